This is an optimization exercise on Yosys and OpenROAD, whose aim is small area, a short achievable clock period and few clock cycles per item, not a production implementation. At most, simulation tests tie the RTL to the original design; equivalence was not proved. The runs stand in the order in which they began. Some may have run side by side, so a run need not build on the results above it, and the first need not be the original design. Not every run is shown, and edits may drop behaviour that the tests do not exercise. For runs 2, 3, 5 and 9, only the layout was checked, not whether the RTL still works. Power and IR drop assume default switching activity.

**flow/design.v**
```verilog
`timescale 1ns/1ps
`default_nettype none
package ex_pkg;
    localparam int XLEN       = 64;  
    localparam int REG_ADDR_W = 5;
    typedef enum logic [4:0] {
        ALU_ADD,
        ALU_SUB,
        ALU_AND,
        ALU_OR,
        ALU_XOR,
        ALU_SLT,
        ALU_SLTU,
        ALU_SLL,
        ALU_SRL,
        ALU_SRA,
        ALU_ADDW,
        ALU_SUBW,
        ALU_BEQ,
        ALU_BNE,
        ALU_BLT,
        ALU_BGE,
        ALU_BLTU,
        ALU_BGEU,
        ALU_JAL,
        ALU_JALR,
        ALU_DIV,
        ALU_DIVU,
        ALU_REM,
        ALU_REMU
    } alu_op_e;
    function automatic is_div_op(input logic [4:0] op);
        is_div_op = op == ex_pkg::ALU_DIV || op == ex_pkg::ALU_DIVU || op == ex_pkg::ALU_REM || op == ex_pkg::ALU_REMU;
    endfunction
    function automatic is_branch_op(input logic [4:0] op);
        is_branch_op = op == ex_pkg::ALU_BEQ || op == ex_pkg::ALU_BNE || op == ex_pkg::ALU_BLT || op == ex_pkg::ALU_BGE ||
               op == ex_pkg::ALU_BLTU || op == ex_pkg::ALU_BGEU;
    endfunction
endpackage
`default_nettype wire
`timescale 1ns/1ps
`default_nettype none
module ex_alu (
    input  wire [4:0]                   op_i,
    input  wire [ex_pkg::XLEN-1:0]      pc_i,
    input  wire [ex_pkg::XLEN-1:0]      op1_i,
    input  wire [ex_pkg::XLEN-1:0]      op2_i,
    input  wire [ex_pkg::XLEN-1:0]      imm_i,
    output logic [ex_pkg::XLEN-1:0]     wdata_o,
    output logic                        jump_o,
    output logic [ex_pkg::XLEN-1:0]     jump_addr_o
);
    localparam int XLEN = ex_pkg::XLEN;
    logic [XLEN-1:0]    pc_plus4;
    logic [XLEN-1:0]    pc_imm;
    logic [XLEN-1:0]    jalr_sum;
    logic [31:0]        sum_w;
    logic [31:0]        diff_w;
    logic [5:0]         shamt;
    logic               eq;
    logic               lt_s;
    logic               lt_u;
    logic               taken;
    assign pc_plus4 = pc_i + XLEN'(4);
    assign pc_imm   = pc_i + imm_i;
    assign jalr_sum = op1_i + imm_i;
    assign sum_w    = op1_i[31:0] + op2_i[31:0];
    assign diff_w   = op1_i[31:0] - op2_i[31:0];
    assign shamt    = op2_i[5:0];
    assign eq       = op1_i == op2_i;
    assign lt_s     = $signed(op1_i) < $signed(op2_i);
    assign lt_u     = op1_i < op2_i;
    always_comb begin
        wdata_o     = '0;
        jump_o      = 1'b0;
        jump_addr_o = pc_plus4;
        taken       = 1'b0;
        case (op_i)
            ex_pkg::ALU_ADD:  wdata_o = op1_i + op2_i;
            ex_pkg::ALU_SUB:  wdata_o = op1_i - op2_i;
            ex_pkg::ALU_AND:  wdata_o = op1_i & op2_i;
            ex_pkg::ALU_OR:   wdata_o = op1_i | op2_i;
            ex_pkg::ALU_XOR:  wdata_o = op1_i ^ op2_i;
            ex_pkg::ALU_SLT:  wdata_o = {{(XLEN-1){1'b0}}, lt_s};
            ex_pkg::ALU_SLTU: wdata_o = {{(XLEN-1){1'b0}}, lt_u};
            ex_pkg::ALU_SLL:  wdata_o = op1_i << shamt;
            ex_pkg::ALU_SRL:  wdata_o = op1_i >> shamt;
            ex_pkg::ALU_SRA:  wdata_o = $signed(op1_i) >>> shamt;
            ex_pkg::ALU_ADDW: wdata_o = {{(XLEN-32){sum_w[31]}}, sum_w};   
            ex_pkg::ALU_SUBW: wdata_o = {{(XLEN-32){diff_w[31]}}, diff_w};
            ex_pkg::ALU_BEQ:  taken = eq;
            ex_pkg::ALU_BNE:  taken = !eq;
            ex_pkg::ALU_BLT:  taken = lt_s;
            ex_pkg::ALU_BGE:  taken = !lt_s;
            ex_pkg::ALU_BLTU: taken = lt_u;
            ex_pkg::ALU_BGEU: taken = !lt_u;
            ex_pkg::ALU_JAL: begin
                wdata_o     = pc_plus4;
                jump_o      = 1'b1;
                jump_addr_o = pc_imm;
            end
            ex_pkg::ALU_JALR: begin
                wdata_o     = pc_plus4;
                jump_o      = 1'b1;
                jump_addr_o = {jalr_sum[XLEN-1:1], 1'b0};   
            end
            default: wdata_o = '0;   
        endcase
        if (ex_pkg::is_branch_op(op_i)) begin
            jump_o      = taken;
            jump_addr_o = taken ? pc_imm : pc_plus4;
        end
    end
endmodule
`default_nettype wire
`timescale 1ns/1ps
`default_nettype none
module ex_divider (
    input  wire                         clk,
    input  wire                         rst_n_i,
    input  wire                         start_i,
    input  wire [4:0]                   op_i,
    input  wire [ex_pkg::XLEN-1:0]      op1_i,
    input  wire [ex_pkg::XLEN-1:0]      op2_i,
    output logic                        done_o,
    output logic [ex_pkg::XLEN-1:0]     result_o
);
    localparam int XLEN  = ex_pkg::XLEN;
    localparam int CNT_W = $clog2(XLEN);
    typedef enum logic [1:0] {
        IDLE,
        BUSY,
        DONE
    } div_state_e;
    div_state_e         state_q;
    logic [CNT_W-1:0]   cnt_q;
    logic [XLEN-1:0]    quo_q;
    logic [XLEN-1:0]    rem_q;
    logic [XLEN-1:0]    dvs_q;
    logic               neg_quo_q;
    logic               neg_rem_q;
    logic               want_rem_q;
    logic               zero_dvs_q;
    logic               is_signed;
    logic               op1_neg;
    logic               op2_neg;
    logic [XLEN-1:0]    op1_mag;
    logic [XLEN-1:0]    op2_mag;
    logic [XLEN:0]      shifted;
    logic               fits;
    logic [XLEN-1:0]    quo_fix;
    logic [XLEN-1:0]    rem_fix;
    assign is_signed = op_i == ex_pkg::ALU_DIV || op_i == ex_pkg::ALU_REM;
    assign op1_neg   = is_signed & op1_i[XLEN-1];
    assign op2_neg   = is_signed & op2_i[XLEN-1];
    assign op1_mag   = op1_neg ? -op1_i : op1_i;
    assign op2_mag   = op2_neg ? -op2_i : op2_i;
    assign shifted = {rem_q, quo_q[XLEN-1]};
    assign fits    = shifted >= {1'b0, dvs_q};
    always_ff @(posedge clk) begin
        if (!rst_n_i) begin
            state_q <= IDLE;
            cnt_q   <= '0;
        end else begin
            case (state_q)
                IDLE: begin
                    if (start_i) begin
                        state_q <= BUSY;
                        cnt_q   <= CNT_W'(XLEN - 1);
                    end
                end
                BUSY: begin
                    cnt_q <= cnt_q - 1'b1;
                    if (cnt_q == '0) begin
                        state_q <= DONE;
                    end
                end
                default: state_q <= IDLE;   
            endcase
        end
    end
    always_ff @(posedge clk) begin
        if (state_q == IDLE && start_i) begin
            quo_q      <= op1_mag;
            rem_q      <= '0;
            dvs_q      <= op2_mag;
            neg_quo_q  <= op1_neg ^ op2_neg;
            neg_rem_q  <= op1_neg;   
            want_rem_q <= op_i == ex_pkg::ALU_REM || op_i == ex_pkg::ALU_REMU;
            zero_dvs_q <= op2_i == '0;
        end else if (state_q == BUSY) begin
            quo_q <= {quo_q[XLEN-2:0], fits};
            rem_q <= fits ? shifted[XLEN-1:0] - dvs_q : shifted[XLEN-1:0];
        end
    end
    assign quo_fix  = zero_dvs_q ? '1 : (neg_quo_q ? -quo_q : quo_q);
    assign rem_fix  = neg_rem_q ? -rem_q : rem_q;
    assign result_o = want_rem_q ? rem_fix : quo_fix;
    assign done_o   = state_q == DONE;
endmodule
`default_nettype wire
`timescale 1ns/1ps
`default_nettype none
module ex_credit_counter #(
    parameter int RES_CREDITS = 2
) (
    input  wire     clk,
    input  wire     rst_n_i,
    input  wire     send_i,
    input  wire     credit_i,
    output logic    can_send_o
);
    localparam int                  CNT_W   = $clog2(RES_CREDITS + 1);
    localparam logic [CNT_W-1:0]    CNT_MAX = CNT_W'(RES_CREDITS);
    logic [CNT_W-1:0]   count_q;
    always_ff @(posedge clk) begin
        if (!rst_n_i) begin
            count_q <= CNT_MAX;
        end else if (send_i && !credit_i && count_q != '0) begin
            count_q <= count_q - 1'b1;
        end else if (credit_i && !send_i && count_q != CNT_MAX) begin
            count_q <= count_q + 1'b1;   
        end
    end
    assign can_send_o = count_q != '0;
endmodule
`default_nettype wire
`timescale 1ns/1ps
`default_nettype none
module ex_stage #(
    parameter int RES_CREDITS = 2
) (
    input  wire                                 clk,
    input  wire                                 rst_n_i,
    input  wire                                 in_valid_i,
    input  wire [4:0]                           in_op_i,
    input  wire [ex_pkg::XLEN-1:0]              in_pc_i,
    input  wire [ex_pkg::XLEN-1:0]              in_op1_i,
    input  wire [ex_pkg::XLEN-1:0]              in_op2_i,
    input  wire [ex_pkg::XLEN-1:0]              in_imm_i,
    input  wire [ex_pkg::REG_ADDR_W-1:0]        in_rd_i,
    input  wire                                 res_credit_i,
    output logic                                in_credit_o,
    output logic                                out_valid_o,
    output logic [ex_pkg::XLEN-1:0]             out_wdata_o,
    output logic [ex_pkg::REG_ADDR_W-1:0]       out_rd_o,
    output logic                                out_jump_o,
    output logic [ex_pkg::XLEN-1:0]             out_jump_addr_o
);
    localparam int XLEN = ex_pkg::XLEN;
    logic [4:0]                     op_q;
    logic [XLEN-1:0]                pc_q;
    logic [XLEN-1:0]                op1_q;
    logic [XLEN-1:0]                op2_q;
    logic [XLEN-1:0]                imm_q;
    logic                           alu_pend_q;
    logic                           div_start_q;
    logic                           res_valid_q;
    logic [ex_pkg::REG_ADDR_W-1:0]  rd_q;
    logic [XLEN-1:0]                res_wdata_q;
    logic [ex_pkg::REG_ADDR_W-1:0]  res_rd_q;
    logic                           res_jump_q;
    logic [XLEN-1:0]                res_jump_addr_q;
    logic [XLEN-1:0]                alu_wdata;
    logic                           alu_jump;
    logic [XLEN-1:0]                alu_jump_addr;
    logic                           div_done;
    logic [XLEN-1:0]                div_result;
    logic                           can_send;
    logic                           capture;
    logic                           send;
    ex_alu u_alu (
        .op_i        (op_q),
        .pc_i        (pc_q),
        .op1_i       (op1_q),
        .op2_i       (op2_q),
        .imm_i       (imm_q),
        .wdata_o     (alu_wdata),
        .jump_o      (alu_jump),
        .jump_addr_o (alu_jump_addr)
    );
    ex_divider u_divider (
        .clk      (clk),
        .rst_n_i  (rst_n_i),
        .start_i  (div_start_q),
        .op_i     (op_q),
        .op1_i    (op1_q),
        .op2_i    (op2_q),
        .done_o   (div_done),
        .result_o (div_result)
    );
    ex_credit_counter #(
        .RES_CREDITS (RES_CREDITS)
    ) u_credit (
        .clk        (clk),
        .rst_n_i    (rst_n_i),
        .send_i     (send),
        .credit_i   (res_credit_i),
        .can_send_o (can_send)
    );
    always_ff @(posedge clk) begin
        if (in_valid_i) begin
            op_q       <= in_op_i;
            pc_q       <= in_pc_i;
            op1_q      <= in_op1_i;
            op2_q      <= in_op2_i;
            imm_q      <= in_imm_i;
            rd_q       <= in_rd_i;
        end
    end
    always_ff @(posedge clk) begin
        if (!rst_n_i) begin
            alu_pend_q  <= 1'b0;
            div_start_q <= 1'b0;
            res_valid_q <= 1'b0;
        end else begin
            alu_pend_q  <= in_valid_i & !ex_pkg::is_div_op(in_op_i);
            div_start_q <= in_valid_i & ex_pkg::is_div_op(in_op_i);   
            if (capture) begin
                res_valid_q <= 1'b1;
            end else if (send) begin
                res_valid_q <= 1'b0;
            end
        end
    end
    assign capture = alu_pend_q | div_done;
    always_ff @(posedge clk) begin
        if (capture) begin
            res_wdata_q     <= div_done ? div_result : alu_wdata;
            res_rd_q        <= rd_q;
            res_jump_q      <= alu_jump;
            res_jump_addr_q <= alu_jump_addr;
        end
    end
    assign send            = res_valid_q & can_send;
    assign out_valid_o     = send;
    assign in_credit_o     = send;   
    assign out_wdata_o     = res_wdata_q;
    assign out_rd_o        = res_rd_q;
    assign out_jump_o      = res_jump_q;
    assign out_jump_addr_o = res_jump_addr_q;
endmodule
`default_nettype wire
```
**flow/run.sh**
```bash
#!/bin/bash
# synth_recipe.tcl (not shown) runs the flow's synth.tcl, then flattens the netlist and writes it again
# the make line also repeats each setting of config.mk as NAME=value (left out here)
make -C /OpenROAD-flow-scripts/flow DESIGN_CONFIG=/design/flow/config.mk WORK_HOME=/design/flow/orfs CLKGATE_MAP_FILE= SYNTH_SCRIPT=/design/flow/synth_recipe.tcl finish
```
**flow/config.mk**
```make
export PLATFORM = sky130hd
export DESIGN_NAME = ex_stage
export DESIGN_NICKNAME = ex_stage
export VERILOG_FILES = /design/flow/design.v
export SDC_FILE = /design/flow/constraint.sdc
export NUM_CORES = 4
export LEC_CHECK = 0
export CAP_MARGIN = 40
export CORE_MARGIN = 2
export CORE_UTILIZATION = 40
export SETUP_SLACK_MARGIN = 0.1
export SLEW_MARGIN = 20
```
**flow/constraint.sdc**
```tcl
create_clock -name core_clock -period 6.5 [get_ports {clk}]
set_input_delay 1.3000 -clock core_clock [delete_from_list [all_inputs] [get_ports {clk}]]
set_output_delay 1.3000 -clock core_clock [all_outputs]
set_load 0.01 [all_outputs]
```
==> results of run 1 <==
routing by layer:
layer,wire (µm),vias to the layer above
met2,129000,3633
li1,-,27400
met5,69,-
met1,125000,30000
met4,17100,10
met3,33000,590
final timing paths:
check	end	depth (start not counted)	slack, ns
setup reg to reg	res_wdata_q[57]$_DFFE_PP_	14	0.29
setup / recovery	res_wdata_q[57]$_DFFE_PP_	14	0.29
hold reg to reg	res_rd_q[3]$_DFFE_PP_	0	0.42
hold / removal	res_rd_q[3]$_DFFE_PP_	0	0.42
final cells by class:
cell class              count  area share
multi-input cells        5763       0.565
clock inverters            39     0.00762
clock buffers             106      0.0321
flip-flops and latches    609       0.253
well taps                1930      0.0348
diodes                      2   0.0000722
repair buffers            676      0.0904
inverters                 319      0.0173
what timing repair did:
item	CTS	global route
gates resized for setup	0	0
setup buffers	0	3
hold buffers	0	0
setup endpoints to repair	0	3
cell usage in the layout (no fill, tap or decap), types with 82 or more instances in the layout:
cell	Yosys	layout
xor2_1	187	187
nor2_1	650	644
nor3_1	139	134
xnor2_1	321	321
clkbuf_16	0	83
a21oi_1	646	643
a211oi_1	95	95
a21o_1	157	157
nand2_1	612	609
buf_4	1	227
o31ai_1	83	82
inv_1	308	305
mux2i_1	181	181
edfxtp_1	532	532
nand3_1	131	130
o21ai_0	687	686
ha_1	406	406
nand4_1	88	88
clkdlybuf4s50_1	0	404
cells by family (layout without fill, tap and decap cells):
group	after synthesis	in the layout	synth area share
mux	287	287	0.0640
buf+inv	782	1140	0.0496
compound gates	2514	2514	0.271
fa+ha+maj	411	411	0.0871
other cells	0	2	0
simple gates	2043	2043	0.159
flops	609	609	0.295
xor+xnor	508	508	0.0749
power groups by stage:
stage                     Sequential [mW]  Clock, mW  Combinational [mW]
after floorplan                      4.87          0                3.92
after global placement               4.98          0                6.34
after detailed placement             4.98          0                6.34
after CTS                            4.90       4.84                6.38
after global routing                 4.93       4.98                7.00
final                                4.92       4.77                6.64
registers in the layout, summed over array words and instances, names as in the netlist, 6 cells and up:
signal / cells
res_jump_addr_q: 64
op2_q: 64
u_divider.dvs_q: 64
u_divider.quo_q: 64
res_wdata_q: 64
u_divider.cnt_q: 6
imm_q: 64
u_divider.rem_q: 64
pc_q: 64
op1_q: 64
worst max-delay path: cells and delay by family, from the launching register on:
family / cells / cell delay [ns]
and+or+nand+nor: 1 / 0.61
AOI/OAI and AO/OA: 9 / 3.73
adders and majority gates: 1 / 0.45
xor gates and xnor gates: 1 / 0.10
DFF: 1 / 0.59
buffers and inverters: 2 / 0.43
==> out/metrics.cfg, run 1 <==
[hold_path]
hold_start=rd_q[3]$_DFFE_PP_
hold_path.class=reg2reg

[clock_tree]
clock-sinks=609
clkLatencyLatePin_ns=0.74
cts_root_buf=clkbuf_16
cts.clk_slew.worst_paths_ns=0.06
numCtsBuffers=80
h-tree-depth=3
cts_max_path_buffers=3
cts_tree=built

[logic_synthesis]
async_flop_share=0
synth_fp_nets=7835
yosysTopAreaCellShare=0.269
synth_area_mm2=0.0594
syn_avg_cell_area_um2=8.31
ys_warn_count=4
ys_seq_elements=609
synth.distinct_cells=90
synth_edf_count=532
ys_seq_area_frac=0.295
ys.flop_type=edfxtp_1
synthTopCellsByCount=o21ai_0 (687), nor2_1 (650), a21oi_1 (646)
synth_top_area_cell=edfxtp_1
yosysMostFrequentCell=o21ai_0
synthCells=7154
synthTopCellsByArea=edfxtp_1 (27%), ha_1 (8.5%), o21ai_0 (5.8%)

[power]
p_switching_mw=6.59
internal_power_mw=9.73
p_leak_nw=27.2
vdd_drop_max_v=0.000190
pwr-share-comb=0.406
power_density_mw_per_mm2=235
switching_share=0.404
clkPwrFrac=0.292
total_power_mw=16.3
sequentialPowerShare=0.302

[detailed_routing]
vias=61600
first_iter_violations=8055
detail-route-antenna-nets=0
drtPass1Iterations=6
via_per_inst=6.52
wl_um=304000
drc_errors=0
wl_per_cell_um=32.2

[floorplan]
initial_core_util=0.403
dieWidth_um=389
io_pins=406
design.die.area_mm2=0.152
row_count=141
core_mm2=0.148
die_h_um=389

[worst_setup_path]
r2r_start=op1_q[8]$_DFFE_PP_
crit_fanout=9
cp_slowest_stage_delay_ns=0.70
worstPathArrival_ns=6.65
critPathKind=reg2reg
critPathLaunch=op1_q[8]$_DFFE_PP_
worst_path_max_delay_cell=o21ai_0
crit_top_cell=o21ai_0
endpoint_kind=flip-flop
required_ns=6.95
start_kind=flip-flop
crit_chain=inv_1 -> ha_1 -> or4_1 -> a2111oi_0 -> o31ai_1 -> o211ai_1 -> a21oi_1 -> o21ai_0 -> a211oi_1 -> o21ai_0 -> xnor2_1 -> a2111oi_0 -> buf_1 -> o21ai_0

[global_routing]
met3_usage=0.101
antenna_found_initial=17
overflow=0
first_global_vias=58300
track_usage=0.387
grt_pass1_wl_um=426000
met1_usage=0.516
grt_max_degree=152
grt_use_met2=0.579
grt.busiest_layer=met2

[timing]
finalClockSkew_ns=0.0310
relSlewSlack=0.229
hold_slack_ns=0.419
fmax_mhz=161
final-setup-viol-count=0
fin_tns_setup_ns=0
period_minus_slack_ns=6.21
finalWorstSetupSlack_ns=0.294
tightestPinTransition_ns=1.16
slew_viol_final=0
hold_violations=0
period_share=0.955
rsz0062_at_grt=false

[layout]
drive_gt1_frac=0.0801
synthToLayoutAreaGrowth_pct=16.6
final_nets=8130
fin_util=0.470
layout.cells.non_filler=9444
multi_input_area_mm2=0.0392
fillCellCount=14600
final_area_mm2=0.0693
regArea_mm2=0.0175

[place]
hpwlAfterDp_um=242000
dp_slack_ns=0.350
dp_cells=9278
gp_congestion=1.03
dpl_cell_area_mm2=0.0664
io_buffers=405

[outcome]
status=no timing/DRC/antenna violations

[run]
cap_violations=0

Testbench counts, summed over its fixed seeds: cycles 20,780, items 3,200.
==> inputs of run 2 (changes only) <==
==> flow/design.v (replaced) <==
`timescale 1ns/1ps
`default_nettype none
package ex_pkg;
    localparam int XLEN       = 64;  
    localparam int REG_ADDR_W = 5;
    typedef enum logic [4:0] {
        ALU_ADD,
        ALU_SUB,
        ALU_AND,
        ALU_OR,
        ALU_XOR,
        ALU_SLT,
        ALU_SLTU,
        ALU_SLL,
        ALU_SRL,
        ALU_SRA,
        ALU_ADDW,
        ALU_SUBW,
        ALU_BEQ,
        ALU_BNE,
        ALU_BLT,
        ALU_BGE,
        ALU_BLTU,
        ALU_BGEU,
        ALU_JAL,
        ALU_JALR,
        ALU_DIV,
        ALU_DIVU,
        ALU_REM,
        ALU_REMU
    } alu_op_e;
    function automatic is_div_op(input logic [4:0] op);
        is_div_op = op == ex_pkg::ALU_DIV || op == ex_pkg::ALU_DIVU || op == ex_pkg::ALU_REM || op == ex_pkg::ALU_REMU;
    endfunction
    function automatic is_branch_op(input logic [4:0] op);
        is_branch_op = op == ex_pkg::ALU_BEQ || op == ex_pkg::ALU_BNE || op == ex_pkg::ALU_BLT || op == ex_pkg::ALU_BGE ||
               op == ex_pkg::ALU_BLTU || op == ex_pkg::ALU_BGEU;
    endfunction
endpackage
`default_nettype wire
`timescale 1ns/1ps
`default_nettype none
module ex_alu (
    input  wire [4:0]                   op_i,
    input  wire [ex_pkg::XLEN-1:0]      pc_i,
    input  wire [ex_pkg::XLEN-1:0]      op1_i,
    input  wire [ex_pkg::XLEN-1:0]      op2_i,
    input  wire [ex_pkg::XLEN-1:0]      imm_i,
    input  wire                         shift_i,      
    input  wire [ex_pkg::XLEN-1:0]      shift_src_i,
    input  wire [5:0]                   shift_amt_i,
    output logic [ex_pkg::XLEN-1:0]     shift_o,
    output logic [ex_pkg::XLEN-1:0]     wdata_o,
    output logic                        jump_o,
    output logic [ex_pkg::XLEN-1:0]     jump_addr_o
);
    localparam int XLEN = ex_pkg::XLEN;
    logic            do_add;
    logic [XLEN-1:0] bx;
    logic [XLEN+1:0] as_full;
    logic [XLEN-1:0] sum;
    logic            lt_u, lt_s, eq;
    assign do_add  = op_i == ex_pkg::ALU_ADD || op_i == ex_pkg::ALU_ADDW;
    assign bx      = op2_i ^ {XLEN{!do_add}};
    assign as_full = {1'b0, op1_i, 1'b1} + {1'b0, bx, !do_add};
    assign sum     = as_full[XLEN:1];
    assign lt_u    = !as_full[XLEN+1];
    assign lt_s    = (op1_i[XLEN-1] ^ op2_i[XLEN-1]) ? op1_i[XLEN-1] : sum[XLEN-1];
    assign eq      = op1_i == op2_i;
    logic            is_jalr;
    logic [XLEN-1:0] tgt;
    logic [XLEN-1:0] pc_plus4;
    assign is_jalr  = op_i == ex_pkg::ALU_JALR;
    assign tgt      = (is_jalr ? op1_i : pc_i) + imm_i;
    assign pc_plus4 = {pc_i[XLEN-1:2] + 62'd1, pc_i[1:0]};
    logic            sh_left;
    logic            sh_fill;
    logic [5:0]      sh_amt;
    logic [XLEN-1:0] sh_src;
    logic [XLEN-1:0] sh_in;
    logic [XLEN:0]   sh_r;
    logic [XLEN-1:0] sh_out;
    assign sh_left = shift_i || op_i == ex_pkg::ALU_SLL;
    assign sh_src  = shift_i ? shift_src_i : op1_i;
    assign sh_amt  = shift_i ? shift_amt_i : op2_i[5:0];
    assign sh_fill = !shift_i && op_i == ex_pkg::ALU_SRA && op1_i[XLEN-1];
    always_comb begin
        for (int i = 0; i < XLEN; i++) sh_in[i] = sh_left ? sh_src[XLEN-1-i] : sh_src[i];
    end
    assign sh_r = $signed({sh_fill, sh_in}) >>> sh_amt;
    always_comb begin
        for (int i = 0; i < XLEN; i++) sh_out[i] = sh_left ? sh_r[XLEN-1-i] : sh_r[i];
    end
    assign shift_o = sh_out;
    logic taken;
    always_comb begin
        wdata_o = '0;
        taken   = 1'b0;
        case (op_i)
            ex_pkg::ALU_ADD, ex_pkg::ALU_SUB: wdata_o = sum;
            ex_pkg::ALU_AND:  wdata_o = op1_i & op2_i;
            ex_pkg::ALU_OR:   wdata_o = op1_i | op2_i;
            ex_pkg::ALU_XOR:  wdata_o = op1_i ^ op2_i;
            ex_pkg::ALU_SLT:  wdata_o = {{(XLEN-1){1'b0}}, lt_s};
            ex_pkg::ALU_SLTU: wdata_o = {{(XLEN-1){1'b0}}, lt_u};
            ex_pkg::ALU_SLL, ex_pkg::ALU_SRL, ex_pkg::ALU_SRA: wdata_o = sh_out;
            ex_pkg::ALU_ADDW, ex_pkg::ALU_SUBW: wdata_o = {{(XLEN-32){sum[31]}}, sum[31:0]};
            ex_pkg::ALU_BEQ:  taken = eq;
            ex_pkg::ALU_BNE:  taken = !eq;
            ex_pkg::ALU_BLT:  taken = lt_s;
            ex_pkg::ALU_BGE:  taken = !lt_s;
            ex_pkg::ALU_BLTU: taken = lt_u;
            ex_pkg::ALU_BGEU: taken = !lt_u;
            ex_pkg::ALU_JAL, ex_pkg::ALU_JALR: begin
                wdata_o = pc_plus4;
                taken   = 1'b1;
            end
            default: wdata_o = '0;
        endcase
        jump_o      = taken;
        jump_addr_o = taken ? {tgt[XLEN-1:1], tgt[0] & !is_jalr} : pc_plus4;
    end
endmodule
`default_nettype wire
`timescale 1ns/1ps
`default_nettype none
module ex_divider (
    input  wire                         clk,
    input  wire                         rst_n_i,
    input  wire                         start_i,
    input  wire [4:0]                   op_i,
    input  wire [ex_pkg::XLEN-1:0]      op1_i,
    input  wire [ex_pkg::XLEN-1:0]      op2_i,
    input  wire [ex_pkg::XLEN-1:0]      q_i,
    input  wire [ex_pkg::XLEN-1:0]      shift_i,
    output logic                        busy_o,
    output logic                        align_o,
    output logic [ex_pkg::XLEN-1:0]     dvs_o,
    output logic [5:0]                  amt_o,
    output logic                        done_o,
    output logic                        q_we_o,
    output logic [ex_pkg::XLEN-1:0]     q_o,
    output logic [ex_pkg::XLEN-1:0]     rem_o,
    output logic                        neg_o,
    output logic                        want_rem_o
);
    localparam int XLEN = ex_pkg::XLEN;
    logic               busy_q;
    logic               align_q;
    logic [5:0]         cnt_q;
    logic [XLEN-1:0]    rem_q;
    logic [XLEN-1:0]    dvs_q;
    logic               neg_quo_q;
    logic               neg_rem_q;
    logic               want_rem_q;
    logic               is_signed;
    logic               op1_neg;
    logic               op2_neg;
    assign is_signed = op_i == ex_pkg::ALU_DIV || op_i == ex_pkg::ALU_REM;
    assign op1_neg   = is_signed & op1_i[XLEN-1];
    assign op2_neg   = is_signed & op2_i[XLEN-1];
    function automatic logic [6:0] bitlen(input logic [XLEN-1:0] x);
        bitlen = '0;
        for (int i = 0; i < XLEN; i++) if (x[i]) bitlen = 7'(i + 1);
    endfunction
    logic [6:0]         len_rem;
    logic [6:0]         len_dvs;
    logic [6:0]         len_diff;
    logic               dvs_zero;
    logic               no_quo;
    logic [XLEN:0]      diff;
    logic               fits;
    assign len_rem  = bitlen(rem_q);
    assign len_dvs  = bitlen(dvs_q);
    assign len_diff = len_rem - len_dvs;
    assign dvs_zero = len_dvs == 7'd0;
    assign no_quo   = len_diff[6];           
    assign diff     = {1'b0, rem_q} - {1'b0, dvs_q};
    assign fits     = !diff[XLEN];
    assign align_o = align_q;
    assign dvs_o   = dvs_q;
    assign amt_o   = len_diff[5:0];
    always_comb begin
        done_o = 1'b0;
        q_we_o = 1'b0;
        q_o    = {q_i[XLEN-2:0], fits};
        if (busy_q) begin
            q_we_o = 1'b1;
            if (align_q) begin
                q_o    = {XLEN{dvs_zero}};
                done_o = dvs_zero | no_quo;
            end else begin
                done_o = cnt_q == '0;
            end
        end
    end
    always_ff @(posedge clk) begin
        if (!rst_n_i) begin
            busy_q  <= 1'b0;
            align_q <= 1'b0;
        end else if (start_i) begin
            busy_q  <= 1'b1;
            align_q <= 1'b1;
        end else begin
            if (done_o) busy_q <= 1'b0;
            align_q <= 1'b0;
        end
    end
    always_ff @(posedge clk) begin
        if (start_i) begin
            rem_q      <= op1_neg ? -op1_i : op1_i;
            dvs_q      <= op2_neg ? -op2_i : op2_i;
            neg_quo_q  <= op1_neg ^ op2_neg;
            neg_rem_q  <= op1_neg;
            want_rem_q <= op_i == ex_pkg::ALU_REM || op_i == ex_pkg::ALU_REMU;
        end else if (busy_q) begin
            if (align_q) begin
                dvs_q <= shift_i;
                cnt_q <= len_diff[5:0];
                if (dvs_zero) neg_quo_q <= 1'b0;   
            end else begin
                if (fits) rem_q <= diff[XLEN-1:0];
                dvs_q <= dvs_q >> 1;
                cnt_q <= cnt_q - 1'b1;
            end
        end
    end
    assign busy_o     = busy_q;
    assign rem_o      = rem_q;
    assign want_rem_o = want_rem_q;
    assign neg_o      = want_rem_q ? neg_rem_q : (neg_quo_q & !(align_q & dvs_zero));
endmodule
`default_nettype wire
`timescale 1ns/1ps
`default_nettype none
module ex_credit_counter (
    input  wire     clk,
    input  wire     rst_n_i,
    input  wire     send_i,
    input  wire     credit_i,
    output logic    can_send_o,    
    output logic    can_send_next_o   
);
    logic [1:0] count_q;
    logic [1:0] count_d;
    always_comb begin
        count_d = count_q;
        if (send_i && !credit_i)      count_d = count_q - 2'd1;
        else if (credit_i && !send_i) count_d = count_q + 2'd1;
    end
    always_ff @(posedge clk) begin
        if (!rst_n_i) count_q <= 2'd2;
        else          count_q <= count_d;
    end
    assign can_send_o      = count_q != 2'd0;
    assign can_send_next_o = count_d != 2'd0;
endmodule
`default_nettype wire
`timescale 1ns/1ps
`default_nettype none
module ex_stage (
    input  wire                                 clk,
    input  wire                                 rst_n_i,
    input  wire                                 in_valid_i,
    input  wire [4:0]                           in_op_i,
    input  wire [ex_pkg::XLEN-1:0]              in_pc_i,
    input  wire [ex_pkg::XLEN-1:0]              in_op1_i,
    input  wire [ex_pkg::XLEN-1:0]              in_op2_i,
    input  wire [ex_pkg::XLEN-1:0]              in_imm_i,
    input  wire [ex_pkg::REG_ADDR_W-1:0]        in_rd_i,
    input  wire                                 res_credit_i,
    output logic                                in_credit_o,
    output logic                                out_valid_o,
    output logic [ex_pkg::XLEN-1:0]             out_wdata_o,
    output logic [ex_pkg::REG_ADDR_W-1:0]       out_rd_o,
    output logic                                out_jump_o,
    output logic [ex_pkg::XLEN-1:0]             out_jump_addr_o
);
    localparam int XLEN = ex_pkg::XLEN;
    logic                           res_valid_q;
    logic [XLEN-1:0]                res_wdata_q;
    logic [ex_pkg::REG_ADDR_W-1:0]  res_rd_q;
    logic                           res_jump_q;
    logic [XLEN-1:0]                res_jump_addr_q;
    logic                           res_neg_q;
    logic                           res_rem_q;
    logic                           issuer_credit_q;
    logic [XLEN-1:0]                alu_wdata;
    logic                           alu_jump;
    logic [XLEN-1:0]                alu_jump_addr;
    logic [XLEN-1:0]                shift_res;
    logic                           in_div;
    logic                           alu_issue;
    logic                           div_start;
    logic                           div_busy;
    logic                           div_align;
    logic [XLEN-1:0]                div_dvs;
    logic [5:0]                     div_amt;
    logic                           div_done;
    logic                           div_q_we;
    logic [XLEN-1:0]                div_q;
    logic [XLEN-1:0]                div_rem;
    logic                           div_neg;
    logic                           div_want_rem;
    logic                           can_send;
    logic                           can_send_next;
    logic                           send;
    logic                           res_full_next;
    assign in_div    = ex_pkg::is_div_op(in_op_i);
    assign alu_issue = in_valid_i & !in_div;
    assign div_start = in_valid_i & in_div;
    ex_alu u_alu (
        .op_i        (in_op_i),
        .pc_i        (in_pc_i),
        .op1_i       (in_op1_i),
        .op2_i       (in_op2_i),
        .imm_i       (in_imm_i),
        .shift_i     (div_align),
        .shift_src_i (div_dvs),
        .shift_amt_i (div_amt),
        .shift_o     (shift_res),
        .wdata_o     (alu_wdata),
        .jump_o      (alu_jump),
        .jump_addr_o (alu_jump_addr)
    );
    ex_divider u_divider (
        .clk        (clk),
        .rst_n_i    (rst_n_i),
        .start_i    (div_start),
        .op_i       (in_op_i),
        .op1_i      (in_op1_i),
        .op2_i      (in_op2_i),
        .q_i        (res_wdata_q),
        .shift_i    (shift_res),
        .busy_o     (div_busy),
        .align_o    (div_align),
        .dvs_o      (div_dvs),
        .amt_o      (div_amt),
        .done_o     (div_done),
        .q_we_o     (div_q_we),
        .q_o        (div_q),
        .rem_o      (div_rem),
        .neg_o      (div_neg),
        .want_rem_o (div_want_rem)
    );
    ex_credit_counter u_credit (
        .clk             (clk),
        .rst_n_i         (rst_n_i),
        .send_i          (send),
        .credit_i        (res_credit_i),
        .can_send_o      (can_send),
        .can_send_next_o (can_send_next)
    );
    assign send = res_valid_q & can_send;
    always_ff @(posedge clk) begin
        if (!rst_n_i) begin
            res_valid_q <= 1'b0;
        end else if (alu_issue | div_done) begin
            res_valid_q <= 1'b1;
        end else if (send) begin
            res_valid_q <= 1'b0;
        end
    end
    always_ff @(posedge clk) begin
        if (in_valid_i) begin
            res_rd_q        <= in_rd_i;
            res_jump_q      <= alu_jump;
            res_jump_addr_q <= alu_jump_addr;
        end
        if (in_valid_i) begin
            res_wdata_q <= alu_wdata;
        end else if (div_q_we) begin
            res_wdata_q <= div_q;
        end
        if (alu_issue) begin
            res_neg_q <= 1'b0;
            res_rem_q <= 1'b0;
        end else if (div_done) begin
            res_neg_q <= div_neg;
            res_rem_q <= div_want_rem;
        end
    end
    assign res_full_next = alu_issue | div_done | (res_valid_q & !send);
    assign in_credit_o   = !(issuer_credit_q & !in_valid_i) &
                           !(div_start | (div_busy & !div_done)) &
                           (!res_full_next | can_send_next);
    always_ff @(posedge clk) begin
        if (!rst_n_i) issuer_credit_q <= 1'b1;
        else          issuer_credit_q <= (issuer_credit_q & !in_valid_i) | in_credit_o;
    end
    logic [XLEN-1:0] out_mag;
    assign out_mag         = res_rem_q ? div_rem : res_wdata_q;
    assign out_valid_o     = send;
    assign out_wdata_o     = res_neg_q ? -out_mag : out_mag;
    assign out_rd_o        = res_rd_q;
    assign out_jump_o      = res_jump_q;
    assign out_jump_addr_o = res_jump_addr_q;
endmodule
`default_nettype wire
==> out/metrics.cfg, run 2 <==
[outcome]
status=no timing/DRC/antenna violations  ; unchanged

[detailed_routing]
drc_errors=0  ; unchanged
top_layer_used=met5  ; unchanged
vias=55700  ; was 61600
met2_length_um=111000  ; was 129000 µm
drtPass1Iterations=10  ; was 6
wl_per_cell_um=35.2  ; was 32.2 µm
wl_met3_um=47200  ; was 33000 µm
wl_um=295000  ; was 304000 µm
first_iter_violations=8701  ; was 8055
detail-route-antenna-nets=0  ; unchanged
via_per_inst=6.66  ; was 6.52
wl_met1_um=111000  ; was 125000 µm

[clock_tree]
clock-sinks=279  ; was 609
cts_tree=built  ; unchanged
numCtsBuffers=42  ; was 80
cts_root_buf=clkbuf_16  ; unchanged
cts_max_path_buffers=3  ; unchanged
cts.clk_slew.worst_paths_ns=0.06  ; about the same
h-tree-depth=2  ; was 3
cts_hold_buf=0  ; unchanged
clkLatencyLatePin_ns=0.70  ; was 0.74 ns

[timing]
fmax_mhz=157  ; was 161 MHz
relSlewSlack=0.297  ; was 0.229
slew_viol_final=0  ; unchanged
fin_tns_setup_ns=0  ; unchanged
final-setup-viol-count=0  ; unchanged
hold_violations=0  ; unchanged
finalClockSkew_ns=0.0712  ; was 0.0310 ns
period_share=0.981  ; was 0.955
period_minus_slack_ns=6.37  ; was 6.21 ns
rsz0062_at_grt=true  ; was false
tightestPinTransition_ns=1.03  ; was 1.16 ns

[global_routing]
track_usage=0.508  ; was 0.387
first_global_vias=51400  ; was 58300
grt_pass1_wl_um=399000  ; was 426000 µm
overflow=0  ; unchanged
grt_max_degree=87  ; was 152
antenna_found_initial=22  ; was 17

[logic_synthesis]
synthTopCellsByArea=edfxtp_1 (19%), ha_1 (9.6%), xnor2_1 (6.6%)  ; was edfxtp_1 (27%), ha_1 (8.5%), o21ai_0 (5.8%)
yosysMostFrequentCell=nand2_1  ; was o21ai_0
ys.flop_type=edfxtp_1  ; unchanged
synth_edf_count=271  ; was 532
synthTopCellsByCount=nand2_1 (572), a21oi_1 (473), o21ai_0 (473)  ; was o21ai_0 (687), nor2_1 (650), a21oi_1 (646)
synth.distinct_cells=103  ; was 90
synth_area_mm2=0.0433  ; was 0.0594 mm²
yosysTopAreaCellShare=0.188  ; was 0.269
synth_top_area_cell=edfxtp_1  ; unchanged
ys_seq_elements=279  ; was 609
async_flop_share=0  ; unchanged
synth_fp_nets=6241  ; was 7835
ys_seq_area_frac=0.191  ; was 0.295
synthCells=5637  ; was 7154
ys_warn_count=4  ; unchanged
syn_avg_cell_area_um2=7.69  ; was 8.31 µm²

[floorplan]
design.die.area_mm2=0.111  ; was 0.152 mm²
initial_core_util=0.404  ; was 0.403
die_h_um=333  ; was 389 µm
core_mm2=0.107  ; was 0.148 mm²
row_count=120  ; was 141
dieWidth_um=333  ; was 389 µm
io_pins=406  ; unchanged

[layout]
layout.cells.non_filler=8374  ; was 9444
final_nets=7530  ; was 8130
layout_common_cells=buf_4 (1058), nand2_1 (555), a21oi_1 (438), o21ai_0 (438), nor2_1 (402)  ; was o21ai_0 (686), nor2_1 (644), a21oi_1 (643), nand2_1 (609), edfxtp_1 (532)
synthToLayoutAreaGrowth_pct=39.8  ; was 16.6%
layout_commonest_cell=buf_4  ; was o21ai_0
fillCellCount=10100  ; was 14600
drive_gt1_frac=0.234  ; was 0.0801

[worst_setup_path]
crit_end=res_wdata_q[12]$_DFFE_PP_  ; was res_wdata_q[57]$_DFFE_PP_
critPathKind=reg2reg  ; unchanged
start_kind=flip-flop  ; unchanged
endpoint_kind=flip-flop  ; unchanged
worst-path-stages=32  ; was 14
r2r_cells=32  ; was 14
cp_slowest_stage_delay_ns=0.43  ; was 0.70 ns
critPathBufInv=10  ; was 2
worstPathArrival_ns=6.88  ; was 6.65 ns
worst_path_max_delay_cell=fa_2  ; was o21ai_0
r2r_start=u_divider.rem_q[1]$_DFFE_PP_  ; was op1_q[8]$_DFFE_PP_
r2r_slack_ns=0.13  ; was 0.29 ns
crit_fanout=4  ; was 9
worstReg2RegEnd=res_wdata_q[12]$_DFFE_PP_  ; was res_wdata_q[57]$_DFFE_PP_
critPathLaunch=u_divider.rem_q[1]$_DFFE_PP_  ; was op1_q[8]$_DFFE_PP_
critPathTopFamily=compound AO/OA/AOI/OAI gates  ; unchanged
crit_top_cell=buf_4  ; was o21ai_0
required_ns=7.01  ; was 6.95 ns

[hold_path]
hold_path.class=reg2reg  ; unchanged
hold_start=issuer_credit_q$_SDFF_PN1_  ; was rd_q[3]$_DFFE_PP_

[place]
gp_congestion=1.20  ; was 1.03
hpwlAfterDp_um=243000  ; was 242000 µm
io_buffers=405  ; unchanged
dp_cells=8208  ; was 9278

[power]
p_leak_nw=25.0  ; was 27.2 nW
vdd_drop_max_v=0.000184  ; was 0.000190 V
power_density_mw_per_mm2=167  ; was 235 mW/mm²

[run]
cap_violations=0  ; unchanged

run 2: worst register-to-register path, delay by kind of cell, from the launching register on:
family / cells / cell delay [ns]
AOI/OAI and AO/OA: 14 / 2.59
muxes: 2 / 0.46
and+or+nand+nor: 3 / 0.32
buffers and inverters: 10 / 1.49
adders and majority gates: 2 / 0.63
DFF: 1 / 0.41
xor gates and xnor gates: 1 / 0.31
run 2: what timing repair did:
action,in CTS,in global routing
endpoints found under the hold margin,0,0
pin swaps,62,78
setup buffers,34,33
gates resized for setup,202,198
endpoints found under the setup margin,182,181
gates cloned,1,3
run 2: cells by family (layout without fill, tap and decap cells):
| group | Yosys count | after routing | share of synthesized area |
|---|---|---|---|
| mux | 353 | 353 | 0.0935 |
| other cells | 0 | 13 | 0 |
| compound gates | 1941 | 1941 | 0.289 |
| xor+xnor | 480 | 480 | 0.0970 |
| simple gates | 1639 | 1639 | 0.175 |
| flops | 279 | 279 | 0.191 |
| fa+ha+maj | 334 | 334 | 0.0969 |
| buf+inv | 611 | 1932 | 0.0568 |
run 2: worst min path at each step:
| stage | to | slack [ns] | cells after the start |
|---|---|---|---|
| floorplan | issuer_credit_q$_SDFF_PN1_ | 0.44 | 2 |
| global placement | issuer_credit_q$_SDFF_PN1_ | 0.46 | 2 |
| detailed placement | issuer_credit_q$_SDFF_PN1_ | 0.47 | 2 |
| CTS | issuer_credit_q$_SDFF_PN1_ | 0.48 | 2 |
| global route | issuer_credit_q$_SDFF_PN1_ | 0.50 | 2 |
| finish | issuer_credit_q$_SDFF_PN1_ | 0.48 | 2 |
run 2: cell type report:
| type | instances | area, µm² | share of cell area |
|---|---|---|---|
| clock inverter | 26 | 358 | 0.00591 |
| tap | 1403 | 1760 | 0.0290 |
| clock buffer | 50 | 1080 | 0.0178 |
| timing repair buffer | 1567 | 13700 | 0.225 |
| antenna | 13 | 32.5 | 0.000537 |
| sequential | 279 | 8310 | 0.137 |
| inverter | 289 | 1090 | 0.0180 |
| multi-input combinational | 4747 | 34300 | 0.566 |
run 2: per-layer routing:
| metal | global-route usage | vias up |
|---|---|---|
| met5 | 0 | - |
| met3 | 0.252 | 926 |
| li1 | - | 23700 |
| met4 | 0.329 | 10 |
| met2 | 0.685 | 4388 |
| met1 | 0.633 | 26700 |
run 2: power by group:
part,total [mW],switching (mW),leakage (nW),internal (mW)
combinational,5.25,3.14,21.7,2.11
sequential,2.28,0.131,2.66,2.15
clock,2.57,1.09,0.702,1.48
run 2: stage by stage:
| step | area (µm²) | power, mW | util | worst slack, ns | hold WS, ns |
|---|---|---|---|---|---|
| global placement | 56500 | 6.96 | 0.526 | -1.13 | 0.459 |
| finish | 60600 | 10.1 | 0.564 | 0.126 | 0.481 |
| detailed placement | 56600 | 6.97 | 0.528 | -1.06 | 0.469 |
| floorplan | 43400 | 4.39 | - | 0.139 | 0.442 |
| CTS | 59200 | 9.60 | 0.552 | -0.0213 | 0.483 |
| global route | 60600 | 10.2 | 0.564 | -0.0509 | 0.501 |
==> inputs of run 3 (changes only) <==
==> flow/design.v (replaced) <==
`timescale 1ns/1ps
`default_nettype none
package ex_pkg;
    localparam int XLEN       = 64;  
    localparam int REG_ADDR_W = 5;
    typedef enum logic [4:0] {
        ALU_ADD,
        ALU_SUB,
        ALU_AND,
        ALU_OR,
        ALU_XOR,
        ALU_SLT,
        ALU_SLTU,
        ALU_SLL,
        ALU_SRL,
        ALU_SRA,
        ALU_ADDW,
        ALU_SUBW,
        ALU_BEQ,
        ALU_BNE,
        ALU_BLT,
        ALU_BGE,
        ALU_BLTU,
        ALU_BGEU,
        ALU_JAL,
        ALU_JALR,
        ALU_DIV,
        ALU_DIVU,
        ALU_REM,
        ALU_REMU
    } alu_op_e;
    function automatic is_div_op(input logic [4:0] op);
        is_div_op = op == ex_pkg::ALU_DIV || op == ex_pkg::ALU_DIVU || op == ex_pkg::ALU_REM || op == ex_pkg::ALU_REMU;
    endfunction
    function automatic is_branch_op(input logic [4:0] op);
        is_branch_op = op == ex_pkg::ALU_BEQ || op == ex_pkg::ALU_BNE || op == ex_pkg::ALU_BLT || op == ex_pkg::ALU_BGE ||
               op == ex_pkg::ALU_BLTU || op == ex_pkg::ALU_BGEU;
    endfunction
endpackage
`default_nettype wire
`timescale 1ns/1ps
`default_nettype none
module ex_alu (
    input  wire [4:0]                   op_i,
    input  wire [ex_pkg::XLEN-1:0]      pc_i,
    input  wire [ex_pkg::XLEN-1:0]      op1_i,
    input  wire [ex_pkg::XLEN-1:0]      op2_i,
    input  wire [ex_pkg::XLEN-1:0]      imm_i,
    input  wire                         div_busy_i,
    input  wire                         div_use_rem_i,  
    input  wire [ex_pkg::XLEN-1:0]      div_rem_i,
    input  wire [ex_pkg::XLEN-1:0]      div_b_i,
    input  wire                         shift_i,        
    input  wire [ex_pkg::XLEN-1:0]      shift_src_i,
    input  wire [5:0]                   shift_amt_i,
    output logic [ex_pkg::XLEN-1:0]     shift_o,
    output logic [ex_pkg::XLEN-1:0]     sum_o,
    output logic                        carry_o,
    output logic [ex_pkg::XLEN-1:0]     wdata_o,
    output logic                        jump_o,
    output logic [ex_pkg::XLEN-1:0]     tgt_o,         
    output logic [ex_pkg::XLEN-1:0]     pc_plus4_o
);
    localparam int XLEN = ex_pkg::XLEN;
    logic            inv_b;
    logic [XLEN-1:0] a_in;
    logic [XLEN-1:0] b_in;
    logic [XLEN-1:0] b_x;
    logic [XLEN+1:0] as_full;
    logic [XLEN-1:0] sum;
    logic            carry;
    logic            lt_u, lt_s, eq;
    logic [XLEN-1:0] x_ab;
    assign inv_b   = div_busy_i | op_i[0] | op_i[2] | op_i[4];
    assign a_in    = (op1_i & {XLEN{!div_busy_i}}) | (div_rem_i & {XLEN{div_use_rem_i}});
    assign b_in    = div_busy_i ? div_b_i : op2_i;
    assign b_x     = b_in ^ {XLEN{inv_b}};
    assign as_full = {1'b0, a_in, 1'b1} + {1'b0, b_x, inv_b};
    assign sum     = as_full[XLEN:1];
    assign carry   = as_full[XLEN+1];
    logic            sgn_diff;
    assign sgn_diff = op1_i[XLEN-1] ^ op2_i[XLEN-1];
    assign lt_u     = !carry;
    assign lt_s     = !carry ^ sgn_diff;
    assign x_ab    = op1_i ^ op2_i;
    assign eq      = x_ab == '0;
    assign sum_o   = sum;
    assign carry_o = carry;
    logic            is_jalr;
    logic [XLEN-1:0] tgt;
    logic [XLEN-1:0] pc_plus4;
    assign is_jalr  = op_i == ex_pkg::ALU_JALR;
    assign tgt      = (is_jalr ? op1_i : pc_i) + imm_i;
    assign pc_plus4 = {pc_i[XLEN-1:2] + 62'd1, pc_i[1:0]};
    assign tgt_o      = {tgt[XLEN-1:1], tgt[0] & !is_jalr};
    assign pc_plus4_o = pc_plus4;
    logic            sh_left;
    logic            sh_fill;
    logic [5:0]      sh_amt;
    logic [XLEN-1:0] sh_src;
    logic [XLEN-1:0] sh_in;
    logic [XLEN:0]   sh_r;
    logic [XLEN-1:0] sh_out;
    assign sh_left = shift_i || op_i == ex_pkg::ALU_SLL;
    assign sh_src  = shift_i ? shift_src_i : op1_i;
    assign sh_amt  = shift_i ? shift_amt_i : op2_i[5:0];
    assign sh_fill = !shift_i && op_i == ex_pkg::ALU_SRA && op1_i[XLEN-1];
    always_comb begin
        for (int i = 0; i < XLEN; i++) sh_in[i] = sh_left ? sh_src[XLEN-1-i] : sh_src[i];
    end
    assign sh_r = $signed({sh_fill, sh_in}) >>> sh_amt;
    always_comb begin
        for (int i = 0; i < XLEN; i++) sh_out[i] = sh_left ? sh_r[XLEN-1-i] : sh_r[i];
    end
    assign shift_o = sh_out;
    logic taken;
    logic taken_c0;    
    logic taken_c1;    
    always_comb begin
        taken_c0 = 1'b0;
        taken_c1 = 1'b0;
        case (op_i)
            ex_pkg::ALU_BEQ:  begin taken_c0 = eq;        taken_c1 = eq;        end
            ex_pkg::ALU_BNE:  begin taken_c0 = !eq;       taken_c1 = !eq;       end
            ex_pkg::ALU_BLT:  begin taken_c0 = !sgn_diff; taken_c1 = sgn_diff;  end
            ex_pkg::ALU_BGE:  begin taken_c0 = sgn_diff;  taken_c1 = !sgn_diff; end
            ex_pkg::ALU_BLTU: begin taken_c0 = 1'b1;      taken_c1 = 1'b0;      end
            ex_pkg::ALU_BGEU: begin taken_c0 = 1'b0;      taken_c1 = 1'b1;      end
            ex_pkg::ALU_JAL, ex_pkg::ALU_JALR: begin taken_c0 = 1'b1; taken_c1 = 1'b1; end
            default: ;
        endcase
        taken = carry ? taken_c1 : taken_c0;
    end
    always_comb begin
        wdata_o = '0;
        case (op_i)
            ex_pkg::ALU_ADD, ex_pkg::ALU_SUB: wdata_o = sum;
            ex_pkg::ALU_AND:  wdata_o = op1_i & op2_i;
            ex_pkg::ALU_OR:   wdata_o = op1_i | op2_i;
            ex_pkg::ALU_XOR:  wdata_o = x_ab;
            ex_pkg::ALU_SLT:  wdata_o = {{(XLEN-1){1'b0}}, lt_s};
            ex_pkg::ALU_SLTU: wdata_o = {{(XLEN-1){1'b0}}, lt_u};
            ex_pkg::ALU_SLL, ex_pkg::ALU_SRL, ex_pkg::ALU_SRA: wdata_o = sh_out;
            ex_pkg::ALU_ADDW, ex_pkg::ALU_SUBW: wdata_o = {{(XLEN-32){sum[31]}}, sum[31:0]};
            ex_pkg::ALU_JAL, ex_pkg::ALU_JALR: wdata_o = pc_plus4;
            default: wdata_o = '0;
        endcase
        jump_o = taken;
    end
endmodule
`default_nettype wire
`timescale 1ns/1ps
`default_nettype none
module ex_divider (
    input  wire                         clk,
    input  wire                         rst_n_i,
    input  wire                         start_i,
    input  wire [4:0]                   op_i,
    input  wire [ex_pkg::XLEN-1:0]      op1_i,
    input  wire [ex_pkg::XLEN-1:0]      op2_i,
    input  wire [ex_pkg::XLEN-1:0]      q_i,
    input  wire [ex_pkg::XLEN-1:0]      sum_i,      
    input  wire                         carry_i,
    input  wire [ex_pkg::XLEN-1:0]      shift_i,
    input  wire [ex_pkg::XLEN-1:0]      dvs_i,      
    output logic                        busy_o,
    output logic                        use_rem_o,
    output logic [ex_pkg::XLEN-1:0]     b_o,
    output logic                        align_o,
    output logic [ex_pkg::XLEN-1:0]     rem_o,
    output logic [ex_pkg::XLEN-1:0]     dvs_o,      
    output logic [5:0]                  amt_o,
    output logic                        done_o,
    output logic                        q_we_o,
    output logic [ex_pkg::XLEN-1:0]     q_o
);
    localparam int XLEN = ex_pkg::XLEN;
    logic               busy_q;
    logic               abs1_q;      
    logic               abs2_q;      
    logic               meas_q;
    logic               iter_q;
    logic               last_q;      
    logic               align_q;
    logic [5:0]         amt_q;
    logic               fix_q;
    logic [5:0]         cnt_q;
    logic [XLEN-1:0]    rem_q;
    logic               neg_quo_q;
    logic               neg_rem_q;
    logic               neg_dvs_q;
    logic               want_rem_q;
    logic               is_signed;
    logic               neg1;
    logic               neg2;
    assign is_signed = op_i == ex_pkg::ALU_DIV || op_i == ex_pkg::ALU_REM;
    assign neg1      = is_signed & op1_i[XLEN-1];
    assign neg2      = is_signed & op2_i[XLEN-1];
    function automatic logic [6:0] clz(input logic [XLEN-1:0] x);
        logic        v1 [32]; logic [0:0] c1 [32];
        logic        v2 [16]; logic [1:0] c2 [16];
        logic        v3 [8];  logic [2:0] c3 [8];
        logic        v4 [4];  logic [3:0] c4 [4];
        logic        v5 [2];  logic [4:0] c5 [2];
        logic        v6;      logic [5:0] c6;
        for (int i = 0; i < 32; i++) begin
            v1[i] = x[2*i+1] | x[2*i];
            c1[i] = !x[2*i+1];
        end
        for (int i = 0; i < 16; i++) begin
            v2[i] = v1[2*i+1] | v1[2*i];
            c2[i] = v1[2*i+1] ? {1'b0, c1[2*i+1]} : {1'b1, c1[2*i]};
        end
        for (int i = 0; i < 8; i++) begin
            v3[i] = v2[2*i+1] | v2[2*i];
            c3[i] = v2[2*i+1] ? {1'b0, c2[2*i+1]} : {1'b1, c2[2*i]};
        end
        for (int i = 0; i < 4; i++) begin
            v4[i] = v3[2*i+1] | v3[2*i];
            c4[i] = v3[2*i+1] ? {1'b0, c3[2*i+1]} : {1'b1, c3[2*i]};
        end
        for (int i = 0; i < 2; i++) begin
            v5[i] = v4[2*i+1] | v4[2*i];
            c5[i] = v4[2*i+1] ? {1'b0, c4[2*i+1]} : {1'b1, c4[2*i]};
        end
        v6 = v5[1] | v5[0];
        c6 = v5[1] ? {1'b0, c5[1]} : {1'b1, c5[0]};
        clz = v6 ? {1'b0, c6} : 7'd64;
    endfunction
    logic [6:0]         clz_rem;
    logic [6:0]         clz_dvs;
    logic [6:0]         len_diff;
    logic               dvs_zero;
    logic               no_quo;
    logic               iter;
    logic               need_fix;
    logic               last;
    assign clz_rem  = clz(rem_q);
    assign clz_dvs  = clz(dvs_i);
    assign len_diff = clz_dvs - clz_rem;
    assign dvs_zero = clz_dvs[6];
    assign no_quo   = len_diff[6];           
    assign iter     = iter_q;
    assign need_fix = want_rem_q | neg_quo_q;
    assign last     = last_q;
    logic a_rem_q;
    logic b_rem_q;
    logic b_quo_q;
    logic b_dvs_q;
    assign busy_o    = busy_q;
    assign use_rem_o = a_rem_q;
    assign b_o       = (rem_q & {XLEN{b_rem_q}}) | (q_i & {XLEN{b_quo_q}}) | (dvs_i & {XLEN{b_dvs_q}});
    assign q_we_o = busy_q & !(fix_q & !want_rem_q & !neg_quo_q);
    assign align_o   = align_q;
    assign rem_o     = rem_q;
    assign amt_o     = amt_q;
    assign done_o    = fix_q | (last & !need_fix);
    always_comb begin
        if (meas_q | align_q) q_o = {XLEN{dvs_zero}};
        else if (fix_q)       q_o = sum_i;
        else                  q_o = {q_i[XLEN-2:0], carry_i};
    end
    logic abs1_d, abs2_d, meas_d, align_d, fix_d, iter_d;
    always_comb begin
        if (start_i) begin
            abs1_d  = neg1;
            abs2_d  = !neg1 & neg2;
            meas_d  = !neg1 & !neg2;
            align_d = 1'b0;
            fix_d   = 1'b0;
            iter_d  = 1'b0;
        end else begin
            abs1_d  = 1'b0;
            abs2_d  = abs1_q & neg_dvs_q;
            meas_d  = (abs1_q & !neg_dvs_q) | abs2_q;
            align_d = meas_q & !(dvs_zero | no_quo);
            fix_d   = (meas_q & (dvs_zero | no_quo)) | (last & need_fix);
            iter_d  = align_q | (iter & !last);
        end
    end
    always_ff @(posedge clk) begin
        if (!rst_n_i) begin
            busy_q  <= 1'b0;
            abs1_q  <= 1'b0;
            abs2_q  <= 1'b0;
            meas_q  <= 1'b0;
            align_q <= 1'b0;
            fix_q   <= 1'b0;
            iter_q  <= 1'b0;
            last_q  <= 1'b0;
            a_rem_q <= 1'b0;
            b_rem_q <= 1'b0;
            b_quo_q <= 1'b0;
            b_dvs_q <= 1'b0;
        end else begin
            if (start_i)     busy_q <= 1'b1;
            else if (done_o) busy_q <= 1'b0;
            abs1_q  <= abs1_d;
            abs2_q  <= abs2_d;
            meas_q  <= meas_d;
            align_q <= align_d;
            fix_q   <= fix_d;
            iter_q  <= iter_d;
            last_q  <= !start_i & ((align_q & cnt_q == 6'd0) | (iter & cnt_q == 6'd1));
            a_rem_q <= iter_d | (fix_d & want_rem_q & !neg_rem_q);
            b_rem_q <= abs1_d | (fix_d & want_rem_q & neg_rem_q);
            b_quo_q <= fix_d & !want_rem_q;
            b_dvs_q <= iter_d | abs2_d;
        end
    end
    always_comb begin
        if (start_i)      dvs_o = op2_i;
        else if (abs2_q)  dvs_o = sum_i;
        else if (align_q) dvs_o = shift_i;
        else if (iter)    dvs_o = dvs_i >> 1;
        else              dvs_o = dvs_i;
    end
    always_ff @(posedge clk) begin
        if (start_i) begin
            rem_q      <= op1_i;
            neg_quo_q  <= neg1 ^ neg2;
            neg_rem_q  <= neg1;
            neg_dvs_q  <= neg2;
            want_rem_q <= op_i == ex_pkg::ALU_REM || op_i == ex_pkg::ALU_REMU;
        end else if (abs1_q) begin
            rem_q <= sum_i;
        end else if (meas_q) begin
            amt_q <= len_diff[5:0];
            cnt_q <= len_diff[5:0];
            if (dvs_zero | no_quo) neg_quo_q <= 1'b0;
        end else if (iter) begin
            if (carry_i) rem_q <= sum_i;
            cnt_q <= cnt_q - 1'b1;
        end
    end
endmodule
`default_nettype wire
`timescale 1ns/1ps
`default_nettype none
module ex_credit_counter (
    input  wire     clk,
    input  wire     rst_n_i,
    input  wire     send_i,
    input  wire     credit_i,
    output logic    can_send_o,    
    output logic    can_send_next_o   
);
    logic [1:0] count_q;
    logic [1:0] count_d;
    always_comb begin
        count_d = count_q;
        if (send_i && !credit_i)      count_d = count_q - 2'd1;
        else if (credit_i && !send_i) count_d = count_q + 2'd1;
    end
    always_ff @(posedge clk) begin
        if (!rst_n_i) count_q <= 2'd2;
        else          count_q <= count_d;
    end
    assign can_send_o      = count_q != 2'd0;
    assign can_send_next_o = count_d != 2'd0;
endmodule
`default_nettype wire
`timescale 1ns/1ps
`default_nettype none
module ex_stage (
    input  wire                                 clk,
    input  wire                                 rst_n_i,
    input  wire                                 in_valid_i,
    input  wire [4:0]                           in_op_i,
    input  wire [ex_pkg::XLEN-1:0]              in_pc_i,
    input  wire [ex_pkg::XLEN-1:0]              in_op1_i,
    input  wire [ex_pkg::XLEN-1:0]              in_op2_i,
    input  wire [ex_pkg::XLEN-1:0]              in_imm_i,
    input  wire [ex_pkg::REG_ADDR_W-1:0]        in_rd_i,
    input  wire                                 res_credit_i,
    output logic                                in_credit_o,
    output logic                                out_valid_o,
    output logic [ex_pkg::XLEN-1:0]             out_wdata_o,
    output logic [ex_pkg::REG_ADDR_W-1:0]       out_rd_o,
    output logic                                out_jump_o,
    output logic [ex_pkg::XLEN-1:0]             out_jump_addr_o
);
    localparam int XLEN = ex_pkg::XLEN;
    logic                           res_valid_q;
    logic [XLEN-1:0]                res_wdata_q;
    logic [ex_pkg::REG_ADDR_W-1:0]  res_rd_q;
    logic                           res_jump_q;
    logic [XLEN-1:0]                res_tgt_q;
    logic [XLEN-1:0]                res_pc4_q;
    logic                           issuer_credit_q;
    logic [XLEN-1:0]                alu_wdata;
    logic                           alu_jump;
    logic [XLEN-1:0]                alu_tgt;
    logic [XLEN-1:0]                alu_pc4;
    logic [XLEN-1:0]                shift_res;
    logic [XLEN-1:0]                alu_sum;
    logic                           alu_carry;
    logic                           div_use_rem;
    logic                           div_q_we;
    logic [XLEN-1:0]                div_b;
    logic                           in_div;
    logic                           alu_issue;
    logic                           div_start;
    logic                           div_busy;
    logic                           div_align;
    logic [XLEN-1:0]                div_dvs;
    logic [5:0]                     div_amt;
    logic                           div_done;
    logic [XLEN-1:0]                div_q;
    logic [XLEN-1:0]                div_rem;
    logic                           can_send;
    logic                           can_send_next;
    logic                           send;
    logic                           res_full_next;
    assign in_div    = ex_pkg::is_div_op(in_op_i);
    assign alu_issue = in_valid_i & !in_div;
    assign div_start = in_valid_i & in_div;
    ex_alu u_alu (
        .op_i          (in_op_i),
        .pc_i          (in_pc_i),
        .op1_i         (in_op1_i),
        .op2_i         (in_op2_i),
        .imm_i         (in_imm_i),
        .div_busy_i    (div_busy),
        .div_use_rem_i (div_use_rem),
        .div_rem_i     (div_rem),
        .div_b_i       (div_b),
        .shift_i       (div_align),
        .shift_src_i   (res_tgt_q),
        .shift_amt_i   (div_amt),
        .shift_o       (shift_res),
        .sum_o         (alu_sum),
        .carry_o       (alu_carry),
        .wdata_o       (alu_wdata),
        .jump_o        (alu_jump),
        .tgt_o         (alu_tgt),
        .pc_plus4_o    (alu_pc4)
    );
    ex_divider u_divider (
        .clk       (clk),
        .rst_n_i   (rst_n_i),
        .start_i   (div_start),
        .op_i      (in_op_i),
        .op1_i     (in_op1_i),
        .op2_i     (in_op2_i),
        .q_i       (res_wdata_q),
        .sum_i     (alu_sum),
        .carry_i   (alu_carry),
        .shift_i   (shift_res),
        .dvs_i     (res_tgt_q),
        .busy_o    (div_busy),
        .use_rem_o (div_use_rem),
        .b_o       (div_b),
        .align_o   (div_align),
        .rem_o     (div_rem),
        .dvs_o     (div_dvs),
        .amt_o     (div_amt),
        .done_o    (div_done),
        .q_we_o    (div_q_we),
        .q_o       (div_q)
    );
    ex_credit_counter u_credit (
        .clk             (clk),
        .rst_n_i         (rst_n_i),
        .send_i          (send),
        .credit_i        (res_credit_i),
        .can_send_o      (can_send),
        .can_send_next_o (can_send_next)
    );
    assign send = res_valid_q & can_send;
    always_ff @(posedge clk) begin
        if (!rst_n_i) begin
            res_valid_q <= 1'b0;
        end else if (alu_issue | div_done) begin
            res_valid_q <= 1'b1;
        end else if (send) begin
            res_valid_q <= 1'b0;
        end
    end
    always_ff @(posedge clk) begin
        if (in_valid_i) begin
            res_rd_q   <= in_rd_i;
            res_jump_q <= alu_jump;
            res_pc4_q  <= alu_pc4;
        end
        if (alu_issue) begin
            res_tgt_q  <= alu_tgt;
        end else if (div_start | div_busy) begin
            res_tgt_q  <= div_dvs;
        end
        if (in_valid_i) begin
            res_wdata_q <= alu_wdata;
        end else if (div_q_we) begin
            res_wdata_q <= div_q;
        end
    end
    assign res_full_next = alu_issue | div_done | (res_valid_q & !send);
    assign in_credit_o   = !(issuer_credit_q & !in_valid_i) &
                           !(div_start | (div_busy & !div_done)) &
                           (!res_full_next | can_send_next);
    always_ff @(posedge clk) begin
        if (!rst_n_i) issuer_credit_q <= 1'b1;
        else          issuer_credit_q <= (issuer_credit_q & !in_valid_i) | in_credit_o;
    end
    assign out_valid_o     = send;
    assign out_wdata_o     = res_wdata_q;
    assign out_rd_o        = res_rd_q;
    assign out_jump_o      = res_jump_q;
    assign out_jump_addr_o = res_jump_q ? res_tgt_q : res_pc4_q;
endmodule
`default_nettype wire
==> flow/flow/run.sh (new file) <==
#!/bin/bash
# The standard layout, except that the ports get plain buffers
# (sky130_fd_sc_hd__buf_2) instead of the delay cells buffer_ports picks by
# default. make's output goes to standard_flow.log; each ORFS step keeps its
# own log under orfs/logs/.
set -euo pipefail
bash standard.sh "BUFFER_PORTS_ARGS=-buffer_cell sky130_fd_sc_hd__buf_2" finish > standard_flow.log 2>&1
==> flow/standard.sh (new file) <==
#!/bin/bash
# synth_recipe.tcl (not shown) runs the flow's synth.tcl, then flattens the netlist and writes it again
# the make line also repeats each setting of config.mk as NAME=value (left out here)
make -C /OpenROAD-flow-scripts/flow DESIGN_CONFIG=/design/flow/config.mk WORK_HOME=/design/flow/orfs CLKGATE_MAP_FILE= SYNTH_SCRIPT=/design/flow/synth_recipe.tcl "${@:-finish}"
--- a/flow/config.mk
+++ b/flow/config.mk
@@ -8,5 +8,5 @@
 export CAP_MARGIN = 40
 export CORE_MARGIN = 2
 export CORE_UTILIZATION = 40
-export SETUP_SLACK_MARGIN = 0.1
+export SETUP_SLACK_MARGIN = 1.5
 export SLEW_MARGIN = 20
removed: flow/run.sh
==> out/metrics.cfg, run 3 <==
[outcome]
status=no timing/DRC/antenna violations  ; unchanged

[power]
power_density_mw_per_mm2=206  ; was 167 mW/mm²
p_leak_nw=20.7  ; was 25.0 nW
total_power_mw=10.6  ; was 10.1 mW
pwr-share-comb=0.528  ; was 0.520
p_switching_mw=5.04  ; was 4.36 mW
sequentialPowerShare=0.246  ; was 0.226
switching_share=0.474  ; was 0.432
vdd_drop_max_v=0.000185  ; was 0.000184 V
clkPwrFrac=0.227  ; was 0.254
internal_power_mw=5.59  ; was 5.74 mW

[floorplan]
row_count=116  ; was 120
design.die.area_mm2=0.104  ; was 0.111 mm²
io_pins=406  ; unchanged
dieWidth_um=322  ; was 333 µm
initial_core_util=0.404  ; about the same
die_h_um=322  ; was 333 µm
core_mm2=0.100  ; was 0.107 mm²

[layout]
drive_gt1_frac=0.250  ; was 0.234
layout.cells.non_filler=7477  ; was 8374
layout_commonest_cell=nand2_1  ; was buf_4
fillCellCount=9862  ; was 10100
synthToLayoutAreaGrowth_pct=27.0  ; was 39.8%
layout_common_cells=nand2_1 (628), o21ai_0 (522), buf_4 (502), nor2_1 (486), a21oi_1 (465)  ; was buf_4 (1058), nand2_1 (555), a21oi_1 (438), o21ai_0 (438), nor2_1 (402)
final_nets=6602  ; was 7530

[timing]
fin_tns_setup_ns=0  ; unchanged
hold_slack_ns=0.473  ; was 0.481 ns
fmax_mhz=189  ; was 157 MHz
relSlewSlack=0.297  ; about the same
period_minus_slack_ns=5.30  ; was 6.37 ns
period_share=0.816  ; was 0.981
finalClockSkew_ns=0.0666  ; was 0.0712 ns
hold_violations=0  ; unchanged
tightestPinTransition_ns=1.05  ; was 1.03 ns
slew_viol_final=0  ; unchanged
rsz0062_at_grt=true  ; unchanged
final-setup-viol-count=0  ; unchanged

[clock_tree]
cts_hold_buf=0  ; unchanged
cts_tree=built  ; unchanged
cts.clk_slew.worst_paths_ns=0.06  ; about the same
clock-sinks=294  ; was 279
cts_root_buf=clkbuf_16  ; unchanged
clkLatencyLatePin_ns=0.69  ; was 0.70 ns
h-tree-depth=2  ; unchanged
cts_max_path_buffers=3  ; unchanged
numCtsBuffers=42  ; unchanged

[worst_setup_path]
worstPathArrival_ns=5.69  ; was 6.88 ns
critPathKind=in2reg  ; was reg2reg
crit_fanout=6  ; was 4
worstReg2RegEnd=u_divider.b_rem_q$_SDFF_PN0_  ; was res_wdata_q[12]$_DFFE_PP_
r2r_start=u_divider.rem_q[34]$_DFFE_PP_  ; was u_divider.rem_q[1]$_DFFE_PP_
required_ns=6.89  ; was 7.01 ns
start_kind=input port  ; was flip-flop
r2r_slack_ns=1.50  ; was 0.13 ns
r2r_cells=22  ; was 32
endpoint_kind=flip-flop  ; unchanged

[hold_path]
whs_path_depth=1  ; was 2
hold_path.class=reg2reg  ; unchanged
hold_start=u_divider.neg_rem_q$_DFFE_PP_  ; was issuer_credit_q$_SDFF_PN1_
hold_end=u_divider.a_rem_q$_SDFF_PN0_  ; was issuer_credit_q$_SDFF_PN1_

[place]
io_buffers=405  ; unchanged
hpwlAfterDp_um=241000  ; was 243000 µm
dp_cells=7242  ; was 8208
gp_congestion=1.18  ; was 1.20

[logic_synthesis]
synthTopCellsByCount=nand2_1 (643), o21ai_0 (574), nor2_1 (504)  ; was nand2_1 (572), a21oi_1 (473), o21ai_0 (473)
synth_fp_nets=5959  ; was 6241
synthCells=5420  ; was 5637
synth_top_area_cell=edfxtp_1  ; unchanged
synth_edf_count=278  ; was 271
ys.flop_type=edfxtp_1  ; unchanged
ys_warn_count=24  ; was 4
synth.distinct_cells=97  ; was 103
synth_area_mm2=0.0406  ; was 0.0433 mm²
syn_avg_cell_area_um2=7.48  ; was 7.69 µm²
ys_seq_area_frac=0.214  ; was 0.191
yosysMostFrequentCell=nand2_1  ; unchanged
synthTopCellsByArea=edfxtp_1 (21%), ha_1 (8.2%), o21ai_0 (7.1%)  ; was edfxtp_1 (19%), ha_1 (9.6%), xnor2_1 (6.6%)
ys_seq_elements=294  ; was 279
async_flop_share=0  ; unchanged
yosysTopAreaCellShare=0.206  ; was 0.188

[global_routing]
antenna_found_initial=37  ; was 22
grt_max_degree=119  ; was 87
first_global_vias=49200  ; was 51400
grt_pass1_wl_um=410000  ; was 399000 µm
overflow=0  ; unchanged
track_usage=0.571  ; was 0.508

[detailed_routing]
drtPass1Iterations=11  ; was 10
first_iter_violations=10800  ; was 8701
via_per_inst=7.37  ; was 6.66
wl_per_cell_um=41.5  ; was 35.2 µm
drc_errors=0  ; unchanged
detail-route-antenna-nets=0  ; unchanged
vias=55100  ; was 55700
wl_um=310000  ; was 295000 µm

[run]
cap_violations=0  ; unchanged

==> run 3: worst max path at each step <==
stage / to / from
finish: res_tgt_q[63]$_DFFE_PP_ / in_op_i[3]
detailed placement: u_divider.rem_q[57]$_DFFE_PP_ / in_op_i[0]
CTS: res_wdata_q[32]$_DFFE_PP_ / in_op_i[0]
global route: res_tgt_q[63]$_DFFE_PP_ / in_op_i[3]
floorplan: u_divider.rem_q[0]$_DFFE_PP_ / in_op_i[0]
global placement: u_divider.rem_q[57]$_DFFE_PP_ / in_op_i[0]
==> run 3: final cells by class <==
| cell class | instances | area [µm²] | area share |
|---|---|---|---|
| Multi-Input combinational cell | 4522 | 31500 | 0.611 |
| Timing Repair Buffer | 998 | 7480 | 0.145 |
| Sequential cell | 294 | 8690 | 0.169 |
| Clock inverter | 22 | 175 | 0.00340 |
| Clock buffer | 54 | 1160 | 0.0225 |
| Inverter | 205 | 769 | 0.0149 |
| Antenna cell | 25 | 62.6 | 0.00121 |
| Tap cell | 1357 | 1700 | 0.0330 |
==> run 3: power groups by stage <==
stage / registers [mW] / logic [mW] / clock network, mW
2_1_floorplan: 2.49 / 2.55 / 0
3_3_place_gp: 2.61 / 4.81 / 0
3_5_place_dp: 2.61 / 4.81 / 0
4_1_cts: 2.57 / 5.01 / 2.36
5_1_grt: 2.58 / 5.68 / 2.43
6_report: 2.61 / 5.61 / 2.41
==> run 3: critical path, cell delays in order <==
cell,delay (ns)
buf_8,0.10
nor2_4,0.10
and3_4,0.23
nand2_8,0.12
bufbuf_16,0.31
nand2_1,0.06
o21ai_0,0.08
ha_1,0.34
nand2_1,0.06
o21ai_1,0.62
nor4_1,0.14
nor4_1,0.49
nor3b_4,0.13
o41ai_4,0.21
buf_4,0.25
a21oi_4,0.12
o21ai_2,0.55
nor2_1,0.12
a31oi_1,0.20
o211ai_1,0.12
==> run 3: repair_timing <==
action / in CTS / in global routing
gates resized for setup: 125 / 212
cloned: 11 / 1
pin swaps: 50 / 77
setup buffers: 53 / 63
setup endpoints to repair: 162 / 171
==> run 3: kinds of logic after synthesis <==
family	Yosys count	synth area share
buffers and inverters	604	0.0598
xor gates and xnor gates	257	0.0555
and+or+nand+nor	1771	0.202
muxes	221	0.0672
AOI/OAI and AO/OA	2002	0.318
adders and majority gates	271	0.0838
DFF	294	0.214
==> run 3: routing by layer <==
layer | wire (µm) | global-route usage
met1 | 110000 | 0.697
met2 | 116000 | 0.764
met3 | 51400 | 0.263
met4 | 32400 | 0.449
met5 | 623 | 0.0259
==> run 3: per-stage QoR <==
stage                     setup WS [ns]  utilization  cell area, µm²
after floorplan                   0.484            -           41100
after global placement           -0.732        0.468           46900
after detailed placement         -0.261        0.470           47100
after CTS                          1.46        0.497           49900
after global routing               1.21        0.513           51400
final                              1.20        0.513           51500
==> inputs of run 4 (changes only) <==
--- a/flow/design.v
+++ b/flow/design.v
@@ -179,8 +179,6 @@
     logic               abs1_q;      
     logic               abs2_q;      
     logic               meas_q;
-    logic               iter_q;
-    logic               last_q;      
     logic               align_q;
     logic [5:0]         amt_q;
     logic               fix_q;
@@ -240,9 +238,9 @@
     assign len_diff = clz_dvs - clz_rem;
     assign dvs_zero = clz_dvs[6];
     assign no_quo   = len_diff[6];           
-    assign iter     = iter_q;
+    assign iter     = busy_q & !abs1_q & !abs2_q & !meas_q & !align_q & !fix_q;
     assign need_fix = want_rem_q | neg_quo_q;
-    assign last     = last_q;
+    assign last     = iter & cnt_q == '0;
     logic a_rem_q;
     logic b_rem_q;
     logic b_quo_q;
@@ -286,8 +284,6 @@
             meas_q  <= 1'b0;
             align_q <= 1'b0;
             fix_q   <= 1'b0;
-            iter_q  <= 1'b0;
-            last_q  <= 1'b0;
             a_rem_q <= 1'b0;
             b_rem_q <= 1'b0;
             b_quo_q <= 1'b0;
@@ -300,8 +296,6 @@
             meas_q  <= meas_d;
             align_q <= align_d;
             fix_q   <= fix_d;
-            iter_q  <= iter_d;
-            last_q  <= !start_i & ((align_q & cnt_q == 6'd0) | (iter & cnt_q == 6'd1));
             a_rem_q <= iter_d | (fix_d & want_rem_q & !neg_rem_q);
             b_rem_q <= abs1_d | (fix_d & want_rem_q & neg_rem_q);
             b_quo_q <= fix_d & !want_rem_q;
--- a/flow/config.mk
+++ b/flow/config.mk
@@ -8,5 +8,5 @@
 export CAP_MARGIN = 40
 export CORE_MARGIN = 2
 export CORE_UTILIZATION = 40
-export SETUP_SLACK_MARGIN = 1.5
+export SETUP_SLACK_MARGIN = 0.4
 export SLEW_MARGIN = 20
==> out/metrics.cfg, run 4 <==
[layout]
fillCellCount=9822  ; was 9862
layout_common_cells=nand2_1 (633), o21ai_0 (535), a21oi_1 (493), nor2_1 (486), buf_4 (417)  ; was nand2_1 (628), o21ai_0 (522), buf_4 (502), nor2_1 (486), a21oi_1 (465)
drive_gt1_frac=0.194  ; was 0.250
synthToLayoutAreaGrowth_pct=18.9  ; was 27.0%
final_nets=6302  ; was 6602
final_area_mm2=0.0467  ; was 0.0515 mm²
layout_commonest_cell=nand2_1  ; unchanged

[worst_setup_path]
critPathTopFamily=simple AND/OR/NAND/NOR gates  ; was compound AO/OA/AOI/OAI gates
start_kind=input port  ; unchanged
cp_slowest_stage_delay_ns=0.46  ; was 0.62 ns
crit_fanout=34  ; was 6
worst_path_max_delay_cell=ha_1  ; was o21ai_1
crit_top_cell=buf_4
endpoint_kind=flip-flop  ; unchanged
worstPathArrival_ns=6.40  ; was 5.69 ns
crit_chain=buf_4 -> nor3_2 -> buf_12 -> xnor2_1 -> o21ai_0 -> ha_1 -> nand4_1 -> nor3_1 -> nand4_1 -> a21oi_2 -> o211ai_1 -> buf_4 -> nand2_1 -> buf_4 -> mux2i_2 -> buf_4 -> and2_1 -> o211ai_1 -> o21ai_0 -> o221ai_1  ; was buf_8 -> nor2_4 -> and3_4 -> nand2_8 -> bufbuf_16 -> nand2_1 -> o21ai_0 -> ha_1 -> nand2_1 -> o21ai_1 -> nor4_1 -> nor4_1 -> nor3b_4 -> o41ai_4 -> buf_4 -> a21oi_4 -> o21ai_2 -> nor2_1 -> a31oi_1 -> o211ai_1
critPathBufInv=5  ; was 3
critPathKind=in2reg  ; unchanged
required_ns=6.87  ; was 6.89 ns

[power]
power_density_mw_per_mm2=210  ; was 206 mW/mm²
clkPwrFrac=0.259  ; was 0.227
pwr-share-comb=0.479  ; was 0.528
total_power_mw=9.79  ; was 10.6 mW
internal_power_mw=5.35  ; was 5.59 mW
p_switching_mw=4.45  ; was 5.04 mW
sequentialPowerShare=0.262  ; was 0.246
switching_share=0.454  ; was 0.474
p_leak_nw=19.2  ; was 20.7 nW
vdd_drop_max_v=0.000228  ; was 0.000185 V

[clock_tree]
cts_hold_buf=0  ; unchanged
cts_root_buf=clkbuf_16  ; unchanged
clock-sinks=292  ; was 294
numCtsBuffers=43  ; was 42
cts_tree=built  ; unchanged
h-tree-depth=2  ; unchanged
cts.clk_slew.worst_paths_ns=0.06  ; about the same
clkLatencyLatePin_ns=0.66  ; was 0.69 ns
cts_max_path_buffers=3  ; unchanged

[place]
gp_congestion=1.11  ; was 1.18
io_buffers=405  ; unchanged
dpl_cell_area_mm2=0.0452  ; was 0.0471 mm²
hpwlAfterDp_um=219000  ; was 241000 µm

[detailed_routing]
first_iter_violations=9246  ; was 10800
via_per_inst=7.07  ; was 7.37
drc_errors=0  ; unchanged
wl_um=272000  ; was 310000 µm
detail-route-antenna-nets=0  ; unchanged
wl_per_cell_um=38.4  ; was 41.5 µm
vias=50100  ; was 55100
drtPass1Iterations=10  ; was 11

[logic_synthesis]
ys_seq_area_frac=0.219  ; was 0.214
synthCells=5227  ; was 5420
yosysTopAreaCellShare=0.212  ; was 0.206
synth_top_area_cell=edfxtp_1  ; unchanged
synth.distinct_cells=111  ; was 97
ys_warn_count=24  ; unchanged
synth_edf_count=278  ; unchanged
synth_fp_nets=5765  ; was 5959
syn_avg_cell_area_um2=7.52  ; was 7.48 µm²
synth_area_mm2=0.0393  ; was 0.0406 mm²
async_flop_share=0  ; unchanged
ys_seq_elements=292  ; was 294
synthTopCellsByArea=edfxtp_1 (21%), ha_1 (8.5%), o21ai_0 (6.9%)  ; was edfxtp_1 (21%), ha_1 (8.2%), o21ai_0 (7.1%)
synthTopCellsByCount=nand2_1 (635), o21ai_0 (543), a21oi_1 (494)  ; was nand2_1 (643), o21ai_0 (574), nor2_1 (504)
ys.flop_type=edfxtp_1  ; unchanged
yosysMostFrequentCell=nand2_1  ; unchanged

[timing]
tightestPinTransition_ns=1.00  ; was 1.05 ns
slew_viol_final=0  ; unchanged
final-setup-viol-count=0  ; unchanged
finalClockSkew_ns=0.0429  ; was 0.0666 ns
hold_slack_ns=0.454  ; was 0.473 ns
relSlewSlack=0.328  ; was 0.297
period_minus_slack_ns=6.03  ; was 5.30 ns
rsz0062_at_grt=false  ; was true
fmax_mhz=166  ; was 189 MHz
hold_violations=0  ; unchanged
period_share=0.927  ; was 0.816

[run]
cap_violations=0  ; unchanged

[floorplan]
core_mm2=0.0970  ; was 0.100 mm²
design.die.area_mm2=0.101  ; was 0.104 mm²
dieWidth_um=317  ; was 322 µm
row_count=114  ; was 116
die_h_um=317  ; was 322 µm
io_pins=406  ; unchanged
initial_core_util=0.405  ; was 0.404

[global_routing]
track_usage=0.516  ; was 0.571
first_global_vias=46600  ; was 49200
grt_pass1_wl_um=370000  ; was 410000 µm
overflow=0  ; unchanged
grt_max_degree=118  ; was 119
antenna_found_initial=30  ; was 37

[outcome]
status=no timing/DRC/antenna violations  ; unchanged

[hold_path]
hold_path.class=reg2reg  ; unchanged

[run 4: final cells by class]
class                   count  area (µm²)  share of cell area
clock inverters            26         293             0.00627
multi-input cells        4350       28500               0.609
clock buffers              53        1120              0.0240
repair buffers            857        5740               0.123
flip-flops and latches    292        8640               0.185
well taps                1276        1600              0.0342
inverters                 220         827              0.0177
diodes                     18        45.0            0.000964
[run 4: routing by layer]
layer,routed length [µm],track usage,vias to the layer above,share of wire
li1,-,-,20700,-
met1,98800,0.633,23900,0.36
met2,108000,0.737,4399,0.40
met3,40400,0.195,1045,0.15
met4,24500,0.378,22,0.090
met5,154,0,-,0.00057
[run 4: per-stage QoR]
stage               setup WS (ns)  utilization  cells  TNS, ns
floorplan                   0.402            -   5227        0
global placement           -0.189        0.465   6976   -0.724
detailed placement         -0.187        0.466   6988   -0.435
CTS                         0.481        0.481   7067        0
global route                0.426        0.481   7076        0
finish                      0.474        0.482   7092        0
[run 4: final timing paths]
check / startpoint / end / slack, ns / cells after the start
max: in_op_i[0] / res_wdata_q[44]$_DFFE_PP_ / 0.47 / 20
min: u_divider.neg_rem_q$_DFFE_PP_ / u_divider.a_rem_q$_SDFF_PN0_ / 0.45 / 1
max reg2reg: u_divider.b_quo_q$_SDFF_PN0_ / res_wdata_q[44]$_DFFE_PP_ / 0.70 / 19
min reg2reg: u_divider.neg_rem_q$_DFFE_PP_ / u_divider.a_rem_q$_SDFF_PN0_ / 0.45 / 1
[run 4: timing repair]
action,in CTS,in global routing
endpoints found under the setup margin,0,13
hold endpoints to repair,0,0
setup buffers,0,0
gates resized for setup,0,1
[run 4: power groups by stage]
stage          Clock [mW]  Combinational, mW  Sequential [mW]
3_3_place_gp            0               4.42             2.57
4_1_cts              2.51               4.44             2.53
6_report             2.54               4.69             2.56
3_5_place_dp            0               4.42             2.57
2_1_floorplan           0               2.35             2.48
5_1_grt              2.57               4.83             2.55
[run 4: cell families (layout without fill, tap and decap cells)]
family,after synthesis,after routing,share of synthesized area
compound gates,1899,1899,0.314
xor+xnor,259,259,0.0577
fa+ha+maj,268,268,0.0857
buf+inv,585,1156,0.0620
flops,292,292,0.219
mux,222,222,0.0646
other cells,0,18,0
simple gates,1702,1702,0.196
[run 4: worst register-to-register path: cells and delay by family, from the launching register on]
kind | cells | cell delay (ns)
AO/OA/AOI/OAI | 7 | 1.60
adder cells (fa/ha/maj) | 1 | 0.46
buffers and inverters | 4 | 1.14
flip-flops | 1 | 0.62
multiplexers | 1 | 0.33
AND/OR/NAND/NOR | 6 | 1.38
Testbench counts for the RTL of run 4, summed over its fixed seeds: cycles 6,413, items 3,200.
==> inputs of run 5 (changes only) <==
--- a/flow/design.v
+++ b/flow/design.v
@@ -51,8 +51,14 @@
     input  wire [ex_pkg::XLEN-1:0]      div_rem_i,
     input  wire [ex_pkg::XLEN-1:0]      div_b_i,
     input  wire                         shift_i,        
+    input  wire                         shift_left_i,   
     input  wire [ex_pkg::XLEN-1:0]      shift_src_i,
     input  wire [5:0]                   shift_amt_i,
+    input  wire                         issue_i,
+    input  wire                         div_fix_i,      
+    input  wire                         div_qshift_i,   
+    input  wire                         div_ones_i,     
+    input  wire [ex_pkg::XLEN-1:0]      q_i,
     output logic [ex_pkg::XLEN-1:0]     shift_o,
     output logic [ex_pkg::XLEN-1:0]     sum_o,
     output logic                        carry_o,
@@ -89,7 +95,7 @@
     logic            is_jalr;
     logic [XLEN-1:0] tgt;
     logic [XLEN-1:0] pc_plus4;
-    assign is_jalr  = op_i == ex_pkg::ALU_JALR;
+    assign is_jalr  = op_i[4] & op_i[1] & op_i[0];
     assign tgt      = (is_jalr ? op1_i : pc_i) + imm_i;
     assign pc_plus4 = {pc_i[XLEN-1:2] + 62'd1, pc_i[1:0]};
     assign tgt_o      = {tgt[XLEN-1:1], tgt[0] & !is_jalr};
@@ -101,7 +107,7 @@
     logic [XLEN-1:0] sh_in;
     logic [XLEN:0]   sh_r;
     logic [XLEN-1:0] sh_out;
-    assign sh_left = shift_i || op_i == ex_pkg::ALU_SLL;
+    assign sh_left = shift_i ? shift_left_i : op_i == ex_pkg::ALU_SLL;
     assign sh_src  = shift_i ? shift_src_i : op1_i;
     assign sh_amt  = shift_i ? shift_amt_i : op2_i[5:0];
     assign sh_fill = !shift_i && op_i == ex_pkg::ALU_SRA && op1_i[XLEN-1];
@@ -131,20 +137,43 @@
         endcase
         taken = carry ? taken_c1 : taken_c0;
     end
+    logic s_sum, s_sumw, s_and, s_or, s_xor, s_slt, s_sltu, s_sh, s_pc4;
     always_comb begin
-        wdata_o = '0;
-        case (op_i)
-            ex_pkg::ALU_ADD, ex_pkg::ALU_SUB: wdata_o = sum;
-            ex_pkg::ALU_AND:  wdata_o = op1_i & op2_i;
-            ex_pkg::ALU_OR:   wdata_o = op1_i | op2_i;
-            ex_pkg::ALU_XOR:  wdata_o = x_ab;
-            ex_pkg::ALU_SLT:  wdata_o = {{(XLEN-1){1'b0}}, lt_s};
-            ex_pkg::ALU_SLTU: wdata_o = {{(XLEN-1){1'b0}}, lt_u};
-            ex_pkg::ALU_SLL, ex_pkg::ALU_SRL, ex_pkg::ALU_SRA: wdata_o = sh_out;
-            ex_pkg::ALU_ADDW, ex_pkg::ALU_SUBW: wdata_o = {{(XLEN-32){sum[31]}}, sum[31:0]};
-            ex_pkg::ALU_JAL, ex_pkg::ALU_JALR: wdata_o = pc_plus4;
-            default: wdata_o = '0;
-        endcase
+        s_sum  = div_fix_i;
+        s_sumw = 1'b0;
+        s_and  = 1'b0;
+        s_or   = 1'b0;
+        s_xor  = 1'b0;
+        s_slt  = 1'b0;
+        s_sltu = 1'b0;
+        s_sh   = 1'b0;
+        s_pc4  = 1'b0;
+        if (issue_i) begin
+            case (op_i)
+                ex_pkg::ALU_ADD, ex_pkg::ALU_SUB:   s_sum  = 1'b1;
+                ex_pkg::ALU_AND:                    s_and  = 1'b1;
+                ex_pkg::ALU_OR:                     s_or   = 1'b1;
+                ex_pkg::ALU_XOR:                    s_xor  = 1'b1;
+                ex_pkg::ALU_SLT:                    s_slt  = 1'b1;
+                ex_pkg::ALU_SLTU:                   s_sltu = 1'b1;
+                ex_pkg::ALU_SLL, ex_pkg::ALU_SRL, ex_pkg::ALU_SRA: s_sh = 1'b1;
+                ex_pkg::ALU_ADDW, ex_pkg::ALU_SUBW: s_sumw = 1'b1;
+                ex_pkg::ALU_JAL, ex_pkg::ALU_JALR:  s_pc4  = 1'b1;
+                default: ;
+            endcase
+        end
+    end
+    always_comb begin
+        wdata_o = (sum & {XLEN{s_sum}})
+                | ({{(XLEN-32){sum[31]}}, sum[31:0]} & {XLEN{s_sumw}})
+                | (op1_i & op2_i & {XLEN{s_and}})
+                | ((op1_i | op2_i) & {XLEN{s_or}})
+                | (x_ab & {XLEN{s_xor}})
+                | (sh_out & {XLEN{s_sh}})
+                | (pc_plus4 & {XLEN{s_pc4}})
+                | ({q_i[XLEN-2:0], carry} & {XLEN{div_qshift_i}})
+                | {XLEN{div_ones_i}};
+        wdata_o[0] = wdata_o[0] | (lt_s & s_slt) | (lt_u & s_sltu);
         jump_o = taken;
     end
 endmodule
@@ -170,15 +199,20 @@
     output logic [ex_pkg::XLEN-1:0]     rem_o,
     output logic [ex_pkg::XLEN-1:0]     dvs_o,      
     output logic [5:0]                  amt_o,
+    output logic                        shift_o,    
+    output logic                        qshift_o,   
+    output logic                        ones_o,     
+    output logic                        fix_o,
     output logic                        done_o,
-    output logic                        q_we_o,
-    output logic [ex_pkg::XLEN-1:0]     q_o
+    output logic                        q_we_o
 );
     localparam int XLEN = ex_pkg::XLEN;
     logic               busy_q;
     logic               abs1_q;      
     logic               abs2_q;      
     logic               meas_q;
+    logic               iter_q;
+    logic               last_q;      
     logic               align_q;
     logic [5:0]         amt_q;
     logic               fix_q;
@@ -238,9 +272,9 @@
     assign len_diff = clz_dvs - clz_rem;
     assign dvs_zero = clz_dvs[6];
     assign no_quo   = len_diff[6];           
-    assign iter     = busy_q & !abs1_q & !abs2_q & !meas_q & !align_q & !fix_q;
+    assign iter     = iter_q;
     assign need_fix = want_rem_q | neg_quo_q;
-    assign last     = iter & cnt_q == '0;
+    assign last     = last_q;
     logic a_rem_q;
     logic b_rem_q;
     logic b_quo_q;
@@ -253,12 +287,13 @@
     assign rem_o     = rem_q;
     assign amt_o     = amt_q;
     assign done_o    = fix_q | (last & !need_fix);
-    always_comb begin
-        if (meas_q | align_q) q_o = {XLEN{dvs_zero}};
-        else if (fix_q)       q_o = sum_i;
-        else                  q_o = {q_i[XLEN-2:0], carry_i};
-    end
+    assign shift_o  = align_q | iter;
+    assign qshift_o = iter;
+    assign ones_o   = meas_q & dvs_zero;
+    assign fix_o    = fix_q;
     logic abs1_d, abs2_d, meas_d, align_d, fix_d, iter_d;
+    logic busy_d;
+    assign busy_d = start_i | (busy_q & !done_o);
     always_comb begin
         if (start_i) begin
             abs1_d  = neg1;
@@ -284,29 +319,31 @@
             meas_q  <= 1'b0;
             align_q <= 1'b0;
             fix_q   <= 1'b0;
+            iter_q  <= 1'b0;
+            last_q  <= 1'b0;
             a_rem_q <= 1'b0;
             b_rem_q <= 1'b0;
             b_quo_q <= 1'b0;
             b_dvs_q <= 1'b0;
         end else begin
-            if (start_i)     busy_q <= 1'b1;
-            else if (done_o) busy_q <= 1'b0;
+            busy_q  <= busy_d;
             abs1_q  <= abs1_d;
             abs2_q  <= abs2_d;
             meas_q  <= meas_d;
             align_q <= align_d;
             fix_q   <= fix_d;
-            a_rem_q <= iter_d | (fix_d & want_rem_q & !neg_rem_q);
-            b_rem_q <= abs1_d | (fix_d & want_rem_q & neg_rem_q);
-            b_quo_q <= fix_d & !want_rem_q;
+            iter_q  <= iter_d;
+            last_q  <= !start_i & ((align_q & cnt_q == 6'd0) | (iter & cnt_q == 6'd1));
+            a_rem_q <= iter_d | (busy_d & !abs1_d & !abs2_d & want_rem_q & !neg_rem_q);
+            b_rem_q <= abs1_d | (busy_d & !iter_d & !abs2_d & want_rem_q & neg_rem_q);
+            b_quo_q <= busy_d & !iter_d & !abs1_d & !abs2_d & !want_rem_q;
             b_dvs_q <= iter_d | abs2_d;
         end
     end
     always_comb begin
         if (start_i)      dvs_o = op2_i;
         else if (abs2_q)  dvs_o = sum_i;
-        else if (align_q) dvs_o = shift_i;
-        else if (iter)    dvs_o = dvs_i >> 1;
+        else if (align_q | iter) dvs_o = shift_i;     
         else              dvs_o = dvs_i;
     end
     always_ff @(posedge clk) begin
@@ -322,6 +359,8 @@
             amt_q <= len_diff[5:0];
             cnt_q <= len_diff[5:0];
             if (dvs_zero | no_quo) neg_quo_q <= 1'b0;
+        end else if (align_q) begin
+            amt_q <= 6'd1;                       
         end else if (iter) begin
             if (carry_i) rem_q <= sum_i;
             cnt_q <= cnt_q - 1'b1;
@@ -337,7 +376,7 @@
     input  wire     send_i,
     input  wire     credit_i,
     output logic    can_send_o,    
-    output logic    can_send_next_o   
+    output logic    keep_o           
 );
     logic [1:0] count_q;
     logic [1:0] count_d;
@@ -351,7 +390,7 @@
         else          count_q <= count_d;
     end
     assign can_send_o      = count_q != 2'd0;
-    assign can_send_next_o = count_d != 2'd0;
+    assign keep_o          = count_q[1] | (count_q[0] & !send_i);
 endmodule
 `default_nettype wire
 `timescale 1ns/1ps
@@ -400,13 +439,17 @@
     logic [XLEN-1:0]                div_dvs;
     logic [5:0]                     div_amt;
     logic                           div_done;
-    logic [XLEN-1:0]                div_q;
+    logic                           div_shift;
+    logic                           div_qshift;
+    logic                           div_ones;
+    logic                           div_fix;
     logic [XLEN-1:0]                div_rem;
     logic                           can_send;
-    logic                           can_send_next;
+    logic                           credit_keep;
     logic                           send;
-    logic                           res_full_next;
-    assign in_div    = ex_pkg::is_div_op(in_op_i);
+    logic                           div_free;
+    logic                           res_leaves;
+    assign in_div    = in_op_i[4] & in_op_i[2];     
     assign alu_issue = in_valid_i & !in_div;
     assign div_start = in_valid_i & in_div;
     ex_alu u_alu (
@@ -419,9 +462,15 @@
         .div_use_rem_i (div_use_rem),
         .div_rem_i     (div_rem),
         .div_b_i       (div_b),
-        .shift_i       (div_align),
+        .shift_i       (div_shift),
+        .shift_left_i  (div_align),
         .shift_src_i   (res_tgt_q),
         .shift_amt_i   (div_amt),
+        .issue_i       (in_valid_i),
+        .div_fix_i     (div_fix),
+        .div_qshift_i  (div_qshift),
+        .div_ones_i    (div_ones),
+        .q_i           (res_wdata_q),
         .shift_o       (shift_res),
         .sum_o         (alu_sum),
         .carry_o       (alu_carry),
@@ -449,9 +498,12 @@
         .rem_o     (div_rem),
         .dvs_o     (div_dvs),
         .amt_o     (div_amt),
+        .shift_o   (div_shift),
+        .qshift_o  (div_qshift),
+        .ones_o    (div_ones),
+        .fix_o     (div_fix),
         .done_o    (div_done),
-        .q_we_o    (div_q_we),
-        .q_o       (div_q)
+        .q_we_o    (div_q_we)
     );
     ex_credit_counter u_credit (
         .clk             (clk),
@@ -459,7 +511,7 @@
         .send_i          (send),
         .credit_i        (res_credit_i),
         .can_send_o      (can_send),
-        .can_send_next_o (can_send_next)
+        .keep_o          (credit_keep)
     );
     assign send = res_valid_q & can_send;
     always_ff @(posedge clk) begin
@@ -482,16 +534,14 @@
         end else if (div_start | div_busy) begin
             res_tgt_q  <= div_dvs;
         end
-        if (in_valid_i) begin
+        if (in_valid_i | div_q_we) begin
             res_wdata_q <= alu_wdata;
-        end else if (div_q_we) begin
-            res_wdata_q <= div_q;
         end
     end
-    assign res_full_next = alu_issue | div_done | (res_valid_q & !send);
-    assign in_credit_o   = !(issuer_credit_q & !in_valid_i) &
-                           !(div_start | (div_busy & !div_done)) &
-                           (!res_full_next | can_send_next);
+    assign div_free    = !(div_busy & !div_done);
+    assign res_leaves  = !(div_done | (res_valid_q & !send));
+    assign in_credit_o = div_free & (in_valid_i ? (!in_div & (credit_keep | res_credit_i))
+                                                : (!issuer_credit_q & (res_leaves | credit_keep | res_credit_i)));
     always_ff @(posedge clk) begin
         if (!rst_n_i) issuer_credit_q <= 1'b1;
         else          issuer_credit_q <= (issuer_credit_q & !in_valid_i) | in_credit_o;
--- a/flow/config.mk
+++ b/flow/config.mk
@@ -8,5 +8,5 @@
 export CAP_MARGIN = 40
 export CORE_MARGIN = 2
 export CORE_UTILIZATION = 40
-export SETUP_SLACK_MARGIN = 0.4
+export SETUP_SLACK_MARGIN = 1.2
 export SLEW_MARGIN = 20
==> out/metrics.cfg, run 5 <==
[power]
power_density_mw_per_mm2=219  ; was 210 mW/mm²
pwr-share-comb=0.510  ; was 0.479
vdd_drop_max_v=0.000172  ; was 0.000228 V
internal_power_mw=5.50  ; was 5.35 mW
clkPwrFrac=0.236  ; was 0.259
sequentialPowerShare=0.254  ; was 0.262
switching_share=0.467  ; was 0.454
p_leak_nw=19.1  ; was 19.2 nW
p_switching_mw=4.83  ; was 4.45 mW

[logic_synthesis]
ys.flop_type=edfxtp_1  ; unchanged
synth_edf_count=278  ; unchanged
synthTopCellsByArea=edfxtp_1 (21%), ha_1 (8.5%), o21ai_0 (6.0%)  ; was edfxtp_1 (21%), ha_1 (8.5%), o21ai_0 (6.9%)
synthTopCellsByCount=nand2_1 (572), o21ai_0 (468), nor2_1 (431)  ; was nand2_1 (635), o21ai_0 (543), a21oi_1 (494)
yosysMostFrequentCell=nand2_1  ; unchanged
ys_seq_area_frac=0.222  ; was 0.219
syn_avg_cell_area_um2=7.67  ; was 7.52 µm²
synthCells=5097  ; was 5227
synth_area_mm2=0.0391  ; was 0.0393 mm²
synth_top_area_cell=edfxtp_1  ; unchanged
synth_fp_nets=5636  ; was 5765
async_flop_share=0  ; unchanged
ys_seq_elements=294  ; was 292
synth.distinct_cells=99  ; was 111
yosysTopAreaCellShare=0.214  ; was 0.212
ys_warn_count=24  ; unchanged

[global_routing]
grt_max_degree=112  ; was 118
first_global_vias=44900  ; was 46600
overflow=0  ; unchanged
antenna_found_initial=34  ; was 30
track_usage=0.521  ; was 0.516
grt_pass1_wl_um=365000  ; was 370000 µm

[place]
io_buffers=405  ; unchanged
dpl_cell_area_mm2=0.0446  ; was 0.0452 mm²
hpwlAfterDp_um=215000  ; was 219000 µm
dp_slack_ns=-0.0862  ; was -0.187 ns
gp_congestion=1.13  ; was 1.11

[worst_setup_path]
endpoint_kind=flip-flop  ; unchanged
start_kind=input port  ; unchanged
worst_path_max_delay_cell=a221oi_1  ; was ha_1
critPathBufInv=5  ; unchanged
cp_slowest_stage_delay_ns=0.91  ; was 0.46 ns
crit_top_cell=buf_4  ; unchanged
crit_chain=buf_2 -> buf_4 -> and4b_2 -> buf_12 -> a211oi_1 -> nor2_1 -> a22oi_1 -> a21boi_2 -> buf_4 -> mux2i_1 -> mux2i_1 -> a221oi_1 -> buf_4 -> nor2_1 -> nor3_1  ; was buf_4 -> nor3_2 -> buf_12 -> xnor2_1 -> o21ai_0 -> ha_1 -> nand4_1 -> nor3_1 -> nand4_1 -> a21oi_2 -> o211ai_1 -> buf_4 -> nand2_1 -> buf_4 -> mux2i_2 -> buf_4 -> and2_1 -> o211ai_1 -> o21ai_0 -> o221ai_1
critPathKind=in2reg  ; unchanged
critPathTopFamily=compound AO/OA/AOI/OAI gates  ; was simple AND/OR/NAND/NOR gates
crit_fanout=39  ; was 34
worstPathArrival_ns=5.93  ; was 6.40 ns
required_ns=6.97  ; was 6.87 ns

[clock_tree]
cts_max_path_buffers=3  ; unchanged
clock-sinks=294  ; was 292
clkLatencyLatePin_ns=0.65  ; was 0.66 ns
cts_tree=built  ; unchanged
numCtsBuffers=41  ; was 43
cts.clk_slew.worst_paths_ns=0.06  ; about the same
cts_root_buf=clkbuf_16  ; unchanged
h-tree-depth=2  ; unchanged
cts_hold_buf=0  ; unchanged

[floorplan]
io_pins=406  ; unchanged
row_count=114  ; unchanged
die_h_um=317  ; about the same
design.die.area_mm2=0.100  ; was 0.101 mm²
core_mm2=0.0967  ; was 0.0970 mm²
initial_core_util=0.404  ; was 0.405
dieWidth_um=317  ; about the same

[timing]
tightestPinTransition_ns=1.03  ; was 1.00 ns
final-setup-viol-count=0  ; unchanged
hold_violations=0  ; unchanged
slew_viol_final=0  ; unchanged
period_minus_slack_ns=5.46  ; was 6.03 ns
rsz0062_at_grt=true  ; was false
fmax_mhz=183  ; was 166 MHz
relSlewSlack=0.311  ; was 0.328
finalClockSkew_ns=0.0316  ; was 0.0429 ns
finalWorstSetupSlack_ns=1.04  ; was 0.474 ns
period_share=0.840  ; was 0.927

[outcome]
status=no timing/DRC/antenna violations  ; unchanged

[layout]
drive_gt1_frac=0.219  ; was 0.194
layout_common_cells=nand2_1 (563), o21ai_0 (449), nor2_1 (419), buf_2 (409), buf_4 (397)  ; was nand2_1 (633), o21ai_0 (535), a21oi_1 (493), nor2_1 (486), buf_4 (417)
layout_commonest_cell=nand2_1  ; unchanged
final_area_mm2=0.0472  ; was 0.0467 mm²
synthToLayoutAreaGrowth_pct=20.8  ; was 18.9%
final_nets=6131  ; was 6302

[hold_path]
hold_path.class=reg2reg  ; unchanged

[detailed_routing]
drtPass1Iterations=11  ; was 10
vias=49700  ; was 50100
wl_per_cell_um=39.5  ; was 38.4 µm
drc_errors=0  ; unchanged
first_iter_violations=8903  ; was 9246
via_per_inst=7.17  ; was 7.07
detail-route-antenna-nets=0  ; unchanged
wl_um=274000  ; was 272000 µm

[run]
cap_violations=0  ; unchanged

[run 5: worst paths after layout]
kind                                             to                          from  slack [ns]  cells past startpoint
hold / removal          u_divider.last_q$_SDFF_PN0_  u_divider.cnt_q[5]$_DFFE_PP_        0.46                      1
setup reg to reg  u_divider.neg_quo_q$_SDFFCE_PN0P_        res_tgt_q[6]$_DFFE_PP_        1.14                     15
hold reg to reg         u_divider.last_q$_SDFF_PN0_  u_divider.cnt_q[5]$_DFFE_PP_        0.46                      1
setup / recovery            res_tgt_q[59]$_DFFE_PP_                    in_op_i[2]        1.04                     15
[run 5: area by class of cell]
| class | instances | area [µm²] |
|---|---|---|
| Fill cell | 9705 | 49500 |
| Clock buffer | 52 | 1160 |
| Antenna cell | 25 | 62.6 |
| Tap cell | 1276 | 1600 |
| Inverter | 211 | 795 |
| Timing Repair Buffer | 856 | 5840 |
| Sequential cell | 294 | 8680 |
| Multi-Input combinational cell | 4188 | 28800 |
| Clock inverter | 24 | 213 |
[run 5: logic make-up (layout without fill, tap and decap cells)]
family | count (synthesis) | count (layout) | synth area share
AO/OA/AOI/OAI | 1837 | 1837 | 0.315
other | 0 | 25 | 0
AND/OR/NAND/NOR | 1587 | 1587 | 0.187
XOR/XNOR | 252 | 252 | 0.0565
flip-flops | 294 | 294 | 0.222
buffers and inverters | 615 | 1143 | 0.0632
adder cells (fa/ha/maj) | 269 | 269 | 0.0865
multiplexers | 243 | 243 | 0.0693
[run 5: worst register-to-register path, delay by kind of cell (launching register included)]
family                     cells  cell delay (ns)
AOI/OAI and AO/OA              9             2.74
xor gates and xnor gates       1             0.26
adders and majority gates      2             0.49
DFF                            1             0.53
and+or+nand+nor                3             1.03
[run 5: power by group through the flow]
| stage | combinational, mW | sequential, mW | clock (mW) |
|---|---|---|---|
| floorplan | 2.63 | 2.52 | 0 |
| global placement | 4.78 | 2.64 | 0 |
| detailed placement | 4.78 | 2.64 | 0 |
| CTS | 4.84 | 2.60 | 2.41 |
| global route | 5.42 | 2.62 | 2.46 |
| finish | 5.27 | 2.63 | 2.43 |
[run 5: timing repair]
item,4_1_cts,5_1_grt
gates cloned,1,5
gates resized for setup,31,110
setup endpoints to repair,58,147
pin swaps,6,39
setup buffers,6,34
[run 5: metrics by stage]
stage / setup TNS, ns / total power, mW / instances / hold WS [ns] / util
after floorplan: 0 / 5.15 / 5097 / 0.441 / -
after global placement: -0.155 / 7.42 / 6749 / 0.450 / 0.459
after detailed placement: -0.355 / 7.42 / 6764 / 0.459 / 0.461
after CTS: 0 / 9.85 / 6847 / 0.462 / 0.478
after global routing: 0 / 10.5 / 6911 / 0.481 / 0.488
final: 0 / 10.3 / 6926 / 0.458 / 0.488
[run 5: metal layers]
metal | track usage | part of all wire
met1 | 0.653 | 0.37
met4 | 0.373 | 0.094
met5 | 0.0123 | 0.0014
met2 | 0.713 | 0.38
met3 | 0.216 | 0.15
==> inputs of run 6 (changes only) <==
--- a/flow/design.v
+++ b/flow/design.v
@@ -358,7 +358,7 @@
         end else if (meas_q) begin
             amt_q <= len_diff[5:0];
             cnt_q <= len_diff[5:0];
-            if (dvs_zero | no_quo) neg_quo_q <= 1'b0;
+            if (dvs_zero) neg_quo_q <= 1'b0;    
         end else if (align_q) begin
             amt_q <= 6'd1;                       
         end else if (iter) begin
--- a/flow/config.mk
+++ b/flow/config.mk
@@ -7,6 +7,6 @@
 export LEC_CHECK = 0
 export CAP_MARGIN = 40
 export CORE_MARGIN = 2
-export CORE_UTILIZATION = 40
+export CORE_UTILIZATION = 50
 export SETUP_SLACK_MARGIN = 1.2
 export SLEW_MARGIN = 20
==> out/metrics.cfg, run 6 <==
[global_routing]
track_usage=0.588  ; was 0.521
grt_pass1_wl_um=331000  ; was 365000 µm
first_global_vias=44100  ; was 44900
grt_max_degree=79  ; was 112
antenna_found_initial=26  ; was 34
overflow=0  ; unchanged

[hold_path]
hold_path.class=reg2reg  ; unchanged

[power]
vdd_drop_max_v=0.000195  ; was 0.000172 V
p_leak_nw=18.0  ; was 19.1 nW
power_density_mw_per_mm2=224  ; was 219 mW/mm²

[worst_setup_path]
r2r_cells=11  ; was 15
required_ns=6.82  ; was 6.97 ns
critPathLaunch=in_op_i[2]  ; unchanged
critPathKind=in2reg  ; unchanged
r2r_start=u_divider.align_q$_SDFF_PP0_  ; was res_tgt_q[6]$_DFFE_PP_
critPathBufInv=2  ; was 5
crit_fanout=23  ; was 39
crit_top_cell=mux2i_1  ; was buf_4
crit_end=res_wdata_q[42]$_DFFE_PP_  ; was res_tgt_q[59]$_DFFE_PP_
worst-path-stages=13  ; was 15
worstPathArrival_ns=5.74  ; was 5.93 ns
crit_chain=clkbuf_4 -> or3b_4 -> buf_4 -> nor4_1 -> a221oi_1 -> mux2i_1 -> mux2i_1 -> mux2i_1 -> mux2i_1 -> nor2_1 -> nor2_1 -> a2bb2oi_1 -> o2111ai_1  ; was buf_2 -> buf_4 -> and4b_2 -> buf_12 -> a211oi_1 -> nor2_1 -> a22oi_1 -> a21boi_2 -> buf_4 -> mux2i_1 -> mux2i_1 -> a221oi_1 -> buf_4 -> nor2_1 -> nor3_1
start_kind=input port  ; unchanged
worst_path_max_delay_cell=a221oi_1  ; unchanged
worstReg2RegEnd=res_wdata_q[42]$_DFFE_PP_  ; was u_divider.neg_quo_q$_SDFFCE_PN0P_
r2r_slack_ns=1.13  ; was 1.14 ns
critPathTopFamily=compound AO/OA/AOI/OAI gates  ; unchanged
endpoint_kind=flip-flop  ; unchanged
cp_slowest_stage_delay_ns=0.80  ; was 0.91 ns

[timing]
slew_viol_final=0  ; unchanged
period_share=0.833  ; was 0.840
fin_tns_setup_ns=0  ; unchanged
period_minus_slack_ns=5.41  ; was 5.46 ns
tightestPinTransition_ns=1.13  ; was 1.03 ns
hold_violations=0  ; unchanged
finalClockSkew_ns=0.0544  ; was 0.0316 ns
relSlewSlack=0.237  ; was 0.311
final-setup-viol-count=0  ; unchanged
fmax_mhz=185  ; was 183 MHz
hold_slack_ns=0.459  ; was 0.458 ns
rsz0062_at_grt=true  ; unchanged

[logic_synthesis]
ys.flop_type=edfxtp_1  ; unchanged
synth_area_mm2=0.0384  ; was 0.0391 mm²
synthCells=4998  ; was 5097
ys_warn_count=24  ; unchanged
synth_top_area_cell=edfxtp_1  ; unchanged
ys_seq_area_frac=0.226  ; was 0.222
synth.distinct_cells=99  ; unchanged
synth_fp_nets=5537  ; was 5636
synthTopCellsByCount=nand2_1 (593), o21ai_0 (466), nor2_1 (446)  ; was nand2_1 (572), o21ai_0 (468), nor2_1 (431)
yosysMostFrequentCell=nand2_1  ; unchanged
synth_edf_count=278  ; unchanged
yosysTopAreaCellShare=0.217  ; was 0.214
synthTopCellsByArea=edfxtp_1 (22%), ha_1 (8.7%), o21ai_0 (6.1%)  ; was edfxtp_1 (21%), ha_1 (8.5%), o21ai_0 (6.0%)
async_flop_share=0  ; unchanged
ys_seq_elements=294  ; unchanged
syn_avg_cell_area_um2=7.69  ; was 7.67 µm²

[clock_tree]
cts_tree=built  ; unchanged
cts_root_buf=clkbuf_16  ; unchanged
cts_max_path_buffers=3  ; unchanged
clock-sinks=294  ; unchanged
clkLatencyLatePin_ns=0.63  ; was 0.65 ns
h-tree-depth=2  ; unchanged
numCtsBuffers=41  ; unchanged
cts.clk_slew.worst_paths_ns=0.06  ; about the same

[detailed_routing]
wl_per_cell_um=37.7  ; was 39.5 µm
detail-route-antenna-nets=0  ; unchanged
first_iter_violations=10600  ; was 8903
drtPass1Iterations=13  ; was 11
drc_errors=0  ; unchanged
wl_um=242000  ; was 274000 µm
vias=49200  ; was 49700
via_per_inst=7.65  ; was 7.17

[floorplan]
design.die.area_mm2=0.0791  ; was 0.100 mm²
initial_core_util=0.506  ; was 0.404
core_mm2=0.0759  ; was 0.0967 mm²
io_pins=406  ; unchanged
row_count=101  ; was 114
dieWidth_um=281  ; was 317 µm
die_h_um=281  ; was 317 µm

[outcome]
status=no timing/DRC/antenna violations  ; unchanged

[layout]
drive_gt1_frac=0.189  ; was 0.219
layout_common_cells=nand2_1 (583), o21ai_0 (457), nor2_1 (438), buf_2 (408), a21oi_1 (383)  ; was nand2_1 (563), o21ai_0 (449), nor2_1 (419), buf_2 (409), buf_4 (397)
layout_commonest_cell=nand2_1  ; unchanged
final_nets=5894  ; was 6131
fillCellCount=7121  ; was 9705
synthToLayoutAreaGrowth_pct=16.4  ; was 20.8%

[place]
io_buffers=405  ; unchanged
gp_congestion=1.18  ; was 1.13
hpwlAfterDp_um=184000  ; was 215000 µm

[run]
cap_violations=0  ; unchanged

==> run 6: cell types whose count changed after synthesis, sizes merged, moves of 15 or more <==
cell     previous run  this run
nor3              113        93
a221oi             64        87
a21oi             414       393
nor2              432       447
nand4              81        61
clkbuf            290       264
a22oi              69        52
o2111ai            35        19
nand2             573       593
a31oi              31        59
==> run 6: what timing repair did <==
item	CTS	global route
pin swaps	3	17
setup buffers	3	11
setup endpoints to repair	92	153
resized for setup	23	63
cloned	1	1
hold buffers	0	0
==> run 6: worst min-delay path by stage <==
stage / start / to / cells past startpoint
CTS: u_divider.cnt_q[5]$_DFFE_PP_ / u_divider.last_q$_SDFF_PN0_ / 1
global placement: u_divider.cnt_q[5]$_DFFE_PP_ / u_divider.last_q$_SDFF_PN0_ / 1
finish: u_divider.cnt_q[5]$_DFFE_PP_ / u_divider.last_q$_SDFF_PN0_ / 1
global route: u_divider.cnt_q[5]$_DFFE_PP_ / u_divider.last_q$_SDFF_PN0_ / 1
floorplan: issuer_credit_q$_SDFF_PN1_ / issuer_credit_q$_SDFF_PN1_ / 1
detailed placement: u_divider.cnt_q[5]$_DFFE_PP_ / u_divider.last_q$_SDFF_PN0_ / 1
==> run 6: through the flow <==
stage	utilization	cells	setup slack, ns	total power, mW	area (µm²)
after floorplan	-	4998	0.995	5.08	38700
after global placement	0.556	6293	0.158	6.97	42300
after detailed placement	0.559	6306	0.122	7.00	42400
after CTS	0.580	6385	1.09	9.49	44100
after global routing	0.588	6417	1.11	10.1	44700
final	0.589	6432	1.09	10.0	44700
==> run 6: logic make-up after synthesis <==
group | synth area share
simple gates | 0.183
flops | 0.226
xor+xnor | 0.0588
mux | 0.0761
compound gates | 0.308
buf+inv | 0.0597
fa+ha+maj | 0.0880
==> run 6: cell type report <==
| cell class | count | area [µm²] | share of cell area |
|---|---|---|---|
| diodes | 15 | 37.5 | 0.000839 |
| inverters | 202 | 761 | 0.0170 |
| multi-input cells | 4129 | 28000 | 0.627 |
| clock buffers | 54 | 1220 | 0.0274 |
| well taps | 1030 | 1290 | 0.0288 |
| clock inverters | 21 | 233 | 0.00520 |
| repair buffers | 687 | 4440 | 0.0993 |
| flip-flops and latches | 294 | 8680 | 0.194 |
==> run 6: worst register-to-register path, delay by kind of cell, from the launching register on <==
family,cells,cell delay (ns)
AO/OA/AOI/OAI,3,1.65
multiplexers,4,1.10
buffers and inverters,1,0.63
AND/OR/NAND/NOR,3,1.03
flip-flops,1,0.67
==> run 6: report_power, final <==
part,leakage (nW),internal (mW),switching [mW]
sequential,2.85,2.34,0.352
clock,0.727,1.50,1.03
combinational,14.5,1.58,3.22
total,18.0,5.42,4.60
==> run 6: per-layer routing <==
layer | GRT usage | wire (µm) | vias up
met5 | 0.0500 | 610 | -
met4 | 0.465 | 25500 | 40
met3 | 0.324 | 45300 | 1478
met2 | 0.778 | 89600 | 5183
met1 | 0.690 | 81400 | 22900
li1 | - | - | 19700
Testbench counts for the RTL of run 6, summed over its fixed seeds: cycles 6,413, items 3,200.
==> inputs of run 7 (changes only) <==
--- a/flow/config.mk
+++ b/flow/config.mk
@@ -7,6 +7,6 @@
 export LEC_CHECK = 0
 export CAP_MARGIN = 40
 export CORE_MARGIN = 2
-export CORE_UTILIZATION = 50
+export CORE_UTILIZATION = 40
 export SETUP_SLACK_MARGIN = 1.2
 export SLEW_MARGIN = 20
==> out/metrics.cfg, run 7 <==
[outcome]
status=no timing/DRC/antenna violations  ; unchanged

[timing]
tightestPinTransition_ns=1.04  ; was 1.13 ns
relSlewSlack=0.301  ; was 0.237
period_minus_slack_ns=5.33  ; was 5.41 ns
hold_violations=0  ; unchanged
final-setup-viol-count=0  ; unchanged
hold_slack_ns=0.452  ; was 0.459 ns
finalClockSkew_ns=0.0415  ; was 0.0544 ns
period_share=0.820  ; was 0.833
fin_tns_setup_ns=0  ; unchanged
fmax_mhz=188  ; was 185 MHz
slew_viol_final=0  ; unchanged
rsz0062_at_grt=true  ; unchanged

[worst_setup_path]
endpoint_kind=flip-flop  ; unchanged
critPathKind=reg2reg  ; was in2reg
crit_fanout=30  ; was 23
required_ns=6.85  ; was 6.82 ns
start_kind=flip-flop  ; was input port
worstPathArrival_ns=5.68  ; was 5.74 ns

[clock_tree]
cts_root_buf=clkbuf_16  ; unchanged
h-tree-depth=2  ; unchanged
clkLatencyLatePin_ns=0.65  ; was 0.63 ns
numCtsBuffers=41  ; unchanged
cts_max_path_buffers=3  ; unchanged
cts.clk_slew.worst_paths_ns=0.06  ; about the same
clock-sinks=294  ; unchanged
cts_tree=built  ; unchanged

[global_routing]
antenna_found_initial=22  ; was 26
grt_pass1_wl_um=352000  ; was 331000 µm
grt_max_degree=123  ; was 79
track_usage=0.508  ; was 0.588
first_global_vias=43700  ; was 44100
overflow=0  ; unchanged

[place]
hpwlAfterDp_um=206000  ; was 184000 µm
io_buffers=405  ; unchanged
gp_congestion=1.13  ; was 1.18
dp_cells=6626  ; was 6306

[power]
power_density_mw_per_mm2=220  ; was 224 mW/mm²
total_power_mw=10.1  ; was 10.0 mW
p_leak_nw=18.5  ; was 18.0 nW
vdd_drop_max_v=0.000190  ; was 0.000195 V

[detailed_routing]
drtPass1Iterations=13  ; unchanged
drc_errors=0  ; unchanged
wl_um=261000  ; was 242000 µm
vias=48200  ; was 49200
via_per_inst=7.14  ; was 7.65
first_iter_violations=8668  ; was 10600
detail-route-antenna-nets=0  ; unchanged
wl_per_cell_um=38.7  ; was 37.7 µm

[floorplan]
dieWidth_um=314  ; was 281 µm
die_h_um=314  ; was 281 µm
design.die.area_mm2=0.0986  ; was 0.0791 mm²
row_count=113  ; was 101
core_mm2=0.0952  ; was 0.0759 mm²
initial_core_util=0.404  ; was 0.506
io_pins=406  ; unchanged

[layout]
layout_commonest_cell=nand2_1  ; unchanged
synthToLayoutAreaGrowth_pct=19.3  ; was 16.4%
layout.cells.non_filler=6754  ; was 6432
drive_gt1_frac=0.205  ; was 0.189
final_nets=5988  ; was 5894
layout_common_cells=nand2_1 (580), o21ai_0 (460), nor2_1 (434), buf_2 (410), a21oi_1 (378)  ; was nand2_1 (583), o21ai_0 (457), nor2_1 (438), buf_2 (408), a21oi_1 (383)

[logic_synthesis]
synth.distinct_cells=99  ; unchanged
syn_avg_cell_area_um2=7.69  ; unchanged
synth_top_area_cell=edfxtp_1  ; unchanged
synth_area_mm2=0.0384  ; unchanged
ys_seq_elements=294  ; unchanged
yosysTopAreaCellShare=0.217  ; unchanged
synthCells=4998  ; unchanged
ys.flop_type=edfxtp_1  ; unchanged
async_flop_share=0  ; unchanged
ys_warn_count=24  ; unchanged
ys_seq_area_frac=0.226  ; unchanged
synth_fp_nets=5537  ; unchanged
yosysMostFrequentCell=nand2_1  ; unchanged
synth_edf_count=278  ; unchanged
synthTopCellsByCount=nand2_1 (593), o21ai_0 (466), nor2_1 (446)  ; unchanged
synthTopCellsByArea=edfxtp_1 (22%), ha_1 (8.7%), o21ai_0 (6.1%)  ; unchanged

[hold_path]
hold_path.class=reg2reg  ; unchanged

[run]
cap_violations=0  ; unchanged

run 7: path summary, 6_finish.rpt:
| path | startpoint | to | slack [ns] | cells after the start |
|---|---|---|---|---|
| setup / recovery | u_divider.iter_q$_SDFF_PN0_ | res_tgt_q[31]$_DFFE_PP_ | 1.17 | 11 |
| hold / removal | u_divider.cnt_q[5]$_DFFE_PP_ | u_divider.last_q$_SDFF_PN0_ | 0.45 | 1 |
| setup reg to reg | u_divider.iter_q$_SDFF_PN0_ | res_tgt_q[31]$_DFFE_PP_ | 1.17 | 11 |
| hold reg to reg | u_divider.cnt_q[5]$_DFFE_PP_ | u_divider.last_q$_SDFF_PN0_ | 0.45 | 1 |
run 7: report_power, final:
part	switching, mW	internal [mW]
clock	1.07	1.37
combinational	3.32	1.70
sequential	0.295	2.34
run 7: layer usage:
layer	track usage	vias to the layer above	routed length, µm
li1	-	19900	-
met3	0.190	946	39100
met5	0	-	162
met2	0.696	4348	101000
met4	0.359	20	22800
met1	0.650	23000	97900
run 7: timing repair:
item	in CTS	in global routing
hold buffers	0	0
gates cloned	0	3
pin swaps	2	14
setup endpoints to repair	55	122
gates resized for setup	14	76
setup buffers	0	30
run 7: final cells by class:
| cell class | count | area [µm²] |
|---|---|---|
| Antenna cell | 9 | 22.5 |
| Sequential cell | 294 | 8680 |
| Clock inverter | 24 | 213 |
| Inverter | 202 | 761 |
| Fill cell | 9568 | 49300 |
| Multi-Input combinational cell | 4129 | 28100 |
| Clock buffer | 50 | 1140 |
| Tap cell | 1265 | 1580 |
| Timing Repair Buffer | 781 | 5340 |
run 7: logic make-up (layout without fill, tap and decap cells):
group	count (synthesis)	after routing	synth area share
flops	294	294	0.226
fa+ha+maj	269	269	0.0880
mux	261	261	0.0761
buf+inv	575	1057	0.0597
compound gates	1786	1786	0.308
other cells	0	9	0
xor+xnor	258	258	0.0588
simple gates	1555	1555	0.183
run 7: per-stage QoR:
stage / area [µm²] / setup slack [ns] / util
3_5_place_dp: 43600 / 0.192 / 0.459
4_1_cts: 45100 / 1.16 / 0.474
6_report: 45900 / 1.17 / 0.482
2_1_floorplan: 38700 / 0.995 / -
3_3_place_gp: 43400 / 0.329 / 0.456
5_1_grt: 45800 / 1.11 / 0.482
run 7: critical path: stages (launching register included):
cell	delay (ns)
dfxtp_4	0.79
buf_6	0.44
mux2i_1	0.38
nor2_1	0.17
a221oi_1	0.62
mux2i_1	0.30
mux2i_2	0.46
mux2i_1	0.18
mux2_2	0.36
mux4_2	0.57
mux2i_1	0.51
a21oi_1	0.20
==> inputs of run 8 (changes only) <==
--- a/flow/config.mk
+++ b/flow/config.mk
@@ -8,5 +8,5 @@
 export CAP_MARGIN = 40
 export CORE_MARGIN = 2
 export CORE_UTILIZATION = 40
-export SETUP_SLACK_MARGIN = 1.2
+export SETUP_SLACK_MARGIN = 1.0
 export SLEW_MARGIN = 20
==> out/metrics.cfg, run 8 <==
[logic_synthesis]
synth_fp_nets=5537  ; unchanged
yosysMostFrequentCell=nand2_1  ; unchanged
ys_seq_area_frac=0.226  ; unchanged
yosysTopAreaCellShare=0.217  ; unchanged
synth.distinct_cells=99  ; unchanged
syn_avg_cell_area_um2=7.69  ; unchanged
ys_warn_count=24  ; unchanged
ys.flop_type=edfxtp_1  ; unchanged
synthCells=4998  ; unchanged
async_flop_share=0  ; unchanged
synth_edf_count=278  ; unchanged
synth_area_mm2=0.0384  ; unchanged
ys_seq_elements=294  ; unchanged
synthTopCellsByArea=edfxtp_1 (22%), ha_1 (8.7%), o21ai_0 (6.1%)  ; unchanged
synth_top_area_cell=edfxtp_1  ; unchanged
synthTopCellsByCount=nand2_1 (593), o21ai_0 (466), nor2_1 (446)  ; unchanged

[detailed_routing]
drtPass1Iterations=12  ; was 13
wl_per_cell_um=38.5  ; was 38.7 µm
via_per_inst=7.09  ; was 7.14
drc_errors=0  ; unchanged
wl_um=260000  ; was 261000 µm
vias=47900  ; was 48200
detail-route-antenna-nets=0  ; unchanged
first_iter_violations=8552  ; was 8668

[place]
dp_slack_ns=-0.0887  ; was 0.192 ns
gp_congestion=1.10  ; was 1.13
dp_cells=6650  ; was 6626
io_buffers=405  ; unchanged
hpwlAfterDp_um=207000  ; was 206000 µm

[global_routing]
track_usage=0.506  ; was 0.508
antenna_found_initial=22  ; unchanged
grt_max_degree=119  ; was 123
grt_pass1_wl_um=351000  ; was 352000 µm
first_global_vias=44000  ; was 43700
overflow=0  ; unchanged

[worst_setup_path]
crit_end=u_divider.fix_q$_SDFF_PP0_  ; was res_tgt_q[31]$_DFFE_PP_
worstReg2RegEnd=u_divider.fix_q$_SDFF_PP0_  ; was res_tgt_q[31]$_DFFE_PP_
r2r_cells=15  ; was 11
critPathKind=reg2reg  ; unchanged
r2r_slack_ns=0.98  ; was 1.17 ns
start_kind=flip-flop  ; unchanged
required_ns=7.09  ; was 6.85 ns
r2r_start=res_tgt_q[50]$_DFFE_PP_  ; was u_divider.iter_q$_SDFF_PN0_
worstPathArrival_ns=6.11  ; was 5.68 ns
critPathLaunch=res_tgt_q[50]$_DFFE_PP_  ; was u_divider.iter_q$_SDFF_PN0_
endpoint_kind=flip-flop  ; unchanged
crit_fanout=6  ; was 30

[timing]
period_minus_slack_ns=5.52  ; was 5.33 ns
fmax_mhz=181  ; was 188 MHz
tightestPinTransition_ns=1.04  ; about the same
hold_slack_ns=0.470  ; was 0.452 ns
fin_tns_setup_ns=0  ; unchanged
period_share=0.849  ; was 0.820
finalWorstSetupSlack_ns=0.984  ; was 1.17 ns
rsz0062_at_grt=false  ; was true
hold_violations=0  ; unchanged
relSlewSlack=0.305  ; was 0.301
final-setup-viol-count=0  ; unchanged
slew_viol_final=0  ; unchanged
finalClockSkew_ns=0.0411  ; was 0.0415 ns

[clock_tree]
cts_root_buf=clkbuf_16  ; unchanged
clkLatencyLatePin_ns=0.66  ; was 0.65 ns
numCtsBuffers=41  ; unchanged
cts_max_path_buffers=3  ; unchanged
clock-sinks=294  ; unchanged
cts_hold_buf=0  ; unchanged
cts_tree=built  ; unchanged
cts.clk_slew.worst_paths_ns=0.07  ; was 0.06 ns
h-tree-depth=2  ; unchanged

[floorplan]
initial_core_util=0.404  ; unchanged
design.die.area_mm2=0.0986  ; unchanged
dieWidth_um=314  ; unchanged
io_pins=406  ; unchanged
die_h_um=314  ; unchanged
row_count=113  ; unchanged
core_mm2=0.0952  ; unchanged

[layout]
layout_common_cells=nand2_1 (583), o21ai_0 (459), nor2_1 (438), buf_2 (407), a21oi_1 (385)  ; was nand2_1 (580), o21ai_0 (460), nor2_1 (434), buf_2 (410), a21oi_1 (378)
layout.cells.non_filler=6753  ; was 6754
drive_gt1_frac=0.197  ; was 0.205
synthToLayoutAreaGrowth_pct=18.2  ; was 19.3%
final_nets=5977  ; was 5988
layout_commonest_cell=nand2_1  ; unchanged

[power]
total_power_mw=9.96  ; was 10.1 mW
power_density_mw_per_mm2=219  ; was 220 mW/mm²
vdd_drop_max_v=0.000171  ; was 0.000190 V
p_leak_nw=18.4  ; was 18.5 nW

[hold_path]
hold_path.class=reg2reg  ; unchanged

[outcome]
status=no timing/DRC/antenna violations  ; unchanged

[run]
cap_violations=0  ; unchanged

## run 8: cell types whose count changed in the layout (fill, tap and decap cells not counted), moves of 5 or more
cell,previous run,this run
clkinv_2,7,12
buf_4,322,331
diode_2,9,18
buf_12,32,23
ha_2,10,4
ha_1,257,263
a21oi_1,378,385
## run 8: critical path, cell delays in order, from the launching register on
cell      delay [ns]
edfxtp_1        0.58
nor4_2          0.82
and3_1          0.49
nand3_1         0.40
nor3_1          0.90
a21oi_1         0.24
nor2_1          0.20
ha_1            0.27
nor2b_1         0.16
o21ai_0         0.18
nor2b_1         0.23
o21bai_1        0.08
a21oi_1         0.17
xor2_1          0.43
o21ai_0         0.16
a21oi_1         0.14
## run 8: cells by family after synthesis
logic type | Yosys count | share of synthesized area
adder cells (fa/ha/maj) | 269 | 0.0880
buffers and inverters | 575 | 0.0597
XOR/XNOR | 258 | 0.0588
flip-flops | 294 | 0.226
multiplexers | 261 | 0.0761
AND/OR/NAND/NOR | 1555 | 0.183
AO/OA/AOI/OAI | 1786 | 0.308
## run 8: area by class of cell
type,count,area [µm²]
Fill cell,9616,49700
Multi-Input combinational cell,4129,27900
Sequential cell,294,8680
Timing Repair Buffer,770,5100
Tap cell,1265,1580
Clock buffer,53,1190
Inverter,202,761
Clock inverter,22,174
Antenna cell,18,45.0
## run 8: routing by layer
| layer | vias up | GRT usage | part of all wire |
|---|---|---|---|
| met3 | 898 | 0.194 | 0.15 |
| met2 | 4176 | 0.700 | 0.39 |
| met1 | 22900 | 0.643 | 0.38 |
| met4 | 22 | 0.353 | 0.085 |
| li1 | 19900 | - | - |
| met5 | - | 0 | 0.00057 |
## run 8: timing repair
item                       4_1_cts  5_1_grt
hold endpoints to repair         0        0
cloned                           0        1
resized for setup                8       29
pin swaps                        0        6
setup endpoints to repair       63      113
setup buffers                    0        2
## run 8: metrics by stage
step	utilization	area, µm²
after floorplan	-	38600
after global placement	0.458	43600
after detailed placement	0.460	43800
after CTS	0.475	45200
after global routing	0.477	45400
final	0.477	45400
## run 8: how the worst min path moves through the flow
stage                                  from                          end  slack [ns]  cells past startpoint
6_report         issuer_credit_q$_SDFF_PN1_   issuer_credit_q$_SDFF_PN1_        0.47                      1
5_1_grt        u_divider.cnt_q[5]$_DFFE_PP_  u_divider.last_q$_SDFF_PN0_        0.49                      1
4_1_cts          issuer_credit_q$_SDFF_PN1_   issuer_credit_q$_SDFF_PN1_        0.47                      1
3_5_place_dp     issuer_credit_q$_SDFF_PN1_   issuer_credit_q$_SDFF_PN1_        0.46                      1
3_3_place_gp     issuer_credit_q$_SDFF_PN1_   issuer_credit_q$_SDFF_PN1_        0.45                      1
2_1_floorplan    issuer_credit_q$_SDFF_PN1_   issuer_credit_q$_SDFF_PN1_        0.44                      1
## run 8: report_power, final
group          total, mW  leakage [nW]  switching (mW)  internal (mW)
clock               2.44         0.674            1.07           1.37
combinational       4.88          14.9            3.23           1.65
sequential          2.64          2.85           0.297           2.34
==> inputs of run 9 (changes only) <==
--- a/flow/design.v
+++ b/flow/design.v
@@ -50,6 +50,7 @@
     input  wire                         div_use_rem_i,  
     input  wire [ex_pkg::XLEN-1:0]      div_rem_i,
     input  wire [ex_pkg::XLEN-1:0]      div_b_i,
+    input  wire                         div_add_i,      
     input  wire                         shift_i,        
     input  wire                         shift_left_i,   
     input  wire [ex_pkg::XLEN-1:0]      shift_src_i,
@@ -81,7 +82,7 @@
     assign a_in    = (op1_i & {XLEN{!div_busy_i}}) | (div_rem_i & {XLEN{div_use_rem_i}});
     assign b_in    = div_busy_i ? div_b_i : op2_i;
     assign b_x     = b_in ^ {XLEN{inv_b}};
-    assign as_full = {1'b0, a_in, 1'b1} + {1'b0, b_x, inv_b};
+    assign as_full = {1'b0, a_in, 1'b1} + {1'b0, b_x, inv_b & !div_add_i};
     assign sum     = as_full[XLEN:1];
     assign carry   = as_full[XLEN+1];
     logic            sgn_diff;
@@ -195,6 +196,7 @@
     output logic                        busy_o,
     output logic                        use_rem_o,
     output logic [ex_pkg::XLEN-1:0]     b_o,
+    output logic                        add_o,      
     output logic                        align_o,
     output logic [ex_pkg::XLEN-1:0]     rem_o,
     output logic [ex_pkg::XLEN-1:0]     dvs_o,      
@@ -216,6 +218,8 @@
     logic               align_q;
     logic [5:0]         amt_q;
     logic               fix_q;
+    logic               corr_q;      
+    logic               rem_neg_q;   
     logic [5:0]         cnt_q;
     logic [XLEN-1:0]    rem_q;
     logic               neg_quo_q;
@@ -279,9 +283,12 @@
     logic b_rem_q;
     logic b_quo_q;
     logic b_dvs_q;
+    logic b_ndvs_q;
     assign busy_o    = busy_q;
     assign use_rem_o = a_rem_q;
-    assign b_o       = (rem_q & {XLEN{b_rem_q}}) | (q_i & {XLEN{b_quo_q}}) | (dvs_i & {XLEN{b_dvs_q}});
+    assign b_o       = (rem_q & {XLEN{b_rem_q}}) | (q_i & {XLEN{b_quo_q}})
+                     | (dvs_i & {XLEN{b_dvs_q}}) | (~dvs_i & {XLEN{b_ndvs_q}});
+    assign add_o     = b_ndvs_q;
     assign q_we_o = busy_q & !(fix_q & !want_rem_q & !neg_quo_q);
     assign align_o   = align_q;
     assign rem_o     = rem_q;
@@ -291,8 +298,11 @@
     assign qshift_o = iter;
     assign ones_o   = meas_q & dvs_zero;
     assign fix_o    = fix_q;
-    logic abs1_d, abs2_d, meas_d, align_d, fix_d, iter_d;
+    logic abs1_d, abs2_d, meas_d, align_d, fix_d, iter_d, corr_d;
     logic busy_d;
+    logic rem_neg_d;    
+    logic end_neg;      
+    assign end_neg = last & !carry_i;
     assign busy_d = start_i | (busy_q & !done_o);
     always_comb begin
         if (start_i) begin
@@ -302,15 +312,22 @@
             align_d = 1'b0;
             fix_d   = 1'b0;
             iter_d  = 1'b0;
+            corr_d  = 1'b0;
         end else begin
             abs1_d  = 1'b0;
             abs2_d  = abs1_q & neg_dvs_q;
             meas_d  = (abs1_q & !neg_dvs_q) | abs2_q;
             align_d = meas_q & !(dvs_zero | no_quo);
-            fix_d   = (meas_q & (dvs_zero | no_quo)) | (last & need_fix);
+            corr_d  = end_neg & want_rem_q;
+            fix_d   = (meas_q & (dvs_zero | no_quo)) | (last & need_fix & !corr_d) | corr_q;
             iter_d  = align_q | (iter & !last);
         end
     end
+    always_comb begin
+        if (iter)                            rem_neg_d = !carry_i;
+        else if (start_i | abs1_q | corr_q) rem_neg_d = 1'b0;
+        else                                 rem_neg_d = rem_neg_q;
+    end
     always_ff @(posedge clk) begin
         if (!rst_n_i) begin
             busy_q  <= 1'b0;
@@ -319,12 +336,14 @@
             meas_q  <= 1'b0;
             align_q <= 1'b0;
             fix_q   <= 1'b0;
+            corr_q  <= 1'b0;
             iter_q  <= 1'b0;
             last_q  <= 1'b0;
             a_rem_q <= 1'b0;
             b_rem_q <= 1'b0;
             b_quo_q <= 1'b0;
             b_dvs_q <= 1'b0;
+            b_ndvs_q <= 1'b0;
         end else begin
             busy_q  <= busy_d;
             abs1_q  <= abs1_d;
@@ -332,21 +351,24 @@
             meas_q  <= meas_d;
             align_q <= align_d;
             fix_q   <= fix_d;
+            corr_q  <= corr_d;
             iter_q  <= iter_d;
             last_q  <= !start_i & ((align_q & cnt_q == 6'd0) | (iter & cnt_q == 6'd1));
-            a_rem_q <= iter_d | (busy_d & !abs1_d & !abs2_d & want_rem_q & !neg_rem_q);
-            b_rem_q <= abs1_d | (busy_d & !iter_d & !abs2_d & want_rem_q & neg_rem_q);
-            b_quo_q <= busy_d & !iter_d & !abs1_d & !abs2_d & !want_rem_q;
-            b_dvs_q <= iter_d | abs2_d;
+            a_rem_q <= iter_d | corr_d | (busy_d & !abs1_d & !abs2_d & want_rem_q & !neg_rem_q);
+            b_rem_q <= abs1_d | (busy_d & !iter_d & !corr_d & !abs2_d & want_rem_q & neg_rem_q);
+            b_quo_q <= busy_d & !iter_d & !corr_d & !abs1_d & !abs2_d & !want_rem_q;
+            b_dvs_q <= (iter_d & !rem_neg_d) | abs2_d;
+            b_ndvs_q <= (iter_d & rem_neg_d) | corr_d;
         end
     end
     always_comb begin
         if (start_i)      dvs_o = op2_i;
         else if (abs2_q)  dvs_o = sum_i;
-        else if (align_q | iter) dvs_o = shift_i;     
+        else if (align_q | (iter & !last)) dvs_o = shift_i;     
         else              dvs_o = dvs_i;
     end
     always_ff @(posedge clk) begin
+        rem_neg_q <= rem_neg_d;
         if (start_i) begin
             rem_q      <= op1_i;
             neg_quo_q  <= neg1 ^ neg2;
@@ -362,8 +384,10 @@
         end else if (align_q) begin
             amt_q <= 6'd1;                       
         end else if (iter) begin
-            if (carry_i) rem_q <= sum_i;
+            rem_q <= sum_i;
             cnt_q <= cnt_q - 1'b1;
+        end else if (corr_q) begin
+            rem_q <= sum_i;
         end
     end
 endmodule
@@ -431,6 +455,7 @@
     logic                           div_use_rem;
     logic                           div_q_we;
     logic [XLEN-1:0]                div_b;
+    logic                           div_add;
     logic                           in_div;
     logic                           alu_issue;
     logic                           div_start;
@@ -462,6 +487,7 @@
         .div_use_rem_i (div_use_rem),
         .div_rem_i     (div_rem),
         .div_b_i       (div_b),
+        .div_add_i     (div_add),
         .shift_i       (div_shift),
         .shift_left_i  (div_align),
         .shift_src_i   (res_tgt_q),
@@ -494,6 +520,7 @@
         .busy_o    (div_busy),
         .use_rem_o (div_use_rem),
         .b_o       (div_b),
+        .add_o     (div_add),
         .align_o   (div_align),
         .rem_o     (div_rem),
         .dvs_o     (div_dvs),
--- a/flow/config.mk
+++ b/flow/config.mk
@@ -8,5 +8,5 @@
 export CAP_MARGIN = 40
 export CORE_MARGIN = 2
 export CORE_UTILIZATION = 40
-export SETUP_SLACK_MARGIN = 1.0
+export SETUP_SLACK_MARGIN = 1.2
 export SLEW_MARGIN = 20
==> out/metrics.cfg, run 9 <==
[detailed_routing]
wl_per_cell_um=38.9  ; was 38.5 µm
wl_um=274000  ; was 260000 µm
drc_errors=0  ; unchanged
vias=50500  ; was 47900
drtPass1Iterations=9  ; was 12
via_per_inst=7.15  ; was 7.09
detail-route-antenna-nets=0  ; unchanged
first_iter_violations=8768  ; was 8552

[clock_tree]
cts_tree=built  ; unchanged
cts_max_path_buffers=3  ; unchanged
h-tree-depth=2  ; unchanged
cts_hold_buf=0  ; unchanged
numCtsBuffers=43  ; was 41
cts_root_buf=clkbuf_16  ; unchanged
clock-sinks=297  ; was 294
cts.clk_slew.worst_paths_ns=0.06  ; was 0.07 ns
clkLatencyLatePin_ns=0.65  ; was 0.66 ns

[logic_synthesis]
ys_seq_elements=297  ; was 294
synth_top_area_cell=edfxtp_1  ; unchanged
async_flop_share=0  ; unchanged
synth_edf_count=278  ; unchanged
synth.distinct_cells=100  ; was 99
synth_area_mm2=0.0404  ; was 0.0384 mm²
synthTopCellsByArea=edfxtp_1 (21%), ha_1 (8.3%), a21oi_1 (6.2%)  ; was edfxtp_1 (22%), ha_1 (8.7%), o21ai_0 (6.1%)
ys_seq_area_frac=0.216  ; was 0.226
syn_avg_cell_area_um2=7.68  ; was 7.69 µm²
synthCells=5258  ; was 4998
ys_warn_count=24  ; unchanged
synth_fp_nets=5798  ; was 5537
yosysMostFrequentCell=nand2_1  ; unchanged
ys.flop_type=edfxtp_1  ; unchanged
synthTopCellsByCount=nand2_1 (614), a21oi_1 (497), o21ai_0 (401)  ; was nand2_1 (593), o21ai_0 (466), nor2_1 (446)
yosysTopAreaCellShare=0.207  ; was 0.217

[floorplan]
die_h_um=322  ; was 314 µm
design.die.area_mm2=0.104  ; was 0.0986 mm²
initial_core_util=0.403  ; was 0.404
row_count=116  ; was 113
io_pins=406  ; unchanged
dieWidth_um=322  ; was 314 µm
core_mm2=0.100  ; was 0.0952 mm²

[worst_setup_path]
crit_fanout=15  ; was 6
endpoint_kind=flip-flop  ; unchanged
critPathLaunch=in_op_i[0]  ; was res_tgt_q[50]$_DFFE_PP_
critPathKind=in2reg  ; was reg2reg
required_ns=6.89  ; was 7.09 ns
worstPathArrival_ns=5.82  ; was 6.11 ns
r2r_start=res_tgt_q[28]$_DFFE_PP_  ; was res_tgt_q[50]$_DFFE_PP_
start_kind=input port  ; was flip-flop

[global_routing]
met1_usage=0.655  ; was 0.643
first_global_vias=46300  ; was 44000
grt_max_degree=127  ; was 119
track_usage=0.509  ; was 0.506
grt.busiest_layer=met2  ; unchanged
antenna_found_initial=30  ; was 22
grt_pass1_wl_um=371000  ; was 351000 µm
met3_usage=0.190  ; was 0.194
overflow=0  ; unchanged
grt_use_met2=0.695  ; was 0.700

[layout]
final_nets=6247  ; was 5977
multi_input_area_mm2=0.0298  ; was 0.0279 mm²
fillCellCount=10100  ; was 9616
layout_commonest_cell=nand2_1  ; unchanged
regArea_mm2=0.00875  ; was 0.00868 mm²
drive_gt1_frac=0.210  ; was 0.197
layout.cells.non_filler=7055  ; was 6753
fin_util=0.481  ; was 0.477
layout_common_cells=nand2_1 (608), a21oi_1 (489), buf_2 (411), buf_4 (401), o21ai_0 (390)  ; was nand2_1 (583), o21ai_0 (459), nor2_1 (438), buf_2 (407), a21oi_1 (385)
synthToLayoutAreaGrowth_pct=19.2  ; was 18.2%

[timing]
final-setup-viol-count=0  ; unchanged
fmax_mhz=184  ; was 181 MHz
hold_violations=0  ; unchanged
period_share=0.836  ; was 0.849
relSlewSlack=0.337  ; was 0.305
period_minus_slack_ns=5.43  ; was 5.52 ns
tightestPinTransition_ns=0.988  ; was 1.04 ns
finalClockSkew_ns=0.0516  ; was 0.0411 ns
rsz0062_at_grt=true  ; was false
finalWorstSetupSlack_ns=1.07  ; was 0.984 ns
slew_viol_final=0  ; unchanged

[hold_path]
hold_start=u_divider.cnt_q[5]$_DFFE_PP_  ; was issuer_credit_q$_SDFF_PN1_
hold_path.class=reg2reg  ; unchanged

[place]
dp_cells=6934  ; was 6650
io_buffers=405  ; unchanged
hpwlAfterDp_um=217000  ; was 207000 µm
dp_slack_ns=-0.161  ; was -0.0887 ns
gp_congestion=1.16  ; was 1.10

[power]
power_density_mw_per_mm2=218  ; was 219 mW/mm²
vdd_drop_max_v=0.000176  ; was 0.000171 V
p_leak_nw=20.2  ; was 18.4 nW

[run]
cap_violations=0  ; unchanged

[outcome]
status=no timing/DRC/antenna violations  ; unchanged

[run 9: changes by cell type after synthesis, sizes merged, moves of 27 or more]
cell	before	now
a222oi	95	9
clkbuf	264	324
a21oi	393	501
o22ai	29	60
a211oi	76	107
o211ai	67	97
a221oi	87	54
xor2	78	137
a311oi	6	33
xnor2	180	113
nor2	447	349
mux2i	144	221
o21ai	490	434
a22oi	52	166
[run 9: logic make-up after synthesis]
group                      count (synthesis)  synth area share
AOI/OAI and AO/OA                       1974             0.325
and+or+nand+nor                         1482             0.167
buffers and inverters                    657            0.0656
muxes                                    328            0.0882
DFF                                      297             0.216
adders and majority gates                270            0.0842
xor gates and xnor gates                 250            0.0542
[run 9: per-stage QoR]
stage	area (µm²)	setup TNS (ns)	power (mW)	hold slack [ns]
after detailed placement	46000	-0.663	7.65	0.470
final	48200	0	10.5	0.481
after CTS	47600	0	10.1	0.479
after global placement	45800	-0.277	7.65	0.460
after global routing	48100	0	10.7	0.509
after floorplan	40400	0	5.25	0.440
[run 9: worst paths after layout]
kind	endpoint	slack (ns)	cells after the start
setup / recovery	res_tgt_q[32]$_DFFE_PP_	1.07	17
hold / removal	u_divider.last_q$_SDFF_PN0_	0.48	1
setup reg to reg	u_divider.fix_q$_SDFF_PP0_	1.15	17
hold reg to reg	u_divider.last_q$_SDFF_PN0_	0.48	1
[run 9: repair_timing]
item / 4_1_cts / 5_1_grt
setup buffers: 7 / 14
gates resized for setup: 29 / 83
setup endpoints to repair: 77 / 62
pin swaps: 9 / 22
gates cloned: 0 / 2
[run 9: worst max-delay path, cell delays in order]
cell and delay, ns:
buf_2 0.27, buf_4 0.27, and3b_2 0.49, a21oi_2 0.09, buf_4 0.26, mux2i_1 0.33, a32oi_1 0.18, buf_4 0.22
mux2i_1 0.50, mux2i_1 0.29, a22oi_1 0.32, a21oi_1 0.10, buf_4 0.20, a21oi_1 0.24, buf_4 0.22, mux2i_1 0.08
a222oi_1 0.42
[run 9: final cells by class]
| type | instances | share of cell area |
|---|---|---|
| clock inverters | 22 | 0.00317 |
| repair buffers | 855 | 0.121 |
| inverters | 205 | 0.0160 |
| flip-flops and latches | 297 | 0.182 |
| clock buffers | 56 | 0.0249 |
| well taps | 1298 | 0.0337 |
| diodes | 17 | 0.000883 |
| multi-input cells | 4305 | 0.619 |
[run 9: per-layer routing]
layer / wire [µm] / share of wire / vias to the layer above
li1: - / - / 20800
met5: 268 / 0.00098 / -
met3: 41100 / 0.15 / 984
met2: 106000 / 0.39 / 4390
met1: 103000 / 0.38 / 24300
met4: 24000 / 0.087 / 30
[run 9: where the power goes]
group	switching, mW	internal (mW)	total (mW)
logic	3.54	1.87	5.41
clock network	1.09	1.34	2.43
registers	0.281	2.36	2.64
total	4.91	5.57	10.5
==> inputs of run 10 (changes only) <==
==> flow/design.v: back to that of run 6 <==
--- a/flow/config.mk
+++ b/flow/config.mk
@@ -8,5 +8,5 @@
 export CAP_MARGIN = 40
 export CORE_MARGIN = 2
 export CORE_UTILIZATION = 40
-export SETUP_SLACK_MARGIN = 1.2
+export SETUP_SLACK_MARGIN = 1.4
 export SLEW_MARGIN = 20
==> out/metrics.cfg, run 10 <==
[global_routing]
antenna_found_initial=20  ; was 30
overflow=0  ; unchanged
track_usage=0.511  ; was 0.509
grt_max_degree=121  ; was 127
grt_pass1_wl_um=355000  ; was 371000 µm
first_global_vias=44100  ; was 46300

[floorplan]
row_count=113  ; was 116
io_pins=406  ; unchanged
core_mm2=0.0952  ; was 0.100 mm²
dieWidth_um=314  ; was 322 µm
initial_core_util=0.404  ; was 0.403
die_h_um=314  ; was 322 µm
design.die.area_mm2=0.0986  ; was 0.104 mm²

[detailed_routing]
wl_um=264000  ; was 274000 µm
first_iter_violations=9092  ; was 8768
wl_per_cell_um=38.7  ; was 38.9 µm
via_per_inst=7.06  ; was 7.15
detail-route-antenna-nets=0  ; unchanged
vias=48300  ; was 50500
drc_errors=0  ; unchanged
drtPass1Iterations=9  ; unchanged

[power]
power_density_mw_per_mm2=219  ; was 218 mW/mm²
total_power_mw=10.4  ; was 10.5 mW
p_leak_nw=19.0  ; was 20.2 nW
vdd_drop_max_v=0.000181  ; was 0.000176 V

[outcome]
status=no timing/DRC/antenna violations  ; unchanged

[worst_setup_path]
required_ns=6.90  ; was 6.89 ns
critPathLaunch=in_op_i[2]  ; was in_op_i[0]
worstPathArrival_ns=5.54  ; was 5.82 ns
start_kind=input port  ; unchanged
r2r_start=u_divider.rem_q[30]$_DFFE_PP_  ; was res_tgt_q[28]$_DFFE_PP_
critPathKind=in2reg  ; unchanged
endpoint_kind=flip-flop  ; unchanged
crit_fanout=10  ; was 15

[place]
hpwlAfterDp_um=205000  ; was 217000 µm
gp_congestion=1.09  ; was 1.16
io_buffers=405  ; unchanged

[timing]
hold_slack_ns=0.494  ; was 0.481 ns
relSlewSlack=0.331  ; was 0.337
final-setup-viol-count=0  ; unchanged
tightestPinTransition_ns=0.997  ; was 0.988 ns
hold_violations=0  ; unchanged
period_minus_slack_ns=5.15  ; was 5.43 ns
finalClockSkew_ns=0.0351  ; was 0.0516 ns
fin_tns_setup_ns=0  ; unchanged
period_share=0.792  ; was 0.836
fmax_mhz=194  ; was 184 MHz
rsz0062_at_grt=true  ; unchanged
slew_viol_final=0  ; unchanged

[layout]
final_nets=6073  ; was 6247
multi_input_area_mm2=0.0286  ; was 0.0298 mm²
synthToLayoutAreaGrowth_pct=22.9  ; was 19.2%
fillCellCount=9435  ; was 10100
layout_commonest_cell=nand2_1  ; unchanged
drive_gt1_frac=0.229  ; was 0.210
layout_common_cells=nand2_1 (580), o21ai_0 (445), nor2_1 (431), buf_2 (406), buf_4 (403)  ; was nand2_1 (608), a21oi_1 (489), buf_2 (411), buf_4 (401), o21ai_0 (390)
regArea_mm2=0.00868  ; was 0.00875 mm²
fin_util=0.496  ; was 0.481

[logic_synthesis]
synthTopCellsByArea=edfxtp_1 (22%), ha_1 (8.7%), o21ai_0 (6.1%)  ; was edfxtp_1 (21%), ha_1 (8.3%), a21oi_1 (6.2%)
synthCells=4998  ; was 5258
synth_top_area_cell=edfxtp_1  ; unchanged
yosysMostFrequentCell=nand2_1  ; unchanged
synth_fp_nets=5537  ; was 5798
async_flop_share=0  ; unchanged
synthTopCellsByCount=nand2_1 (593), o21ai_0 (466), nor2_1 (446)  ; was nand2_1 (614), a21oi_1 (497), o21ai_0 (401)
synth_edf_count=278  ; unchanged
ys_seq_elements=294  ; was 297
syn_avg_cell_area_um2=7.69  ; was 7.68 µm²
synth_area_mm2=0.0384  ; was 0.0404 mm²
synth.distinct_cells=99  ; was 100
ys_seq_area_frac=0.226  ; was 0.216
ys_warn_count=24  ; unchanged
ys.flop_type=edfxtp_1  ; unchanged
yosysTopAreaCellShare=0.217  ; was 0.207

[clock_tree]
clkLatencyLatePin_ns=0.64  ; was 0.65 ns
cts_tree=built  ; unchanged
cts_max_path_buffers=3  ; unchanged
cts_root_buf=clkbuf_16  ; unchanged
cts.clk_slew.worst_paths_ns=0.07  ; was 0.06 ns
numCtsBuffers=40  ; was 43
clock-sinks=294  ; was 297
cts_hold_buf=0  ; unchanged
h-tree-depth=2  ; unchanged

[run]
cap_violations=0  ; unchanged

[hold_path]
hold_path.class=reg2reg  ; unchanged
hold_start=issuer_credit_q$_SDFF_PN1_  ; was u_divider.cnt_q[5]$_DFFE_PP_

run 10: power breakdown:
part	total [mW]	internal (mW)	switching, mW
Combinational	5.17	1.84	3.33
Sequential	2.66	2.34	0.322
Clock	2.52	1.47	1.06
Total	10.4	5.65	4.70
run 10: layout make-up:
| cell class | instances | area share |
|---|---|---|
| multi-input cells | 4129 | 0.605 |
| well taps | 1265 | 0.0335 |
| clock buffers | 49 | 0.0221 |
| clock inverters | 24 | 0.00742 |
| repair buffers | 867 | 0.131 |
| flip-flops and latches | 294 | 0.184 |
| diodes | 8 | 0.000424 |
| inverters | 202 | 0.0161 |
run 10: worst paths after layout:
kind | depth (start not counted) | slack, ns | to
max | 21 | 1.35 | res_wdata_q[57]$_DFFE_PP_
min | 1 | 0.49 | issuer_credit_q$_SDFF_PN1_
min reg2reg | 1 | 0.49 | issuer_credit_q$_SDFF_PN1_
max reg2reg | 17 | 1.41 | u_divider.fix_q$_SDFF_PP0_
run 10: worst max-delay path: stages:
cell and delay, ns:
buf_6 0.12, nor3_4 0.24, buf_6 0.14, buf_12 0.14, buf_12 0.12, xnor2_1 0.11
a21oi_1 0.14, ha_4 0.39, nand4_1 0.13, or2_2 0.33, nor2_2 0.21, nand4_1 0.24
a31oi_4 0.31, buf_6 0.16, a31oi_4 0.12, a21o_1 0.23, o21ai_1 0.17, buf_4 0.22
a21oi_1 0.11, mux2_2 0.31, a221o_1 0.29
run 10: metal layers:
metal,vias to the layer above,global-route usage,share of wire,wire (µm)
met2,4269,0.712,0.39,103000
li1,20000,-,-,-
met4,26,0.334,0.087,22900
met3,980,0.194,0.15,39600
met1,23000,0.654,0.37,98400
met5,-,0,0.00087,231
run 10: cells by family after synthesis:
| kind of cell | Yosys count | synth area share |
|---|---|---|
| xor gates and xnor gates | 258 | 0.0588 |
| adders and majority gates | 269 | 0.0880 |
| AOI/OAI and AO/OA | 1786 | 0.308 |
| muxes | 261 | 0.0761 |
| buffers and inverters | 575 | 0.0597 |
| DFF | 294 | 0.226 |
| and+or+nand+nor | 1555 | 0.183 |
run 10: timing repair:
action                                 CTS  global route
setup endpoints to repair               90           155
pin swaps                               15            34
cloned                                   2             6
resized for setup                       53           164
setup buffers                           23            56
endpoints found under the hold margin    0             0
run 10: per-stage QoR:
stage / setup slack, ns / instances / cell area, µm²
5_1_grt: 1.29 / 6831 / 47200
3_5_place_dp: 0.215 / 6662 / 43800
3_3_place_gp: 0.348 / 6649 / 43700
4_1_cts: 1.34 / 6760 / 45800
6_report: 1.35 / 6838 / 47200
2_1_floorplan: 0.995 / 4998 / 38700
Testbench counts for the RTL of run 10, summed over its fixed seeds: cycles 6,413, items 3,200.
==> inputs of run 11 (changes only) <==
--- a/flow/config.mk
+++ b/flow/config.mk
@@ -5,8 +5,8 @@
 export SDC_FILE = /design/flow/constraint.sdc
 export NUM_CORES = 4
 export LEC_CHECK = 0
-export CAP_MARGIN = 40
+export CAP_MARGIN = 20
 export CORE_MARGIN = 2
 export CORE_UTILIZATION = 40
 export SETUP_SLACK_MARGIN = 1.4
-export SLEW_MARGIN = 20
+export SLEW_MARGIN = 10
==> out/metrics.cfg, run 11 <==
[place]
gp_congestion=1.09  ; unchanged
io_buffers=405  ; unchanged
dp_cells=6650  ; was 6662
hpwlAfterDp_um=204000  ; was 205000 µm

[global_routing]
grt_max_degree=121  ; unchanged
first_global_vias=43900  ; was 44100
track_usage=0.508  ; was 0.511
grt_pass1_wl_um=352000  ; was 355000 µm
antenna_found_initial=23  ; was 20
overflow=0  ; unchanged

[detailed_routing]
first_iter_violations=9194  ; was 9092
vias=48500  ; was 48300
drtPass1Iterations=12  ; was 9
wl_per_cell_um=38.7  ; about the same
via_per_inst=7.14  ; was 7.06
drc_errors=0  ; unchanged
detail-route-antenna-nets=0  ; unchanged
wl_um=263000  ; was 264000 µm

[floorplan]
design.die.area_mm2=0.0986  ; unchanged
initial_core_util=0.404  ; unchanged
core_mm2=0.0952  ; unchanged
dieWidth_um=314  ; unchanged
die_h_um=314  ; unchanged
row_count=113  ; unchanged
io_pins=406  ; unchanged

[timing]
hold_violations=0  ; unchanged
slew_viol_final=0  ; unchanged
rsz0062_at_grt=true  ; unchanged
finalClockSkew_ns=0.0282  ; was 0.0351 ns
fin_tns_setup_ns=0  ; unchanged
period_minus_slack_ns=5.21  ; was 5.15 ns
relSlewSlack=0.114  ; was 0.331
fmax_mhz=192  ; was 194 MHz
tightestPinTransition_ns=1.33  ; was 0.997 ns
final-setup-viol-count=0  ; unchanged
period_share=0.801  ; was 0.792

[clock_tree]
clkLatencyLatePin_ns=0.64  ; about the same
h-tree-depth=2  ; unchanged
numCtsBuffers=40  ; unchanged
cts_max_path_buffers=3  ; unchanged
clock-sinks=294  ; unchanged
cts.clk_slew.worst_paths_ns=0.07  ; about the same
cts_tree=built  ; unchanged
cts_root_buf=clkbuf_16  ; unchanged

[layout]
layout_common_cells=nand2_1 (580), o21ai_0 (454), nor2_1 (435), buf_2 (400)  ; was nand2_1 (580), o21ai_0 (445), nor2_1 (431), buf_2 (406), buf_4 (403)
drive_gt1_frac=0.217  ; was 0.229
layout.cells.non_filler=6790  ; was 6838
layout_commonest_cell=nand2_1  ; unchanged
fillCellCount=9573  ; was 9435
final_nets=6019  ; was 6073
synthToLayoutAreaGrowth_pct=20.8  ; was 22.9%
fin_util=0.488  ; was 0.496

[worst_setup_path]
r2r_start=u_divider.rem_q[15]$_DFFE_PP_  ; was u_divider.rem_q[30]$_DFFE_PP_
crit_fanout=5  ; was 10
start_kind=flip-flop  ; was input port
required_ns=7.01  ; was 6.90 ns
endpoint_kind=flip-flop  ; unchanged
r2r_slack_ns=1.29  ; was 1.41 ns
critPathKind=reg2reg  ; was in2reg
worstReg2RegEnd=u_divider.fix_q$_SDFF_PP0_  ; unchanged
r2r_cells=19  ; was 17
worstPathArrival_ns=5.72  ; was 5.54 ns

[logic_synthesis]
synth_edf_count=278  ; unchanged
synth_area_mm2=0.0384  ; unchanged
synth_fp_nets=5537  ; unchanged
synth_top_area_cell=edfxtp_1  ; unchanged
synthTopCellsByCount=nand2_1 (593), o21ai_0 (466), nor2_1 (446)  ; unchanged
synthTopCellsByArea=edfxtp_1 (22%), ha_1 (8.7%), o21ai_0 (6.1%)  ; unchanged
ys.flop_type=edfxtp_1  ; unchanged
yosysMostFrequentCell=nand2_1  ; unchanged
yosysTopAreaCellShare=0.217  ; unchanged
synthCells=4998  ; unchanged
syn_avg_cell_area_um2=7.69  ; unchanged
synth.distinct_cells=99  ; unchanged
async_flop_share=0  ; unchanged
ys_seq_area_frac=0.226  ; unchanged
ys_warn_count=24  ; unchanged
ys_seq_elements=294  ; unchanged

[outcome]
status=no timing/DRC/antenna violations  ; unchanged

[hold_path]
hold_end=issuer_credit_q$_SDFF_PN1_  ; unchanged
whs_path_depth=1  ; unchanged
hold_path.class=reg2reg  ; unchanged
hold_start=issuer_credit_q$_SDFF_PN1_  ; unchanged

[power]
vdd_drop_max_v=0.000189  ; was 0.000181 V
power_density_mw_per_mm2=219  ; about the same
p_leak_nw=18.7  ; was 19.0 nW

[run]
cap_violations=0  ; unchanged

-- run 11: cell families (layout without fill, tap and decap cells) --
kind of cell | Yosys count | after routing | synth area share
flip-flops | 294 | 294 | 0.226
AND/OR/NAND/NOR | 1555 | 1555 | 0.183
other | 0 | 13 | 0
XOR/XNOR | 258 | 258 | 0.0588
AO/OA/AOI/OAI | 1786 | 1786 | 0.308
buffers and inverters | 575 | 1089 | 0.0597
multiplexers | 261 | 261 | 0.0761
adder cells (fa/ha/maj) | 269 | 269 | 0.0880
-- run 11: worst max path at each step --
stage,start,to,cells past startpoint
floorplan,in_op_i[4],u_divider.rem_q[0]$_DFFE_PP_,18
global placement,in_op_i[4],res_wdata_q[57]$_DFFE_PP_,20
detailed placement,in_op_i[4],res_wdata_q[61]$_DFFE_PP_,20
CTS,in_op_i[1],res_tgt_q[62]$_DFFE_PP_,17
global route,in_op_i[1],res_tgt_q[62]$_DFFE_PP_,18
finish,u_divider.rem_q[15]$_DFFE_PP_,u_divider.fix_q$_SDFF_PP0_,19
-- run 11: layout make-up --
class                           instances  area (µm²)  area share
Antenna cell                           13        32.5    0.000701
Clock buffer                           50        1080      0.0233
Clock inverter                         24         254     0.00547
Inverter                              202         761      0.0164
Multi-Input combinational cell       4129       28500       0.613
Sequential cell                       294        8680       0.187
Tap cell                             1265        1580      0.0341
Timing Repair Buffer                  813        5560       0.120
-- run 11: stage by stage --
stage	worst slack, ns	hold WS, ns	total power [mW]	area [µm²]
detailed placement	0.277	0.490	7.25	43700
floorplan	0.995	0.441	5.08	38700
CTS	1.35	0.502	9.66	45300
global placement	0.348	0.452	7.27	43700
finish	1.29	0.500	10.2	46400
global route	1.36	0.524	10.3	46400
-- run 11: routing by layer --
layer	global-route usage	routed length (µm)
met1	0.648	98700
met2	0.708	102000
met3	0.188	38800
met4	0.343	23000
met5	0	147
-- run 11: where the power goes --
group          total [mW]  internal (mW)  switching, mW  leakage [nW]
registers            2.66           2.34          0.323          2.85
logic                5.09           1.78           3.31          15.2
clock network        2.41           1.38           1.03         0.644
total                10.2           5.50           4.66          18.7
-- run 11: what timing repair did --
action	CTS	global route
cloned	0	4
pin swaps	10	51
setup buffers	13	35
hold buffers	0	0
endpoints found under the hold margin	0	0
setup endpoints to repair	88	156
resized for setup	26	144
-- run 11: critical path, cell delays in order, from the launching register on --
cell and delay (ns):
edfxtp_1 0.53, or4_1 0.59, nor2_1 0.39, o31a_1 0.34
o41ai_1 0.23, nand2_1 0.18, a2111oi_2 0.09, buf_4 0.20
o21ai_0 0.55, o21a_1 0.24, inv_1 0.06, fa_1 0.42
nor2b_1 0.17, o21ai_0 0.08, nor2b_1 0.15, o21bai_1 0.15
a21oi_1 0.10, xor2_1 0.17, o21ai_0 0.34, a21oi_1 0.11
==> inputs of run 12 (changes only) <==
--- a/flow/config.mk
+++ b/flow/config.mk
@@ -9,4 +9,4 @@
 export CORE_MARGIN = 2
 export CORE_UTILIZATION = 40
 export SETUP_SLACK_MARGIN = 1.4
-export SLEW_MARGIN = 10
+export SLEW_MARGIN = 20
==> out/metrics.cfg, run 12 <==
[outcome]
status=no timing/DRC/antenna violations  ; unchanged

[worst_setup_path]
worst-path-stages=17  ; was 19
worstPathArrival_ns=5.66  ; was 5.72 ns
cp_slowest_stage_delay_ns=0.56  ; was 0.59 ns
start_kind=flip-flop  ; unchanged
critPathKind=reg2reg  ; unchanged
crit_fanout=7  ; was 5
worst_path_max_delay_cell=nor4_2  ; was or4_1
r2r_cells=17  ; was 19
crit_end=u_divider.fix_q$_SDFF_PP0_  ; unchanged
crit_chain=nor4_2 -> and3_1 -> nand3_1 -> or2_2 -> nand2b_1 -> inv_1 -> a32oi_2 -> ha_1 -> fa_1 -> nor2b_1 -> o21ai_0 -> nor2b_1 -> o21bai_1 -> a21oi_1 -> xor2_1 -> o21ai_0 -> a21oi_1  ; was or4_1 -> nor2_1 -> o31a_1 -> o41ai_1 -> nand2_1 -> a2111oi_2 -> buf_4 -> o21ai_0 -> o21a_1 -> inv_1 -> fa_1 -> nor2b_1 -> o21ai_0 -> nor2b_1 -> o21bai_1 -> a21oi_1 -> xor2_1 -> o21ai_0 -> a21oi_1
critPathBufInv=1  ; was 2
r2r_slack_ns=1.34  ; was 1.29 ns
endpoint_kind=flip-flop  ; unchanged
worstReg2RegEnd=u_divider.fix_q$_SDFF_PP0_  ; unchanged
r2r_start=res_tgt_q[51]$_DFFE_PP_  ; was u_divider.rem_q[15]$_DFFE_PP_
required_ns=7.00  ; was 7.01 ns
critPathTopFamily=simple AND/OR/NAND/NOR gates  ; was compound AO/OA/AOI/OAI gates
critPathLaunch=res_tgt_q[51]$_DFFE_PP_  ; was u_divider.rem_q[15]$_DFFE_PP_

[clock_tree]
numCtsBuffers=41  ; was 40
cts.clk_slew.worst_paths_ns=0.07  ; about the same
clkLatencyLatePin_ns=0.64  ; about the same
cts_root_buf=clkbuf_16  ; unchanged
h-tree-depth=2  ; unchanged
cts_max_path_buffers=3  ; unchanged
cts_hold_buf=0  ; unchanged
cts_tree=built  ; unchanged
clock-sinks=294  ; unchanged

[timing]
tightestPinTransition_ns=1.20  ; was 1.33 ns
hold_slack_ns=0.493  ; was 0.500 ns
period_minus_slack_ns=5.16  ; was 5.21 ns
fin_tns_setup_ns=0  ; unchanged
final-setup-viol-count=0  ; unchanged
hold_violations=0  ; unchanged
finalClockSkew_ns=0.0223  ; was 0.0282 ns
fmax_mhz=194  ; was 192 MHz
relSlewSlack=0.199  ; was 0.114
period_share=0.794  ; was 0.801
rsz0062_at_grt=true  ; unchanged
slew_viol_final=0  ; unchanged

[detailed_routing]
wl_um=262000  ; was 263000 µm
first_iter_violations=9149  ; was 9194
detail-route-antenna-nets=0  ; unchanged
drtPass1Iterations=10  ; was 12
vias=48000  ; was 48500
wl_per_cell_um=38.6  ; was 38.7 µm
drc_errors=0  ; unchanged
via_per_inst=7.06  ; was 7.14

[logic_synthesis]
yosysTopAreaCellShare=0.217  ; unchanged
synthTopCellsByCount=nand2_1 (593), o21ai_0 (466), nor2_1 (446)  ; unchanged
synth.distinct_cells=99  ; unchanged
yosysMostFrequentCell=nand2_1  ; unchanged
syn_avg_cell_area_um2=7.69  ; unchanged
ys_warn_count=24  ; unchanged
ys.flop_type=edfxtp_1  ; unchanged
synthCells=4998  ; unchanged
synthTopCellsByArea=edfxtp_1 (22%), ha_1 (8.7%), o21ai_0 (6.1%)  ; unchanged
async_flop_share=0  ; unchanged
synth_fp_nets=5537  ; unchanged
ys_seq_area_frac=0.226  ; unchanged
synth_top_area_cell=edfxtp_1  ; unchanged
synth_area_mm2=0.0384  ; unchanged
ys_seq_elements=294  ; unchanged
synth_edf_count=278  ; unchanged

[floorplan]
die_h_um=314  ; unchanged
dieWidth_um=314  ; unchanged
design.die.area_mm2=0.0986  ; unchanged
core_mm2=0.0952  ; unchanged
io_pins=406  ; unchanged
initial_core_util=0.404  ; unchanged
row_count=113  ; unchanged

[layout]
drive_gt1_frac=0.217  ; about the same
layout_common_cells=nand2_1 (579), o21ai_0 (452), nor2_1 (433), buf_2 (400), buf_4 (378)  ; was nand2_1 (580), o21ai_0 (454), nor2_1 (435), buf_2 (400)
final_area_mm2=0.0464  ; about the same
synthToLayoutAreaGrowth_pct=20.7  ; was 20.8%
final_nets=6027  ; was 6019
layout_commonest_cell=nand2_1  ; unchanged

[global_routing]
overflow=0  ; unchanged
grt_pass1_wl_um=352000  ; about the same
grt_max_degree=121  ; unchanged
track_usage=0.509  ; was 0.508
first_global_vias=44000  ; was 43900
antenna_found_initial=16  ; was 23

[run]
cap_violations=0  ; unchanged

[power]
p_leak_nw=18.7  ; about the same
vdd_drop_max_v=0.000184  ; was 0.000189 V
power_density_mw_per_mm2=219  ; about the same

[place]
io_buffers=405  ; unchanged
dpl_cell_area_mm2=0.0437  ; about the same
gp_congestion=1.09  ; unchanged
hpwlAfterDp_um=204000  ; about the same

[hold_path]
hold_path.class=reg2reg  ; unchanged
hold_start=issuer_credit_q$_SDFF_PN1_  ; unchanged

[run 12: cell counts after synthesis]
No cell type changed its count.
[run 12: worst min-delay path by stage]
stage	to	slack [ns]	cells after the start
after floorplan	issuer_credit_q$_SDFF_PN1_	0.44	1
after global placement	issuer_credit_q$_SDFF_PN1_	0.45	1
after detailed placement	issuer_credit_q$_SDFF_PN1_	0.49	1
after CTS	issuer_credit_q$_SDFF_PN1_	0.50	1
after global routing	issuer_credit_q$_SDFF_PN1_	0.52	1
final	issuer_credit_q$_SDFF_PN1_	0.49	1
[run 12: per-stage QoR]
step / utilization / setup WS, ns / cells / power, mW
after floorplan: - / 0.995 / 4998 / 5.08
after global placement: 0.459 / 0.348 / 6649 / 7.27
after detailed placement: 0.459 / 0.255 / 6649 / 7.26
after CTS: 0.476 / 1.41 / 6736 / 9.66
after global routing: 0.487 / 1.32 / 6786 / 10.3
final: 0.487 / 1.34 / 6792 / 10.2
[run 12: cells by family (layout without fill, tap and decap cells)]
logic type	count (synthesis)	in the layout	share of synthesized area
compound gates	1786	1786	0.308
simple gates	1555	1555	0.183
buf+inv	575	1095	0.0597
flops	294	294	0.226
fa+ha+maj	269	269	0.0880
mux	261	261	0.0761
xor+xnor	258	258	0.0588
other cells	0	9	0
[run 12: what timing repair did]
item / in CTS / in global routing
setup buffers: 13 / 43
cloned: 1 / 3
endpoints found under the setup margin: 92 / 151
resized for setup: 35 / 131
pin swaps: 10 / 51
[run 12: cell type report]
type,count,area [µm²]
Fill cell,9486,48800
Multi-Input combinational cell,4129,28400
Sequential cell,294,8680
Timing Repair Buffer,820,5600
Tap cell,1265,1580
Clock buffer,51,1090
Inverter,202,761
Clock inverter,22,223
Antenna cell,9,22.5
[run 12: report_power, final]
part	internal (mW)	switching (mW)	total, mW	leakage (nW)
clock	1.35	1.04	2.39	0.633
combinational	1.79	3.31	5.10	15.2
sequential	2.34	0.321	2.66	2.85
[run 12: layer usage]
| layer | up-vias | GRT usage | share of wire |
|---|---|---|---|
| met2 | 4140 | 0.704 | 0.39 |
| met3 | 933 | 0.201 | 0.15 |
| met1 | 22900 | 0.644 | 0.37 |
| met4 | 26 | 0.351 | 0.087 |
| met5 | - | 0 | 0.00067 |
| li1 | 20000 | - | - |
==> inputs of run 13 (changes only) <==
--- a/flow/config.mk
+++ b/flow/config.mk
@@ -8,5 +8,5 @@
 export CAP_MARGIN = 20
 export CORE_MARGIN = 2
 export CORE_UTILIZATION = 40
-export SETUP_SLACK_MARGIN = 1.4
+export SETUP_SLACK_MARGIN = 1.5
 export SLEW_MARGIN = 20
==> out/metrics.cfg, run 13 <==
[outcome]
status=no timing/DRC/antenna violations  ; unchanged

[place]
hpwlAfterDp_um=204000  ; about the same
gp_congestion=1.08  ; was 1.09
dp_slack_ns=0.203  ; was 0.255 ns
io_buffers=405  ; unchanged

[logic_synthesis]
synth_edf_count=278  ; unchanged
syn_avg_cell_area_um2=7.69  ; unchanged
yosysMostFrequentCell=nand2_1  ; unchanged
ys.flop_type=edfxtp_1  ; unchanged
async_flop_share=0  ; unchanged
synth_top_area_cell=edfxtp_1  ; unchanged
ys_seq_elements=294  ; unchanged
synthTopCellsByCount=nand2_1 (593), o21ai_0 (466), nor2_1 (446)  ; unchanged
synthTopCellsByArea=edfxtp_1 (22%), ha_1 (8.7%), o21ai_0 (6.1%)  ; unchanged
ys_warn_count=24  ; unchanged
synthCells=4998  ; unchanged
synth.distinct_cells=99  ; unchanged
ys_seq_area_frac=0.226  ; unchanged
yosysTopAreaCellShare=0.217  ; unchanged
synth_fp_nets=5537  ; unchanged
synth_area_mm2=0.0384  ; unchanged

[worst_setup_path]
crit_fanout=16  ; was 7
start_kind=input port  ; was flip-flop
required_ns=6.98  ; was 7.00 ns
endpoint_kind=flip-flop  ; unchanged
worstPathArrival_ns=5.57  ; was 5.66 ns
critPathKind=in2reg  ; was reg2reg

[floorplan]
die_h_um=314  ; unchanged
io_pins=406  ; unchanged
core_mm2=0.0952  ; unchanged
design.die.area_mm2=0.0986  ; unchanged
dieWidth_um=314  ; unchanged
row_count=113  ; unchanged
initial_core_util=0.404  ; unchanged

[global_routing]
grt_max_degree=133  ; was 121
track_usage=0.511  ; was 0.509
first_global_vias=43500  ; was 44000
overflow=0  ; unchanged
antenna_found_initial=26  ; was 16
grt_pass1_wl_um=353000  ; was 352000 µm

[detailed_routing]
detail-route-antenna-nets=0  ; unchanged
top_layer_used=met5  ; unchanged
vias=48400  ; was 48000
drc_errors=0  ; unchanged
wl_per_cell_um=39.3  ; was 38.6 µm
wl_um=266000  ; was 262000 µm
first_iter_violations=8622  ; was 9149
wl_met3_um=41400  ; was 39300 µm
met2_length_um=104000  ; was 102000 µm
drtPass1Iterations=13  ; was 10
wl_met1_um=98700  ; was 98100 µm
via_per_inst=7.14  ; was 7.06

[clock_tree]
cts_tree=built  ; unchanged
numCtsBuffers=42  ; was 41
cts_max_path_buffers=3  ; unchanged
h-tree-depth=2  ; unchanged
clock-sinks=294  ; unchanged
clkLatencyLatePin_ns=0.65  ; was 0.64 ns
cts_hold_buf=0  ; unchanged
cts.clk_slew.worst_paths_ns=0.07  ; about the same
cts_root_buf=clkbuf_16  ; unchanged

[layout]
drive_gt1_frac=0.232  ; was 0.217
final_nets=6008  ; was 6027
layout_commonest_cell=nand2_1  ; unchanged
synthToLayoutAreaGrowth_pct=23.2  ; was 20.7%
layout_common_cells=nand2_1 (575), o21ai_0 (442), nor2_1 (427), buf_2 (400), a21oi_1 (348)  ; was nand2_1 (579), o21ai_0 (452), nor2_1 (433), buf_2 (400), buf_4 (378)
fin_util=0.497  ; was 0.487
fillCellCount=9468  ; was 9486

[timing]
slew_viol_final=0  ; unchanged
fmax_mhz=197  ; was 194 MHz
finalWorstSetupSlack_ns=1.42  ; was 1.34 ns
hold_violations=0  ; unchanged
period_share=0.782  ; was 0.794
period_minus_slack_ns=5.08  ; was 5.16 ns
final-setup-viol-count=0  ; unchanged
tightestPinTransition_ns=1.33  ; was 1.20 ns
relSlewSlack=0.106  ; was 0.199
finalClockSkew_ns=0.0263  ; was 0.0223 ns
rsz0062_at_grt=true  ; unchanged
fin_tns_setup_ns=0  ; unchanged

[run]
cap_violations=0  ; unchanged

[hold_path]
hold_path.class=reg2reg  ; unchanged

[power]
p_leak_nw=18.9  ; was 18.7 nW
power_density_mw_per_mm2=218  ; was 219 mW/mm²
vdd_drop_max_v=0.000197  ; was 0.000184 V
total_power_mw=10.3  ; was 10.2 mW

==> run 13: cell counts after synthesis <==
Identical to the previous run, type by type.
==> run 13: through the flow <==
stage          instances  instance area [µm²]  hold slack (ns)
4_1_cts             6699                45600            0.466
3_3_place_gp        6581                43300            0.449
5_1_grt             6769                47300            0.480
6_report            6779                47300            0.464
3_5_place_dp        6581                43300            0.465
2_1_floorplan       4998                38700            0.441
==> run 13: report_power, final <==
part / total (mW) / switching, mW / internal, mW
combinational: 5.16 / 3.34 / 1.82
clock: 2.49 / 1.10 / 1.39
sequential: 2.66 / 0.321 / 2.34
==> run 13: final cells by class <==
type	instances	area, µm²	share of cell area
multi-input cells	4129	29100	0.614
flip-flops and latches	294	8690	0.184
repair buffers	800	5830	0.123
well taps	1265	1580	0.0334
clock buffers	54	1120	0.0236
inverters	202	761	0.0161
clock inverters	24	264	0.00558
diodes	11	27.5	0.000582
==> run 13: cell families after synthesis <==
logic type | share of synthesized area
compound gates | 0.308
xor+xnor | 0.0588
fa+ha+maj | 0.0880
buf+inv | 0.0597
flops | 0.226
mux | 0.0761
simple gates | 0.183
==> run 13: final timing paths <==
path / start / endpoint / slack (ns) / cells after the start
setup reg to reg: res_tgt_q[48]$_DFFE_PP_ / u_divider.fix_q$_SDFF_PP0_ / 1.43 / 16
hold / removal: u_divider.cnt_q[5]$_DFFE_PP_ / u_divider.last_q$_SDFF_PN0_ / 0.46 / 1
hold reg to reg: u_divider.cnt_q[5]$_DFFE_PP_ / u_divider.last_q$_SDFF_PN0_ / 0.46 / 1
setup / recovery: in_op_i[3] / res_tgt_q[7]$_DFFE_PP_ / 1.42 / 15
==> run 13: critical path, cell delays in order <==
cell      delay (ns)
buf_2           0.23
and3b_2         0.38
buf_12          0.22
buf_4           0.16
a41oi_1         0.85
o31ai_1         0.28
a22oi_1         0.39
o211a_1         0.26
o22ai_1         0.09
a211oi_1        0.37
a221o_1         0.24
mux2i_1         0.13
buf_4           0.21
mux2_2          0.28
o21ai_1         0.14
==> run 13: timing repair <==
item	4_1_cts	5_1_grt
setup buffers	36	57
gates resized for setup	123	187
gates cloned	4	11
setup endpoints to repair	158	178
pin swaps	20	94
==> run 13: routing by layer <==
layer,up-vias,track usage
met5,-,0
met4,30,0.334
met3,987,0.208
met2,4188,0.709
met1,23300,0.647
li1,19900,-

-- what the ideal ports hide --
How much do the figures lean on ideal ports? The routed layouts below were timed once more, with nothing changed but the port constraints.
Step 1 assumes that a clkbuf_16 drives the clock port and a buf_2 every other input.
Step 2 times the ports against the registers' clock, not the clock port: input delays grow and output delays shrink by t, the midpoint of the rising clock arrivals with the driver on.
Slacks: no drivers / after step 1 / after step 2; pairs: no drivers / after step 1.
| run | t (ns) | setup slack, ns | worst setup path at the end | latest minus earliest clock arrival (ns) |
|---|---|---|---|---|
| run 1 | 0.804 | 0.294 / 0.294 / 0.294 | register to register | 0.032 / 0.032 |
| run 2 | 0.736 | 0.126 / 0.126 / -0.449 | input to register | 0.072 / 0.072 |
| run 3 | 0.738 | 1.196 / 1.227 / 0.489 | input to register | 0.067 / 0.067 |
| run 4 | 0.720 | 0.474 / 0.527 / -0.193 | input to register | 0.043 / 0.043 |
| run 5 | 0.710 | 1.037 / 1.085 / 0.375 | input to register | 0.032 / 0.032 |
| run 6 | 0.675 | 1.087 / 1.132 / 0.460 | input to register | 0.055 / 0.055 |
| run 7 | 0.705 | 1.167 / 1.167 / 0.508 | input to register | 0.041 / 0.042 |
| run 8 | 0.712 | 0.984 / 0.984 / 0.337 | input to register | 0.041 / 0.041 |
| run 9 | 0.702 | 1.068 / 1.118 / 0.416 | input to register | 0.051 / 0.052 |
| run 10 | 0.703 | 1.351 / 1.394 / 0.691 | input to register | 0.035 / 0.035 |
| run 11 | 0.704 | 1.290 / 1.290 / 0.710 | input to register | 0.028 / 0.028 |
| run 12 | 0.702 | 1.340 / 1.340 / 0.692 | input to register | 0.022 / 0.022 |
| run 13 | 0.710 | 1.415 / 1.432 / 0.748 | input to register | 0.026 / 0.026 |
With both steps, setup timing fails in run 2 and run 4, where it was met with ideal ports. The setup slack of run 3, which loses most, moves by +0.031 ns with the drivers and by -0.707 ns with both steps.
